Background: an optimization exercise with open tools, aiming at small area. Do not read the settings as production practice.
Where RTL was checked, it was by simulation tests only, not by an equivalence proof against the original.
The runs stand in the order in which they began. Some may have run side by side, so a run need not build on the results above it, and the first need not be the original design.
Not every run is shown, and edits may drop behaviour that the tests do not exercise.
No functional check of the RTL was part of runs 3, 9, 12, 18 and 21.
Power and IR drop assume default switching activity.

--- flow/config.mk ---
export PLATFORM = sky130hd
export DESIGN_NAME = gshare_predictor
export DESIGN_NICKNAME = gshare_predictor
export VERILOG_FILES = /design/flow/design.v
export SDC_FILE = /design/flow/constraint.sdc
export NUM_CORES = 4
export LEC_CHECK = 0
export CAP_MARGIN = 20
export CORE_MARGIN = 2
export CORE_UTILIZATION = 40
export SETUP_SLACK_MARGIN = 0.3
export SLEW_MARGIN = 20
--- flow/constraint.sdc ---
create_clock -name core_clock -period 7.0 [get_ports {clk}]
set_input_delay 1.4000 -clock core_clock [delete_from_list [all_inputs] [get_ports {clk}]]
set_output_delay 1.4000 -clock core_clock [all_outputs]
set_load 0.01 [all_outputs]
--- flow/design.v ---
module gshare_predictor #(
    parameter int HISTORY_BITS = 8,
    parameter int BTB_ENTRIES  = 16
) (
    input  logic                    clk,
    input  logic                    rst,
    input  logic                    fetch_valid,
    input  logic                    fetch_fire,
    input  logic [31:0]             fetch_pc,
    output logic                    pred_valid,
    output logic                    pred_taken,
    output logic [31:0]             pred_target,
    output logic [HISTORY_BITS-1:0] pred_index,
    input  logic                    commit_valid,
    input  logic                    commit_pred_valid,
    input  logic [HISTORY_BITS-1:0] commit_index,
    input  logic                    commit_taken,
    input  logic [31:0]             commit_pc,
    input  logic [31:0]             commit_target,
    input  logic                    flush
);
    localparam int BI          = $clog2(BTB_ENTRIES);
    localparam int PHT_ENTRIES = 1 << HISTORY_BITS;
    localparam int TAG_W       = 32 - BI - 2;
    function automatic logic [1:0] sat_update(input logic [1:0] ctr, input logic taken);
        logic [1:0] res;
        if (taken) begin
            if (ctr == 2'b11) res = ctr;
            else              res = ctr + 2'b01;
        end else begin
            if (ctr == 2'b00) res = ctr;
            else              res = ctr - 2'b01;
        end
        sat_update = res;
    endfunction
    logic [1:0]              pht_r        [0:PHT_ENTRIES-1];
    logic [BTB_ENTRIES-1:0]  btb_valid_r;
    logic [TAG_W-1:0]        btb_tag_r    [0:BTB_ENTRIES-1];
    logic [31:0]             btb_target_r [0:BTB_ENTRIES-1];
    logic [HISTORY_BITS-1:0] spec_ghr_r;
    logic [HISTORY_BITS-1:0] arch_ghr_r;
    logic [HISTORY_BITS-1:0] idx_s;
    logic [BI-1:0]           fetch_set_s;
    logic [TAG_W-1:0]        fetch_tag_s;
    logic                    hit_s;
    logic [1:0]              ctr_s;
    logic [HISTORY_BITS-1:0] arch_next_s;
    logic [BI-1:0]           commit_set_s;
    logic [TAG_W-1:0]        commit_tag_s;
    logic                    unused_s;
    assign unused_s     = ^{fetch_pc[1:0], commit_pc[1:0]};
    assign commit_set_s = commit_pc[BI+1:2];
    assign commit_tag_s = commit_pc[31:BI+2];
    always_comb begin
        fetch_set_s = fetch_pc[BI+1:2];
        fetch_tag_s = fetch_pc[31:BI+2];
        idx_s       = fetch_pc[HISTORY_BITS+1:2] ^ spec_ghr_r;
        hit_s       = btb_valid_r[fetch_set_s] && (btb_tag_r[fetch_set_s] == fetch_tag_s);
        ctr_s       = pht_r[idx_s];
    end
    always_comb begin
        pred_valid  = 1'b0;
        pred_taken  = 1'b0;
        pred_target = 32'h0000_0000;
        pred_index  = {HISTORY_BITS{1'b0}};
        if (fetch_valid) begin
            pred_valid = hit_s;
            pred_taken = hit_s & ctr_s[1];
            pred_index = idx_s;
        end else begin
            pred_valid = 1'b0;
            pred_taken = 1'b0;
            pred_index = {HISTORY_BITS{1'b0}};
        end
        if (hit_s) begin
            pred_target = btb_target_r[fetch_set_s];
        end else begin
            pred_target = 32'h0000_0000;
        end
    end
    always_comb begin
        arch_next_s = arch_ghr_r;
        if (commit_valid && commit_pred_valid) begin
            arch_next_s = {arch_ghr_r[HISTORY_BITS-2:0], commit_taken};
        end else begin
            arch_next_s = arch_ghr_r;
        end
    end
    always_ff @(posedge clk or posedge rst) begin
        if (rst) begin
            spec_ghr_r <= {HISTORY_BITS{1'b0}};
            arch_ghr_r <= {HISTORY_BITS{1'b0}};
        end else begin
            arch_ghr_r <= arch_next_s;
            if (flush) begin
                spec_ghr_r <= arch_next_s;
            end else if (fetch_fire && pred_valid) begin
                spec_ghr_r <= {spec_ghr_r[HISTORY_BITS-2:0], pred_taken};
            end else begin
                spec_ghr_r <= spec_ghr_r;
            end
        end
    end
    always_ff @(posedge clk or posedge rst) begin
        if (rst) begin
            for (int i = 0; i < PHT_ENTRIES; i++) begin
                pht_r[i] <= 2'b01;
            end
        end else if (commit_valid) begin
            pht_r[commit_index] <= sat_update(pht_r[commit_index], commit_taken);
        end else begin
            pht_r[commit_index] <= pht_r[commit_index];
        end
    end
    always_ff @(posedge clk or posedge rst) begin
        if (rst) begin
            btb_valid_r <= {BTB_ENTRIES{1'b0}};
            for (int i = 0; i < BTB_ENTRIES; i++) begin
                btb_tag_r[i]    <= {TAG_W{1'b0}};
                btb_target_r[i] <= 32'h0000_0000;
            end
        end else if (commit_valid && commit_taken) begin
            btb_valid_r[commit_set_s]  <= 1'b1;
            btb_tag_r[commit_set_s]    <= commit_tag_s;
            btb_target_r[commit_set_s] <= commit_target;
        end else begin
            btb_valid_r <= btb_valid_r;
        end
    end
endmodule
--- flow/run.sh ---
#!/bin/bash
# synth_recipe.tcl (not shown) runs the flow's synth.tcl, then flattens the netlist and writes it again
# the make line also repeats each setting of config.mk as NAME=value (left out here)
make -C /OpenROAD-flow-scripts/flow DESIGN_CONFIG=/design/flow/config.mk WORK_HOME=/design/flow/orfs CLKGATE_MAP_FILE= SYNTH_SCRIPT=/design/flow/synth_recipe.tcl finish
==> results of run 1 <==
==> synthesized netlist by cell type, types with 12 or more instances <==
cell / n / area (µm²)
a21oi_1: 113 / 566
a2111oi_0: 12 / 105
nand4_1: 100 / 626
o21ai_2: 100 / 876
o32ai_1: 20 / 175
buf_2: 63 / 315
a22oi_1: 340 / 2550
o22ai_1: 100 / 626
a221oi_1: 95 / 832
xor2_1: 28 / 245
nor4b_1: 12 / 105
inv_1: 18 / 67.6
and4b_1: 21 / 210
o211ai_1: 22 / 165
nor4_1: 73 / 457
and3_1: 22 / 138
o21ai_1: 57 / 285
nor3_1: 31 / 155
nand3b_1: 15 / 113
dfstp_2: 256 / 6730
nand2b_1: 12 / 75.1
a32oi_1: 16 / 140
nand2_1: 870 / 3270
a222oi_1: 50 / 500
buf_1: 94 / 353
xnor2_1: 19 / 166
nor2b_1: 28 / 175
nand3_1: 318 / 1590
o21ai_0: 441 / 2210
clkbuf_1: 383 / 1440
dfrtp_1: 1216 / 30400
mux2_2: 957 / 10800
nor2_1: 121 / 454
a22o_1: 107 / 937
a211oi_1: 12 / 90.1
nor4bb_1: 20 / 200
mux2i_1: 22 / 220
a31oi_1: 27 / 169
==> logic make-up (layout without fill, tap and decap cells) <==
| group | after synthesis | count (layout) | share of synthesized area |
|---|---|---|---|
| adders and majority gates | 6 | 6 | 0.00103 |
| and+or+nand+nor | 1696 | 1696 | 0.114 |
| other | 0 | 9 | 0 |
| muxes | 985 | 985 | 0.158 |
| buffers and inverters | 589 | 987 | 0.0363 |
| AOI/OAI and AO/OA | 1592 | 1592 | 0.156 |
| DFF | 1472 | 1472 | 0.529 |
| xor gates and xnor gates | 47 | 47 | 0.00586 |
==> power by group <==
part,switching [mW],total [mW],internal (mW)
combinational,2.60,4.60,2.00
sequential,1.01,11.0,9.99
clock,3.77,8.85,5.08
==> stage by stage <==
stage          instance area (µm²)  TNS (ns)   util  instances
2_1_floorplan                70300         -      -       6387
3_3_place_gp                 77900    -13.47  0.447       8784
3_5_place_dp                 77900    -10.70  0.447       8784
4_1_cts                      83700         0  0.481       9103
5_1_grt                      84000         0  0.482       9114
6_report                     84000         0  0.482       9119
==> worst max-delay path, cell delays in order <==
cell and delay (ns):
clkdlybuf4s50_1 0.64, xor2_2 0.21, buf_12 0.20, nor4_2 0.09
buf_4 0.23, a222oi_1 0.42, nor2_1 0.08, or4_1 0.45
nor4_2 0.37, and4_2 0.34, o211ai_1 0.14, and3_1 0.20
clkdlybuf4s50_1 0.48
==> state kept, by name (all words and copies together), names as in the netlist <==
signal,count
arch_ghr_r,8
btb_tag_r,416
btb_target_r,512
btb_valid_r,16
pht_r,512
spec_ghr_r,8
==> final timing paths <==
| check | endpoint | depth (start not counted) |
|---|---|---|
| max | pred_taken | 13 |
| min | btb_valid_r[6] | 1 |
| max reg2reg | pht_r[54][0] | 15 |
| min reg2reg | btb_valid_r[6] | 1 |
| max in group asynchronous | btb_target_r[10][5] | 4 |
| min in group asynchronous | pht_r[75][1] | 2 |
==> final cells by class <==
cell class / instances / area [µm²]
Inverter: 19 / 78.8
Fill cell: 15900 / 90200
Tap cell: 2325 / 2910
Clock inverter: 61 / 749
Multi-Input combinational cell: 4326 / 31700
Antenna cell: 9 / 22.5
Sequential cell: 1472 / 37200
Timing Repair Buffer: 663 / 6530
Clock buffer: 244 / 4790
==> metal layers <==
metal  global-route usage  vias to the layer above  routed length [µm]
li1                     -                    24200                   -
met1                0.443                    29900              125000
met2                0.534                     2663              141000
met3               0.0601                      822               21700
met4                0.210                       12               22900
met5                    0                        -                  70
==> repair_timing <==
action	4_1_cts	5_1_grt
setup buffers	13	6
cloned	1	1
gates resized for setup	34	31
pin swaps	5	5
setup endpoints to repair	34	34
hold endpoints to repair	0	0
==> run notes, run 1 <==
outcome - complete, no violations
pre-CTS setup slack - -0.365 ns
Final Hold Vio Count - 0
total gr overflow - 0
cell row count - 153
HP Class - reg2reg
Overall Power - 24.5 mW
clock sink count - 1,472
core area - 0.174 mm²
R2R Path Start - pht_r[179][0]
Vias/cell - 6.32
R2R setup slack - 2.41 ns
Max Buffers Root-to-Sink - 3
ys async rst share - 1.00
most common flop cell mapped by yosys - dfrtp_1
Final ANT Viol Nets - 0
full die area - 0.179 mm²
Post-synth EDFFs - 0
CTS clk-pin slew, worst paths - 0.06 ns
min Tclk post-route - 6.66 ns
Syn Inst Count - 6,387
Buffers on Ports - 149
Setup CP Type - in2out
H-Tree Depth - 4
Slew @ Worst Pin - 1.33 ns
drt pass-1 iters - 8
share of cells above drive strength 1 - 0.334
Area Growth Syn to Fin - 19.5%
Total GRT Usage - 0.342
Die X - 423 µm
total detailed-routing wirelength - 311 mm
# hold bufs at CTS - 0
vias in the first global route - 57.1k
first-pass GRT wire length - 440 mm
DRC violations left - 0
Starting DRT DRC Count - 6,361
final net count - 6,761
max cap viols - 0
synthesized flop and latch total - 1,472
synthesized area per cell - 11.0 µm²
Mapped Nets - 6,504
clk_skew - 0.0680 ns
CTS buffer count - 162
Worst-Skew Late Latency - 0.84 ns
Lkg Pwr - 34.7 nW
VDD IR-drop max - 0.226 mV
clock root cell - clkbuf_16
commonest non-fill, non-tap cell in the layout - dfrtp_1
Worst Path Required - 5.60 ns
post-synthesis sequential area ratio - 0.529
initial antenna violation count - 16
nature of the critical path startpoint - input pin
Slew headroom - 0.109
CP Launch Point - fetch_pc[9]
unrepaired setup endpoints after global routing - true
CTS tree - built
die height - 423 µm
final count of negative-setup-slack endpoints - 0
hold path start - btb_valid_r[6]
Post-Syn Area - 0.0703 mm²
final setup margin - 0.341 ns
most frequent cells in the layout - dfrtp_1, mux2_2, nand2_1, o21ai_0, buf_4
arrival time worst endpoint - 5.26 ns
Post-DP HPWL - 212 mm
Hold WS - 0.457 ns
largest net degree at the start of global routing - 144
fmax - 0.150 GHz
Routability Congestion - 1.06
io pins - 154
routed len/inst - 34.1 µm
crit-path max FO - 22
CP Capture Type - output port
Ys Warns - 4
routed vias - 57.6k
Synth cell types - 87
Slew Limit Fails - 0
final worst-path cycle share - 0.951
Starting Density - 0.403
power per cell area - 291 mW/mm²
==> run 2, diff against run 1 <==
==> flow/design.v (replaced) <==
module gshare_predictor #(
    parameter int HISTORY_BITS = 8,
    parameter int BTB_ENTRIES  = 16
) (
    input  logic                    clk,
    input  logic                    rst,
    input  logic                    fetch_valid,
    input  logic                    fetch_fire,
    input  logic [31:0]             fetch_pc,
    output logic                    pred_valid,
    output logic                    pred_taken,
    output logic [31:0]             pred_target,
    output logic [HISTORY_BITS-1:0] pred_index,
    input  logic                    commit_valid,
    input  logic                    commit_pred_valid,
    input  logic [HISTORY_BITS-1:0] commit_index,
    input  logic                    commit_taken,
    input  logic [31:0]             commit_pc,
    input  logic [31:0]             commit_target,
    input  logic                    flush
);
    localparam int BI          = $clog2(BTB_ENTRIES);
    localparam int PHT_ENTRIES = 1 << HISTORY_BITS;
    localparam int TAG_W       = 32 - BI - 2;
    logic [PHT_ENTRIES-1:0]  pht_dir_r;
    logic [PHT_ENTRIES-1:0]  pht_str_r;
    logic [BTB_ENTRIES-1:0]  btb_valid_r;
    logic [TAG_W-1:0]        btb_tag_r    [0:BTB_ENTRIES-1];
    logic [31:0]             btb_target_r [0:BTB_ENTRIES-1];
    logic [HISTORY_BITS-1:0] spec_ghr_r;
    logic [HISTORY_BITS-1:0] arch_ghr_r;
    logic [HISTORY_BITS-1:0] idx_s;
    logic [BI-1:0]           fetch_set_s;
    logic [TAG_W-1:0]        fetch_tag_s;
    logic                    hit_s;
    logic [HISTORY_BITS-1:0] arch_next_s;
    logic [BI-1:0]           commit_set_s;
    logic [TAG_W-1:0]        commit_tag_s;
    logic                    unused_s;
    assign unused_s     = ^{fetch_pc[1:0], commit_pc[1:0]};
    assign commit_set_s = commit_pc[BI+1:2];
    assign commit_tag_s = commit_pc[31:BI+2];
    assign fetch_set_s = fetch_pc[BI+1:2];
    assign fetch_tag_s = fetch_pc[31:BI+2];
    assign idx_s       = fetch_pc[HISTORY_BITS+1:2] ^ spec_ghr_r;
    assign hit_s       = btb_valid_r[fetch_set_s] && (btb_tag_r[fetch_set_s] == fetch_tag_s);
    assign pred_valid  = fetch_valid & hit_s;
    assign pred_taken  = fetch_valid & hit_s & pht_dir_r[idx_s];
    assign pred_index  = fetch_valid ? idx_s : {HISTORY_BITS{1'b0}};
    assign pred_target = hit_s ? btb_target_r[fetch_set_s] : 32'h0000_0000;
    assign arch_next_s = (commit_valid && commit_pred_valid) ?
                         {arch_ghr_r[HISTORY_BITS-2:0], commit_taken} : arch_ghr_r;
    always_ff @(posedge clk or posedge rst) begin
        if (rst) begin
            spec_ghr_r <= {HISTORY_BITS{1'b0}};
            arch_ghr_r <= {HISTORY_BITS{1'b0}};
        end else begin
            arch_ghr_r <= arch_next_s;
            if (flush) begin
                spec_ghr_r <= arch_next_s;
            end else if (fetch_fire && pred_valid) begin
                spec_ghr_r <= {spec_ghr_r[HISTORY_BITS-2:0], pred_taken};
            end
        end
    end
    always_ff @(posedge clk or posedge rst) begin
        if (rst) begin
            pht_dir_r <= {PHT_ENTRIES{1'b0}};
            pht_str_r <= {PHT_ENTRIES{1'b0}};
        end else begin
            for (int i = 0; i < PHT_ENTRIES; i++) begin
                if (commit_valid && commit_index == i) begin
                    pht_str_r[i] <= (commit_taken == pht_dir_r[i]);
                    if (!pht_str_r[i]) pht_dir_r[i] <= commit_taken;
                end
            end
        end
    end
    always_ff @(posedge clk or posedge rst) begin
        if (rst) begin
            btb_valid_r <= {BTB_ENTRIES{1'b0}};
        end else if (commit_valid && commit_taken) begin
            btb_valid_r[commit_set_s] <= 1'b1;
        end
    end
    always_ff @(posedge clk) begin
        if (commit_valid && commit_taken) begin
            btb_tag_r[commit_set_s]    <= commit_tag_s;
            btb_target_r[commit_set_s] <= commit_target;
        end
    end
endmodule
==> run notes, run 2 <==
largest registers - btb_target_r: 512 flops, btb_tag_r: 416 flops
cell row count - 145 (-5.2%)
Post-DP HPWL - 82.8 mm (-61%)
Final Cell Area - 0.0723 mm² (-14%)
Lkg Pwr - 26.5 nW (-24%)
Crit path largest cell delay - 0.55 ns (-0.09 ns)
Mapped Nets - 3,984 (-39%)
CP Capture Type - output port
Setup TNS - 0 ns (unchanged)
area leader, netlist - edfxtp_1
min Tclk post-route - 6.56 ns (-0.104 ns)
Final ANT Viol Nets - 0 (unchanged)
Slew @ Worst Pin - 1.06 ns (-0.264 ns)
Slew headroom - 0.291 (+0.183)
Buffers on Ports - 149 (unchanged)
mux cell area share after synthesis - 0.177 (+0.0181)
commonest cells in the netlist - edfxtp_1, dfrtp_1, mux4_2
Worst-Skew Late Latency - 0.79 ns (-0.05 ns)
CTS clk-pin slew, worst paths - 0.06 ns (about the same)
Total GRT Usage - 0.187 (-0.155)
nature of the critical path startpoint - input pin
xor and xnor area share after synthesis - 0.0421 (+0.0363)
synthesized flop and latch total - 1,472 (unchanged)
Final Hold Vio Count - 0 (unchanged)
Most flops, register - btb_target_r
core area - 0.156 mm² (-10%)
ys async rst share - 0.370 (-0.630)
Routability Congestion - 0.732 (-31%)
vias in the first global route - 34.5k (-40%)
arrival time worst endpoint - 5.16 ns (-0.10 ns)
main combinational cell family by area after synthesis - multiplexers
clock sink count - 1,472 (unchanged)
adder-cell share of the synthesized area - 0.000993 (-0.0000391)
Die X - 401 µm (-5.3%)
CP Cell Sequence - buf_8, buf_12, buf_6, mux4_2, a221oi_1, xor2_1, nand4_1, nor4_4, buf_12, buf_4, and3_1, clkdlybuf4s50_1
Post-CTS Setup Bufs - 0 (-13)
max cap viols - 0 (unchanged)
Cell Area, Placed - 0.0672 mm² (-14%)
Synth top area share - 0.442 (+0.00955)
CP max-delay cell - clkdlybuf4s50_1
full die area - 0.161 mm² (-10%)
initial antenna violation count - 18 (+2)
Hold WS - 0.454 ns (-0.00282 ns)
total gr overflow - 0 (unchanged)
most used cell, CP - buf_12
Setup CP Type - in2out
first-pass GRT wire length - 226 mm (-49%)
Area Growth Syn to Fin - 14.9%
routed len/inst - 24.4 µm (-28%)
clk_skew - 0.0337 ns (-0.0343 ns)
crit-path max FO - 30 (+36%)
Area contributors post-synth - edfxtp_1, dfrtp_1, mux4_2
VDD IR-drop max - 0.209 mV (-7.4%)
most common cell in the netlist - edfxtp_1
# fillers - 13.3k (-16%)
Max Buffers Root-to-Sink - 3 (unchanged)
Synth cell types - 56 (-36%)
register area - 0.0415 mm² (+12%)
H-Tree Depth - 4 (unchanged)
Starting DRT DRC Count - 2,842 (-55%)
final count of negative-setup-slack endpoints - 0 (unchanged)
commonest non-fill, non-tap cell in the layout - edfxtp_1
Syn Inst Count - 3,867 (-39%)
most frequent cells in the layout - edfxtp_1, dfrtp_1, mux4_2, xor2_1, o21ai_0
Ys Warns - 1 (-3)
post-synthesis sequential area ratio - 0.659 (+0.130)
Starting Density - 0.403 (about the same)
share of cells above drive strength 1 - 0.240 (-0.0940)
fmax - 0.153 GHz (+1.6%)
Simple-Gate Fraction of Synth Area - 0.0395 (-0.0747)
total detailed-routing wirelength - 151 mm (-52%)
final worst-path cycle share - 0.936 (-0.0148)
synthesized area per cell - 16.3 µm² (+48%)
largest net degree at the start of global routing - 180 (+25%)
Vias/cell - 5.59 (-12%)
outcome - complete, no violations
Overall Power - 19.7 mW (-19%)
most common flop cell mapped by yosys - edfxtp_1
drt pass-1 iters - 5 (-3)
routed vias - 34.5k (-40%)
Post-Syn Area - 0.0630 mm² (-10%)
DRC violations left - 0 (unchanged)
io pins - 154 (unchanged)
CTS buffer count - 157 (-3.1%)
clock root cell - clkbuf_16
Post-synth EDFFs - 928 (+928)
die height - 401 µm (-5.3%)
max reg flops - 512
CTS tree - built
power per cell area - 272 mW/mm² (-6.5%)
multi-input logic area - 0.0204 mm² (-36%)
HP Class - reg2reg
unrepaired setup endpoints after global routing - false
post-synthesis compound-gate area fraction - 0.0609 (-0.0947)
Slew Limit Fails - 0 (unchanged)
Worst Path Required - 5.60 ns (about the same)
final net count - 4,101 (-39%)
## run 2: cell count changes after synthesis, moves of 279 or more
cell / delta
edfxtp_1: +928
mux2_2: -689
nand3_1: -279
mux4_2: +318
dfrtp_1: -672
nand2_1: -807
a22oi_1: -329
## run 2: final timing paths
| path | from | endpoint | slack (ns) | depth (start not counted) |
|---|---|---|---|---|
| min in group asynchronous | rst | pht_str_r[61] | 1.05 | 2 |
| max | fetch_pc[3] | pred_target[17] | 0.44 | 12 |
| min reg2reg | btb_valid_r[6] | btb_valid_r[6] | 0.45 | 1 |
| max reg2reg | spec_ghr_r[1] | spec_ghr_r[0] | 3.31 | 10 |
| max in group asynchronous | rst | btb_valid_r[9] | 4.64 | 3 |
| min | btb_valid_r[6] | btb_valid_r[6] | 0.45 | 1 |
## run 2: logic make-up (layout without fill, tap and decap cells)
kind of cell	after synthesis	in the layout
AO/OA/AOI/OAI	601	601
XOR/XNOR	303	303
adder cells (fa/ha/maj)	5	5
buffers and inverters	327	569
flip-flops	1472	1472
multiplexers	664	664
other	0	4
AND/OR/NAND/NOR	495	495
## run 2: area by class of cell
cell class                 count  share of cell area
clock inverter                68              0.0102
multi-input combinational   2068               0.282
antenna                        4            0.000138
clock buffer                 216              0.0597
inverter                      12            0.000709
tap                         2058              0.0356
timing repair buffer         273              0.0386
sequential                  1472               0.573
## run 2: what timing repair did
item | 4_1_cts | 5_1_grt
endpoints found under the setup margin | 12 | 12
gates resized for setup | 3 | 2
hold buffers | 0 | 0
## run 2: through the flow
stage               cells   util  setup WS, ns
floorplan            3867      -         -1.80
global placement     5883  0.430         0.225
detailed placement   5883  0.430         0.217
CTS                  6167  0.463         0.311
global route         6169  0.463         0.298
finish               6171  0.463         0.445
## run 2: routing by layer
layer	up-vias	global-route usage	wire [µm]
met3	221	0.0396	8380
met1	18100	0.248	64700
met5	-	0	118
li1	15400	-	-
met2	777	0.314	74600
met4	20	0.0460	2950
## run 2: power by group
group / internal, mW / switching (mW)
combinational: 0.792 / 1.12
sequential: 9.53 / 0.159
clock: 4.56 / 3.53
total: 14.9 / 4.81
## run 2: critical path: cells and delay by family
family,cells,cell delay (ns)
multiplexers,1,0.35
AND/OR/NAND/NOR,3,0.73
AO/OA/AOI/OAI,1,0.49
XOR/XNOR,1,0.18
buffers and inverters,6,1.92
==> run 3, diff against run 2 <==
--- a/flow/design.v
+++ b/flow/design.v
@@ -43,11 +43,37 @@
     assign fetch_set_s = fetch_pc[BI+1:2];
     assign fetch_tag_s = fetch_pc[31:BI+2];
     assign idx_s       = fetch_pc[HISTORY_BITS+1:2] ^ spec_ghr_r;
-    assign hit_s       = btb_valid_r[fetch_set_s] && (btb_tag_r[fetch_set_s] == fetch_tag_s);
+    logic [BTB_ENTRIES-1:0]  fset_oh_s;
+    logic [TAG_W-1:0]        rd_tag_s;
+    logic [31:0]             rd_target_s;
+    logic                    rd_valid_s;
+    logic [15:0]             idx_lo_oh_s;
+    logic [15:0]             idx_hi_oh_s;
+    logic [15:0]             pht_grp_s;
+    logic                    rd_dir_s;
+    always_comb begin
+        for (int s = 0; s < BTB_ENTRIES; s++) fset_oh_s[s] = (fetch_set_s == s);
+        rd_tag_s    = '0;
+        rd_target_s = '0;
+        rd_valid_s  = 1'b0;
+        for (int s = 0; s < BTB_ENTRIES; s++) begin
+            rd_tag_s    = rd_tag_s    | ({TAG_W{fset_oh_s[s]}} & btb_tag_r[s]);
+            rd_target_s = rd_target_s | ({32{fset_oh_s[s]}} & btb_target_r[s]);
+            rd_valid_s  = rd_valid_s  | (fset_oh_s[s] & btb_valid_r[s]);
+        end
+        for (int k = 0; k < 16; k++) begin
+            idx_lo_oh_s[k] = (idx_s[3:0] == k);
+            idx_hi_oh_s[k] = (idx_s[7:4] == k);
+        end
+        for (int g = 0; g < 16; g++)
+            pht_grp_s[g] = |(idx_lo_oh_s & pht_dir_r[16*g +: 16]);
+        rd_dir_s = |(idx_hi_oh_s & pht_grp_s);
+    end
+    assign hit_s       = rd_valid_s && (rd_tag_s == fetch_tag_s);
     assign pred_valid  = fetch_valid & hit_s;
-    assign pred_taken  = fetch_valid & hit_s & pht_dir_r[idx_s];
+    assign pred_taken  = fetch_valid & hit_s & rd_dir_s;
     assign pred_index  = fetch_valid ? idx_s : {HISTORY_BITS{1'b0}};
-    assign pred_target = hit_s ? btb_target_r[fetch_set_s] : 32'h0000_0000;
+    assign pred_target = hit_s ? rd_target_s : 32'h0000_0000;
     assign arch_next_s = (commit_valid && commit_pred_valid) ?
                          {arch_ghr_r[HISTORY_BITS-2:0], commit_taken} : arch_ghr_r;
     always_ff @(posedge clk or posedge rst) begin
--- a/flow/config.mk
+++ b/flow/config.mk
@@ -8,5 +8,6 @@
 export CAP_MARGIN = 20
 export CORE_MARGIN = 2
 export CORE_UTILIZATION = 40
+export CTS_BUF_LIST = sky130_fd_sc_hd__clkbuf_4
 export SETUP_SLACK_MARGIN = 0.3
 export SLEW_MARGIN = 20
==> run notes, run 3 <==
outcome - complete, no violations
CTS buffer count - 399 (+150%)
io pins - 154 (unchanged)
grt peak-use layer - met2
Final Cell Area - 0.0735 mm² (+1.7%)
commonest non-fill, non-tap cell in the layout - edfxtp_1
Die X - 399 µm (-0.39%)
Slew @ Worst Pin - 1.19 ns (+0.124 ns)
Vias/cell - 5.87 (+4.9%)
area leader, netlist - edfxtp_1
Starting DRT DRC Count - 4,256 (+50%)
placed insts - 6,563 (+12%)
max reg flops - 512 (unchanged)
DRC violations left - 0 (unchanged)
Finished Layout Cells - 7,263 (+18%)
CTS clk-pin slew, worst paths - 0.06 ns (about the same)
Post-Syn Area - 0.0625 mm² (-0.78%)
total detailed-routing wirelength - 189 mm (+26%)
Mapped Nets - 4,575 (+15%)
unrepaired setup endpoints after global routing - true
share of cells above drive strength 1 - 0.255 (+0.0154)
Final ANT Viol Nets - 0 (unchanged)
Syn Inst Count - 4,458 (+15%)
most frequent cells in the layout - edfxtp_1, clkbuf_4, dfrtp_1, mux2_2, o21ai_0
CTS tree - built
initial antenna violation count - 13 (-5)
most common cell in the netlist - edfxtp_1
final net count - 5,062 (+23%)
# fillers - 13.8k (+3.8%)
post-synthesis sequential area ratio - 0.664 (+0.00521)
clk_skew - 0.0977 ns (+0.0641 ns)
clock sink count - 1,472 (unchanged)
Synth cell types - 87 (+55%)
Post-DP HPWL - 107 mm (+29%)
Setup CP Type - in2out
clock root cell - clkbuf_4
Post-synth EDFFs - 928 (unchanged)
full die area - 0.159 mm² (-0.78%)
min Tclk post-route - 6.71 ns (+0.158 ns)
Cell Area, Placed - 0.0678 mm² (+0.89%)
synthesized area per cell - 14.0 µm² (-14%)
Area contributors post-synth - edfxtp_1, dfrtp_1, mux2_2
ys async rst share - 0.370 (unchanged)
Overall Power - 19.4 mW (-1.3%)
max cap viols - 0 (unchanged)
power per cell area - 264 mW/mm² (-2.9%)
Synth top area share - 0.446 (+0.00350)
Buffers on Ports - 149 (unchanged)
Final Hold Vio Count - 0 (unchanged)
Starting Density - 0.401 (-0.00177)
Area Growth Syn to Fin - 17.7%
routed vias - 42.6k (+23%)
Max Buffers Root-to-Sink - 4 (+1)
Slew headroom - 0.207 (-0.0843)
met2 GRT Util - 0.380 (+0.0669)
crit-path max FO - 9 (-70%)
Routability Congestion - 0.839 (+15%)
Lkg Pwr - 28.2 nW (+6.2%)
VDD IR-drop max - 0.200 mV (-4.6%)
H-Tree Depth - 5 (+1)
cell row count - 145 (unchanged)
Worst Path Required - 5.60 ns (about the same)
Final Util - 0.472 (+0.00936)
die height - 399 µm (-0.39%)
largest registers - btb_target_r: 512 flops, btb_tag_r: 416 flops
nature of the critical path startpoint - input pin
vias in the first global route - 41.7k (+21%)
total gr overflow - 0 (unchanged)
commonest cells in the netlist - edfxtp_1, dfrtp_1, mux2_2
Most flops, register - btb_target_r
fmax - 0.149 GHz (-2.4%)
M1 GR Usage - 0.311 (+0.0625)
routed len/inst - 26.1 µm (+6.8%)
CP Capture Type - output port
final worst-path cycle share - 0.959 (+0.0226)
GRT met3 Usage - 0.0524 (+0.0128)
HP Class - reg2reg
Total GRT Usage - 0.235 (+0.0479)
first-pass GRT wire length - 277 mm (+23%)
most common flop cell mapped by yosys - edfxtp_1
synthesized flop and latch total - 1,472 (unchanged)
largest net degree at the start of global routing - 162 (-10%)
Worst-Skew Late Latency - 1.35 ns (+0.56 ns)
arrival time worst endpoint - 5.31 ns (+0.15 ns)
Ys Warns - 1 (unchanged)
Slew Limit Fails - 0 (unchanged)
final count of negative-setup-slack endpoints - 0 (unchanged)
drt pass-1 iters - 6 (+1)
core area - 0.156 mm² (-0.35%)
## run 3: changes by cell type in the layout (fill, tap and decap cells not counted), moves of 35 or more
cell	previous run	this run
buf_4	95	247
clkbuf_16	158	4
a22oi_1	11	167
clkbuf_4	0	578
clkbuf_1	43	0
a221oi_1	8	105
nand2_1	63	106
a22o_1	5	116
clkinv_1	23	58
mux4_2	324	12
a21oi_1	9	44
## run 3: cell families (layout without fill, tap and decap cells)
group | after synthesis | count (layout) | synth area share
compound gates | 1198 | 1198 | 0.136
xor+xnor | 288 | 289 | 0.0405
fa+ha+maj | 5 | 5 | 0.00100
buf+inv | 376 | 1109 | 0.0254
flops | 1472 | 1472 | 0.664
mux | 401 | 401 | 0.0728
other cells | 0 | 13 | 0
simple gates | 718 | 718 | 0.0604
## run 3: what timing repair did
item                       4_1_cts  5_1_grt
hold buffers                     0        0
pin swaps                       21       14
setup endpoints to repair       34       32
setup buffers                   22        8
cloned                           4        4
gates resized for setup         63       62
## run 3: layout make-up
| type | instances | area, µm² | share of cell area |
|---|---|---|---|
| multi-input combinational | 2611 | 20200 | 0.274 |
| clock buffer | 578 | 4340 | 0.0590 |
| antenna | 13 | 32.5 | 0.000442 |
| inverter | 10 | 41.3 | 0.000561 |
| tap | 2058 | 2570 | 0.0350 |
| timing repair buffer | 451 | 4560 | 0.0621 |
| clock inverter | 70 | 325 | 0.00442 |
| sequential | 1472 | 41500 | 0.564 |
## run 3: final timing paths
path / start / to / slack [ns] / cells after the start
max: fetch_pc[3] / pred_target[20] / 0.29 / 15
min: btb_valid_r[13] / btb_valid_r[13] / 0.45 / 1
max reg2reg: btb_tag_r[0][2] / spec_ghr_r[0] / 3.36 / 13
min reg2reg: btb_valid_r[13] / btb_valid_r[13] / 0.45 / 1
max in group asynchronous: rst / pht_dir_r[74] / 4.97 / 4
min in group asynchronous: rst / pht_dir_r[146] / 0.49 / 2
## run 3: metrics by stage
step                setup WS [ns]  hold WS (ns)  setup TNS [ns]
finish                      0.287         0.454               0
CTS                         0.255         0.454               0
detailed placement         -0.347         0.439           -8.48
floorplan                   -1.80         0.422         -979.16
global route                0.195         0.418               0
global placement           -0.413         0.433          -10.06
## run 3: per-layer routing
layer / routed length [µm] / up-vias
li1: - / 18700
met1: 78000 / 21700
met2: 90300 / 1830
met3: 15300 / 390
met4: 5840 / 14
met5: 75 / -
## run 3: report_power, final
group / switching (mW) / internal (mW)
Sequential: 0.173 / 9.53
Combinational: 1.53 / 0.927
Clock: 3.49 / 3.80
## run 3: critical path, cell delays in order
cell and delay, ns:
buf_16 0.17, buf_16 0.17, nor2b_1 0.54, buf_4 0.29, a222oi_1 0.13, and4_1 0.26, nor4_2 0.24, nand4_1 0.18
nor4_4 0.53, buf_4 0.22, nand2_4 0.11, buf_12 0.20, a31oi_2 0.15, buf_4 0.15, clkdlybuf4s50_1 0.53
==> run 4, diff against run 3 <==
--- a/flow/design.v
+++ b/flow/design.v
@@ -43,37 +43,11 @@
     assign fetch_set_s = fetch_pc[BI+1:2];
     assign fetch_tag_s = fetch_pc[31:BI+2];
     assign idx_s       = fetch_pc[HISTORY_BITS+1:2] ^ spec_ghr_r;
-    logic [BTB_ENTRIES-1:0]  fset_oh_s;
-    logic [TAG_W-1:0]        rd_tag_s;
-    logic [31:0]             rd_target_s;
-    logic                    rd_valid_s;
-    logic [15:0]             idx_lo_oh_s;
-    logic [15:0]             idx_hi_oh_s;
-    logic [15:0]             pht_grp_s;
-    logic                    rd_dir_s;
-    always_comb begin
-        for (int s = 0; s < BTB_ENTRIES; s++) fset_oh_s[s] = (fetch_set_s == s);
-        rd_tag_s    = '0;
-        rd_target_s = '0;
-        rd_valid_s  = 1'b0;
-        for (int s = 0; s < BTB_ENTRIES; s++) begin
-            rd_tag_s    = rd_tag_s    | ({TAG_W{fset_oh_s[s]}} & btb_tag_r[s]);
-            rd_target_s = rd_target_s | ({32{fset_oh_s[s]}} & btb_target_r[s]);
-            rd_valid_s  = rd_valid_s  | (fset_oh_s[s] & btb_valid_r[s]);
-        end
-        for (int k = 0; k < 16; k++) begin
-            idx_lo_oh_s[k] = (idx_s[3:0] == k);
-            idx_hi_oh_s[k] = (idx_s[7:4] == k);
-        end
-        for (int g = 0; g < 16; g++)
-            pht_grp_s[g] = |(idx_lo_oh_s & pht_dir_r[16*g +: 16]);
-        rd_dir_s = |(idx_hi_oh_s & pht_grp_s);
-    end
-    assign hit_s       = rd_valid_s && (rd_tag_s == fetch_tag_s);
+    assign hit_s       = btb_valid_r[fetch_set_s] && (btb_tag_r[fetch_set_s] == fetch_tag_s);
     assign pred_valid  = fetch_valid & hit_s;
-    assign pred_taken  = fetch_valid & hit_s & rd_dir_s;
+    assign pred_taken  = fetch_valid & hit_s & pht_dir_r[idx_s];
     assign pred_index  = fetch_valid ? idx_s : {HISTORY_BITS{1'b0}};
-    assign pred_target = hit_s ? rd_target_s : 32'h0000_0000;
+    assign pred_target = hit_s ? btb_target_r[fetch_set_s] : 32'h0000_0000;
     assign arch_next_s = (commit_valid && commit_pred_valid) ?
                          {arch_ghr_r[HISTORY_BITS-2:0], commit_taken} : arch_ghr_r;
     always_ff @(posedge clk or posedge rst) begin
--- a/flow/config.mk
+++ b/flow/config.mk
@@ -8,6 +8,7 @@
 export CAP_MARGIN = 20
 export CORE_MARGIN = 2
 export CORE_UTILIZATION = 40
-export CTS_BUF_LIST = sky130_fd_sc_hd__clkbuf_4
+export CTS_CLUSTER_DIAMETER = 100
+export CTS_CLUSTER_SIZE = 25
 export SETUP_SLACK_MARGIN = 0.3
 export SLEW_MARGIN = 20
==> run notes, run 4 <==
Slew headroom - 0.288 (+0.0805)
R2R Path Start - btb_tag_r[1][15]
final net count - 4,014 (-21%)
Syn Inst Count - 3,867 (-13%)
post-synthesis compound-gate area fraction - 0.0609 (-0.0752)
placed insts - 5,883 (-10%)
Most flops, register - btb_target_r
most common flop cell mapped by yosys - edfxtp_1
hold path depth - 1 (unchanged)
max cap viols - 0 (unchanged)
Hold EP - btb_valid_r[7]
commonest cells in the netlist - edfxtp_1, dfrtp_1, mux4_2
outcome - complete, no violations
Area contributors post-synth - edfxtp_1, dfrtp_1, mux4_2
synthesized area per cell - 16.3 µm² (+16%)
xor and xnor area share after synthesis - 0.0421 (+0.00165)
Vias/cell - 5.63 (-4.1%)
most used cell, CP - buf_12
Slew Limit Fails - 0 (unchanged)
arrival time worst endpoint - 5.16 ns (-0.15 ns)
adder-cell share of the synthesized area - 0.000993 (-0.00000786)
HP Class - reg2reg
total gr overflow - 0 (unchanged)
power per cell area - 236 mW/mm² (-11%)
largest registers - btb_target_r: 512 flops, btb_tag_r: 416 flops
synthesized flop and latch total - 1,472 (unchanged)
mux cell area share after synthesis - 0.177 (+0.104)
CP Cell Sequence - buf_8, buf_12, buf_6, mux4_2, a221oi_1, xor2_1, nand4_1, nor4_4, buf_12, buf_4, and3_1, clkdlybuf4s50_1
Post-Syn Area - 0.0630 mm² (+0.79%)
unrepaired setup endpoints after global routing - false
commonest non-fill, non-tap cell in the layout - edfxtp_1
CTS tree - built
Final Hold Vio Count - 0 (unchanged)
CP max-delay cell - clkdlybuf4s50_1
CTS buffer count - 70 (-82%)
main combinational cell family by area after synthesis - multiplexers
largest net degree at the start of global routing - 180 (+11%)
nature of the critical path startpoint - input pin
Total GRT Usage - 0.183 (-0.0513)
Post-DP HPWL - 82.8 mm (-22%)
cell row count - 145 (unchanged)
ys async rst share - 0.370 (unchanged)
die height - 401 µm (+0.39%)
Slew @ Worst Pin - 1.07 ns (-0.118 ns)
min Tclk post-route - 6.56 ns (-0.156 ns)
Post-synth EDFFs - 928 (unchanged)
post-synthesis sequential area ratio - 0.659 (-0.00521)
drt pass-1 iters - 5 (-1)
vias in the first global route - 33.5k (-20%)
share of cells above drive strength 1 - 0.216 (-0.0393)
Area Growth Syn to Fin - 10.2%
total detailed-routing wirelength - 149 mm (-21%)
CP Capture Type - output port
core area - 0.156 mm² (+0.35%)
VDD IR-drop max - 0.255 mV (+28%)
Worst Path Required - 5.60 ns (about the same)
DRC violations left - 0 (unchanged)
routed len/inst - 24.8 µm (-4.9%)
full die area - 0.161 mm² (+0.78%)
# hold bufs at CTS - 0 (unchanged)
Starting Density - 0.403 (+0.00177)
hold path start - btb_valid_r[7]
H-Tree Depth - 3 (-2)
Crit path largest cell delay - 0.55 ns (about the same)
Simple-Gate Fraction of Synth Area - 0.0395 (-0.0208)
Synth top area share - 0.442 (-0.00350)
R2R setup slack - 3.32 ns (-0.04 ns)
crit-path max FO - 30 (+21)
most common cell in the netlist - edfxtp_1
CTS clk-pin slew, worst paths - 0.09 ns (+0.03 ns)
Finished Layout Cells - 5,995 (-17%)
clock sink count - 1,472 (unchanged)
Setup CP Type - in2out
final worst-path cycle share - 0.937 (-0.0223)
Critical path buffers and inverters - 6 (-1)
initial antenna violation count - 19 (+6)
reg2reg end - spec_ghr_r[0]
max reg flops - 512 (unchanged)
clock root cell - clkbuf_16
Max Buffers Root-to-Sink - 3 (-1)
io pins - 154 (unchanged)
crit-path leading delay family - buffers and inverters
routed vias - 33.7k (-21%)
first-pass GRT wire length - 222 mm (-20%)
final count of negative-setup-slack endpoints - 0 (unchanged)
Die X - 401 µm (+0.39%)
Final ANT Viol Nets - 0 (unchanged)
Lkg Pwr - 25.1 nW (-11%)
Mapped Nets - 3,984 (-13%)
Synth cell types - 56 (-36%)
area leader, netlist - edfxtp_1
Starting DRT DRC Count - 2,968 (-30%)
worst reg2reg path depth - 9 (-4)
clk_skew - 0.0311 ns (-0.0666 ns)
Worst-Skew Late Latency - 0.71 ns (-0.64 ns)
Overall Power - 16.4 mW (-16%)
Ys Warns - 1 (unchanged)
fmax - 0.152 GHz (+2.4%)
Routability Congestion - 0.732 (-13%)
Buffers on Ports - 149 (unchanged)
most frequent cells in the layout - edfxtp_1, dfrtp_1, mux4_2, xor2_1, o21ai_0
-- run 4: layer usage --
metal	routed length, µm	vias to the layer above	track usage
met5	130	-	0
met3	7360	158	0.0325
met1	64400	17800	0.248
li1	-	15100	-
met2	74400	648	0.313
met4	2440	22	0.0342
-- run 4: area by class of cell --
class,count,area [µm²]
fillers,13600,86800
clock inverters,12,230
multi-input cells,2068,20400
diodes,3,7.51
clock buffers,97,1870
inverters,12,51.3
well taps,2058,2570
flip-flops and latches,1472,41500
repair buffers,273,2790
-- run 4: worst max path at each step --
stage,cells past startpoint,to,startpoint,slack (ns)
after floorplan,1,arch_ghr_r[0],rst,-1.80
after global placement,11,pred_target[0],fetch_pc[3],0.22
after detailed placement,12,pred_target[17],fetch_pc[3],0.22
after CTS,12,pred_target[17],fetch_pc[2],0.30
after global routing,12,pred_target[0],fetch_pc[3],0.30
final,12,pred_target[17],fetch_pc[3],0.44
-- run 4: power breakdown --
part | leakage, nW | switching, mW | internal [mW] | total (mW)
Sequential | 15.8 | 0.159 | 9.52 | 9.67
Combinational | 8.27 | 1.12 | 0.792 | 1.92
Clock | 1.00 | 2.81 | 1.98 | 4.79
-- run 4: cell families (layout without fill, tap and decap cells) --
group	count (synthesis)	count (layout)
compound gates	601	601
xor+xnor	303	303
fa+ha+maj	5	5
buf+inv	327	394
flops	1472	1472
mux	664	664
other cells	0	3
simple gates	495	495
-- run 4: metrics by stage --
| stage | TNS (ns) | util | hold WS, ns | worst slack (ns) | area (µm²) |
|---|---|---|---|---|---|
| finish | 0 | 0.444 | 0.464 | 0.442 | 69400 |
| CTS | 0 | 0.444 | 0.466 | 0.304 | 69400 |
| global route | 0 | 0.444 | 0.479 | 0.297 | 69400 |
| floorplan | -979.16 | - | 0.423 | -1.80 | 63000 |
| detailed placement | 0 | 0.430 | 0.443 | 0.217 | 67200 |
| global placement | 0 | 0.430 | 0.436 | 0.225 | 67200 |
-- run 4: timing repair --
item | in CTS | in global routing
setup buffers | 0 | 0
resized for setup | 3 | 2
endpoints found under the setup margin | 12 | 12
==> run 5, diff against run 4 <==
--- a/flow/config.mk
+++ b/flow/config.mk
@@ -7,8 +7,8 @@
 export LEC_CHECK = 0
 export CAP_MARGIN = 20
 export CORE_MARGIN = 2
-export CORE_UTILIZATION = 40
-export CTS_CLUSTER_DIAMETER = 100
-export CTS_CLUSTER_SIZE = 25
+export CORE_UTILIZATION = 60
+export CTS_CLUSTER_DIAMETER = 60
+export CTS_CLUSTER_SIZE = 32
 export SETUP_SLACK_MARGIN = 0.3
 export SLEW_MARGIN = 20
==> run notes, run 5 <==
outcome - complete, no violations
Final Cell Area - 0.0706 mm² (+1.8%)
clk_skew - 0.0285 ns (-0.00264 ns)
Crit path largest cell delay - 0.59 ns (+0.04 ns)
io pins - 154 (unchanged)
max reg flops - 512 (unchanged)
first-pass GRT wire length - 223 mm (+0.35%)
Lkg Pwr - 26.1 nW (+4.2%)
Worst Path Required - 5.60 ns (about the same)
largest net degree at the start of global routing - 188 (+4.4%)
cell row count - 118 (-19%)
CP Capture Type - output port
arrival time worst endpoint - 5.20 ns (+0.04 ns)
most common cell in the netlist - edfxtp_1
Starting Density - 0.607 (+0.204)
nature of the critical path startpoint - input pin
routed len/inst - 27.2 µm (+9.5%)
Total GRT Usage - 0.278 (+0.0948)
Buffers on Ports - 149 (unchanged)
max cap viols - 0 (unchanged)
Worst-Skew Late Latency - 0.74 ns (+0.03 ns)
clock sink count - 1,472 (unchanged)
Mapped Nets - 3,984 (unchanged)
commonest cells in the netlist - edfxtp_1, dfrtp_1, mux4_2
Slew headroom - 0.299 (+0.0115)
final count of negative-setup-slack endpoints - 0 (unchanged)
post-synthesis sequential area ratio - 0.659 (unchanged)
final worst-path cycle share - 0.943 (+0.00586)
Max Buffers Root-to-Sink - 3 (unchanged)
Cell Area, Placed - 0.0663 mm² (-1.4%)
Starting DRT DRC Count - 3,038 (+2.4%)
Die X - 328 µm (-18%)
Final Hold Vio Count - 0 (unchanged)
die height - 328 µm (-18%)
total detailed-routing wirelength - 148 mm (-0.80%)
Ys Warns - 1 (unchanged)
Vias/cell - 6.44 (+14%)
Slew @ Worst Pin - 1.05 ns (-0.0172 ns)
clock root cell - clkbuf_16
core area - 0.104 mm² (-34%)
CTS buffer count - 113 (+61%)
Synth top area share - 0.442 (unchanged)
power per cell area - 263 mW/mm² (+11%)
largest registers - btb_target_r: 512 flops, btb_tag_r: 416 flops
Setup CP Type - in2out
vias in the first global route - 35.7k (+6.3%)
DRC violations left - 0 (unchanged)
area leader, netlist - edfxtp_1
crit-path leading delay family - simple AND/OR/NAND/NOR gates
CP max-delay cell - clkdlybuf4s50_1
Final ANT Viol Nets - 0 (unchanged)
CTS tree - built
ys async rst share - 0.370 (unchanged)
placed insts - 5,208 (-11%)
# hold bufs at CTS - 0 (unchanged)
Post-synth EDFFs - 928 (unchanged)
# fillers - 6,783 (-50%)
min Tclk post-route - 6.60 ns (+0.0410 ns)
Critical path buffers and inverters - 3 (-3)
fmax - 0.152 GHz (-0.62%)
synthesized flop and latch total - 1,472 (unchanged)
most frequent cells in the layout - edfxtp_1, dfrtp_1, mux4_2, xor2_1, o21ai_0
initial antenna violation count - 10 (-9)
Post-Syn Area - 0.0630 mm² (unchanged)
pre-CTS setup slack - 0.272 ns (+0.0556 ns)
commonest non-fill, non-tap cell in the layout - edfxtp_1
Post-DP HPWL - 85.0 mm (+2.7%)
Most flops, register - btb_target_r
Routability Congestion - 0.777 (+6.0%)
synthesized area per cell - 16.3 µm² (unchanged)
most common flop cell mapped by yosys - edfxtp_1
Area contributors post-synth - edfxtp_1, dfrtp_1, mux4_2
share of cells above drive strength 1 - 0.242 (+0.0263)
unrepaired setup endpoints after global routing - false
full die area - 0.108 mm² (-33%)
total gr overflow - 0 (unchanged)
final setup margin - 0.401 ns (-0.0410 ns)
CTS clk-pin slew, worst paths - 0.08 ns (about the same)
Syn Inst Count - 3,867 (unchanged)
H-Tree Depth - 3 (unchanged)
routed vias - 35.0k (+3.7%)
drt pass-1 iters - 7 (+2)
Area Growth Syn to Fin - 12.2%
final net count - 4,066 (+1.3%)
crit-path max FO - 27 (-10%)
Slew Limit Fails - 0 (unchanged)
Finished Layout Cells - 5,433 (-9.4%)
HP Class - reg2reg
CP Cell Sequence - clkbuf_8, mux4_2, mux2i_1, o22ai_1, mux2_2, or4_4, nor4_4, buf_4, nand2_1, nor3_1, clkdlybuf4s50_1
Synth cell types - 56 (unchanged)
VDD IR-drop max - 0.274 mV (+7.5%)
Final Util - 0.681 (+0.236)
[run 5: repair_timing]
item | CTS | global route
hold endpoints to repair | 0 | 0
gates resized for setup | 1 | 4
setup endpoints to repair | 1 | 15
pin swaps | 0 | 1
setup buffers | 0 | 1
gates cloned | 0 | 1
[run 5: report_power, final]
group	internal, mW	switching (mW)	leakage (nW)	total (mW)
sequential	9.52	0.165	15.8	9.68
clock	3.54	3.50	2.01	7.04
combinational	0.774	1.10	8.33	1.87
total	13.8	4.77	26.1	18.6
[run 5: cell type report]
class / count / area, µm² / share of cell area
sequential: 1472 / 41500 / 0.587
multi-input combinational: 2068 / 20400 / 0.288
clock buffer: 121 / 2890 / 0.0409
timing repair buffer: 282 / 2850 / 0.0404
tap: 1380 / 1730 / 0.0244
clock inverter: 93 / 1270 / 0.0180
inverter: 12 / 51.3 / 0.000726
antenna: 5 / 12.5 / 0.000177
[run 5: logic make-up after synthesis]
group	synth area share
DFF	0.659
xor gates and xnor gates	0.0421
adders and majority gates	0.000993
buffers and inverters	0.0213
AOI/OAI and AO/OA	0.0609
muxes	0.177
and+or+nand+nor	0.0395
[run 5: final timing paths]
path                                   from              end  slack (ns)  cells past startpoint
setup / recovery                fetch_pc[3]       pred_taken        0.40                     11
hold / removal              btb_valid_r[13]  btb_valid_r[13]        0.46                      1
setup reg to reg           btb_tag_r[14][8]    spec_ghr_r[0]        3.13                     11
hold reg to reg             btb_valid_r[13]  btb_valid_r[13]        0.46                      1
max in group asynchronous               rst   pht_dir_r[167]        4.31                      4
min in group asynchronous               rst   pht_dir_r[195]        1.12                      2
[run 5: metal layers]
metal	track usage	up-vias	routed length, µm
li1	-	15300	-
met4	0.0743	12	3470
met5	0	-	73
met1	0.376	18500	59700
met2	0.477	973	75900
met3	0.0424	212	8400
[run 5: per-stage QoR]
| step | setup TNS [ns] | total power, mW | hold WS [ns] |
|---|---|---|---|
| finish | 0 | 18.6 | 0.456 |
| detailed placement | 0 | 11.7 | 0.439 |
| CTS | 0 | 18.7 | 0.457 |
| global placement | 0 | 11.7 | 0.433 |
| global route | 0 | 19.2 | 0.487 |
| floorplan | -979.16 | 11.0 | 0.423 |
==> run 6, diff against run 5 <==
--- a/flow/config.mk
+++ b/flow/config.mk
@@ -7,8 +7,8 @@
 export LEC_CHECK = 0
 export CAP_MARGIN = 20
 export CORE_MARGIN = 2
-export CORE_UTILIZATION = 60
-export CTS_CLUSTER_DIAMETER = 60
-export CTS_CLUSTER_SIZE = 32
+export CORE_UTILIZATION = 40
+export CTS_CLUSTER_DIAMETER = 100
+export CTS_CLUSTER_SIZE = 28
 export SETUP_SLACK_MARGIN = 0.3
 export SLEW_MARGIN = 20
==> run notes, run 6 <==
ys async rst share - 0.370 (unchanged)
commonest non-fill, non-tap cell in the layout - edfxtp_1
Final Cell Area - 0.0691 mm² (-2.2%)
total gr overflow - 0 (unchanged)
most common cell in the netlist - edfxtp_1
largest net degree at the start of global routing - 180 (-4.3%)
first-pass GRT wire length - 222 mm (-0.56%)
Ys Warns - 1 (unchanged)
DRC violations left - 0 (unchanged)
final worst-path cycle share - 0.937 (-0.00528)
Slew @ Worst Pin - 1.07 ns (+0.0146 ns)
most common flop cell mapped by yosys - edfxtp_1
Area Growth Syn to Fin - 9.75%
commonest cells in the netlist - edfxtp_1, dfrtp_1, mux4_2
Clock power frac - 0.277 (-0.102)
Setup CP Type - in2out
area leader, netlist - edfxtp_1
routed len/inst - 24.8 µm (-8.7%)
max cap viols - 0 (unchanged)
sw frac - 0.250 (-0.00639)
Starting Density - 0.403 (-0.204)
Die X - 401 µm (+22%)
max reg flops - 512 (unchanged)
most frequent cells in the layout - edfxtp_1, dfrtp_1, mux4_2, xor2_1, o21ai_0
Syn Inst Count - 3,867 (unchanged)
total detailed-routing wirelength - 149 mm (+0.70%)
Post-DP HPWL - 82.8 mm (-2.6%)
synthesized flop and latch total - 1,472 (unchanged)
Slew Limit Fails - 0 (unchanged)
full die area - 0.161 mm² (+49%)
Worst-Skew Late Latency - 0.76 ns (+0.02 ns)
sequential power share - 0.603 (+0.082)
Cell Area, Placed - 0.0672 mm² (+1.4%)
Final Hold Vio Count - 0 (unchanged)
Lkg Pwr - 24.9 nW (-4.6%)
Logic pwr share - 0.119 (+0.018)
Max Buffers Root-to-Sink - 3 (unchanged)
crit-path max FO - 30 (+11%)
clock sink count - 1,472 (unchanged)
Post-Syn Area - 0.0630 mm² (unchanged)
cell row count - 145 (+23%)
core area - 0.156 mm² (+50%)
unrepaired setup endpoints after global routing - false
CP Capture Type - output port
vias in the first global route - 33.5k (-6.2%)
synthesized area per cell - 16.3 µm² (unchanged)
final setup margin - 0.438 ns (+0.0370 ns)
Final ANT Viol Nets - 0 (unchanged)
clock root cell - clkbuf_16
CTS clk-pin slew, worst paths - 0.11 ns (+0.03 ns)
fmax - 0.152 GHz (+0.56%)
Synth top area share - 0.442 (unchanged)
Routability Congestion - 0.732 (-5.7%)
routed vias - 33.8k (-3.4%)
Most flops, register - btb_target_r
drt pass-1 iters - 5 (-2)
Mapped Nets - 3,984 (unchanged)
CTS buffer count - 60 (-47%)
min Tclk post-route - 6.56 ns (-0.0370 ns)
Final Util - 0.442 (-0.238)
VDD IR-drop max - 0.275 mV (+0.18%)
share of cells above drive strength 1 - 0.214 (-0.0288)
arrival time worst endpoint - 5.16 ns (-0.04 ns)
outcome - complete, no violations
H-Tree Depth - 2 (-1)
Post-synth EDFFs - 928 (unchanged)
nature of the critical path startpoint - input pin
Pint - 12.0 mW (-13%)
pre-CTS setup slack - 0.217 ns (-0.0556 ns)
largest registers - btb_target_r: 512 flops, btb_tag_r: 416 flops
post-synthesis sequential area ratio - 0.659 (unchanged)
Buffers on Ports - 149 (unchanged)
# hold bufs at CTS - 0 (unchanged)
Synth cell types - 56 (unchanged)
HP Class - reg2reg
io pins - 154 (unchanged)
clk_skew - 0.0672 ns (+0.0387 ns)
initial antenna violation count - 19 (+9)
sw power - 4.01 mW (-16%)
CTS tree - built
power per cell area - 232 mW/mm² (-12%)
final count of negative-setup-slack endpoints - 0 (unchanged)
Vias/cell - 5.64 (-12%)
Slew headroom - 0.289 (-0.00972)
Total GRT Usage - 0.182 (-0.0960)
Worst Path Required - 5.60 ns (about the same)
die height - 401 µm (+22%)
final net count - 4,004 (-1.5%)
Starting DRT DRC Count - 2,949 (-2.9%)
Area contributors post-synth - edfxtp_1, dfrtp_1, mux4_2
[run 6: cells by family after synthesis]
family	count (synthesis)	synth area share
xor gates and xnor gates	303	0.0421
AOI/OAI and AO/OA	601	0.0609
muxes	664	0.177
DFF	1472	0.659
and+or+nand+nor	495	0.0395
adders and majority gates	5	0.000993
buffers and inverters	327	0.0213
[run 6: path summary, 6_finish.rpt]
| kind | startpoint | to | slack [ns] | cells after the start |
|---|---|---|---|---|
| hold / removal | btb_valid_r[7] | btb_valid_r[7] | 0.47 | 1 |
| hold reg to reg | btb_valid_r[7] | btb_valid_r[7] | 0.47 | 1 |
| setup reg to reg | spec_ghr_r[1] | spec_ghr_r[0] | 3.32 | 11 |
| max in group asynchronous | rst | btb_valid_r[9] | 4.62 | 3 |
| min in group asynchronous | rst | pht_str_r[61] | 1.07 | 2 |
| setup / recovery | fetch_pc[3] | pred_target[17] | 0.44 | 12 |
[run 6: power groups by stage]
stage | registers [mW] | logic, mW | clock network (mW)
2_1_floorplan | 9.82 | 1.16 | 0
3_3_place_gp | 9.85 | 1.92 | 0
3_5_place_dp | 9.86 | 1.94 | 0
4_1_cts | 9.68 | 1.94 | 4.60
5_1_grt | 9.71 | 2.07 | 4.88
6_report | 9.67 | 1.92 | 4.45
[run 6: final cells by class]
cell class / instances / area (µm²)
multi-input combinational: 2068 / 20400
clock inverter: 11 / 209
sequential: 1472 / 41500
tap: 2058 / 2570
fill: 13600 / 87100
clock buffer: 93 / 1640
inverter: 12 / 51.3
timing repair buffer: 273 / 2790
antenna: 4 / 10.0
[run 6: layer usage]
layer	up-vias	track usage	part of all wire
li1	15100	-	-
met1	17900	0.248	0.43
met2	627	0.312	0.50
met3	159	0.0286	0.047
met4	22	0.0350	0.018
met5	-	0	0.00094
[run 6: critical path: stages]
cell	delay [ns]
buf_8	0.30
buf_12	0.28
buf_6	0.31
mux4_2	0.35
a221oi_1	0.49
xor2_1	0.18
nand4_1	0.16
nor4_4	0.35
buf_12	0.22
buf_4	0.25
and3_1	0.21
clkdlybuf4s50_1	0.56
[run 6: what timing repair did]
action,CTS,global route
endpoints found under the setup margin,12,12
resized for setup,3,2
setup buffers,0,0
pin swaps,0,0
[run 6: metrics by stage]
step                      hold WS (ns)  power [mW]  cells  TNS (ns)
after floorplan                  0.423        11.0   3867   -979.16
after global placement           0.436        11.8   5883         0
after detailed placement         0.443        11.8   5883         0
after CTS                        0.468        16.2   5987         0
after global routing             0.483        16.7   5989         0
final                            0.467        16.0   5991         0
==> run 7, diff against run 6 <==
==> flow/config.mk (replaced) <==
export PLATFORM = sky130hd
export DESIGN_NAME = gshare_predictor
export DESIGN_NICKNAME = gshare_predictor
export VERILOG_FILES = /design/flow/design.v
export SDC_FILE = /design/flow/constraint.sdc
export NUM_CORES = 4
export LEC_CHECK = 0
export CAP_MARGIN = 10
export CORE_MARGIN = 2
export CORE_UTILIZATION = 40
export CTS_CLUSTER_DIAMETER = 100
export CTS_CLUSTER_SIZE = 28
export SETUP_SLACK_MARGIN = 0.0
export SLEW_MARGIN = 10
==> run notes, run 7 <==
DRC violations left - 0 (unchanged)
CP Capture Type - output port
unrepaired setup endpoints after global routing - false
Max Buffers Root-to-Sink - 3 (unchanged)
vias in the first global route - 33.2k (-0.81%)
total gr overflow - 0 (unchanged)
share of cells above drive strength 1 - 0.216 (+0.00285)
Total GRT Usage - 0.182 (+0.000216)
Routability Congestion - 0.753 (+2.9%)
clk_skew - 0.0684 ns (+0.00119 ns)
Area contributors post-synth - edfxtp_1, dfrtp_1, mux4_2
arrival time worst endpoint - 5.14 ns (-0.02 ns)
DR top layer - met5
Post-Syn Area - 0.0630 mm² (unchanged)
largest registers - btb_target_r: 512 flops, btb_tag_r: 416 flops
Worst-Skew Late Latency - 0.75 ns (about the same)
final worst-path cycle share - 0.935 (-0.00257)
most common cell in the netlist - edfxtp_1
first-pass GRT wire length - 221 mm (-0.25%)
WL met3 - 7.44 mm (+7.4%)
clock sink count - 1,472 (unchanged)
clock root cell - clkbuf_16
Crit path largest cell delay - 0.59 ns (+0.03 ns)
area leader, netlist - edfxtp_1
M1 wire length - 64.9 mm (+0.58%)
max reg flops - 512 (unchanged)
Vias/cell - 5.65 (+0.23%)
met2 WL - 73.5 mm (-0.92%)
fmax - 0.153 GHz (+0.27%)
CTS tree - built
CTS clk-pin slew, worst paths - 0.11 ns (about the same)
# hold bufs at CTS - 0 (unchanged)
min Tclk post-route - 6.54 ns (-0.0180 ns)
Synth cell types - 56 (unchanged)
largest net degree at the start of global routing - 170 (-5.6%)
# fillers - 13.6k (-0.23%)
most common flop cell mapped by yosys - edfxtp_1
Worst Path Required - 5.60 ns (about the same)
Most flops, register - btb_target_r
routed len/inst - 24.9 µm (+0.27%)
H-Tree Depth - 2 (unchanged)
Starting Density - 0.403 (unchanged)
Final ANT Viol Nets - 0 (unchanged)
Synth top area share - 0.442 (unchanged)
Area Growth Syn to Fin - 9.81% (about the same)
Hold WS - 0.464 ns (-0.00298 ns)
nature of the critical path startpoint - input pin
cell row count - 145 (unchanged)
Post-CTS Setup Bufs - 0 (unchanged)
initial antenna violation count - 22 (+3)
Slew @ Worst Pin - 1.19 ns (+0.120 ns)
final count of negative-setup-slack endpoints - 0 (unchanged)
die height - 401 µm (unchanged)
crit-path max FO - 34 (+13%)
drt pass-1 iters - 5 (unchanged)
Post-DP HPWL - 83.2 mm (+0.45%)
power per cell area - 231 mW/mm² (-0.37%)
Starting DRT DRC Count - 2,685 (-9.0%)
Setup CP Type - in2out
most frequent cells in the layout - edfxtp_1, dfrtp_1, mux4_2, xor2_1, o21ai_0
Slew Limit Fails - 0 (unchanged)
max cap viols - 0 (unchanged)
post-synthesis sequential area ratio - 0.659 (unchanged)
VDD IR-drop max - 0.251 mV (-8.8%)
Die X - 401 µm (unchanged)
Slew headroom - 0.205 (-0.0840)
Final Hold Vio Count - 0 (unchanged)
io pins - 154 (unchanged)
Ys Warns - 1 (unchanged)
outcome - complete, no violations
Resized cells post-CTS - 0 (-3)
Post-synth EDFFs - 928 (unchanged)
Buffers on Ports - 149 (unchanged)
full die area - 0.161 mm² (unchanged)
commonest cells in the netlist - edfxtp_1, dfrtp_1, mux4_2
HP Class - reg2reg
synthesized flop and latch total - 1,472 (unchanged)
total detailed-routing wirelength - 149 mm (+0.26%)
synthesized area per cell - 16.3 µm² (unchanged)
Mapped Nets - 3,984 (unchanged)
ys async rst share - 0.370 (unchanged)
CP Cell Sequence - clkbuf_8, buf_12, buf_12, mux2i_1, a221oi_1, o21ai_0, mux2i_1, or4_4, nor4_4, buf_12, and3_1, buf_4, clkdlybuf4s50_1
Lkg Pwr - 25.0 nW (+0.13%)
most used cell, CP - buf_12
final net count - 4,015 (+0.27%)
CTS buffer count - 61 (+1.7%)
Syn Inst Count - 3,867 (unchanged)
Overall Power - 16.0 mW (-0.33%)
routed vias - 33.9k (+0.21%)
core area - 0.156 mm² (unchanged)
commonest non-fill, non-tap cell in the layout - edfxtp_1
CP max-delay cell - or4_4
[run 7: cell counts after synthesis]
No cell type changed its count.
[run 7: cell families after synthesis]
kind of cell | Yosys count | synth area share
AO/OA/AOI/OAI | 601 | 0.0609
buffers and inverters | 327 | 0.0213
flip-flops | 1472 | 0.659
multiplexers | 664 | 0.177
adder cells (fa/ha/maj) | 5 | 0.000993
AND/OR/NAND/NOR | 495 | 0.0395
XOR/XNOR | 303 | 0.0421
[run 7: layer usage]
metal / GRT usage / vias up
met5: 0 / -
met4: 0.0403 / 24
met3: 0.0280 / 169
met2: 0.306 / 707
met1: 0.252 / 17900
li1: - / 15100
[run 7: worst max-delay path: cells and delay by family]
| family | cells | cell delay, ns |
|---|---|---|
| buf+inv | 6 | 1.62 |
| mux | 2 | 0.29 |
| simple gates | 3 | 1.22 |
| compound gates | 2 | 0.56 |
[run 7: cell type report]
class,instances,area [µm²],area share
antenna,4,10.0,0.000145
clock buffer,81,1610,0.0233
clock inverter,12,231,0.00335
inverter,12,51.3,0.000742
multi-input combinational,2068,20400,0.294
sequential,1472,41500,0.600
tap,2058,2570,0.0372
timing repair buffer,283,2840,0.0411
[run 7: per-stage QoR]
step           worst slack (ns)   util  instances  TNS (ns)  instance area (µm²)
4_1_cts                   0.379  0.443       5986         0                69100
5_1_grt                   0.268  0.443       5990         0                69200
3_5_place_dp              0.384  0.431       5893         0                67300
2_1_floorplan             -1.80      -       3867   -979.16                63000
6_report                  0.456  0.443       5990         0                69200
3_3_place_gp              0.389  0.431       5893         0                67300
[run 7: power breakdown]
part / internal, mW / leakage [nW] / total (mW) / switching (mW)
logic: 0.779 / 8.30 / 1.88 / 1.10
clock network: 1.71 / 0.873 / 4.44 / 2.73
registers: 9.52 / 15.8 / 9.67 / 0.159
total: 12.0 / 25.0 / 16.0 / 3.99
[run 7: final timing paths]
kind	startpoint	to	slack, ns	cells after the start
min in group asynchronous	rst	pht_str_r[74]	1.11	2
worst min-delay path	btb_valid_r[6]	btb_valid_r[6]	0.46	1
worst max register to register	spec_ghr_r[2]	spec_ghr_r[0]	3.18	10
worst min register to register	btb_valid_r[6]	btb_valid_r[6]	0.46	1
worst max-delay path	fetch_pc[3]	pred_target[31]	0.46	13
max in group asynchronous	rst	pht_str_r[42]	4.35	4
==> run 8, diff against run 7 <==
==> flow/flow/run.sh (new file) <==
#!/bin/bash
set -euo pipefail
export BUFFER_PORTS_ARGS="-buffer_cell sky130_fd_sc_hd__buf_2"
bash standard.sh > standard.log 2>&1
==> flow/standard.sh (new file) <==
#!/bin/bash
# synth_recipe.tcl (not shown) runs the flow's synth.tcl, then flattens the netlist and writes it again
# the make line also repeats each setting of config.mk as NAME=value (left out here)
make -C /OpenROAD-flow-scripts/flow DESIGN_CONFIG=/design/flow/config.mk WORK_HOME=/design/flow/orfs CLKGATE_MAP_FILE= SYNTH_SCRIPT=/design/flow/synth_recipe.tcl "${@:-finish}"
==> flow/config.mk (replaced) <==
export PLATFORM = sky130hd
export DESIGN_NAME = gshare_predictor
export DESIGN_NICKNAME = gshare_predictor
export VERILOG_FILES = /design/flow/design.v
export SDC_FILE = /design/flow/constraint.sdc
export NUM_CORES = 4
export LEC_CHECK = 0
export CAP_MARGIN = 20
export CORE_MARGIN = 2
export CORE_UTILIZATION = 40
export CTS_CLUSTER_DIAMETER = 100
export CTS_CLUSTER_SIZE = 28
export SETUP_SLACK_MARGIN = 0.3
export SLEW_MARGIN = 20
removed: flow/run.sh
==> run notes, run 8 <==
commonest cells in the netlist - edfxtp_1, dfrtp_1, mux4_2
outcome - complete, no violations
Finished Layout Cells - 5,979 (-0.18%)
max cap viols - 0 (unchanged)
Final Hold Vio Count - 0 (unchanged)
most common cell in the netlist - edfxtp_1
commonest non-fill, non-tap cell in the layout - edfxtp_1
Post-CTS Setup Bufs - 0 (unchanged)
io pins - 154 (unchanged)
# fillers - 13.6k (+0.15%)
Ys Warns - 1 (unchanged)
routed vias - 34.0k (+0.44%)
power per cell area - 232 mW/mm² (+0.44%)
Starting Density - 0.403 (unchanged)
CTS buffer count - 60 (-1.6%)
DRC violations left - 0 (unchanged)
largest net degree at the start of global routing - 199 (+17%)
Post-DP HPWL - 85.0 mm (+2.1%)
Slew Limit Fails - 0 (unchanged)
Slew @ Worst Pin - 1.14 ns (-0.0482 ns)
VDD IR-drop max - 0.216 mV (-14%)
first-pass GRT wire length - 225 mm (+1.5%)
area leader, netlist - edfxtp_1
post-synthesis sequential area ratio - 0.659 (unchanged)
Total GRT Usage - 0.184 (+0.00193)
R2R setup slack - 3.33 ns (+0.15 ns)
Lkg Pwr - 25.0 nW (about the same)
core area - 0.156 mm² (unchanged)
Most flops, register - btb_target_r
placed insts - 5,883 (-0.17%)
Syn Inst Count - 3,867 (unchanged)
arrival time worst endpoint - 4.96 ns (-0.18 ns)
total gr overflow - 0 (unchanged)
cell row count - 145 (unchanged)
most common flop cell mapped by yosys - edfxtp_1
final worst-path cycle share - 0.908 (-0.0265)
ys async rst share - 0.370 (unchanged)
min Tclk post-route - 6.36 ns (-0.186 ns)
CP Capture Type - output port
Post-Syn Area - 0.0630 mm² (unchanged)
crit-path max FO - 45 (+32%)
clock sink count - 1,472 (unchanged)
H-Tree Depth - 2 (unchanged)
most frequent cells in the layout - edfxtp_1, dfrtp_1, mux4_2, xor2_1, o21ai_0
Max Buffers Root-to-Sink - 3 (unchanged)
Mapped Nets - 3,984 (unchanged)
unrepaired setup endpoints after global routing - false
total detailed-routing wirelength - 149 mm (+0.19%)
Die X - 401 µm (unchanged)
synthesized area per cell - 16.3 µm² (unchanged)
clock root cell - clkbuf_16
synthesized flop and latch total - 1,472 (unchanged)
clk_skew - 0.0256 ns (-0.0428 ns)
routed len/inst - 25.0 µm (+0.38%)
Synth top area share - 0.442 (unchanged)
initial antenna violation count - 35 (+59%)
Hold WS - 0.460 ns (-0.00343 ns)
largest registers - btb_target_r: 512 flops, btb_tag_r: 416 flops
Slew headroom - 0.242 (+0.0364)
drt pass-1 iters - 7 (+2)
max reg flops - 512 (unchanged)
Overall Power - 15.8 mW (-1.0%)
Resized cells post-CTS - 0 (unchanged)
Buffers on Ports - 149 (unchanged)
full die area - 0.161 mm² (unchanged)
Final ANT Viol Nets - 0 (unchanged)
Vias/cell - 5.69 (+0.62%)
CTS clk-pin slew, worst paths - 0.10 ns (about the same)
Routability Congestion - 0.747 (-0.89%)
Starting DRT DRC Count - 2,859 (+6.5%)
final net count - 4,004 (-0.27%)
HP Class - reg2reg
Setup CP Type - in2out
Final Util - 0.436 (-0.00647)
final count of negative-setup-slack endpoints - 0 (unchanged)
fmax - 0.157 GHz (+2.9%)
die height - 401 µm (unchanged)
Synth cell types - 56 (unchanged)
Worst Path Required - 5.60 ns (about the same)
vias in the first global route - 33.9k (+2.1%)
Worst-Skew Late Latency - 0.74 ns (about the same)
CTS tree - built
Area Growth Syn to Fin - 8.20%
share of cells above drive strength 1 - 0.250 (+0.0338)
Setup TNS - 0 ns (unchanged)
# hold bufs at CTS - 0 (unchanged)
Post-synth EDFFs - 928 (unchanged)
Area contributors post-synth - edfxtp_1, dfrtp_1, mux4_2
nature of the critical path startpoint - input pin
[run 8: cell counts after synthesis]
Identical to the previous run, type by type.
[run 8: final timing paths]
check	startpoint	endpoint	cells past startpoint
worst max-delay path	fetch_pc[2]	pred_target[0]	7
worst min-delay path	btb_valid_r[5]	btb_valid_r[5]	1
worst max register to register	btb_tag_r[11][2]	spec_ghr_r[0]	11
worst min register to register	btb_valid_r[5]	btb_valid_r[5]	1
max in group asynchronous	rst	pht_dir_r[181]	4
min in group asynchronous	rst	pht_dir_r[55]	2
[run 8: area by class of cell]
type | instances | area [µm²] | share of cell area
tap | 2058 | 2570 | 0.0378
multi-input combinational | 2068 | 20400 | 0.299
inverter | 12 | 51.3 | 0.000753
antenna | 4 | 10.0 | 0.000147
clock buffer | 82 | 1580 | 0.0232
timing repair buffer | 273 | 1950 | 0.0286
sequential | 1472 | 41500 | 0.609
clock inverter | 10 | 125 | 0.00184
[run 8: metrics by stage]
step / setup slack (ns) / area (µm²)
2_1_floorplan: -1.80 / 63000
3_3_place_gp: 0.560 / 66400
3_5_place_dp: 0.552 / 66400
4_1_cts: 0.550 / 68100
5_1_grt: 0.347 / 68100
6_report: 0.642 / 68100
[run 8: per-layer routing]
layer,up-vias,global-route usage,share of wire
met4,40,0.0389,0.020
met3,193,0.0351,0.057
met2,753,0.305,0.49
met5,-,0,0.0016
met1,18000,0.255,0.44
li1,15100,-,-
[run 8: cell families after synthesis]
group,Yosys count,share of synthesized area
adders and majority gates,5,0.000993
xor gates and xnor gates,303,0.0421
buffers and inverters,327,0.0213
and+or+nand+nor,495,0.0395
AOI/OAI and AO/OA,601,0.0609
muxes,664,0.177
DFF,1472,0.659
[run 8: worst max-delay path, cell delays in order]
cell and delay (ns):
buf_8 0.33, buf_4 0.52, buf_4 0.80, mux4_2 0.62, mux4_2 0.52, and3_1 0.39, buf_2 0.24
[run 8: report_power, final]
group / switching (mW) / internal, mW
logic: 1.12 / 0.724
clock network: 2.68 / 1.63
registers: 0.159 / 9.51
==> run 9, diff against run 8 <==
--- a/flow/design.v
+++ b/flow/design.v
@@ -43,11 +43,37 @@
     assign fetch_set_s = fetch_pc[BI+1:2];
     assign fetch_tag_s = fetch_pc[31:BI+2];
     assign idx_s       = fetch_pc[HISTORY_BITS+1:2] ^ spec_ghr_r;
-    assign hit_s       = btb_valid_r[fetch_set_s] && (btb_tag_r[fetch_set_s] == fetch_tag_s);
+    logic [BTB_ENTRIES-1:0]  fset_oh_s;
+    logic [TAG_W-1:0]        rd_tag_s;
+    logic [31:0]             rd_target_s;
+    logic                    rd_valid_s;
+    logic [15:0]             idx_lo_oh_s;
+    logic [15:0]             idx_hi_oh_s;
+    logic [15:0]             pht_grp_s;
+    logic                    rd_dir_s;
+    always_comb begin
+        for (int s = 0; s < BTB_ENTRIES; s++) fset_oh_s[s] = (fetch_set_s == s);
+        rd_tag_s    = '0;
+        rd_target_s = '0;
+        rd_valid_s  = 1'b0;
+        for (int s = 0; s < BTB_ENTRIES; s++) begin
+            rd_tag_s    = rd_tag_s    | ({TAG_W{fset_oh_s[s]}} & btb_tag_r[s]);
+            rd_target_s = rd_target_s | ({32{fset_oh_s[s]}} & btb_target_r[s]);
+            rd_valid_s  = rd_valid_s  | (fset_oh_s[s] & btb_valid_r[s]);
+        end
+        for (int k = 0; k < 16; k++) begin
+            idx_lo_oh_s[k] = (idx_s[3:0] == k);
+            idx_hi_oh_s[k] = (idx_s[7:4] == k);
+        end
+        for (int g = 0; g < 16; g++)
+            pht_grp_s[g] = |(idx_lo_oh_s & pht_dir_r[16*g +: 16]);
+        rd_dir_s = |(idx_hi_oh_s & pht_grp_s);
+    end
+    assign hit_s       = rd_valid_s && (rd_tag_s == fetch_tag_s);
     assign pred_valid  = fetch_valid & hit_s;
-    assign pred_taken  = fetch_valid & hit_s & pht_dir_r[idx_s];
+    assign pred_taken  = fetch_valid & hit_s & rd_dir_s;
     assign pred_index  = fetch_valid ? idx_s : {HISTORY_BITS{1'b0}};
-    assign pred_target = hit_s ? btb_target_r[fetch_set_s] : 32'h0000_0000;
+    assign pred_target = hit_s ? rd_target_s : 32'h0000_0000;
     assign arch_next_s = (commit_valid && commit_pred_valid) ?
                          {arch_ghr_r[HISTORY_BITS-2:0], commit_taken} : arch_ghr_r;
     always_ff @(posedge clk or posedge rst) begin
==> flow/run.sh (new file) <==
#!/bin/bash
# synth_recipe.tcl (not shown) runs the flow's synth.tcl, then flattens the netlist and writes it again
# the make line also repeats each setting of config.mk as NAME=value (left out here)
make -C /OpenROAD-flow-scripts/flow DESIGN_CONFIG=/design/flow/config.mk WORK_HOME=/design/flow/orfs CLKGATE_MAP_FILE= SYNTH_SCRIPT=/design/flow/synth_recipe.tcl finish
removed: flow/flow/run.sh
removed: flow/standard.sh
==> run notes, run 9 <==
Slew @ Worst Pin - 1.14 ns (+0.00279 ns)
drt pass-1 iters - 6 (-1)
Post-Syn Area - 0.0625 mm² (-0.78%)
cell row count - 145 (unchanged)
min Tclk post-route - 6.71 ns (+0.352 ns)
fmax - 0.149 GHz (-5.3%)
Synth cell types - 87 (+55%)
CTS tree - built
Overall Power - 16.6 mW (+4.8%)
Post-synth EDFFs - 928 (unchanged)
CP Capture Type - output port
Buffers on Ports - 149 (unchanged)
Total GRT Usage - 0.226 (+0.0415)
total gr overflow - 0 (unchanged)
most common flop cell mapped by yosys - edfxtp_1
outcome - complete, no violations
final worst-path cycle share - 0.959 (+0.0504)
largest registers - btb_target_r: 512 flops, btb_tag_r: 416 flops
Ys Warns - 1 (unchanged)
final count of negative-setup-slack endpoints - 0 (unchanged)
power per cell area - 236 mW/mm² (+1.6%)
Max Buffers Root-to-Sink - 3 (unchanged)
io pins - 154 (unchanged)
Syn Inst Count - 4,458 (+15%)
Routability Congestion - 0.839 (+12%)
Lkg Pwr - 25.8 nW (+3.3%)
Final Util - 0.452 (+0.0156)
met2 WL - 87.7 mm (+21%)
crit-path max FO - 32 (-29%)
# hold bufs at CTS - 0 (unchanged)
routed vias - 40.3k (+19%)
commonest non-fill, non-tap cell in the layout - edfxtp_1
H-Tree Depth - 2 (unchanged)
commonest cells in the netlist - edfxtp_1, dfrtp_1, mux2_2
DRC violations left - 0 (unchanged)
max cap viols - 0 (unchanged)
unrepaired setup endpoints after global routing - true
placed insts - 6,563 (+12%)
routed len/inst - 27.4 µm (+9.9%)
first-pass GRT wire length - 268 mm (+19%)
Starting DRT DRC Count - 4,401 (+54%)
Finished Layout Cells - 6,692 (+12%)
max reg flops - 512 (unchanged)
die height - 399 µm (-0.39%)
final net count - 4,704 (+17%)
M1 wire length - 78.1 mm (+20%)
Worst-Skew Late Latency - 0.78 ns (+0.04 ns)
area leader, netlist - edfxtp_1
vias in the first global route - 38.4k (+13%)
Post-DP HPWL - 107 mm (+26%)
DR top layer - met5
clk_skew - 0.0812 ns (+0.0556 ns)
ys async rst share - 0.370 (unchanged)
arrival time worst endpoint - 5.31 ns (+0.35 ns)
Mapped Nets - 4,575 (+15%)
nature of the critical path startpoint - input pin
synthesized flop and latch total - 1,472 (unchanged)
HP Class - reg2reg
WL met3 - 12.5 mm (+48%)
Final Hold Vio Count - 0 (unchanged)
Synth top area share - 0.446 (+0.00350)
CTS clk-pin slew, worst paths - 0.11 ns (about the same)
Worst Path Required - 5.60 ns (about the same)
Slew Limit Fails - 0 (unchanged)
largest net degree at the start of global routing - 162 (-19%)
Setup TNS - 0 ns (unchanged)
Area Growth Syn to Fin - 12.6%
post-synthesis sequential area ratio - 0.664 (+0.00521)
Most flops, register - btb_target_r
Vias/cell - 6.03 (+5.9%)
Area contributors post-synth - edfxtp_1, dfrtp_1, mux2_2
clock root cell - clkbuf_16
share of cells above drive strength 1 - 0.169 (-0.0814)
VDD IR-drop max - 0.252 mV (+17%)
Slew headroom - 0.238 (-0.00366)
most common cell in the netlist - edfxtp_1
Final ANT Viol Nets - 0 (unchanged)
CTS buffer count - 61 (+1.7%)
full die area - 0.159 mm² (-0.78%)
most frequent cells in the layout - edfxtp_1, dfrtp_1, mux2_2, o21ai_0, nor3_1
Die X - 399 µm (-0.39%)
Hold WS - 0.466 ns (+0.00541 ns)
Setup CP Type - in2out
core area - 0.156 mm² (-0.35%)
synthesized area per cell - 14.0 µm² (-14%)
initial antenna violation count - 13 (-63%)
total detailed-routing wirelength - 184 mm (+23%)
Starting Density - 0.401 (-0.00177)
clock sink count - 1,472 (unchanged)
run 9: changes by cell type after synthesis, moves of 18 or more:
cell      change
mux4_2      -312
clkbuf_1     +29
mux2_2       +34
a22o_1      +111
a22oi_1     +159
nand2_1      +44
o21ai_0      +25
nor2_1       +41
a31oi_1      +38
a21oi_1      +36
nand3b_1     +18
a221oi_1    +102
a32oi_1      +19
o22ai_1      +18
run 9: layout make-up:
| type | count | area, µm² |
|---|---|---|
| fill | 13900 | 85300 |
| sequential | 1472 | 41500 |
| multi-input combinational | 2611 | 20100 |
| timing repair buffer | 431 | 4270 |
| tap | 2058 | 2570 |
| clock buffer | 96 | 1670 |
| clock inverter | 12 | 201 |
| inverter | 10 | 41.3 |
| antenna | 2 | 5.00 |
run 9: per-stage QoR:
stage / setup slack, ns / instance area (µm²)
after floorplan: -1.80 / 62500
after global routing: 0.210 / 70300
final: 0.290 / 70300
after CTS: 0.261 / 70100
after detailed placement: -0.347 / 67800
after global placement: -0.413 / 67800
run 9: where the power goes:
group	total, mW	switching (mW)	internal [mW]	leakage, nW
sequential	9.69	0.174	9.52	15.8
combinational	2.41	1.52	0.889	9.10
clock	4.49	2.78	1.71	0.881
total	16.6	4.48	12.1	25.8
run 9: cells by family after synthesis:
kind of cell	synth area share
compound gates	0.136
xor+xnor	0.0405
fa+ha+maj	0.00100
buf+inv	0.0254
flops	0.664
mux	0.0728
simple gates	0.0604
run 9: critical path, cell delays in order:
cell,delay (ns)
buf_12,0.17
buf_4,0.29
nor4bb_4,0.08
buf_4,0.25
a22oi_2,0.25
nand3_1,0.11
nor4_2,0.26
xor2_1,0.31
nand4_1,0.32
nor4_4,0.46
buf_4,0.21
nand2_2,0.06
buf_12,0.20
a31oi_1,0.19
buf_4,0.17
clkdlybuf4s50_1,0.54
run 9: worst paths after layout:
kind,startpoint,to,slack [ns],cells after the start
min in group asynchronous,rst,pht_dir_r[145],1.10,2
worst max-delay path,fetch_pc[3],pred_target[29],0.29,16
worst max register to register,spec_ghr_r[1],spec_ghr_r[0],3.13,12
worst min-delay path,btb_valid_r[13],btb_valid_r[13],0.47,1
worst min register to register,btb_valid_r[13],btb_valid_r[13],0.47,1
max in group asynchronous,rst,pht_str_r[69],4.36,4
run 9: repair_timing:
| item | CTS | global route |
|---|---|---|
| endpoints found under the hold margin | 0 | 0 |
| cloned | 2 | 3 |
| pin swaps | 12 | 9 |
| endpoints found under the setup margin | 34 | 32 |
| setup buffers | 10 | 3 |
| gates resized for setup | 53 | 31 |
run 9: routing by layer:
metal	track usage	vias up
met5	0	-
met1	0.316	21000
met3	0.0294	272
met2	0.371	1476
met4	0.0602	18
li1	-	17600
==> run 10, diff against run 9 <==
--- a/flow/design.v
+++ b/flow/design.v
@@ -43,37 +43,11 @@
     assign fetch_set_s = fetch_pc[BI+1:2];
     assign fetch_tag_s = fetch_pc[31:BI+2];
     assign idx_s       = fetch_pc[HISTORY_BITS+1:2] ^ spec_ghr_r;
-    logic [BTB_ENTRIES-1:0]  fset_oh_s;
-    logic [TAG_W-1:0]        rd_tag_s;
-    logic [31:0]             rd_target_s;
-    logic                    rd_valid_s;
-    logic [15:0]             idx_lo_oh_s;
-    logic [15:0]             idx_hi_oh_s;
-    logic [15:0]             pht_grp_s;
-    logic                    rd_dir_s;
-    always_comb begin
-        for (int s = 0; s < BTB_ENTRIES; s++) fset_oh_s[s] = (fetch_set_s == s);
-        rd_tag_s    = '0;
-        rd_target_s = '0;
-        rd_valid_s  = 1'b0;
-        for (int s = 0; s < BTB_ENTRIES; s++) begin
-            rd_tag_s    = rd_tag_s    | ({TAG_W{fset_oh_s[s]}} & btb_tag_r[s]);
-            rd_target_s = rd_target_s | ({32{fset_oh_s[s]}} & btb_target_r[s]);
-            rd_valid_s  = rd_valid_s  | (fset_oh_s[s] & btb_valid_r[s]);
-        end
-        for (int k = 0; k < 16; k++) begin
-            idx_lo_oh_s[k] = (idx_s[3:0] == k);
-            idx_hi_oh_s[k] = (idx_s[7:4] == k);
-        end
-        for (int g = 0; g < 16; g++)
-            pht_grp_s[g] = |(idx_lo_oh_s & pht_dir_r[16*g +: 16]);
-        rd_dir_s = |(idx_hi_oh_s & pht_grp_s);
-    end
-    assign hit_s       = rd_valid_s && (rd_tag_s == fetch_tag_s);
+    assign hit_s       = btb_valid_r[fetch_set_s] && (btb_tag_r[fetch_set_s] == fetch_tag_s);
     assign pred_valid  = fetch_valid & hit_s;
-    assign pred_taken  = fetch_valid & hit_s & rd_dir_s;
+    assign pred_taken  = fetch_valid & hit_s & pht_dir_r[idx_s];
     assign pred_index  = fetch_valid ? idx_s : {HISTORY_BITS{1'b0}};
-    assign pred_target = hit_s ? rd_target_s : 32'h0000_0000;
+    assign pred_target = hit_s ? btb_target_r[fetch_set_s] : 32'h0000_0000;
     assign arch_next_s = (commit_valid && commit_pred_valid) ?
                          {arch_ghr_r[HISTORY_BITS-2:0], commit_taken} : arch_ghr_r;
     always_ff @(posedge clk or posedge rst) begin
==> flow/flow/run.sh (new file) <==
#!/bin/bash
set -euo pipefail
export BUFFER_PORTS_ARGS="-buffer_cell sky130_fd_sc_hd__buf_1"
bash standard.sh > standard.log 2>&1
==> flow/standard.sh (new file) <==
#!/bin/bash
# synth_recipe.tcl (not shown) runs the flow's synth.tcl, then flattens the netlist and writes it again
# the make line also repeats each setting of config.mk as NAME=value (left out here)
make -C /OpenROAD-flow-scripts/flow DESIGN_CONFIG=/design/flow/config.mk WORK_HOME=/design/flow/orfs CLKGATE_MAP_FILE= SYNTH_SCRIPT=/design/flow/synth_recipe.tcl "${@:-finish}"
removed: flow/run.sh
==> run notes, run 10 <==
Post-DP HPWL - 83.8 mm (-22%)
drt pass-1 iters - 7 (+1)
CTS buffer count - 59 (-3.3%)
crit-path leading delay family - buffers and inverters
synthesized area per cell - 16.3 µm² (+16%)
largest net degree at the start of global routing - 148 (-8.6%)
Area Growth Syn to Fin - 8.00%
VDD IR-drop max - 0.223 mV (-11%)
unrepaired setup endpoints after global routing - false
# hold bufs at CTS - 0 (unchanged)
final net count - 3,996 (-15%)
H-Tree Depth - 2 (unchanged)
Total GRT Usage - 0.182 (-0.0437)
CTS tree - built
Starting DRT DRC Count - 3,113 (-29%)
# fillers - 13.6k (-1.7%)
initial antenna violation count - 18 (+5)
core area - 0.156 mm² (+0.35%)
routed vias - 33.9k (-16%)
min Tclk post-route - 6.43 ns (-0.278 ns)
Critical path buffers and inverters - 5 (-2)
CP Capture Type - output port
clk_skew - 0.0553 ns (-0.0259 ns)
outcome - complete, no violations
CTS clk-pin slew, worst paths - 0.11 ns (about the same)
Resized cells post-CTS - 0 (-100%)
Die X - 401 µm (+0.39%)
Most flops, register - btb_target_r
Ys Warns - 1 (unchanged)
pre-CTS setup slack - 0.451 ns (+0.798 ns)
Max Buffers Root-to-Sink - 3 (unchanged)
DRC violations left - 0 (unchanged)
vias in the first global route - 33.5k (-13%)
Buffers on Ports - 149 (unchanged)
arrival time worst endpoint - 5.03 ns (-0.28 ns)
CP Cell Sequence - clkbuf_4, buf_4, mux4_2, a22o_1, a221oi_1, xor2_1, nand4_1, nor4_4, buf_12, and3_1, buf_12, buf_4
Lkg Pwr - 24.5 nW (-5.0%)
Routability Congestion - 0.749 (-11%)
Slew headroom - 0.293 (+0.0548)
final worst-path cycle share - 0.919 (-0.0397)
Post-Syn Area - 0.0630 mm² (+0.79%)
Synth cell types - 56 (-36%)
routed len/inst - 24.7 µm (-9.9%)
Setup TNS - 0 ns (unchanged)
Area contributors post-synth - edfxtp_1, dfrtp_1, mux4_2
Final Util - 0.435 (-0.0164)
total gr overflow - 0 (unchanged)
max cap viols - 0 (unchanged)
Slew @ Worst Pin - 1.06 ns (-0.0796 ns)
Synth top area share - 0.442 (-0.00350)
nature of the critical path startpoint - input pin
total detailed-routing wirelength - 148 mm (-19%)
Vias/cell - 5.67 (-5.9%)
die height - 401 µm (+0.39%)
final setup margin - 0.568 ns (+0.278 ns)
fmax - 0.155 GHz (+4.3%)
Final ANT Viol Nets - 0 (unchanged)
Final Hold Vio Count - 0 (unchanged)
first-pass GRT wire length - 222 mm (-17%)
share of cells above drive strength 1 - 0.212 (+0.0432)
cell row count - 145 (unchanged)
largest registers - btb_target_r: 512 flops, btb_tag_r: 416 flops
full die area - 0.161 mm² (+0.78%)
clock root cell - clkbuf_16
HP Class - reg2reg
most common flop cell mapped by yosys - edfxtp_1
Syn Inst Count - 3,867 (-13%)
clock sink count - 1,472 (unchanged)
most frequent cells in the layout - edfxtp_1, dfrtp_1, mux4_2, xor2_1, o21ai_0
post-synthesis sequential area ratio - 0.659 (-0.00521)
commonest cells in the netlist - edfxtp_1, dfrtp_1, mux4_2
CP max-delay cell - mux4_2
Setup CP Type - in2out
final count of negative-setup-slack endpoints - 0 (unchanged)
power per cell area - 233 mW/mm² (-1.0%)
Worst Path Required - 5.60 ns (about the same)
commonest non-fill, non-tap cell in the layout - edfxtp_1
crit-path max FO - 34 (+6.3%)
Post-synth EDFFs - 928 (unchanged)
ys async rst share - 0.370 (unchanged)
Post-CTS Setup Bufs - 0 (-10)
area leader, netlist - edfxtp_1
synthesized flop and latch total - 1,472 (unchanged)
io pins - 154 (unchanged)
Mapped Nets - 3,984 (-13%)
max reg flops - 512 (unchanged)
Slew Limit Fails - 0 (unchanged)
Starting Density - 0.403 (+0.00177)
Worst-Skew Late Latency - 0.73 ns (-0.05 ns)
most common cell in the netlist - edfxtp_1
Crit path largest cell delay - 0.57 ns (+0.03 ns)
-- run 10: cell count changes after synthesis, sizes merged, moves of 44 or more --
| cell | delta |
|---|---|
| a221oi | -103 |
| a22o | -111 |
| a22oi | -159 |
| mux4 | +317 |
| nand2 | -44 |
-- run 10: layout make-up --
cell class	instances	area, µm²	area share
sequential	1472	41500	0.610
multi-input combinational	2068	20400	0.299
tap	2058	2570	0.0379
timing repair buffer	266	1790	0.0263
clock buffer	92	1600	0.0235
clock inverter	10	143	0.00210
inverter	12	51.3	0.000754
antenna	3	7.51	0.000110
-- run 10: path summary, 6_finish.rpt --
path	from	endpoint	slack, ns	cells after the start
max in group asynchronous	rst	pht_str_r[41]	4.61	4
worst min-delay path	btb_valid_r[6]	btb_valid_r[6]	0.46	1
worst max register to register	btb_tag_r[14][8]	spec_ghr_r[0]	3.33	10
worst max-delay path	fetch_pc[2]	pred_target[0]	0.57	12
worst min register to register	btb_valid_r[6]	btb_valid_r[6]	0.46	1
min in group asynchronous	rst	pht_str_r[74]	0.89	2
-- run 10: report_power, final --
part	internal [mW]	leakage (nW)	total (mW)	switching, mW
registers	9.52	15.8	9.68	0.160
clock network	1.66	0.824	4.36	2.70
logic	0.718	7.85	1.85	1.13
total	11.9	24.5	15.9	3.99
-- run 10: per-stage QoR --
step / hold WS (ns) / cell area [µm²] / power [mW] / instances
2_1_floorplan: 0.423 / 63000 / 11.0 / 3867
3_3_place_gp: 0.435 / 66200 / 11.7 / 5875
3_5_place_dp: 0.439 / 66200 / 11.7 / 5875
4_1_cts: 0.464 / 68000 / 16.0 / 5977
5_1_grt: 0.491 / 68000 / 16.5 / 5981
6_report: 0.461 / 68000 / 15.9 / 5981
-- run 10: cells by family (layout without fill, tap and decap cells) --
kind of cell / Yosys count / in the layout / share of synthesized area
flops: 1472 / 1472 / 0.659
mux: 664 / 664 / 0.177
compound gates: 601 / 601 / 0.0609
simple gates: 495 / 495 / 0.0395
buf+inv: 327 / 380 / 0.0213
xor+xnor: 303 / 303 / 0.0421
fa+ha+maj: 5 / 5 / 0.000993
other cells: 0 / 3 / 0
-- run 10: routing by layer --
metal / up-vias / routed length [µm] / global-route usage
li1: 15000 / - / -
met1: 18000 / 64200 / 0.251
met2: 696 / 72700 / 0.304
met3: 155 / 7950 / 0.0305
met4: 16 / 2900 / 0.0384
met5: - / 110 / 0
==> run 11, diff against run 10 <==
--- a/flow/config.mk
+++ b/flow/config.mk
@@ -7,7 +7,7 @@
 export LEC_CHECK = 0
 export CAP_MARGIN = 20
 export CORE_MARGIN = 2
-export CORE_UTILIZATION = 40
+export CORE_UTILIZATION = 55
 export CTS_CLUSTER_DIAMETER = 100
 export CTS_CLUSTER_SIZE = 28
 export SETUP_SLACK_MARGIN = 0.3
==> run notes, run 11 <==
crit-path leading delay family - simple AND/OR/NAND/NOR gates
largest registers - btb_target_r: 512 flops, btb_tag_r: 416 flops
initial antenna violation count - 13 (-5)
Post-Syn Area - 0.0630 mm² (unchanged)
CTS buffer count - 59 (unchanged)
Post-CTS Setup Bufs - 0 (unchanged)
area leader, netlist - edfxtp_1
pre-CTS setup slack - 0.610 ns (+0.159 ns)
post-synthesis sequential area ratio - 0.659 (unchanged)
most common cell in the netlist - edfxtp_1
clk_skew - 0.0785 ns (+0.0232 ns)
Vias/cell - 6.33 (+12%)
min Tclk post-route - 6.39 ns (-0.0383 ns)
Area Growth Syn to Fin - 6.73%
Synth top area share - 0.442 (unchanged)
total gr overflow - 0 (unchanged)
drt pass-1 iters - 5 (-2)
Slew Limit Fails - 0 (unchanged)
register area - 0.0415 mm² (unchanged)
Critical path buffers and inverters - 3 (-2)
cell row count - 124 (-14%)
most frequent cells in the layout - edfxtp_1, dfrtp_1, mux4_2, xor2_1, o21ai_0
Crit path largest cell delay - 0.65 ns (+0.08 ns)
H-Tree Depth - 2 (unchanged)
Syn Inst Count - 3,867 (unchanged)
Mapped Nets - 3,984 (unchanged)
total detailed-routing wirelength - 148 mm (-0.17%)
Buffers on Ports - 149 (unchanged)
Post-synth EDFFs - 928 (unchanged)
CTS tree - built
CP max-delay cell - mux4_1
routed len/inst - 27.2 µm (+10%)
Final ANT Viol Nets - 0 (unchanged)
commonest non-fill, non-tap cell in the layout - edfxtp_1
outcome - complete, no violations
multi-input logic area - 0.0203 mm² (-0.10%)
Worst-Skew Late Latency - 0.77 ns (+0.04 ns)
max cap viols - 0 (unchanged)
Post-DP HPWL - 85.6 mm (+2.2%)
io pins - 154 (unchanged)
CTS clk-pin slew, worst paths - 0.11 ns (about the same)
fmax - 0.156 GHz (+0.60%)
synthesized area per cell - 16.3 µm² (unchanged)
max reg flops - 512 (unchanged)
routed vias - 34.3k (+1.1%)
Hold WS - 0.468 ns (+0.00728 ns)
Ys Warns - 1 (unchanged)
Setup TNS - 0 ns (unchanged)
Slew headroom - 0.253 (-0.0402)
# fillers - 8,563 (-37%)
nature of the critical path startpoint - input pin
Final Hold Vio Count - 0 (unchanged)
final worst-path cycle share - 0.913 (-0.00547)
Lkg Pwr - 24.4 nW (-0.14%)
first-pass GRT wire length - 222 mm (+0.25%)
Total GRT Usage - 0.254 (+0.0720)
Routability Congestion - 0.796 (+6.4%)
unrepaired setup endpoints after global routing - false
crit-path max FO - 19 (-44%)
VDD IR-drop max - 0.216 mV (-3.3%)
ys async rst share - 0.370 (unchanged)
Starting Density - 0.553 (+0.150)
full die area - 0.117 mm² (-27%)
Slew @ Worst Pin - 1.12 ns (+0.0602 ns)
share of cells above drive strength 1 - 0.210 (-0.00179)
CP Cell Sequence - clkbuf_4, mux4_1, mux4_2, xor2_1, or4_4, nor4_4, nand2_1, nor3_1, buf_4, buf_1
die height - 342 µm (-15%)
Worst Path Required - 5.60 ns (about the same)
commonest cells in the netlist - edfxtp_1, dfrtp_1, mux4_2
# hold bufs at CTS - 0 (unchanged)
vias in the first global route - 35.0k (+4.5%)
most common flop cell mapped by yosys - edfxtp_1
final setup margin - 0.606 ns (+0.0383 ns)
power per cell area - 234 mW/mm² (about the same)
Final Util - 0.590 (+0.155)
synthesized flop and latch total - 1,472 (unchanged)
clock sink count - 1,472 (unchanged)
arrival time worst endpoint - 4.99 ns (-0.04 ns)
Die X - 342 µm (-15%)
final count of negative-setup-slack endpoints - 0 (unchanged)
Synth cell types - 56 (unchanged)
HP Class - reg2reg
Setup CP Type - in2out
Cell Area, Placed - 0.0655 mm² (-1.1%)
largest net degree at the start of global routing - 216 (+46%)
clock root cell - clkbuf_16
Most flops, register - btb_target_r
core area - 0.114 mm² (-27%)
final net count - 3,990 (-0.15%)
Starting DRT DRC Count - 2,972 (-4.5%)
CP Capture Type - output port
Area contributors post-synth - edfxtp_1, dfrtp_1, mux4_2
Final Cell Area - 0.0672 mm² (-1.2%)
Max Buffers Root-to-Sink - 3 (unchanged)
Resized cells post-CTS - 0 (unchanged)
DRC violations left - 0 (unchanged)
==> run 11: final cells by class <==
type | instances | share of cell area
Clock buffer | 82 | 0.0235
Multi-Input combinational cell | 2068 | 0.303
Sequential cell | 1472 | 0.617
Tap cell | 1512 | 0.0281
Antenna cell | 4 | 0.000149
Inverter | 12 | 0.000763
Clock inverter | 7 | 0.00136
Timing Repair Buffer | 260 | 0.0262
==> run 11: path summary, 6_finish.rpt <==
kind	startpoint	endpoint	slack (ns)	depth (start not counted)
setup / recovery	fetch_pc[2]	pred_taken	0.61	10
hold / removal	btb_valid_r[5]	btb_valid_r[5]	0.47	1
setup reg to reg	btb_tag_r[1][15]	spec_ghr_r[0]	3.20	9
hold reg to reg	btb_valid_r[5]	btb_valid_r[5]	0.47	1
max in group asynchronous	rst	pht_str_r[174]	4.80	3
min in group asynchronous	rst	pht_str_r[82]	0.82	2
==> run 11: where the power goes <==
part	switching, mW	internal, mW	total [mW]
Combinational	1.08	0.703	1.79
Clock	2.63	1.61	4.24
Sequential	0.161	9.52	9.68
Total	3.87	11.8	15.7
==> run 11: layer usage <==
layer / wire length, µm / part of all wire / GRT usage
met5: 95 / 0.00064 / 0
met4: 4070 / 0.028 / 0.0712
met3: 6830 / 0.046 / 0.0332
met2: 76000 / 0.52 / 0.443
met1: 60500 / 0.41 / 0.338
==> run 11: cell families (layout without fill, tap and decap cells) <==
logic type | after synthesis | count (layout) | synth area share
buf+inv | 327 | 361 | 0.0213
compound gates | 601 | 601 | 0.0609
other cells | 0 | 4 | 0
flops | 1472 | 1472 | 0.659
mux | 664 | 664 | 0.177
simple gates | 495 | 495 | 0.0395
fa+ha+maj | 5 | 5 | 0.000993
xor+xnor | 303 | 303 | 0.0421
==> run 11: per-stage QoR <==
step           instances  total power, mW
5_1_grt             5414             16.3
2_1_floorplan       3867             11.0
6_report            5417             15.7
3_3_place_gp        5321             11.6
4_1_cts             5411             15.8
3_5_place_dp        5322             11.7
==> run 11: worst reg2reg max path, cell delays in order (launching register included) <==
cell and delay [ns]:
edfxtp_1 0.39, mux4_1 0.54, mux4_2 0.49, xor2_1 0.20
or4_4 0.53, nor4_4 0.52, buf_12 0.26, nand4_4 0.31
mux2i_1 0.21, mux2_2 0.27
==> run 12, diff against run 11 <==
--- a/flow/design.v
+++ b/flow/design.v
@@ -43,11 +43,26 @@
     assign fetch_set_s = fetch_pc[BI+1:2];
     assign fetch_tag_s = fetch_pc[31:BI+2];
     assign idx_s       = fetch_pc[HISTORY_BITS+1:2] ^ spec_ghr_r;
-    assign hit_s       = btb_valid_r[fetch_set_s] && (btb_tag_r[fetch_set_s] == fetch_tag_s);
+    logic [BTB_ENTRIES-1:0]  fset_oh_s;
+    logic [TAG_W-1:0]        rd_tag_s;
+    logic [31:0]             rd_target_s;
+    logic                    rd_valid_s;
+    always_comb begin
+        for (int s = 0; s < BTB_ENTRIES; s++) fset_oh_s[s] = (fetch_set_s == s);
+        rd_tag_s    = '0;
+        rd_target_s = '0;
+        rd_valid_s  = 1'b0;
+        for (int s = 0; s < BTB_ENTRIES; s++) begin
+            rd_tag_s    = rd_tag_s    | ({TAG_W{fset_oh_s[s]}} & btb_tag_r[s]);
+            rd_target_s = rd_target_s | ({32{fset_oh_s[s]}} & btb_target_r[s]);
+            rd_valid_s  = rd_valid_s  | (fset_oh_s[s] & btb_valid_r[s]);
+        end
+    end
+    assign hit_s       = rd_valid_s && (rd_tag_s == fetch_tag_s);
     assign pred_valid  = fetch_valid & hit_s;
     assign pred_taken  = fetch_valid & hit_s & pht_dir_r[idx_s];
     assign pred_index  = fetch_valid ? idx_s : {HISTORY_BITS{1'b0}};
-    assign pred_target = hit_s ? btb_target_r[fetch_set_s] : 32'h0000_0000;
+    assign pred_target = hit_s ? rd_target_s : 32'h0000_0000;
     assign arch_next_s = (commit_valid && commit_pred_valid) ?
                          {arch_ghr_r[HISTORY_BITS-2:0], commit_taken} : arch_ghr_r;
     always_ff @(posedge clk or posedge rst) begin
--- a/flow/config.mk
+++ b/flow/config.mk
@@ -7,7 +7,7 @@
 export LEC_CHECK = 0
 export CAP_MARGIN = 20
 export CORE_MARGIN = 2
-export CORE_UTILIZATION = 55
+export CORE_UTILIZATION = 40
 export CTS_CLUSTER_DIAMETER = 100
 export CTS_CLUSTER_SIZE = 28
 export SETUP_SLACK_MARGIN = 0.3
==> run notes, run 12 <==
Post-DP HPWL - 98.8 mm (+15%)
Lkg Pwr - 24.4 nW (-0.28%)
pre-CTS setup slack - 0.132 ns (-0.478 ns)
synthesized area per cell - 14.5 µm² (-11%)
total gr overflow - 0 (unchanged)
Post-Syn Area - 0.0623 mm² (-1.1%)
Slew headroom - 0.286 (+0.0333)
initial antenna violation count - 16 (+3)
Hold EP - btb_valid_r[6]
CP max-delay cell - or4_4
post-synthesis compound-gate area fraction - 0.126 (+0.0651)
clock sink count - 1,472 (unchanged)
Finished Layout Cells - 6,442 (+19%)
CTS buffer count - 60 (+1.7%)
Vias/cell - 5.96 (-5.8%)
GRT met3 Usage - 0.0247 (-0.00854)
Area contributors post-synth - edfxtp_1, dfrtp_1, mux2_2
Setup CP Type - in2out
Post-CTS Setup Bufs - 0 (unchanged)
crit-path max FO - 15 (-4)
Die X - 399 µm (+16%)
VDD IR-drop max - 0.222 mV (+2.9%)
max cap viols - 0 (unchanged)
largest registers - btb_target_r: 512 flops, btb_tag_r: 416 flops
most common flop cell mapped by yosys - edfxtp_1
grt peak-use layer - met2
min Tclk post-route - 6.60 ns (+0.208 ns)
crit-path leading delay family - simple AND/OR/NAND/NOR gates
R2R Path Start - btb_tag_r[5][12]
Final ANT Viol Nets - 0 (unchanged)
placed insts - 6,349 (+19%)
Synth cell types - 74 (+32%)
Crit path largest cell delay - 0.65 ns (about the same)
M1 GR Usage - 0.292 (-0.0454)
ys async rst share - 0.370 (unchanged)
final net count - 4,486 (+12%)
multi-input logic area - 0.0197 mm² (-3.3%)
Critical path buffers and inverters - 5 (+2)
Starting Density - 0.403 (-0.150)
adder-cell share of the synthesized area - 0.00100 (+0.0000108)
Slew Limit Fails - 0 (unchanged)
Ys Warns - 1 (unchanged)
Final Hold Vio Count - 0 (unchanged)
most used cell, CP - buf_4
Mapped Nets - 4,424 (+11%)
arrival time worst endpoint - 5.20 ns (+0.21 ns)
H-Tree Depth - 2 (unchanged)
register area - 0.0415 mm² (unchanged)
Total GRT Usage - 0.211 (-0.0430)
most frequent cells in the layout - edfxtp_1, dfrtp_1, mux2_2, o21ai_0, xor2_1
vias in the first global route - 36.4k (+4.1%)
CP Capture Type - output port
clock root cell - clkbuf_16
clk_skew - 0.0958 ns (+0.0173 ns)
most common cell in the netlist - edfxtp_1
cell row count - 144 (+16%)
nature of the critical path startpoint - input pin
final setup margin - 0.398 ns (-0.208 ns)
mux cell area share after synthesis - 0.0853 (-0.0912)
Syn Inst Count - 4,307 (+11%)
reg2reg end - spec_ghr_r[7]
synthesized flop and latch total - 1,472 (unchanged)
final count of negative-setup-slack endpoints - 0 (unchanged)
share of cells above drive strength 1 - 0.167 (-0.0433)
Setup TNS - 0 ns (unchanged)
DRC violations left - 0 (unchanged)
commonest cells in the netlist - edfxtp_1, dfrtp_1, clkbuf_1, mux2_2, o21ai_0
post-synthesis sequential area ratio - 0.666 (+0.00713)
outcome - complete, no violations
unrepaired setup endpoints after global routing - false
Worst-Skew Late Latency - 0.76 ns (about the same)
Simple-Gate Fraction of Synth Area - 0.0548 (+0.0152)
Buffers on Ports - 149 (unchanged)
Most flops, register - btb_target_r
io pins - 154 (unchanged)
Slew @ Worst Pin - 1.07 ns (-0.0499 ns)
CP Cell Sequence - clkbuf_4, nor2b_1, buf_4, a32oi_2, o31ai_1, or4_1, xor2_1, or4b_1, or4_4, buf_12, nor3b_1, buf_4, buf_1
max reg flops - 512 (unchanged)
power per cell area - 233 mW/mm² (-0.25%)
hold path start - btb_valid_r[6]
Worst Path Required - 5.60 ns (about the same)
xor and xnor area share after synthesis - 0.0420 (-0.000126)
HP Class - reg2reg
die height - 399 µm (+16%)
CTS clk-pin slew, worst paths - 0.11 ns (about the same)
R2R setup slack - 3.39 ns (+0.19 ns)
largest net degree at the start of global routing - 201 (-6.9%)
met2 GRT Util - 0.352 (-0.0908)
Synth top area share - 0.447 (+0.00479)
Post-synth EDFFs - 928 (unchanged)
# fillers - 13.7k (+60%)
Overall Power - 15.9 mW (+0.96%)
routed vias - 38.4k (+12%)
Max Buffers Root-to-Sink - 3 (unchanged)
full die area - 0.159 mm² (+36%)
final worst-path cycle share - 0.943 (+0.0298)
Routability Congestion - 0.868 (+8.9%)
core area - 0.154 mm² (+36%)
Area Growth Syn to Fin - 9.20%
Starting DRT DRC Count - 4,273 (+44%)
hold path depth - 1 (unchanged)
total detailed-routing wirelength - 171 mm (+16%)
first-pass GRT wire length - 250 mm (+12%)
fmax - 0.151 GHz (-3.2%)
CTS tree - built
commonest non-fill, non-tap cell in the layout - edfxtp_1
drt pass-1 iters - 6 (+1)
main combinational cell family by area after synthesis - compound AO/OA/AOI/OAI gates
# hold bufs at CTS - 0 (unchanged)
routed len/inst - 26.6 µm (-2.4%)
area leader, netlist - edfxtp_1
worst reg2reg path depth - 9 (unchanged)
-- run 12: cell count changes in the layout (fill, tap and decap cells not counted), moves of 12 or more --
cell	change
buf_4	+101
o22ai_1	+14
nand4_1	+21
nand3_1	+29
a221oi_1	+88
nand2_1	+23
a31oi_1	+32
mux2i_1	-18
a21oi_1	+14
mux4_2	-257
a22o_1	+108
mux2_2	+24
nand2b_1	+12
a22oi_1	+146
-- run 12: final cells by class --
cell class / instances / area share
clock inverter: 9 / 0.00257
timing repair buffer: 357 / 0.0365
tap: 2044 / 0.0376
sequential: 1472 / 0.610
clock buffer: 77 / 0.0233
antenna: 5 / 0.000184
multi-input combinational: 2465 / 0.289
inverter: 13 / 0.000772
-- run 12: repair_timing --
item,4_1_cts,5_1_grt
gates resized for setup,7,15
cloned,0,1
setup endpoints to repair,33,25
pin swaps,1,2
-- run 12: cells by family (layout without fill, tap and decap cells) --
family | count (synthesis) | in the layout
xor gates and xnor gates | 298 | 298
adders and majority gates | 5 | 5
DFF | 1472 | 1472
other | 0 | 5
buffers and inverters | 370 | 456
and+or+nand+nor | 659 | 659
AOI/OAI and AO/OA | 1093 | 1093
muxes | 410 | 410
-- run 12: per-stage QoR --
stage | hold slack, ns | util | cell area [µm²]
6_report | 0.473 | 0.441 | 68000
5_1_grt | 0.492 | 0.441 | 68000
4_1_cts | 0.476 | 0.440 | 67900
3_5_place_dp | 0.447 | 0.428 | 66100
3_3_place_gp | 0.439 | 0.428 | 66100
2_1_floorplan | 0.427 | - | 62300
-- run 12: where the power goes --
part	internal, mW	leakage (nW)	switching, mW
Sequential	9.52	15.8	0.162
Clock	1.67	0.849	2.71
Combinational	0.634	7.73	1.15
Total	11.8	24.4	4.03
-- run 12: worst max path at each step --
stage / cells past startpoint / start / slack [ns] / endpoint
5_1_grt: 14 / fetch_pc[2] / 0.34 / pred_taken
2_1_floorplan: 1 / rst / -1.80 / arch_ghr_r[0]
4_1_cts: 13 / fetch_pc[2] / 0.31 / pred_target[2]
3_3_place_gp: 13 / fetch_pc[5] / 0.12 / pred_target[9]
6_report: 13 / fetch_pc[2] / 0.40 / pred_taken
3_5_place_dp: 13 / fetch_pc[5] / 0.13 / pred_target[2]
-- run 12: metal layers --
metal,routed length (µm),vias to the layer above
met4,5000,22
met1,72400,19900
met2,83300,1287
met5,146,-
li1,-,16900
met3,10500,258
==> run 13, diff against run 12 <==
--- a/flow/design.v
+++ b/flow/design.v
@@ -43,26 +43,11 @@
     assign fetch_set_s = fetch_pc[BI+1:2];
     assign fetch_tag_s = fetch_pc[31:BI+2];
     assign idx_s       = fetch_pc[HISTORY_BITS+1:2] ^ spec_ghr_r;
-    logic [BTB_ENTRIES-1:0]  fset_oh_s;
-    logic [TAG_W-1:0]        rd_tag_s;
-    logic [31:0]             rd_target_s;
-    logic                    rd_valid_s;
-    always_comb begin
-        for (int s = 0; s < BTB_ENTRIES; s++) fset_oh_s[s] = (fetch_set_s == s);
-        rd_tag_s    = '0;
-        rd_target_s = '0;
-        rd_valid_s  = 1'b0;
-        for (int s = 0; s < BTB_ENTRIES; s++) begin
-            rd_tag_s    = rd_tag_s    | ({TAG_W{fset_oh_s[s]}} & btb_tag_r[s]);
-            rd_target_s = rd_target_s | ({32{fset_oh_s[s]}} & btb_target_r[s]);
-            rd_valid_s  = rd_valid_s  | (fset_oh_s[s] & btb_valid_r[s]);
-        end
-    end
-    assign hit_s       = rd_valid_s && (rd_tag_s == fetch_tag_s);
+    assign hit_s       = btb_valid_r[fetch_set_s] && (btb_tag_r[fetch_set_s] == fetch_tag_s);
     assign pred_valid  = fetch_valid & hit_s;
     assign pred_taken  = fetch_valid & hit_s & pht_dir_r[idx_s];
     assign pred_index  = fetch_valid ? idx_s : {HISTORY_BITS{1'b0}};
-    assign pred_target = hit_s ? rd_target_s : 32'h0000_0000;
+    assign pred_target = hit_s ? btb_target_r[fetch_set_s] : 32'h0000_0000;
     assign arch_next_s = (commit_valid && commit_pred_valid) ?
                          {arch_ghr_r[HISTORY_BITS-2:0], commit_taken} : arch_ghr_r;
     always_ff @(posedge clk or posedge rst) begin
--- a/flow/config.mk
+++ b/flow/config.mk
@@ -7,7 +7,7 @@
 export LEC_CHECK = 0
 export CAP_MARGIN = 20
 export CORE_MARGIN = 2
-export CORE_UTILIZATION = 40
+export CORE_UTILIZATION = 70
 export CTS_CLUSTER_DIAMETER = 100
 export CTS_CLUSTER_SIZE = 28
 export SETUP_SLACK_MARGIN = 0.3
==> run notes, run 13 <==
Clock power frac - 0.266 (-0.011)
post-synthesis sequential area ratio - 0.659 (-0.00713)
unrepaired setup endpoints after global routing - false
Simple-Gate Fraction of Synth Area - 0.0395 (-0.0152)
most frequent cells in the layout - edfxtp_1, dfrtp_1, mux4_2, xor2_1, o21ai_0
most common flop cell mapped by yosys - edfxtp_1
Final ANT Viol Nets - 0 (unchanged)
R2R Path Start - btb_tag_r[15][8]
worst reg2reg path depth - 10 (+1)
crit-path max FO - 33 (+18)
largest registers - btb_target_r: 512 flops, btb_tag_r: 416 flops
Setup CP Type - in2out
Slew headroom - 0.235 (-0.0510)
register area - 0.0415 mm² (unchanged)
Ys Warns - 1 (unchanged)
sw power - 3.75 mW (-6.8%)
Pint - 11.8 mW (about the same)
M1 GR Usage - 0.419 (+0.126)
die height - 304 µm (-24%)
ys async rst share - 0.370 (unchanged)
Cell Area, Placed - 0.0649 mm² (-1.8%)
Synth cell types - 56 (-24%)
Final Cell Area - 0.0667 mm² (-1.9%)
clk_skew - 0.0323 ns (-0.0635 ns)
H-Tree Depth - 2 (unchanged)
final setup margin - 0.461 ns (+0.0631 ns)
DRC violations left - 0 (unchanged)
cell row count - 110 (-24%)
Buffers on Ports - 149 (unchanged)
Post-CTS Setup Bufs - 0 (unchanged)
multi-input logic area - 0.0204 mm² (+3.4%)
Routability Congestion - 0.821 (-5.4%)
Most flops, register - btb_target_r
max cap viols - 0 (unchanged)
most common cell in the netlist - edfxtp_1
pre-CTS setup slack - 0.493 ns (+0.361 ns)
full die area - 0.0924 mm² (-42%)
Post-DP HPWL - 83.5 mm (-15%)
synthesized flop and latch total - 1,472 (unchanged)
nature of the critical path startpoint - input pin
post-synthesis compound-gate area fraction - 0.0609 (-0.0651)
Final Util - 0.745 (+0.304)
placed insts - 4,987 (-21%)
sw frac - 0.241 (-0.0134)
vias in the first global route - 35.4k (-3.0%)
Crit path depth - 9 (-4)
grt peak-use layer - met2
Area Growth Syn to Fin - 5.98%
final net count - 3,993 (-11%)
largest net degree at the start of global routing - 223 (+11%)
Final Hold Vio Count - 0 (unchanged)
Max Buffers Root-to-Sink - 3 (unchanged)
CP Launch Point - fetch_pc[5]
VDD IR-drop max - 0.263 mV (+18%)
Starting DRT DRC Count - 4,182 (-2.1%)
Crit path largest cell delay - 0.64 ns (about the same)
adder-cell share of the synthesized area - 0.000993 (-0.0000108)
initial antenna violation count - 12 (-4)
io pins - 154 (unchanged)
Overall Power - 15.6 mW (-1.7%)
met2 GRT Util - 0.532 (+0.180)
max reg flops - 512 (unchanged)
routed len/inst - 27.8 µm (+4.6%)
Finished Layout Cells - 5,080 (-21%)
Slew Limit Fails - 0 (unchanged)
CP Capture Type - output port
final worst-path cycle share - 0.934 (-0.00901)
Hold WS - 0.469 ns (-0.00354 ns)
commonest non-fill, non-tap cell in the layout - edfxtp_1
Mapped Nets - 3,984 (-9.9%)
sequential power share - 0.621 (+0.011)
total gr overflow - 0 (unchanged)
total detailed-routing wirelength - 141 mm (-17%)
Starting Density - 0.703 (+0.299)
reg2reg end - spec_ghr_r[0]
synthesized area per cell - 16.3 µm² (+13%)
Logic pwr share - 0.113 (about the same)
clock sink count - 1,472 (unchanged)
first-pass GRT wire length - 215 mm (-14%)
Post-Syn Area - 0.0630 mm² (+1.1%)
CTS tree - built
area leader, netlist - edfxtp_1
outcome - complete, no violations
final count of negative-setup-slack endpoints - 0 (unchanged)
CP endpoint - pred_target[16]
Total GRT Usage - 0.309 (+0.0976)
Critical path buffers and inverters - 4 (-1)
Post-synth EDFFs - 928 (unchanged)
mux cell area share after synthesis - 0.177 (+0.0912)
CP max-delay cell - mux4_2
clock root cell - clkbuf_16
Worst-Skew Late Latency - 0.70 ns (-0.06 ns)
core area - 0.0896 mm² (-42%)
crit-path leading delay family - buffers and inverters
xor and xnor area share after synthesis - 0.0421 (+0.000126)
routed vias - 34.7k (-9.5%)
Worst Path Required - 5.60 ns (about the same)
share of cells above drive strength 1 - 0.210 (+0.0434)
Die X - 304 µm (-24%)
commonest cells in the netlist - edfxtp_1, dfrtp_1, mux4_2
CP Cell Sequence - clkbuf_2, clkinv_2, mux4_2, xor2_1, or4_4, nor4_4, buf_4, and3_1, buf_1
arrival time worst endpoint - 5.14 ns (-0.06 ns)
power per cell area - 234 mW/mm² (+0.24%)
R2R setup slack - 3.10 ns (-0.29 ns)
main combinational cell family by area after synthesis - multiplexers
CTS clk-pin slew, worst paths - 0.11 ns (about the same)
CTS buffer count - 58 (-3.3%)
Slew @ Worst Pin - 1.14 ns (+0.0738 ns)
Area contributors post-synth - edfxtp_1, dfrtp_1, mux4_2
HP Class - reg2reg
GRT met3 Usage - 0.0353 (+0.0106)
fmax - 0.153 GHz (+0.97%)
Setup TNS - 0 ns (unchanged)
Syn Inst Count - 3,867 (-10%)
Vias/cell - 6.84 (+15%)
min Tclk post-route - 6.54 ns (-0.0631 ns)
drt pass-1 iters - 5 (-1)
Lkg Pwr - 24.4 nW (+0.27%)
Synth top area share - 0.442 (-0.00479)
# fillers - 5,190 (-62%)
## run 13: cell count changes after synthesis, sizes merged, moves of 29 or more
| cell | before | now |
|---|---|---|
| a221oi | 99 | 8 |
| a22o | 113 | 5 |
| a22oi | 157 | 11 |
| a31oi | 43 | 2 |
| clkbuf | 292 | 255 |
| mux4 | 67 | 329 |
| nand3 | 68 | 39 |
## run 13: metal layers
metal  vias up  wire length (µm)
met5         -                76
met4        12              4660
met3       224              9490
met2      1295             73400
met1     18200             53800
li1      15000                 -
## run 13: worst min path at each step
stage	slack, ns	startpoint	endpoint	cells past startpoint
floorplan	0.42	btb_valid_r[13]	btb_valid_r[13]	1
global route	0.49	btb_valid_r[13]	btb_valid_r[13]	1
CTS	0.47	btb_valid_r[5]	btb_valid_r[5]	1
global placement	0.43	btb_valid_r[15]	btb_valid_r[15]	1
detailed placement	0.45	btb_valid_r[5]	btb_valid_r[5]	1
finish	0.47	btb_valid_r[5]	btb_valid_r[5]	1
## run 13: kinds of logic after synthesis
logic type | Yosys count
AOI/OAI and AO/OA | 601
xor gates and xnor gates | 303
adders and majority gates | 5
buffers and inverters | 327
DFF | 1472
muxes | 664
and+or+nand+nor | 495
## run 13: layout make-up
type | count | area share
Antenna cell | 4 | 0.000150
Clock buffer | 80 | 0.0235
Clock inverter | 4 | 0.00133
Timing Repair Buffer | 264 | 0.0258
Sequential cell | 1472 | 0.621
Multi-Input combinational cell | 2068 | 0.305
Inverter | 12 | 0.000750
Tap cell | 1176 | 0.0220
## run 13: timing repair
item | 4_1_cts | 5_1_grt
resized for setup | 0 | 1
hold buffers | 0 | 0
setup endpoints to repair | 0 | 13
## run 13: power groups by stage
stage | clock [mW] | combinational (mW) | sequential [mW]
global placement | 0 | 1.69 | 9.84
detailed placement | 0 | 1.74 | 9.87
finish | 4.15 | 1.76 | 9.68
floorplan | 0 | 1.16 | 9.82
global route | 4.47 | 1.89 | 9.72
CTS | 4.21 | 1.75 | 9.68
==> run 14, diff against run 13 <==
--- a/flow/config.mk
+++ b/flow/config.mk
@@ -9,6 +9,6 @@
 export CORE_MARGIN = 2
 export CORE_UTILIZATION = 70
 export CTS_CLUSTER_DIAMETER = 100
-export CTS_CLUSTER_SIZE = 28
+export CTS_CLUSTER_SIZE = 32
 export SETUP_SLACK_MARGIN = 0.3
 export SLEW_MARGIN = 20
==> run notes, run 14 <==
outcome - complete, no violations
max cap viols - 0 (unchanged)
final setup margin - 0.467 ns (+0.00632 ns)
CP Capture Type - output port
Hold WS - 0.470 ns (+0.00120 ns)
Post-DP HPWL - 83.5 mm (unchanged)
sequential power share - 0.629 (+0.008)
unrepaired setup endpoints after global routing - false
Syn Inst Count - 3,867 (unchanged)
min Tclk post-route - 6.53 ns (-0.00632 ns)
Area contributors post-synth - edfxtp_1, dfrtp_1, mux4_2
Pint - 11.7 mW (-1.5%)
Setup TNS - 0 ns (unchanged)
Lkg Pwr - 24.4 nW (-0.34%)
vias in the first global route - 35.2k (-0.54%)
fmax - 0.153 GHz (about the same)
CTS buffer count - 52 (-10%)
H-Tree Depth - 2 (unchanged)
Slew headroom - 0.245 (+0.0102)
Max Buffers Root-to-Sink - 3 (unchanged)
Routability Congestion - 0.821 (unchanged)
post-synthesis sequential area ratio - 0.659 (unchanged)
Total GRT Usage - 0.309 (+0.000314)
Post-synth EDFFs - 928 (unchanged)
clock root cell - clkbuf_16
sw power - 3.74 mW (-0.44%)
VDD IR-drop max - 0.322 mV (+22%)
cell row count - 110 (unchanged)
CTS clk-pin slew, worst paths - 0.12 ns (about the same)
M1 GR Usage - 0.423 (+0.00450)
max reg flops - 512 (unchanged)
power per cell area - 231 mW/mm² (-1.0%)
Area Growth Syn to Fin - 5.74%
most common cell in the netlist - edfxtp_1
most common flop cell mapped by yosys - edfxtp_1
Starting Density - 0.703 (unchanged)
nature of the critical path startpoint - input pin
Logic pwr share - 0.114 (about the same)
final net count - 3,987 (-0.15%)
drt pass-1 iters - 5 (unchanged)
R2R setup slack - 3.11 ns (about the same)
routed vias - 34.7k (-0.13%)
Resized cells post-CTS - 0 (unchanged)
# fillers - 5,221 (+0.60%)
die height - 304 µm (unchanged)
io pins - 154 (unchanged)
DRC violations left - 0 (unchanged)
sw frac - 0.243 (+0.00198)
Slew Limit Fails - 0 (unchanged)
clk_skew - 0.0201 ns (-0.0123 ns)
Clock power frac - 0.257 (-0.009)
Final Hold Vio Count - 0 (unchanged)
met2 GRT Util - 0.531 (-0.000958)
largest net degree at the start of global routing - 223 (unchanged)
R2R Path Start - btb_tag_r[15][8]
Post-CTS Setup Bufs - 0 (unchanged)
share of cells above drive strength 1 - 0.209 (-0.00160)
grt peak-use layer - met2
final count of negative-setup-slack endpoints - 0 (unchanged)
commonest non-fill, non-tap cell in the layout - edfxtp_1
Die X - 304 µm (unchanged)
CP Launch Point - fetch_pc[5]
Starting DRT DRC Count - 4,110 (-1.7%)
Cell Area, Placed - 0.0649 mm² (unchanged)
Slew @ Worst Pin - 1.13 ns (-0.0126 ns)
largest registers - btb_target_r: 512 flops, btb_tag_r: 416 flops
Buffers on Ports - 149 (unchanged)
arrival time worst endpoint - 5.13 ns (about the same)
Worst-Skew Late Latency - 0.68 ns (-0.02 ns)
synthesized area per cell - 16.3 µm² (unchanged)
core area - 0.0896 mm² (unchanged)
CTS tree - built
Final Cell Area - 0.0666 mm² (-0.22%)
routed len/inst - 27.8 µm (-0.21%)
Worst Path Required - 5.60 ns (about the same)
Synth top area share - 0.442 (unchanged)
hold path start - btb_valid_r[5]
first-pass GRT wire length - 215 mm (about the same)
Most flops, register - btb_target_r
Mapped Nets - 3,984 (unchanged)
Ys Warns - 1 (unchanged)
Synth cell types - 56 (unchanged)
full die area - 0.0924 mm² (unchanged)
total detailed-routing wirelength - 141 mm (about the same)
total gr overflow - 0 (unchanged)
initial antenna violation count - 12 (unchanged)
Vias/cell - 6.81 (-0.31%)
pre-CTS setup slack - 0.493 ns (unchanged)
GRT met3 Usage - 0.0370 (+0.00167)
commonest cells in the netlist - edfxtp_1, dfrtp_1, mux4_2
clock sink count - 1,472 (unchanged)
final worst-path cycle share - 0.933 (about the same)
crit-path max FO - 33 (unchanged)
area leader, netlist - edfxtp_1
Final ANT Viol Nets - 0 (unchanged)
most frequent cells in the layout - edfxtp_1, dfrtp_1, mux4_2, xor2_1, o21ai_0
synthesized flop and latch total - 1,472 (unchanged)
# hold bufs at CTS - 0 (unchanged)
HP Class - reg2reg
Setup CP Type - in2out
Post-Syn Area - 0.0630 mm² (unchanged)
ys async rst share - 0.370 (unchanged)
run 14: cell counts after synthesis:
Identical to the previous run, type by type.
run 14: cells by family after synthesis:
logic type / count (synthesis) / synth area share
compound gates: 601 / 0.0609
fa+ha+maj: 5 / 0.000993
xor+xnor: 303 / 0.0421
flops: 1472 / 0.659
mux: 664 / 0.177
buf+inv: 327 / 0.0213
simple gates: 495 / 0.0395
run 14: area by class of cell:
cell class	instances	area, µm²	area share
multi-input combinational	2068	20400	0.306
timing repair buffer	264	1710	0.0257
tap	1176	1470	0.0221
sequential	1472	41500	0.623
antenna	7	17.5	0.000263
clock buffer	83	1420	0.0213
clock inverter	7	86.3	0.00130
inverter	12	50.0	0.000752
run 14: per-stage QoR:
stage                     total power [mW]  utilization  cells
after global routing                  15.9        0.743   5088
after floorplan                       11.0            -   3867
after global placement                11.5        0.725   4987
final                                 15.4        0.743   5089
after CTS                             15.5        0.742   5077
after detailed placement              11.6        0.725   4987
run 14: layer usage:
layer  vias up  routed length (µm)
li1      15000                   -
met5         -                  52
met1     18100               54400
met2      1290               73100
met3       202                9560
met4         8                4250
run 14: worst paths after layout:
| kind | end | cells after the start |
|---|---|---|
| setup / recovery | pred_target[28] | 9 |
| hold / removal | btb_valid_r[5] | 1 |
| setup reg to reg | spec_ghr_r[0] | 10 |
| hold reg to reg | btb_valid_r[5] | 1 |
| max in group asynchronous | arch_ghr_r[2] | 4 |
| min in group asynchronous | pht_dir_r[58] | 2 |
run 14: power by group through the flow:
stage	Combinational [mW]	Sequential, mW	Clock [mW]
6_report	1.75	9.68	3.96
5_1_grt	1.89	9.72	4.29
2_1_floorplan	1.16	9.82	0
4_1_cts	1.75	9.68	4.02
3_3_place_gp	1.69	9.84	0
3_5_place_dp	1.74	9.87	0
run 14: critical path: stages:
cell and delay [ns]:
clkbuf_2 0.47, clkinv_2 0.62, mux4_2 0.64, xor2_1 0.19, or4_4 0.54, nor4_4 0.40
buf_4 0.42, and3_1 0.23, buf_1 0.16
==> run 15, diff against run 14 <==
--- a/flow/config.mk
+++ b/flow/config.mk
@@ -8,7 +8,8 @@
 export CAP_MARGIN = 20
 export CORE_MARGIN = 2
 export CORE_UTILIZATION = 70
+export CTS_BUF_LIST = sky130_fd_sc_hd__clkbuf_8
 export CTS_CLUSTER_DIAMETER = 100
-export CTS_CLUSTER_SIZE = 32
+export CTS_CLUSTER_SIZE = 18
 export SETUP_SLACK_MARGIN = 0.3
 export SLEW_MARGIN = 20
==> run notes, run 15 <==
largest net degree at the start of global routing - 223 (unchanged)
Area Growth Syn to Fin - 5.68% (about the same)
CTS clk-pin slew, worst paths - 0.11 ns (about the same)
outcome - complete, no violations
unrepaired setup endpoints after global routing - false
VDD IR-drop max - 0.249 mV (-23%)
most common cell in the netlist - edfxtp_1
Slew Limit Fails - 0 (unchanged)
Starting DRT DRC Count - 3,601 (-12%)
routed len/inst - 27.5 µm (-0.97%)
min Tclk post-route - 6.56 ns (+0.0269 ns)
WL met3 - 9.72 mm (+1.6%)
most common flop cell mapped by yosys - edfxtp_1
Starting Density - 0.703 (unchanged)
# hold bufs at CTS - 0 (unchanged)
Slew headroom - 0.201 (-0.0439)
fmax - 0.152 GHz (-0.41%)
post-synthesis sequential area ratio - 0.659 (unchanged)
most frequent cells in the layout - edfxtp_1, dfrtp_1, mux4_2, xor2_1, o21ai_0
final worst-path cycle share - 0.937 (+0.00384)
clock root cell - clkbuf_8
Total GRT Usage - 0.309 (+0.000401)
H-Tree Depth - 3 (+1)
nature of the critical path startpoint - input pin
Worst-Skew Late Latency - 0.80 ns (+0.12 ns)
vias in the first global route - 35.5k (+1.0%)
Ys Warns - 1 (unchanged)
Setup CP Type - in2out
Post-DP HPWL - 83.5 mm (unchanged)
met2 WL - 72.6 mm (-0.70%)
Buffers on Ports - 149 (unchanged)
Mapped Nets - 3,984 (unchanged)
Synth cell types - 56 (unchanged)
clk_skew - 0.0277 ns (+0.00761 ns)
Most flops, register - btb_target_r
CP Capture Type - output port
Simple-Gate Fraction of Synth Area - 0.0395 (unchanged)
routed vias - 34.6k (-0.13%)
core area - 0.0896 mm² (unchanged)
final net count - 4,026 (+0.98%)
Post-Syn Area - 0.0630 mm² (unchanged)
synthesized area per cell - 16.3 µm² (unchanged)
Routability Congestion - 0.821 (unchanged)
DR top layer - met5
drt pass-1 iters - 5 (unchanged)
first-pass GRT wire length - 215 mm (-0.18%)
Vias/cell - 6.76 (-0.77%)
adder-cell share of the synthesized area - 0.000993 (unchanged)
Post-CTS Setup Bufs - 0 (unchanged)
total gr overflow - 0 (unchanged)
largest registers - btb_target_r: 512 flops, btb_tag_r: 416 flops
Final ANT Viol Nets - 0 (unchanged)
Area contributors post-synth - edfxtp_1, dfrtp_1, mux4_2
CTS buffer count - 91 (+75%)
Die X - 304 µm (unchanged)
max cap viols - 0 (unchanged)
CTS tree - built
cell row count - 110 (unchanged)
io pins - 154 (unchanged)
arrival time worst endpoint - 5.16 ns (+0.03 ns)
xor and xnor area share after synthesis - 0.0421 (unchanged)
commonest non-fill, non-tap cell in the layout - edfxtp_1
final count of negative-setup-slack endpoints - 0 (unchanged)
# fillers - 5,264 (+0.82%)
crit-path max FO - 33 (unchanged)
Syn Inst Count - 3,867 (unchanged)
ys async rst share - 0.370 (unchanged)
max reg flops - 512 (unchanged)
Final Hold Vio Count - 0 (unchanged)
synthesized flop and latch total - 1,472 (unchanged)
clock sink count - 1,472 (unchanged)
total detailed-routing wirelength - 141 mm (-0.32%)
area leader, netlist - edfxtp_1
commonest cells in the netlist - edfxtp_1, dfrtp_1, mux4_2
full die area - 0.0924 mm² (unchanged)
mux cell area share after synthesis - 0.177 (unchanged)
Setup TNS - 0 ns (unchanged)
Max Buffers Root-to-Sink - 3 (unchanged)
Post-synth EDFFs - 928 (unchanged)
post-synthesis compound-gate area fraction - 0.0609 (unchanged)
power per cell area - 229 mW/mm² (-0.77%)
M1 wire length - 53.7 mm (-1.4%)
Slew @ Worst Pin - 1.19 ns (+0.0629 ns)
initial antenna violation count - 11 (-1)
Worst Path Required - 5.60 ns (about the same)
share of cells above drive strength 1 - 0.217 (+0.00799)
HP Class - reg2reg
die height - 304 µm (unchanged)
Overall Power - 15.3 mW (-0.83%)
Synth top area share - 0.442 (unchanged)
DRC violations left - 0 (unchanged)
main combinational cell family by area after synthesis - multiplexers
Lkg Pwr - 24.5 nW (+0.56%)
run 15: worst paths after layout:
path | startpoint | to | slack [ns] | cells past startpoint
min in group asynchronous | rst | pht_dir_r[56] | 0.63 | 2
setup reg to reg | btb_tag_r[12][8] | spec_ghr_r[0] | 3.11 | 10
setup / recovery | fetch_pc[5] | pred_target[28] | 0.44 | 9
max in group asynchronous | rst | pht_str_r[95] | 4.51 | 4
hold reg to reg | btb_valid_r[6] | btb_valid_r[6] | 0.47 | 1
hold / removal | btb_valid_r[6] | btb_valid_r[6] | 0.47 | 1
run 15: power breakdown:
group	leakage, nW	switching [mW]	internal [mW]	total, mW
combinational	7.85	1.06	0.698	1.76
clock	0.851	2.57	1.26	3.83
sequential	15.8	0.168	9.52	9.68
run 15: logic make-up after synthesis:
kind of cell,after synthesis
mux,664
flops,1472
fa+ha+maj,5
simple gates,495
compound gates,601
xor+xnor,303
buf+inv,327
run 15: stage by stage:
step	hold WS (ns)	worst slack [ns]	instance area, µm²	util	std cells
floorplan	0.423	-1.80	63000	-	3867
global placement	0.434	0.536	64900	0.725	4987
detailed placement	0.447	0.493	64900	0.725	4987
finish	0.468	0.440	66600	0.743	5122
CTS	0.473	0.503	66400	0.741	5113
global route	0.498	0.355	66600	0.743	5122
run 15: repair_timing:
action	CTS	global route
endpoints found under the setup margin	0	3
resized for setup	0	1
hold endpoints to repair	0	0
run 15: final cells by class:
cell class                 instances  area, µm²  share of cell area
antenna                            4       10.0            0.000150
clock buffer                      92       1270              0.0190
inverter                          12       50.0            0.000752
tap                             1176       1470              0.0221
multi-input combinational       2068      20400               0.306
clock inverter                    34        198             0.00297
timing repair buffer             264       1720              0.0258
sequential                      1472      41500               0.623
run 15: critical path, cell delays in order:
cell and delay, ns:
clkbuf_2 0.49, clkinv_2 0.63, mux4_2 0.64, xor2_1 0.19, or4_4 0.54, nor4_4 0.41
buf_4 0.41, and3_1 0.23, buf_1 0.16
run 15: layer usage:
| layer | GRT usage | vias up |
|---|---|---|
| met5 | 0 | - |
| met4 | 0.105 | 8 |
| met3 | 0.0444 | 249 |
| met2 | 0.528 | 1306 |
| met1 | 0.417 | 18000 |
| li1 | - | 15100 |
==> run 16, diff against run 15 <==
--- a/flow/design.v
+++ b/flow/design.v
@@ -1,3 +1,41 @@
+module gshare_predictor_sel4 (
+    input  logic [3:0] d,
+    input  logic [3:0] oh,
+    output logic       y
+);
+    assign y = |(d & oh);
+endmodule
+module gshare_predictor_or4 (
+    input  logic [3:0] a,
+    output logic       y
+);
+    assign y = |a;
+endmodule
+module gshare_predictor_sel16 (
+    input  logic [15:0] d,
+    input  logic [15:0] oh,
+    output logic        y
+);
+    logic [3:0] q;
+    for (genvar k = 0; k < 4; k++) begin : g_q
+        gshare_predictor_sel4 u_q (.d(d[4*k +: 4]), .oh(oh[4*k +: 4]), .y(q[k]));
+    end
+    gshare_predictor_or4 u_or (.a(q), .y(y));
+endmodule
+module gshare_predictor_pht_next (
+    input  logic row_n,
+    input  logic row_up_n,
+    input  logic row_dn_n,
+    input  logic col_n,
+    input  logic taken,
+    input  logic dir,
+    input  logic str,
+    output logic dir_nx,
+    output logic str_nx
+);
+    assign dir_nx = ~((row_up_n | col_n | str) & ~(dir & (row_dn_n | col_n | str)));
+    assign str_nx = (~row_n & ~col_n) ? (taken ~^ dir) : str;
+endmodule
 module gshare_predictor #(
     parameter int HISTORY_BITS = 8,
     parameter int BTB_ENTRIES  = 16
@@ -43,11 +81,45 @@
     assign fetch_set_s = fetch_pc[BI+1:2];
     assign fetch_tag_s = fetch_pc[31:BI+2];
     assign idx_s       = fetch_pc[HISTORY_BITS+1:2] ^ spec_ghr_r;
-    assign hit_s       = btb_valid_r[fetch_set_s] && (btb_tag_r[fetch_set_s] == fetch_tag_s);
+    logic [BTB_ENTRIES-1:0] fset_oh_s;
+    logic [TAG_W-1:0]       rd_tag_s;
+    logic [31:0]            rd_target_s;
+    logic                   rd_valid_s;
+    always_comb begin
+        for (int s = 0; s < BTB_ENTRIES; s++) fset_oh_s[s] = (fetch_set_s == s);
+    end
+    for (genvar b = 0; b < TAG_W; b++) begin : g_rd_tag
+        logic [BTB_ENTRIES-1:0] col;
+        always_comb begin
+            for (int s = 0; s < BTB_ENTRIES; s++) col[s] = btb_tag_r[s][b];
+        end
+        gshare_predictor_sel16 u_sel (.d(col), .oh(fset_oh_s), .y(rd_tag_s[b]));
+    end
+    for (genvar b = 0; b < 32; b++) begin : g_rd_target
+        logic [BTB_ENTRIES-1:0] col;
+        always_comb begin
+            for (int s = 0; s < BTB_ENTRIES; s++) col[s] = btb_target_r[s][b];
+        end
+        gshare_predictor_sel16 u_sel (.d(col), .oh(fset_oh_s), .y(rd_target_s[b]));
+    end
+    gshare_predictor_sel16 u_rd_valid (.d(btb_valid_r), .oh(fset_oh_s), .y(rd_valid_s));
+    assign hit_s = rd_valid_s && (rd_tag_s == fetch_tag_s);
+    logic [15:0] idx_lo_oh_s, idx_hi_oh_s, pht_grp_s;
+    logic        rd_dir_s;
+    always_comb begin
+        for (int k = 0; k < 16; k++) begin
+            idx_lo_oh_s[k] = (idx_s[3:0] == k);
+            idx_hi_oh_s[k] = (idx_s[7:4] == k);
+        end
+    end
+    for (genvar g = 0; g < 16; g++) begin : g_rd_pht
+        gshare_predictor_sel16 u_sel (.d(pht_dir_r[16*g +: 16]), .oh(idx_lo_oh_s), .y(pht_grp_s[g]));
+    end
+    gshare_predictor_sel16 u_rd_pht (.d(pht_grp_s), .oh(idx_hi_oh_s), .y(rd_dir_s));
     assign pred_valid  = fetch_valid & hit_s;
-    assign pred_taken  = fetch_valid & hit_s & pht_dir_r[idx_s];
+    assign pred_taken  = fetch_valid & hit_s & rd_dir_s;
     assign pred_index  = fetch_valid ? idx_s : {HISTORY_BITS{1'b0}};
-    assign pred_target = hit_s ? btb_target_r[fetch_set_s] : 32'h0000_0000;
+    assign pred_target = hit_s ? rd_target_s : 32'h0000_0000;
     assign arch_next_s = (commit_valid && commit_pred_valid) ?
                          {arch_ghr_r[HISTORY_BITS-2:0], commit_taken} : arch_ghr_r;
     always_ff @(posedge clk or posedge rst) begin
@@ -63,17 +135,36 @@
             end
         end
     end
+    logic [15:0]            row_n_s, row_up_n_s, row_dn_n_s, col_n_s;
+    logic [PHT_ENTRIES-1:0] pht_dir_nx_s, pht_str_nx_s;
+    always_comb begin
+        for (int k = 0; k < 16; k++) begin
+            row_n_s[k]    = ~(commit_valid & (commit_index[7:4] == k));
+            row_up_n_s[k] = ~(commit_valid & commit_taken & (commit_index[7:4] == k));
+            row_dn_n_s[k] = ~(commit_valid & ~commit_taken & (commit_index[7:4] == k));
+            col_n_s[k]    = ~(commit_index[3:0] == k);
+        end
+    end
+    for (genvar i = 0; i < PHT_ENTRIES; i++) begin : g_pht
+        gshare_predictor_pht_next u_nx (
+            .row_n   (row_n_s[i/16]),
+            .row_up_n(row_up_n_s[i/16]),
+            .row_dn_n(row_dn_n_s[i/16]),
+            .col_n   (col_n_s[i%16]),
+            .taken   (commit_taken),
+            .dir     (pht_dir_r[i]),
+            .str     (pht_str_r[i]),
+            .dir_nx  (pht_dir_nx_s[i]),
+            .str_nx  (pht_str_nx_s[i])
+        );
+    end
     always_ff @(posedge clk or posedge rst) begin
         if (rst) begin
             pht_dir_r <= {PHT_ENTRIES{1'b0}};
             pht_str_r <= {PHT_ENTRIES{1'b0}};
         end else begin
-            for (int i = 0; i < PHT_ENTRIES; i++) begin
-                if (commit_valid && commit_index == i) begin
-                    pht_str_r[i] <= (commit_taken == pht_dir_r[i]);
-                    if (!pht_str_r[i]) pht_dir_r[i] <= commit_taken;
-                end
-            end
+            pht_dir_r <= pht_dir_nx_s;
+            pht_str_r <= pht_str_nx_s;
         end
     end
     always_ff @(posedge clk or posedge rst) begin
==> flow/run.sh (new file) <==
#!/bin/bash
# synth_recipe.tcl (not shown) runs the flow's synth.tcl, then flattens the netlist and writes it again
# the make line also repeats each setting of config.mk as NAME=value (left out here)
make -C /OpenROAD-flow-scripts/flow DESIGN_CONFIG=/design/flow/config.mk WORK_HOME=/design/flow/orfs CLKGATE_MAP_FILE= SYNTH_SCRIPT=/design/flow/synth_recipe.tcl finish
--- a/flow/config.mk
+++ b/flow/config.mk
@@ -8,8 +8,8 @@
 export CAP_MARGIN = 20
 export CORE_MARGIN = 2
 export CORE_UTILIZATION = 70
-export CTS_BUF_LIST = sky130_fd_sc_hd__clkbuf_8
 export CTS_CLUSTER_DIAMETER = 100
-export CTS_CLUSTER_SIZE = 18
+export CTS_CLUSTER_SIZE = 28
 export SETUP_SLACK_MARGIN = 0.3
 export SLEW_MARGIN = 20
+export SYNTH_HIERARCHICAL = 1
removed: flow/flow/run.sh
removed: flow/standard.sh
==> run notes, run 16 <==
CTS buffer count - 58 (-36%)
reg2reg end - spec_ghr_r[0]
Area contributors post-synth - edfxtp_1, dfrtp_1, o31ai_1
Worst Path Required - 5.60 ns (about the same)
CTS clk-pin slew, worst paths - 0.11 ns (about the same)
clock sink count - 1,472 (unchanged)
drt pass-1 iters - 6 (+1)
Lkg Pwr - 25.7 nW (+4.8%)
Post-synth EDFFs - 928 (unchanged)
final setup margin - 0.369 ns (-0.0707 ns)
Final Hold Vio Count - 0 (unchanged)
most used cell, CP - buf_12
Final Cell Area - 0.0675 mm² (+1.5%)
main combinational cell family by area after synthesis - compound AO/OA/AOI/OAI gates
routed len/inst - 29.1 µm (+5.8%)
min Tclk post-route - 6.63 ns (+0.0707 ns)
Cell Area, Placed - 0.0643 mm² (-0.91%)
H-Tree Depth - 2 (-1)
post-synthesis sequential area ratio - 0.700 (+0.0409)
Mapped Nets - 4,226 (+6.1%)
R2R setup slack - 3.08 ns (-0.03 ns)
cell row count - 106 (-3.6%)
CP Cell Sequence - dlymetal6s2s_1, buf_6, buf_12, nand2b_4, buf_6, nor3_4, buf_4, buf_4, a22oi_1, nand2_1, or4_4, xnor2_2, nand4_1, nor4_4, and3_4, buf_12, buf_6, buf_12, buf_16, buf_12, and2_1, buf_2
Buffers on Ports - 149 (unchanged)
Area Growth Syn to Fin - 13.9%
Most flops, register - btb_target_r
die height - 295 µm (-2.9%)
Simple-Gate Fraction of Synth Area - 0.0515 (+0.0120)
Starting Density - 0.707 (+0.00452)
clk_skew - 0.0408 ns (+0.0131 ns)
# fillers - 4,708 (-11%)
CP max-delay cell - or4_4
fmax - 0.151 GHz (-1.1%)
CP endpoint - pred_target[22]
Routability Congestion - 0.884 (+7.6%)
Post-DP HPWL - 92.8 mm (+11%)
adder-cell share of the synthesized area - 0.00106 (+0.0000617)
xor and xnor area share after synthesis - 0.0433 (+0.00114)
CTS tree - built
full die area - 0.0871 mm² (-5.8%)
Slew Limit Fails - 0 (unchanged)
synthesized area per cell - 14.4 µm² (-11%)
most common flop cell mapped by yosys - edfxtp_1
routed vias - 41.1k (+19%)
outcome - complete, no violations
most common cell in the netlist - edfxtp_1
sw frac - 0.243 (-0.00538)
VDD IR-drop max - 0.328 mV (+32%)
CP Launch Point - fetch_pc[3]
max reg flops - 512 (unchanged)
Slew headroom - 0.234 (+0.0330)
arrival time worst endpoint - 5.23 ns (+0.07 ns)
mux cell area share after synthesis - 0.00152 (-0.175)
commonest cells in the netlist - edfxtp_1, o31ai_1, a22oi_1
HP Class - reg2reg
power per cell area - 228 mW/mm² (-0.52%)
max cap viols - 0 (unchanged)
sequential power share - 0.630 (-0.004)
most frequent cells in the layout - edfxtp_1, o31ai_1, a22oi_1, dfrtp_1, nand2_1
area leader, netlist - edfxtp_1
synthesized flop and latch total - 1,472 (unchanged)
Synth top area share - 0.470 (+0.0275)
CP Capture Type - output port
initial antenna violation count - 12 (+1)
Synth cell types - 41 (-27%)
pre-CTS setup slack - -0.339 ns (-0.833 ns)
post-synthesis compound-gate area fraction - 0.201 (+0.140)
largest net degree at the start of global routing - 170 (-24%)
vias in the first global route - 39.7k (+12%)
Overall Power - 15.4 mW (+0.96%)
Pint - 11.7 mW (+1.7%)
Ys Warns - 7 (+6)
crit-path max FO - 4 (-88%)
io pins - 154 (unchanged)
Max Buffers Root-to-Sink - 3 (unchanged)
nature of the critical path startpoint - input pin
R2R Path Start - spec_ghr_r[3]
ys async rst share - 0.370 (unchanged)
Logic pwr share - 0.105 (-0.010)
first-pass GRT wire length - 245 mm (+14%)
total gr overflow - 0 (unchanged)
clock root cell - clkbuf_16
worst reg2reg path depth - 14 (+4)
Post-Syn Area - 0.0593 mm² (-5.8%)
sw power - 3.75 mW (-1.2%)
total detailed-routing wirelength - 167 mm (+18%)
Starting DRT DRC Count - 5,316 (+48%)
share of cells above drive strength 1 - 0.114 (-0.103)
Clock power frac - 0.266 (+0.015)
Final ANT Viol Nets - 0 (unchanged)
commonest non-fill, non-tap cell in the layout - edfxtp_1
Setup CP Type - in2out
final worst-path cycle share - 0.947 (+0.0101)
Crit path largest cell delay - 0.54 ns (-0.10 ns)
final net count - 4,674 (+16%)
core area - 0.0838 mm² (-6.4%)
unrepaired setup endpoints after global routing - false
Total GRT Usage - 0.378 (+0.0690)
register area - 0.0415 mm² (unchanged)
Syn Inst Count - 4,109 (+6.3%)
multi-input logic area - 0.0185 mm² (-8.9%)
Die X - 295 µm (-2.9%)
Vias/cell - 7.18 (+6.2%)
Slew @ Worst Pin - 1.15 ns (-0.0493 ns)
Worst-Skew Late Latency - 0.70 ns (-0.10 ns)
largest registers - btb_target_r: 512 flops, btb_tag_r: 416 flops
DRC violations left - 0 (unchanged)
final count of negative-setup-slack endpoints - 0 (unchanged)
-- run 16: cell types whose count changed in the layout (fill, tap and decap cells not counted), moves of 55 or more --
cell / previous run / this run
mux2_2: 268 / 8
a22oi_1: 11 / 587
buf_1: 144 / 0
buf_4: 96 / 165
mux2i_1: 67 / 0
or4_1: 1 / 56
nand2_1: 63 / 330
o31ai_1: 257 / 768
clkdlybuf4s50_1: 0 / 112
clkbuf_8: 92 / 0
mux4_2: 324 / 0
clkbuf_16: 0 / 63
nor3_1: 264 / 2
-- run 16: power groups by stage --
stage               registers (mW)  clock network [mW]  logic (mW)
floorplan                     9.84                   0       0.728
global placement              9.87                   0        1.41
detailed placement            9.88                   0        1.46
CTS                           9.70                4.10        1.54
global route                  9.74                4.38        1.71
finish                        9.71                4.09        1.61
-- run 16: critical path: cells and delay by family --
kind                   cells  cell delay [ns]
AO/OA/AOI/OAI              1             0.24
XOR/XNOR                   1             0.19
buffers and inverters     12             1.54
AND/OR/NAND/NOR            8             1.84
-- run 16: layer usage --
layer  track usage  vias up  share of wire
li1              -    17600              -
met3        0.0568      494           0.11
met4         0.179        8          0.051
met5             0        -        0.00031
met2         0.606     2483           0.47
met1         0.520    20500           0.37
-- run 16: worst min path at each step --
stage / slack, ns / start / end / cells after the start
after global placement: 0.45 / btb_valid_r[5] / btb_valid_r[5] / 1
after global routing: 0.47 / pht_str_r[152] / pht_dir_r[152] / 1
after detailed placement: 0.45 / btb_valid_r[6] / btb_valid_r[6] / 1
after floorplan: 0.43 / btb_valid_r[5] / btb_valid_r[5] / 1
after CTS: 0.45 / pht_str_r[152] / pht_dir_r[152] / 1
final: 0.45 / pht_str_r[237] / pht_dir_r[237] / 1
-- run 16: what timing repair did --
item,CTS,global route
endpoints found under the setup margin,34,34
cloned,12,5
hold buffers,0,0
setup buffers,39,20
pin swaps,17,21
gates resized for setup,143,72
-- run 16: final cells by class --
type | count | share of cell area
inverter | 5 | 0.000333
antenna | 9 | 0.000333
multi-input combinational | 2612 | 0.274
clock inverter | 4 | 0.000815
sequential | 1472 | 0.614
tap | 1134 | 0.0210
clock buffer | 81 | 0.0228
timing repair buffer | 408 | 0.0662
-- run 16: cells by family after synthesis --
family / count (synthesis)
compound gates: 1672
flops: 1472
simple gates: 631
xor+xnor: 293
buf+inv: 28
mux: 8
fa+ha+maj: 5
-- run 16: modules after synthesis (local to each module, per instance), excerpt --
module	flops+latches	area [µm²]	cells inside
gshare_predictor	1472	43700	1841
gshare_predictor_pht_next	0	36.3	5
gshare_predictor_sel4	0	18.8	3
gshare_predictor_or4	0	7.51	1
-- run 16: stage by stage --
step / setup TNS, ns / hold slack, ns / utilization / instances
2_1_floorplan: -979.16 / 0.429 / - / 4109
3_3_place_gp: -5.00 / 0.445 / 0.767 / 5548
3_5_place_dp: -10.28 / 0.450 / 0.768 / 5553
4_1_cts: 0 / 0.448 / 0.799 / 5689
5_1_grt: 0 / 0.469 / 0.806 / 5720
6_report: 0 / 0.446 / 0.806 / 5725
==> run 17, diff against run 16 <==
==> flow/flow/run.sh (new file) <==
#!/bin/bash
set -euo pipefail
export BUFFER_PORTS_ARGS="-buffer_cell sky130_fd_sc_hd__buf_1"
bash standard.sh > standard.log 2>&1
==> flow/standard.sh (new file) <==
#!/bin/bash
# synth_recipe.tcl (not shown) runs the flow's synth.tcl, then flattens the netlist and writes it again
# the make line also repeats each setting of config.mk as NAME=value (left out here)
make -C /OpenROAD-flow-scripts/flow DESIGN_CONFIG=/design/flow/config.mk WORK_HOME=/design/flow/orfs CLKGATE_MAP_FILE= SYNTH_SCRIPT=/design/flow/synth_recipe.tcl "${@:-finish}"
removed: flow/run.sh
==> run notes, run 17 <==
DRC violations left - 0 (unchanged)
Final Hold Vio Count - 0 (unchanged)
Synth cell types - 41 (unchanged)
met2 GRT Util - 0.571 (-0.0352)
Max Buffers Root-to-Sink - 3 (unchanged)
CP Capture Type - output port
die height - 295 µm (unchanged)
Buffers on Ports - 149 (unchanged)
H-Tree Depth - 2 (unchanged)
Starting Density - 0.707 (unchanged)
Crit path largest cell delay - 1.01 ns (+0.47 ns)
Post-Syn Area - 0.0593 mm² (unchanged)
unrepaired setup endpoints after global routing - false
post-synthesis sequential area ratio - 0.700 (unchanged)
crit-path max FO - 13 (+9)
VDD IR-drop max - 0.311 mV (-5.2%)
Slew Limit Fails - 0 (unchanged)
CTS buffer count - 58 (unchanged)
CP Cell Sequence - buf_1, buf_4, nand2b_2, nor2_2, a22oi_1, nand2_1, or4_1, xnor2_1, nand4_1, nor4_4, and3_4, buf_4, and2_1, buf_1
drt pass-1 iters - 8 (+2)
Hold EP - pht_dir_r[83]
# fillers - 5,152 (+9.4%)
most common flop cell mapped by yosys - edfxtp_1
hold path start - pht_str_r[83]
CTS tree - built
Most flops, register - btb_target_r
Final Cell Area - 0.0644 mm² (-4.6%)
nature of the critical path startpoint - input pin
largest registers - btb_target_r: 512 flops, btb_tag_r: 416 flops
routed vias - 39.6k (-3.7%)
pre-CTS setup slack - 0.377 ns (+0.716 ns)
ys async rst share - 0.370 (unchanged)
arrival time worst endpoint - 5.25 ns (+0.02 ns)
GRT met3 Usage - 0.0561 (-0.000677)
Area Growth Syn to Fin - 8.68%
routed len/inst - 28.1 µm (-3.4%)
most common cell in the netlist - edfxtp_1
io pins - 154 (unchanged)
Starting DRT DRC Count - 5,397 (+1.5%)
final count of negative-setup-slack endpoints - 0 (unchanged)
Vias/cell - 7.07 (-1.5%)
worst reg2reg path depth - 13 (-1)
Routability Congestion - 0.881 (-0.27%)
final setup margin - 0.350 ns (-0.0192 ns)
Worst Path Required - 5.60 ns (about the same)
max cap viols - 0 (unchanged)
share of cells above drive strength 1 - 0.0689 (-0.0450)
Syn Inst Count - 4,109 (unchanged)
initial antenna violation count - 16 (+4)
crit-path leading delay family - simple AND/OR/NAND/NOR gates
Final ANT Viol Nets - 0 (unchanged)
cell row count - 106 (unchanged)
clock root cell - clkbuf_16
Ys Warns - 7 (unchanged)
Final Util - 0.769 (-0.0370)
core area - 0.0838 mm² (unchanged)
grt peak-use layer - met2
synthesized flop and latch total - 1,472 (unchanged)
first-pass GRT wire length - 231 mm (-5.5%)
Setup CP Type - in2out
commonest cells in the netlist - edfxtp_1, o31ai_1, a22oi_1
Post-synth EDFFs - 928 (unchanged)
reg2reg end - spec_ghr_r[0]
total gr overflow - 0 (unchanged)
Total GRT Usage - 0.357 (-0.0210)
final worst-path cycle share - 0.950 (+0.00275)
full die area - 0.0871 mm² (unchanged)
CP max-delay cell - nor2_2
final net count - 4,535 (-3.0%)
Worst-Skew Late Latency - 0.71 ns (about the same)
clock sink count - 1,472 (unchanged)
Post-DP HPWL - 87.9 mm (-5.2%)
fmax - 0.150 GHz (-0.29%)
synthesized area per cell - 14.4 µm² (unchanged)
clk_skew - 0.0302 ns (-0.0106 ns)
Mapped Nets - 4,226 (unchanged)
Cell Area, Placed - 0.0626 mm² (-2.7%)
Slew headroom - 0.145 (-0.0898)
total detailed-routing wirelength - 157 mm (-5.6%)
Die X - 295 µm (unchanged)
R2R setup slack - 2.85 ns (-0.23 ns)
Setup TNS - 0 ns (unchanged)
Lkg Pwr - 24.1 nW (-6.3%)
max reg flops - 512 (unchanged)
largest net degree at the start of global routing - 174 (+2.4%)
M1 GR Usage - 0.503 (-0.0169)
CTS clk-pin slew, worst paths - 0.12 ns (about the same)
power per cell area - 236 mW/mm² (+3.2%)
outcome - complete, no violations
most frequent cells in the layout - edfxtp_1, o31ai_1, a22oi_1, dfrtp_1, nand2_1
Synth top area share - 0.470 (unchanged)
Area contributors post-synth - edfxtp_1, dfrtp_1, o31ai_1
vias in the first global route - 37.6k (-5.4%)
Critical path buffers and inverters - 4 (-8)
R2R Path Start - spec_ghr_r[0]
HP Class - reg2reg
min Tclk post-route - 6.65 ns (+0.0192 ns)
Slew @ Worst Pin - 1.28 ns (+0.136 ns)
hold path depth - 1 (unchanged)
commonest non-fill, non-tap cell in the layout - edfxtp_1
area leader, netlist - edfxtp_1
run 17: logic make-up after synthesis:
logic type | synth area share
flops | 0.700
compound gates | 0.201
buf+inv | 0.00228
mux | 0.00152
fa+ha+maj | 0.00106
simple gates | 0.0515
xor+xnor | 0.0433
run 17: metrics by stage:
step	total power, mW	hold slack, ns	std cells
2_1_floorplan	10.6	0.429	4109
3_3_place_gp	11.1	0.444	5485
3_5_place_dp	11.2	0.446	5485
4_1_cts	15.2	0.460	5583
5_1_grt	15.6	0.490	5594
6_report	15.2	0.456	5597
run 17: routing by layer:
layer,part of all wire,up-vias
li1,-,17300
met1,0.38,19700
met2,0.47,2168
met3,0.10,380
met4,0.041,18
met5,0.00079,-
run 17: how the worst max path moves through the flow:
stage	start	to	cells past startpoint
2_1_floorplan	rst	arch_ghr_r[0]	1
3_3_place_gp	fetch_pc[5]	pred_target[23]	15
3_5_place_dp	fetch_pc[5]	pred_target[23]	15
4_1_cts	fetch_pc[5]	pred_target[23]	15
5_1_grt	fetch_pc[4]	pred_target[23]	17
6_report	fetch_pc[5]	pred_target[23]	14
run 17: cell type report:
type                    instances  area, µm²  area share
repair buffers                270       1730      0.0269
multi-input cells            2611      18100       0.281
clock buffers                  93       1590      0.0247
flip-flops and latches       1472      41500       0.644
diodes                          7       17.5    0.000272
clock inverters                 5       83.8     0.00130
inverters                       5       22.5    0.000349
well taps                    1134       1420      0.0220
run 17: worst reg2reg max path, delay by kind of cell (launching register included):
| family | cells | cell delay (ns) |
|---|---|---|
| buf+inv | 1 | 0.28 |
| simple gates | 7 | 2.33 |
| flops | 1 | 0.44 |
| xor+xnor | 1 | 0.35 |
| compound gates | 4 | 0.64 |
run 17: timing repair:
item,in CTS,in global routing
setup endpoints to repair,0,34
hold buffers,0,0
setup buffers,0,5
resized for setup,0,10
run 17: power breakdown:
part | leakage (nW) | internal [mW] | switching, mW
logic | 7.47 | 0.404 | 0.946
registers | 15.8 | 9.52 | 0.182
clock network | 0.790 | 1.59 | 2.54
total | 24.1 | 11.5 | 3.67
run 17: per-module statistics from Yosys (local to each module, per instance), a selection:
module / area, µm² / times used
gshare_predictor_or4: 7.51 / 76
gshare_predictor_sel4: 18.8 / 304
gshare_predictor_pht_next: 36.3 / 256
gshare_predictor: 43700 / 1
==> run 18, diff against run 17 <==
--- a/flow/design.v
+++ b/flow/design.v
@@ -1,26 +1,48 @@
-module gshare_predictor_sel4 (
-    input  logic [3:0] d,
-    input  logic [3:0] oh,
+module gshare_predictor_sel3n (
+    input  logic [2:0] d,
+    input  logic [2:0] oh,
+    output logic       y_n
+);
+    assign y_n = ~|(d & oh);
+endmodule
+module gshare_predictor_sel1n (
+    input  logic d,
+    input  logic oh,
+    output logic y_n
+);
+    assign y_n = ~(d & oh);
+endmodule
+module gshare_predictor_nand3 (
+    input  logic [2:0] a,
     output logic       y
 );
-    assign y = |(d & oh);
-endmodule
-module gshare_predictor_or4 (
-    input  logic [3:0] a,
-    output logic       y
-);
-    assign y = |a;
+    assign y = ~&a;
 endmodule
 module gshare_predictor_sel16 (
     input  logic [15:0] d,
     input  logic [15:0] oh,
-    output logic        y
-);
-    logic [3:0] q;
-    for (genvar k = 0; k < 4; k++) begin : g_q
-        gshare_predictor_sel4 u_q (.d(d[4*k +: 4]), .oh(oh[4*k +: 4]), .y(q[k]));
-    end
-    gshare_predictor_or4 u_or (.a(q), .y(y));
+    output logic [1:0]  y
+);
+    logic [5:0] t_n;
+    for (genvar k = 0; k < 5; k++) begin : g_t
+        gshare_predictor_sel3n u_t (.d(d[3*k +: 3]), .oh(oh[3*k +: 3]), .y_n(t_n[k]));
+    end
+    gshare_predictor_sel1n u_t5 (.d(d[15]), .oh(oh[15]), .y_n(t_n[5]));
+    gshare_predictor_nand3 u_y0 (.a(t_n[2:0]), .y(y[0]));
+    gshare_predictor_nand3 u_y1 (.a(t_n[5:3]), .y(y[1]));
+endmodule
+module gshare_predictor_or2 (
+    input  logic [1:0] a,
+    output logic       y
+);
+    assign y = |a;
+endmodule
+module gshare_predictor_or2and (
+    input  logic [1:0] a,
+    input  logic       b,
+    output logic       y
+);
+    assign y = (a[0] | a[1]) & b;
 endmodule
 module gshare_predictor_pht_next (
     input  logic row_n,
@@ -83,7 +105,7 @@
     assign idx_s       = fetch_pc[HISTORY_BITS+1:2] ^ spec_ghr_r;
     logic [BTB_ENTRIES-1:0] fset_oh_s;
     logic [TAG_W-1:0]       rd_tag_s;
-    logic [31:0]            rd_target_s;
+    logic [1:0]             rd_target_part_s [0:31];
     logic                   rd_valid_s;
     always_comb begin
         for (int s = 0; s < BTB_ENTRIES; s++) fset_oh_s[s] = (fetch_set_s == s);
@@ -93,16 +115,21 @@
         always_comb begin
             for (int s = 0; s < BTB_ENTRIES; s++) col[s] = btb_tag_r[s][b];
         end
-        gshare_predictor_sel16 u_sel (.d(col), .oh(fset_oh_s), .y(rd_tag_s[b]));
+        logic [1:0] part;
+        gshare_predictor_sel16 u_sel (.d(col), .oh(fset_oh_s), .y(part));
+        gshare_predictor_or2   u_or  (.a(part), .y(rd_tag_s[b]));
     end
     for (genvar b = 0; b < 32; b++) begin : g_rd_target
         logic [BTB_ENTRIES-1:0] col;
         always_comb begin
             for (int s = 0; s < BTB_ENTRIES; s++) col[s] = btb_target_r[s][b];
         end
-        gshare_predictor_sel16 u_sel (.d(col), .oh(fset_oh_s), .y(rd_target_s[b]));
-    end
-    gshare_predictor_sel16 u_rd_valid (.d(btb_valid_r), .oh(fset_oh_s), .y(rd_valid_s));
+        gshare_predictor_sel16 u_sel (.d(col), .oh(fset_oh_s), .y(rd_target_part_s[b]));
+        gshare_predictor_or2and u_out (.a(rd_target_part_s[b]), .b(hit_s), .y(pred_target[b]));
+    end
+    logic [1:0] rd_valid_part_s;
+    gshare_predictor_sel16 u_rd_valid (.d(btb_valid_r), .oh(fset_oh_s), .y(rd_valid_part_s));
+    gshare_predictor_or2   u_rd_valid_or (.a(rd_valid_part_s), .y(rd_valid_s));
     assign hit_s = rd_valid_s && (rd_tag_s == fetch_tag_s);
     logic [15:0] idx_lo_oh_s, idx_hi_oh_s, pht_grp_s;
     logic        rd_dir_s;
@@ -113,13 +140,16 @@
         end
     end
     for (genvar g = 0; g < 16; g++) begin : g_rd_pht
-        gshare_predictor_sel16 u_sel (.d(pht_dir_r[16*g +: 16]), .oh(idx_lo_oh_s), .y(pht_grp_s[g]));
-    end
-    gshare_predictor_sel16 u_rd_pht (.d(pht_grp_s), .oh(idx_hi_oh_s), .y(rd_dir_s));
+        logic [1:0] part;
+        gshare_predictor_sel16 u_sel (.d(pht_dir_r[16*g +: 16]), .oh(idx_lo_oh_s), .y(part));
+        gshare_predictor_or2   u_or  (.a(part), .y(pht_grp_s[g]));
+    end
+    logic [1:0] rd_dir_part_s;
+    gshare_predictor_sel16 u_rd_pht (.d(pht_grp_s), .oh(idx_hi_oh_s), .y(rd_dir_part_s));
+    gshare_predictor_or2   u_rd_pht_or (.a(rd_dir_part_s), .y(rd_dir_s));
     assign pred_valid  = fetch_valid & hit_s;
     assign pred_taken  = fetch_valid & hit_s & rd_dir_s;
     assign pred_index  = fetch_valid ? idx_s : {HISTORY_BITS{1'b0}};
-    assign pred_target = hit_s ? rd_target_s : 32'h0000_0000;
     assign arch_next_s = (commit_valid && commit_pred_valid) ?
                          {arch_ghr_r[HISTORY_BITS-2:0], commit_taken} : arch_ghr_r;
     always_ff @(posedge clk or posedge rst) begin
==> run notes, run 18 <==
Slew Limit Fails - 0 (unchanged)
Worst-Skew Late Latency - 0.70 ns (about the same)
xor and xnor area share after synthesis - 0.0442 (+0.000898)
Vias/cell - 7.71 (+9.0%)
area leader, netlist - edfxtp_1
crit-path max FO - 28 (+15)
Slew headroom - 0.193 (+0.0488)
Ys Warns - 8 (+1)
max cap viols - 0 (unchanged)
vias in the first global route - 39.5k (+5.2%)
Final ANT Viol Nets - 0 (unchanged)
synthesized area per cell - 15.4 µm² (+6.7%)
CTS buffer count - 58 (unchanged)
Syn Inst Count - 3,774 (-8.2%)
CTS tree - built
power per cell area - 239 mW/mm² (+1.5%)
# fillers - 4,851 (-5.8%)
Mapped Nets - 3,891 (-7.9%)
Synth top area share - 0.480 (+0.00975)
fmax - 0.151 GHz (+0.65%)
clk_skew - 0.0137 ns (-0.0165 ns)
post-synthesis sequential area ratio - 0.714 (+0.0145)
Most flops, register - btb_target_r
Total GRT Usage - 0.381 (+0.0235)
most common flop cell mapped by yosys - edfxtp_1
cell row count - 105 (-0.94%)
DRC violations left - 0 (unchanged)
max reg flops - 512 (unchanged)
Routability Congestion - 0.895 (+1.5%)
unrepaired setup endpoints after global routing - false
largest net degree at the start of global routing - 202 (+16%)
nature of the critical path startpoint - input pin
ys async rst share - 0.370 (unchanged)
mux cell area share after synthesis - 0.00136 (-0.000162)
main combinational cell family by area after synthesis - compound AO/OA/AOI/OAI gates
most frequent cells in the layout - edfxtp_1, o31ai_1, dfrtp_1, a222oi_1, xor2_1
total detailed-routing wirelength - 164 mm (+4.0%)
Final Hold Vio Count - 0 (unchanged)
total gr overflow - 0 (unchanged)
full die area - 0.0853 mm² (-2.0%)
min Tclk post-route - 6.61 ns (-0.0431 ns)
Critical path buffers and inverters - 7 (+3)
final net count - 4,206 (-7.3%)
# hold bufs at CTS - 0 (unchanged)
Max Buffers Root-to-Sink - 3 (unchanged)
clock root cell - clkbuf_16
Area Growth Syn to Fin - 8.77% (about the same)
Lkg Pwr - 22.7 nW (-5.8%)
Hold WS - 0.479 ns (+0.0231 ns)
pre-CTS setup slack - 0.145 ns (-0.232 ns)
routed vias - 39.9k (+0.82%)
Slew @ Worst Pin - 1.21 ns (-0.0718 ns)
io pins - 154 (unchanged)
Simple-Gate Fraction of Synth Area - 0.0424 (-0.00914)
Area contributors post-synth - edfxtp_1, dfrtp_1, o31ai_1
Starting DRT DRC Count - 6,747 (+25%)
CTS clk-pin slew, worst paths - 0.11 ns (about the same)
Crit path largest cell delay - 0.32 ns (-0.69 ns)
initial antenna violation count - 14 (-2)
core area - 0.0821 mm² (-2.0%)
post-synthesis compound-gate area fraction - 0.195 (-0.00592)
HP Class - reg2reg
Post-synth EDFFs - 928 (unchanged)
routed len/inst - 31.6 µm (+12%)
die height - 292 µm (-1.0%)
CP Cell Sequence - buf_1, buf_4, nand2b_4, nor3_4, buf_12, buf_4, a222oi_1, nand3_1, or2_1, xnor2_1, nand3_1, nor3_2, buf_4, and2_2, buf_12, o21a_1, buf_1
most used cell, CP - buf_4
commonest cells in the netlist - edfxtp_1, o31ai_1, dfrtp_1
CP max-delay cell - buf_1
Starting Density - 0.707 (about the same)
Finished Layout Cells - 5,176 (-7.5%)
Buffers on Ports - 149 (unchanged)
Worst Path Required - 5.60 ns (about the same)
Overall Power - 15.1 mW (-0.50%)
most common cell in the netlist - edfxtp_1
Post-Syn Area - 0.0581 mm² (-2.0%)
outcome - complete, no violations
final count of negative-setup-slack endpoints - 0 (unchanged)
H-Tree Depth - 2 (unchanged)
synthesized flop and latch total - 1,472 (unchanged)
first-pass GRT wire length - 243 mm (+5.2%)
Setup CP Type - in2out
Synth cell types - 41 (unchanged)
Die X - 292 µm (-1.0%)
Post-DP HPWL - 89.8 mm (+2.2%)
commonest non-fill, non-tap cell in the layout - edfxtp_1
final setup margin - 0.393 ns (+0.0431 ns)
CP Capture Type - output port
VDD IR-drop max - 0.318 mV (+2.3%)
arrival time worst endpoint - 5.21 ns (-0.04 ns)
share of cells above drive strength 1 - 0.0715 (+0.00262)
placed insts - 5,083 (-7.3%)
final worst-path cycle share - 0.944 (-0.00615)
adder-cell share of the synthesized area - 0.00108 (+0.0000219)
largest registers - btb_target_r: 512 flops, btb_tag_r: 416 flops
clock sink count - 1,472 (unchanged)
drt pass-1 iters - 14 (+6)
crit-path leading delay family - buffers and inverters
[run 18: cell types whose count changed in the layout (fill, tap and decap cells not counted), moves of 11 or more]
cell | previous run | this run
nor2_1 | 25 | 36
xor2_1 | 277 | 266
nand4_1 | 10 | 33
nand2_1 | 332 | 102
o21a_1 | 0 | 32
a22oi_1 | 608 | 0
clkbuf_1 | 34 | 6
or4_1 | 77 | 1
nand3_1 | 14 | 163
xnor2_1 | 16 | 27
a222oi_1 | 0 | 380
and2_1 | 34 | 11
or2_1 | 0 | 44
[run 18: logic make-up (layout without fill, tap and decap cells)]
group           after synthesis  count (layout)
compound gates             1469            1469
xor+xnor                    293             293
fa+ha+maj                     5               5
buf+inv                      30             350
flops                      1472            1472
mux                           7               7
other cells                   0               9
simple gates                498             501
[run 18: stage by stage]
step	TNS, ns	cell area, µm²	utilization
global route	0	63200	0.769
global placement	0	61300	0.747
CTS	0	63000	0.767
detailed placement	0	61300	0.747
finish	0	63200	0.770
floorplan	-979.16	58200	-
[run 18: final timing paths]
check                      slack [ns]           start  depth (start not counted)               to
setup / recovery                 0.39     fetch_pc[3]                         17  pred_target[10]
hold reg to reg                  0.48  pht_str_r[183]                          1   pht_dir_r[183]
min in group asynchronous        0.83             rst                          2   pht_dir_r[198]
max in group asynchronous        4.59             rst                          4     pht_dir_r[0]
setup reg to reg                 3.38   spec_ghr_r[1]                         12    spec_ghr_r[0]
hold / removal                   0.48  pht_str_r[183]                          1   pht_dir_r[183]
[run 18: layer usage]
metal | part of all wire | GRT usage
met1 | 0.35 | 0.515
met2 | 0.47 | 0.600
met3 | 0.13 | 0.0808
met4 | 0.051 | 0.184
met5 | 0.00056 | 0
[run 18: repair_timing]
item / in CTS / in global routing
setup endpoints to repair: 33 / 33
gates cloned: 3 / 0
gates resized for setup: 4 / 10
setup buffers: 5 / 5
endpoints found under the hold margin: 0 / 0
pin swaps: 5 / 3
[run 18: layout make-up]
| type | count | area [µm²] | share of cell area |
|---|---|---|---|
| Clock buffer | 65 | 1500 | 0.0237 |
| Antenna cell | 9 | 22.5 | 0.000356 |
| Timing Repair Buffer | 275 | 1790 | 0.0283 |
| Clock inverter | 3 | 76.3 | 0.00121 |
| Inverter | 7 | 30.0 | 0.000475 |
| Sequential cell | 1472 | 41500 | 0.656 |
| Multi-Input combinational cell | 2275 | 16900 | 0.268 |
| Tap cell | 1070 | 1340 | 0.0212 |
[run 18: report_power, final]
group | switching, mW | internal (mW)
combinational | 0.949 | 0.389
clock | 2.53 | 1.54
sequential | 0.184 | 9.51
[run 18: per-module statistics from Yosys, one instance, submodules excluded, a selection]
| module | flops+latches | area (µm²) | times used |
|---|---|---|---|
| gshare_predictor | 1472 | 43400 | 1 |
| gshare_predictor_nand3 | 0 | 5.00 | 152 |
| gshare_predictor_or2 | 0 | 6.26 | 44 |
| gshare_predictor_or2and | 0 | 7.51 | 32 |
| gshare_predictor_pht_next | 0 | 36.3 | 256 |
| gshare_predictor_sel1n | 0 | 3.75 | 76 |
| gshare_predictor_sel3n | 0 | 10.0 | 380 |
==> run 19, diff against run 18 <==
--- a/flow/design.v
+++ b/flow/design.v
@@ -44,19 +44,30 @@
 );
     assign y = (a[0] | a[1]) & b;
 endmodule
+module gshare_predictor_hold (
+    input  logic we,
+    input  logic we_n,
+    input  logic d,
+    input  logic q,
+    output logic y
+);
+    assign y = (we & d) | (we_n & q);
+endmodule
 module gshare_predictor_pht_next (
     input  logic row_n,
     input  logic row_up_n,
     input  logic row_dn_n,
+    input  logic row_str_n,
     input  logic col_n,
-    input  logic taken,
     input  logic dir,
     input  logic str,
     output logic dir_nx,
     output logic str_nx
 );
+    logic hold_n;
     assign dir_nx = ~((row_up_n | col_n | str) & ~(dir & (row_dn_n | col_n | str)));
-    assign str_nx = (~row_n & ~col_n) ? (taken ~^ dir) : str;
+    assign hold_n = ~((row_n | col_n) & str);
+    assign str_nx = ~(hold_n & (row_str_n | col_n));
 endmodule
 module gshare_predictor #(
     parameter int HISTORY_BITS = 8,
@@ -165,27 +176,45 @@
             end
         end
     end
-    logic [15:0]            row_n_s, row_up_n_s, row_dn_n_s, col_n_s;
+    logic [15:0]            row_n_s, row_up_n_s, row_dn_n_s, row_str_n_s, col_n_s;
+    logic [15:0]            cidx_lo_oh_s, cidx_hi_oh_s, cpht_grp_s;
+    logic                   cdir_s, new_str_s;
     logic [PHT_ENTRIES-1:0] pht_dir_nx_s, pht_str_nx_s;
     always_comb begin
         for (int k = 0; k < 16; k++) begin
-            row_n_s[k]    = ~(commit_valid & (commit_index[7:4] == k));
-            row_up_n_s[k] = ~(commit_valid & commit_taken & (commit_index[7:4] == k));
-            row_dn_n_s[k] = ~(commit_valid & ~commit_taken & (commit_index[7:4] == k));
-            col_n_s[k]    = ~(commit_index[3:0] == k);
+            cidx_lo_oh_s[k] = (commit_index[3:0] == k);
+            cidx_hi_oh_s[k] = (commit_index[7:4] == k);
+        end
+    end
+    for (genvar g = 0; g < 16; g++) begin : g_crd_pht
+        logic [1:0] part;
+        gshare_predictor_sel16 u_sel (.d(pht_dir_r[16*g +: 16]), .oh(cidx_lo_oh_s), .y(part));
+        gshare_predictor_or2   u_or  (.a(part), .y(cpht_grp_s[g]));
+    end
+    logic [1:0] cdir_part_s;
+    gshare_predictor_sel16 u_crd_pht (.d(cpht_grp_s), .oh(cidx_hi_oh_s), .y(cdir_part_s));
+    gshare_predictor_or2   u_crd_pht_or (.a(cdir_part_s), .y(cdir_s));
+    assign new_str_s = (commit_taken == cdir_s);
+    always_comb begin
+        for (int k = 0; k < 16; k++) begin
+            row_n_s[k]     = ~(commit_valid & cidx_hi_oh_s[k]);
+            row_up_n_s[k]  = ~(commit_valid & commit_taken & cidx_hi_oh_s[k]);
+            row_dn_n_s[k]  = ~(commit_valid & ~commit_taken & cidx_hi_oh_s[k]);
+            row_str_n_s[k] = ~(commit_valid & new_str_s & cidx_hi_oh_s[k]);
+            col_n_s[k]     = ~cidx_lo_oh_s[k];
         end
     end
     for (genvar i = 0; i < PHT_ENTRIES; i++) begin : g_pht
         gshare_predictor_pht_next u_nx (
-            .row_n   (row_n_s[i/16]),
-            .row_up_n(row_up_n_s[i/16]),
-            .row_dn_n(row_dn_n_s[i/16]),
-            .col_n   (col_n_s[i%16]),
-            .taken   (commit_taken),
-            .dir     (pht_dir_r[i]),
-            .str     (pht_str_r[i]),
-            .dir_nx  (pht_dir_nx_s[i]),
-            .str_nx  (pht_str_nx_s[i])
+            .row_n    (row_n_s[i/16]),
+            .row_up_n (row_up_n_s[i/16]),
+            .row_dn_n (row_dn_n_s[i/16]),
+            .row_str_n(row_str_n_s[i/16]),
+            .col_n    (col_n_s[i%16]),
+            .dir      (pht_dir_r[i]),
+            .str      (pht_str_r[i]),
+            .dir_nx   (pht_dir_nx_s[i]),
+            .str_nx   (pht_str_nx_s[i])
         );
     end
     always_ff @(posedge clk or posedge rst) begin
@@ -204,10 +233,29 @@
             btb_valid_r[commit_set_s] <= 1'b1;
         end
     end
+    logic [BTB_ENTRIES-1:0] btb_we_s, btb_we_n_s;
+    logic [TAG_W-1:0]       btb_tag_nx_s    [0:BTB_ENTRIES-1];
+    logic [31:0]            btb_target_nx_s [0:BTB_ENTRIES-1];
+    always_comb begin
+        for (int s = 0; s < BTB_ENTRIES; s++) begin
+            btb_we_s[s]   = commit_valid & commit_taken & (commit_set_s == s);
+            btb_we_n_s[s] = ~btb_we_s[s];
+        end
+    end
+    for (genvar s = 0; s < BTB_ENTRIES; s++) begin : g_btb
+        for (genvar b = 0; b < TAG_W; b++) begin : g_tag
+            gshare_predictor_hold u_h (.we(btb_we_s[s]), .we_n(btb_we_n_s[s]), .d(commit_tag_s[b]),
+                                       .q(btb_tag_r[s][b]), .y(btb_tag_nx_s[s][b]));
+        end
+        for (genvar b = 0; b < 32; b++) begin : g_tgt
+            gshare_predictor_hold u_h (.we(btb_we_s[s]), .we_n(btb_we_n_s[s]), .d(commit_target[b]),
+                                       .q(btb_target_r[s][b]), .y(btb_target_nx_s[s][b]));
+        end
+    end
     always_ff @(posedge clk) begin
-        if (commit_valid && commit_taken) begin
-            btb_tag_r[commit_set_s]    <= commit_tag_s;
-            btb_target_r[commit_set_s] <= commit_target;
-        end
-    end
-endmodule
+        for (int s = 0; s < BTB_ENTRIES; s++) begin
+            btb_tag_r[s]    <= btb_tag_nx_s[s];
+            btb_target_r[s] <= btb_target_nx_s[s];
+        end
+    end
+endmodule
--- a/flow/config.mk
+++ b/flow/config.mk
@@ -7,7 +7,7 @@
 export LEC_CHECK = 0
 export CAP_MARGIN = 20
 export CORE_MARGIN = 2
-export CORE_UTILIZATION = 70
+export CORE_UTILIZATION = 55
 export CTS_CLUSTER_DIAMETER = 100
 export CTS_CLUSTER_SIZE = 28
 export SETUP_SLACK_MARGIN = 0.3
==> run notes, run 19 <==
Final Util - 0.610 (-0.160)
Routability Congestion - 0.852 (-4.8%)
hold path depth - 1 (unchanged)
routed len/inst - 31.8 µm (+0.71%)
commonest cells in the netlist - a22o_1, dfxtp_1, dfrtp_1
total gr overflow - 0 (unchanged)
power per cell area - 277 mW/mm² (+16%)
vias in the first global route - 44.4k (+12%)
adder-cell share of the synthesized area - 0.00113 (+0.0000496)
die height - 322 µm (+10%)
Buffers on Ports - 149 (unchanged)
outcome - complete, no violations
largest registers - btb_target_r: 512 flops, btb_tag_r: 416 flops
ys async rst share - 0.370 (unchanged)
Area contributors post-synth - dfxtp_1, dfrtp_1, a22o_1
clock sink count - 1,472 (unchanged)
arrival time worst endpoint - 5.16 ns (-0.05 ns)
mux cell area share after synthesis - 0.00162 (+0.000265)
Total GRT Usage - 0.378 (-0.00251)
Starting Density - 0.555 (-0.153)
max cap viols - 0 (unchanged)
HP Class - reg2reg
initial antenna violation count - 8 (-6)
VDD IR-drop max - 0.245 mV (-23%)
Ys Warns - 14 (+6)
final net count - 5,119 (+22%)
CP Capture Type - output port
clk_skew - 0.0365 ns (+0.0228 ns)
final worst-path cycle share - 0.936 (-0.00733)
main combinational cell family by area after synthesis - compound AO/OA/AOI/OAI gates
first-pass GRT wire length - 295 mm (+21%)
clock root cell - clkbuf_16
crit-path max FO - 32 (+14%)
full die area - 0.104 mm² (+21%)
Starting DRT DRC Count - 7,452 (+10%)
CTS tree - built
Hold WS - 0.460 ns (-0.0191 ns)
Slew @ Worst Pin - 1.29 ns (+0.0795 ns)
Post-synth EDFFs - 0 (-100%)
Vias/cell - 7.43 (-3.6%)
core area - 0.100 mm² (+22%)
synthesized flop and latch total - 1,472 (unchanged)
Slew headroom - 0.139 (-0.0539)
routed vias - 47.0k (+18%)
area leader, netlist - dfxtp_1
H-Tree Depth - 2 (unchanged)
share of cells above drive strength 1 - 0.0651 (-0.00638)
cell row count - 116 (+10%)
unrepaired setup endpoints after global routing - false
Setup CP Type - in2out
Most flops, register - btb_target_r
fmax - 0.153 GHz (+0.78%)
max reg flops - 512 (unchanged)
Area Growth Syn to Fin - 10.0%
R2R Path Start - spec_ghr_r[3]
DRC violations left - 0 (unchanged)
synthesized area per cell - 11.9 µm² (-23%)
most frequent cells in the layout - a22o_1, dfxtp_1, dfrtp_1, o31ai_1, o21ai_0
Post-DP HPWL - 112 mm (+25%)
nature of the critical path startpoint - input pin
multi-input logic area - 0.0235 mm² (+39%)
xor and xnor area share after synthesis - 0.00626 (-0.0379)
io pins - 154 (unchanged)
post-synthesis sequential area ratio - 0.580 (-0.134)
worst reg2reg path depth - 12 (unchanged)
drt pass-1 iters - 13 (-1)
Post-Syn Area - 0.0555 mm² (-4.4%)
post-synthesis compound-gate area fraction - 0.354 (+0.159)
Die X - 322 µm (+10%)
Final ANT Viol Nets - 0 (unchanged)
total detailed-routing wirelength - 201 mm (+23%)
CTS clk-pin slew, worst paths - 0.11 ns (about the same)
Synth top area share - 0.335 (-0.145)
Overall Power - 16.9 mW (+12%)
hold path start - pht_str_r[72]
min Tclk post-route - 6.56 ns (-0.0513 ns)
# hold bufs at CTS - 0 (unchanged)
Lkg Pwr - 25.2 nW (+11%)
Max Buffers Root-to-Sink - 3 (unchanged)
register area - 0.0322 mm² (-22%)
Syn Inst Count - 4,676 (+24%)
largest net degree at the start of global routing - 181 (-10%)
Slew Limit Fails - 0 (unchanged)
final count of negative-setup-slack endpoints - 0 (unchanged)
most common flop cell mapped by yosys - dfxtp_1
Synth cell types - 42 (+2.4%)
Mapped Nets - 4,793 (+23%)
CTS buffer count - 59 (+1.7%)
Worst Path Required - 5.60 ns (about the same)
CP Launch Point - fetch_pc[4]
Simple-Gate Fraction of Synth Area - 0.0519 (+0.00954)
Worst-Skew Late Latency - 0.75 ns (+0.05 ns)
Final Hold Vio Count - 0 (unchanged)
# fillers - 8,286 (+71%)
==> run 19: changes by cell type after synthesis, sizes merged, moves of 85 or more <==
cell,change
a22o,+928
dfxtp,+928
edfxtp,-928
o31ai,-256
xor2,-256
o21ai,+255
a222oi,+85
==> run 19: logic make-up (layout without fill, tap and decap cells) <==
group / after synthesis / in the layout
compound gates: 2482 / 2482
xor+xnor: 38 / 38
other cells: 0 / 7
simple gates: 595 / 595
mux: 8 / 8
flops: 1472 / 1472
buf+inv: 76 / 420
fa+ha+maj: 5 / 5
==> run 19: layout make-up <==
class / count / share of cell area
Multi-Input combinational cell: 3128 / 0.385
Inverter: 52 / 0.00360
Antenna cell: 7 / 0.000287
Tap cell: 1298 / 0.0266
Sequential cell: 1472 / 0.527
Clock buffer: 74 / 0.0254
Timing Repair Buffer: 289 / 0.0310
Clock inverter: 5 / 0.00135
==> run 19: routing by layer <==
| layer | up-vias | GRT usage | routed length [µm] |
|---|---|---|---|
| li1 | 20400 | - | - |
| met1 | 23200 | 0.518 | 80300 |
| met2 | 2796 | 0.576 | 89000 |
| met3 | 536 | 0.0938 | 23000 |
| met4 | 8 | 0.154 | 8990 |
| met5 | - | 0.00331 | 73 |
==> run 19: report_power, final <==
part | switching (mW) | internal, mW | leakage (nW)
clock | 2.69 | 1.62 | 0.795
sequential | 0.704 | 9.66 | 15.2
combinational | 1.20 | 1.03 | 9.27
total | 4.60 | 12.3 | 25.2
==> run 19: what timing repair did <==
| action | 4_1_cts | 5_1_grt |
|---|---|---|
| setup buffers | 0 | 4 |
| endpoints found under the setup margin | 0 | 32 |
| hold endpoints to repair | 0 | 0 |
| resized for setup | 0 | 11 |
==> run 19: path summary, 6_finish.rpt <==
check                                   to  slack, ns
setup reg to reg             spec_ghr_r[0]       3.16
hold / removal               pht_dir_r[72]       0.46
max in group asynchronous   pht_dir_r[234]       4.70
setup / recovery           pred_target[21]       0.44
hold reg to reg              pht_dir_r[72]       0.46
min in group asynchronous    pht_dir_r[39]       0.74
==> run 19: critical path: stages <==
cell and delay [ns]:
clkbuf_2 0.17, buf_4 0.21, nand2_1 0.30, nor2_4 0.17, buf_12 0.20, a222oi_1 0.30, nand3_1 0.13, or2_1 0.26
xnor2_1 0.16, nand4_1 0.46, nor4_4 0.29, buf_4 0.19, and2_2 0.17, buf_12 0.23, o21a_1 0.24, buf_1 0.18
==> run 19: per-stage QoR <==
step | worst slack, ns | setup TNS, ns | std cells | area, µm²
2_1_floorplan | -1.80 | -979.16 | 4676 | 55700
3_3_place_gp | 0.339 | 0 | 6230 | 59300
3_5_place_dp | 0.316 | 0 | 6233 | 59300
4_1_cts | 0.304 | 0 | 6312 | 61000
5_1_grt | 0.353 | 0 | 6321 | 61100
6_report | 0.445 | 0 | 6325 | 61100
==> run 19: per-module statistics from Yosys (local to each module, per instance), excerpt <==
module                     flip-flops and latches  cell area, µm²  copies in the design  cells inside
gshare_predictor_sel3n                          0            10.0                   465             1
gshare_predictor_pht_next                       0            25.0                   256             4
gshare_predictor_or2and                         0            7.51                    32             1
gshare_predictor                             1472           34400                     1          1887
gshare_predictor_or2                            0            6.26                    61             1
gshare_predictor_hold                           0            8.76                   928             1
gshare_predictor_nand3                          0            5.00                   186             1
gshare_predictor_sel1n                          0            3.75                    93             1
==> run 20, diff against run 19 <==
--- a/flow/config.mk
+++ b/flow/config.mk
@@ -7,7 +7,7 @@
 export LEC_CHECK = 0
 export CAP_MARGIN = 20
 export CORE_MARGIN = 2
-export CORE_UTILIZATION = 55
+export CORE_UTILIZATION = 70
 export CTS_CLUSTER_DIAMETER = 100
 export CTS_CLUSTER_SIZE = 28
 export SETUP_SLACK_MARGIN = 0.3
==> run notes, run 20 <==
share of cells above drive strength 1 - 0.0609 (-0.00429)
outcome - complete, no violations
Post-Syn Area - 0.0555 mm² (unchanged)
Syn Inst Count - 4,676 (unchanged)
Worst Path Required - 5.60 ns (about the same)
Ys Warns - 14 (unchanged)
largest net degree at the start of global routing - 134 (-26%)
Setup CP Type - in2out
CP endpoint - pred_target[31]
CTS buffer count - 58 (-1.7%)
commonest cells in the netlist - a22o_1, dfxtp_1, dfrtp_1
Slew Limit Fails - 0 (unchanged)
Starting DRT DRC Count - 9,199 (+23%)
most frequent cells in the layout - a22o_1, dfxtp_1, dfrtp_1, o31ai_1, o21ai_0
Synth top area share - 0.335 (unchanged)
most common flop cell mapped by yosys - dfxtp_1
Max Buffers Root-to-Sink - 3 (unchanged)
initial antenna violation count - 12 (+4)
drt pass-1 iters - 13 (unchanged)
crit-path max FO - 32 (unchanged)
unrepaired setup endpoints after global routing - false
synthesized flop and latch total - 1,472 (unchanged)
CP max-delay cell - nand2b_1
cell row count - 103 (-11%)
CTS tree - built
Overall Power - 16.8 mW (-0.84%)
Vias/cell - 8.02 (+8.0%)
DRC violations left - 0 (unchanged)
core area - 0.0787 mm² (-21%)
ys async rst share - 0.370 (unchanged)
max cap viols - 0 (unchanged)
# hold bufs at CTS - 0 (unchanged)
first-pass GRT wire length - 285 mm (-3.5%)
R2R setup slack - 3.40 ns (+0.24 ns)
Worst-Skew Late Latency - 0.72 ns (-0.03 ns)
H-Tree Depth - 2 (unchanged)
Final ANT Viol Nets - 0 (unchanged)
most used cell, CP - buf_1
R2R Path Start - spec_ghr_r[2]
Synth cell types - 42 (unchanged)
Slew @ Worst Pin - 1.30 ns (+0.0107 ns)
Slew headroom - 0.132 (-0.00717)
total detailed-routing wirelength - 190 mm (-5.6%)
final count of negative-setup-slack endpoints - 0 (unchanged)
CP Capture Type - output port
synthesized area per cell - 11.9 µm² (unchanged)
Starting Density - 0.705 (+0.151)
hold path depth - 1 (unchanged)
clk_skew - 0.0321 ns (-0.00446 ns)
CP Launch Point - fetch_pc[5]
full die area - 0.0816 mm² (-21%)
final net count - 5,113 (-0.12%)
HP Class - reg2reg
arrival time worst endpoint - 5.24 ns (+0.08 ns)
worst reg2reg path depth - 12 (unchanged)
Lkg Pwr - 25.1 nW (-0.41%)
routed vias - 48.7k (+3.6%)
VDD IR-drop max - 0.267 mV (+8.9%)
clock root cell - clkbuf_16
largest registers - btb_target_r: 512 flops, btb_tag_r: 416 flops
clock sink count - 1,472 (unchanged)
Die X - 286 µm (-11%)
io pins - 154 (unchanged)
max reg flops - 512 (unchanged)
Area Growth Syn to Fin - 8.99%
Post-DP HPWL - 106 mm (-5.8%)
routed len/inst - 31.3 µm (-1.7%)
Crit path largest cell delay - 0.43 ns (-0.03 ns)
Total GRT Usage - 0.452 (+0.0738)
total gr overflow - 0 (unchanged)
Most flops, register - btb_target_r
Buffers on Ports - 149 (unchanged)
post-synthesis sequential area ratio - 0.580 (unchanged)
power per cell area - 277 mW/mm² (about the same)
final worst-path cycle share - 0.949 (+0.0124)
Final Hold Vio Count - 0 (unchanged)
vias in the first global route - 46.6k (+4.9%)
die height - 286 µm (-11%)
Post-synth EDFFs - 0 (unchanged)
fmax - 0.151 GHz (-1.3%)
CTS clk-pin slew, worst paths - 0.11 ns (about the same)
area leader, netlist - dfxtp_1
Routability Congestion - 0.899 (+5.6%)
CP Cell Sequence - buf_1, nand2b_1, nor2_4, buf_4, a222oi_1, nand3_1, or2_1, xnor2_1, nand4_1, nor4_4, and2_2, buf_12, o21a_1, buf_1
min Tclk post-route - 6.64 ns (+0.0865 ns)
nature of the critical path startpoint - input pin
Final Util - 0.769 (+0.159)
Area contributors post-synth - dfxtp_1, dfrtp_1, a22o_1
reg2reg end - spec_ghr_r[0]
Mapped Nets - 4,793 (unchanged)
[run 20: cell counts after synthesis]
Identical to the previous run, type by type.
[run 20: worst min-delay path by stage]
stage,startpoint,end
after floorplan,btb_valid_r[6],btb_valid_r[6]
after global placement,btb_valid_r[5],btb_valid_r[5]
after detailed placement,btb_valid_r[6],btb_valid_r[6]
after CTS,pht_str_r[193],pht_dir_r[193]
after global routing,pht_str_r[102],pht_dir_r[102]
final,pht_str_r[202],pht_dir_r[202]
[run 20: layout make-up]
cell class | count | area [µm²]
flip-flops and latches | 1472 | 32200
inverters | 52 | 219
clock buffers | 73 | 1530
clock inverters | 3 | 45.0
well taps | 1050 | 1310
multi-input cells | 3128 | 23400
repair buffers | 284 | 1760
fillers | 5359 | 18200
diodes | 9 | 22.5
[run 20: what timing repair did]
action | CTS | global route
setup buffers | 0 | 3
endpoints found under the setup margin | 0 | 33
gates resized for setup | 0 | 3
[run 20: modules after synthesis, one instance, submodules excluded, a selection]
module	flops+latches	cells
gshare_predictor	1472	1887
gshare_predictor_pht_next	0	4
gshare_predictor_sel3n	0	1
gshare_predictor_hold	0	1
gshare_predictor_or2and	0	1
gshare_predictor_or2	0	1
gshare_predictor_nand3	0	1
gshare_predictor_sel1n	0	1
[run 20: worst max-delay path: cells and delay by family]
kind | cells | cell delay (ns)
AO/OA/AOI/OAI | 2 | 0.57
XOR/XNOR | 1 | 0.15
buffers and inverters | 4 | 0.96
AND/OR/NAND/NOR | 7 | 2.08
[run 20: kinds of logic after synthesis]
logic type               count (synthesis)  synth area share
AO/OA/AOI/OAI                         2482             0.354
XOR/XNOR                                38           0.00626
adder cells (fa/ha/maj)                  5           0.00113
flip-flops                            1472             0.580
AND/OR/NAND/NOR                        595            0.0519
buffers and inverters                   76           0.00527
multiplexers                             8           0.00162
[run 20: layer usage]
| metal | track usage | part of all wire | up-vias |
|---|---|---|---|
| li1 | - | - | 20400 |
| met1 | 0.606 | 0.36 | 23700 |
| met2 | 0.671 | 0.43 | 3842 |
| met3 | 0.133 | 0.15 | 738 |
| met4 | 0.230 | 0.057 | 12 |
| met5 | 0.00291 | 0.00048 | - |
[run 20: per-stage QoR]
| step | std cells | hold WS (ns) | setup TNS, ns | instance area [µm²] | setup WS (ns) |
|---|---|---|---|---|---|
| 2_1_floorplan | 4676 | 0.427 | -979.16 | 55700 | -1.80 |
| 3_3_place_gp | 5978 | 0.449 | 0 | 58800 | 0.429 |
| 3_5_place_dp | 5978 | 0.448 | 0 | 58800 | 0.374 |
| 4_1_cts | 6054 | 0.465 | 0 | 60300 | 0.371 |
| 5_1_grt | 6066 | 0.490 | 0 | 60500 | 0.311 |
| 6_report | 6071 | 0.460 | 0 | 60500 | 0.358 |
[run 20: report_power, final]
group          total [mW]  switching, mW  internal, mW  leakage (nW)
clock network        4.15           2.59          1.56         0.765
logic                2.22           1.19          1.03          9.20
registers            10.4          0.737          9.67          15.2
total                16.8           4.53          12.3          25.1
==> run 21, diff against run 20 <==
--- a/flow/design.v
+++ b/flow/design.v
@@ -55,8 +55,7 @@
 endmodule
 module gshare_predictor_pht_next (
     input  logic row_n,
-    input  logic row_up_n,
-    input  logic row_dn_n,
+    input  logic row_dir_n,
     input  logic row_str_n,
     input  logic col_n,
     input  logic dir,
@@ -64,10 +63,11 @@
     output logic dir_nx,
     output logic str_nx
 );
-    logic hold_n;
-    assign dir_nx = ~((row_up_n | col_n | str) & ~(dir & (row_dn_n | col_n | str)));
-    assign hold_n = ~((row_n | col_n) & str);
-    assign str_nx = ~(hold_n & (row_str_n | col_n));
+    logic hold_dir_n, hold_str_n;
+    assign hold_dir_n = ~((row_n | col_n) & dir);
+    assign dir_nx     = ~(hold_dir_n & (row_dir_n | col_n));
+    assign hold_str_n = ~((row_n | col_n) & str);
+    assign str_nx     = ~(hold_str_n & (row_str_n | col_n));
 endmodule
 module gshare_predictor #(
     parameter int HISTORY_BITS = 8,
@@ -176,9 +176,9 @@
             end
         end
     end
-    logic [15:0]            row_n_s, row_up_n_s, row_dn_n_s, row_str_n_s, col_n_s;
-    logic [15:0]            cidx_lo_oh_s, cidx_hi_oh_s, cpht_grp_s;
-    logic                   cdir_s, new_str_s;
+    logic [15:0]            row_n_s, row_dir_n_s, row_str_n_s, col_n_s;
+    logic [15:0]            cidx_lo_oh_s, cidx_hi_oh_s, cpht_grp_s, cstr_grp_s;
+    logic                   cdir_s, cstr_s, new_dir_s, new_str_s;
     logic [PHT_ENTRIES-1:0] pht_dir_nx_s, pht_str_nx_s;
     always_comb begin
         for (int k = 0; k < 16; k++) begin
@@ -187,19 +187,23 @@
         end
     end
     for (genvar g = 0; g < 16; g++) begin : g_crd_pht
-        logic [1:0] part;
-        gshare_predictor_sel16 u_sel (.d(pht_dir_r[16*g +: 16]), .oh(cidx_lo_oh_s), .y(part));
-        gshare_predictor_or2   u_or  (.a(part), .y(cpht_grp_s[g]));
-    end
-    logic [1:0] cdir_part_s;
+        logic [1:0] part, spart;
+        gshare_predictor_sel16 u_sel  (.d(pht_dir_r[16*g +: 16]), .oh(cidx_lo_oh_s), .y(part));
+        gshare_predictor_or2   u_or   (.a(part), .y(cpht_grp_s[g]));
+        gshare_predictor_sel16 u_ssel (.d(pht_str_r[16*g +: 16]), .oh(cidx_lo_oh_s), .y(spart));
+        gshare_predictor_or2   u_sor  (.a(spart), .y(cstr_grp_s[g]));
+    end
+    logic [1:0] cdir_part_s, cstr_part_s;
     gshare_predictor_sel16 u_crd_pht (.d(cpht_grp_s), .oh(cidx_hi_oh_s), .y(cdir_part_s));
     gshare_predictor_or2   u_crd_pht_or (.a(cdir_part_s), .y(cdir_s));
+    gshare_predictor_sel16 u_crd_str (.d(cstr_grp_s), .oh(cidx_hi_oh_s), .y(cstr_part_s));
+    gshare_predictor_or2   u_crd_str_or (.a(cstr_part_s), .y(cstr_s));
     assign new_str_s = (commit_taken == cdir_s);
+    assign new_dir_s = cstr_s ? cdir_s : commit_taken;
     always_comb begin
         for (int k = 0; k < 16; k++) begin
             row_n_s[k]     = ~(commit_valid & cidx_hi_oh_s[k]);
-            row_up_n_s[k]  = ~(commit_valid & commit_taken & cidx_hi_oh_s[k]);
-            row_dn_n_s[k]  = ~(commit_valid & ~commit_taken & cidx_hi_oh_s[k]);
+            row_dir_n_s[k] = ~(commit_valid & new_dir_s & cidx_hi_oh_s[k]);
             row_str_n_s[k] = ~(commit_valid & new_str_s & cidx_hi_oh_s[k]);
             col_n_s[k]     = ~cidx_lo_oh_s[k];
         end
@@ -207,8 +211,7 @@
     for (genvar i = 0; i < PHT_ENTRIES; i++) begin : g_pht
         gshare_predictor_pht_next u_nx (
             .row_n    (row_n_s[i/16]),
-            .row_up_n (row_up_n_s[i/16]),
-            .row_dn_n (row_dn_n_s[i/16]),
+            .row_dir_n(row_dir_n_s[i/16]),
             .row_str_n(row_str_n_s[i/16]),
             .col_n    (col_n_s[i%16]),
             .dir      (pht_dir_r[i]),
--- a/flow/config.mk
+++ b/flow/config.mk
@@ -7,7 +7,7 @@
 export LEC_CHECK = 0
 export CAP_MARGIN = 20
 export CORE_MARGIN = 2
-export CORE_UTILIZATION = 70
+export CORE_UTILIZATION = 55
 export CTS_CLUSTER_DIAMETER = 100
 export CTS_CLUSTER_SIZE = 28
 export SETUP_SLACK_MARGIN = 0.3
==> run notes, run 21 <==
CTS clk-pin slew, worst paths - 0.10 ns (about the same)
synthesized flop and latch total - 1,472 (unchanged)
grt peak-use layer - met2
sequential power share - 0.616 (-0.004)
Mapped Nets - 4,933 (+2.9%)
Worst Path Required - 5.60 ns (about the same)
Ys Warns - 14 (unchanged)
final worst-path cycle share - 0.958 (+0.00897)
Area Growth Syn to Fin - 10.1%
sw frac - 0.271 (+0.00128)
Post-synth EDFFs - 0 (unchanged)
multi-input logic area - 0.0233 mm² (-0.44%)
Most flops, register - btb_target_r
reg2reg end - pht_str_r[92]
Max Buffers Root-to-Sink - 3 (unchanged)
vias in the first global route - 46.1k (-0.96%)
Worst-Skew Late Latency - 0.74 ns (+0.02 ns)
Hold EP - btb_target_r[5][25]
area leader, netlist - dfxtp_1
Overall Power - 16.8 mW (+0.23%)
most common flop cell mapped by yosys - dfxtp_1
ys async rst share - 0.370 (unchanged)
HP Class - reg2reg
Hold WS - 0.481 ns (+0.0208 ns)
arrival time worst endpoint - 5.30 ns (+0.06 ns)
hold path depth - 1 (unchanged)
most frequent cells in the layout - o21ai_0, a22o_1, dfxtp_1, a222oi_1, dfrtp_1
share of cells above drive strength 1 - 0.0649 (+0.00405)
full die area - 0.103 mm² (+27%)
final net count - 5,284 (+3.3%)
Syn Inst Count - 4,816 (+3.0%)
crit-path max FO - 32 (unchanged)
M1 GR Usage - 0.517 (-0.0893)
commonest cells in the netlist - o21ai_0, a22o_1, dfxtp_1
Lkg Pwr - 25.6 nW (+2.0%)
Synth top area share - 0.335 (+0.000604)
Die X - 321 µm (+13%)
Starting DRT DRC Count - 8,184 (-11%)
outcome - complete, no violations
Finished Layout Cells - 6,500 (+7.1%)
Routability Congestion - 0.910 (+1.2%)
GRT met3 Usage - 0.0662 (-0.0672)
Vias/cell - 7.41 (-7.6%)
Post-Syn Area - 0.0554 mm² (-0.18%)
hold path start - btb_target_r[5][25]
Buffers on Ports - 149 (unchanged)
# hold bufs at CTS - 0 (unchanged)
CTS tree - built
Setup CP Type - in2out
max reg flops - 512 (unchanged)
min Tclk post-route - 6.70 ns (+0.0628 ns)
commonest non-fill, non-tap cell in the layout - o21ai_0
cell row count - 116 (+13%)
Slew @ Worst Pin - 1.20 ns (-0.101 ns)
Slew Limit Fails - 0 (unchanged)
VDD IR-drop max - 0.228 mV (-14%)
largest registers - btb_target_r: 512 flops, btb_tag_r: 416 flops
clock sink count - 1,472 (unchanged)
fmax - 0.149 GHz (-0.94%)
post-synthesis sequential area ratio - 0.581 (+0.00105)
synthesized area per cell - 11.5 µm² (-3.1%)
Total GRT Usage - 0.388 (-0.0640)
initial antenna violation count - 15 (+3)
Synth cell types - 45 (+7.1%)
worst reg2reg path depth - 9 (-3)
clk_skew - 0.0250 ns (-0.00708 ns)
max cap viols - 0 (unchanged)
register area - 0.0322 mm² (unchanged)
routed vias - 48.2k (-1.1%)
CP Capture Type - output port
Final Hold Vio Count - 0 (unchanged)
unrepaired setup endpoints after global routing - false
routed len/inst - 31.7 µm (+1.3%)
drt pass-1 iters - 14 (+1)
clock root cell - clkbuf_16
total detailed-routing wirelength - 206 mm (+8.4%)
Pint - 12.3 mW (about the same)
core area - 0.100 mm² (+27%)
Area contributors post-synth - dfxtp_1, dfrtp_1, a22o_1
Slew headroom - 0.200 (+0.0677)
Logic pwr share - 0.131 (-0.002)
die height - 321 µm (+13%)
CTS buffer count - 58 (unchanged)
Starting Density - 0.554 (-0.151)
placed insts - 6,395 (+7.0%)
final setup margin - 0.295 ns (-0.0628 ns)
H-Tree Depth - 2 (unchanged)
Post-DP HPWL - 115 mm (+8.7%)
CP Launch Point - fetch_pc[4]
# fillers - 8,376 (+56%)
R2R Path Start - pht_dir_r[57]
met2 GRT Util - 0.611 (-0.0599)
io pins - 154 (unchanged)
pre-CTS setup slack - 0.256 ns (-0.118 ns)
first-pass GRT wire length - 305 mm (+6.9%)
power per cell area - 275 mW/mm² (-0.64%)
final count of negative-setup-slack endpoints - 0 (unchanged)
Final ANT Viol Nets - 0 (unchanged)
nature of the critical path startpoint - input pin
total gr overflow - 0 (unchanged)
DRC violations left - 0 (unchanged)
R2R setup slack - 2.94 ns (-0.46 ns)
Clock power frac - 0.254 (+0.007)
most common cell in the netlist - o21ai_0
sw power - 4.56 mW (+0.71%)
largest net degree at the start of global routing - 179 (+34%)
[run 21: cell types whose count changed in the layout (fill, tap and decap cells not counted), sizes merged, moves of 18 or more]
cell,delta
nand2,+24
o21ai,+512
or2,+18
buf,+25
o31ai,-512
nand3,+34
a222oi,+85
[run 21: per-module statistics from Yosys, one instance, submodules excluded, excerpt]
module                     copies in the design  area [µm²]
gshare_predictor                              1       34400
gshare_predictor_pht_next                   256        20.0
gshare_predictor_sel3n                      550        10.0
gshare_predictor_hold                       928        8.76
gshare_predictor_or2and                      32        7.51
gshare_predictor_or2                         78        6.26
gshare_predictor_nand3                      220        5.00
gshare_predictor_sel1n                      110        3.75
[run 21: power by group through the flow]
stage	clock network [mW]	registers [mW]	logic, mW
global route	4.58	10.5	2.38
CTS	4.30	10.3	2.16
global placement	0	10.5	2.08
floorplan	0	10.3	1.47
finish	4.26	10.4	2.20
detailed placement	0	10.5	2.15
[run 21: layer usage]
layer	vias up	routed length, µm	part of all wire
met3	628	21400	0.10
met4	6	11700	0.057
li1	20700	-	-
met5	-	41	0.00020
met2	2985	93000	0.45
met1	23800	79800	0.39
[run 21: what timing repair did]
item | CTS | global route
resized for setup | 4 | 6
pin swaps | 0 | 3
setup buffers | 0 | 9
setup endpoints to repair | 5 | 34
[run 21: per-stage QoR]
step	instance area [µm²]	util	setup TNS (ns)
5_1_grt	61000	0.610	0
6_report	61100	0.611	0
3_3_place_gp	59300	0.593	0
4_1_cts	60900	0.609	0
3_5_place_dp	59300	0.593	0
2_1_floorplan	55600	-	-979.16
[run 21: area by class of cell]
type	count	area share
antenna	10	0.000410
clock buffer	81	0.0255
clock inverter	4	0.000779
inverter	52	0.00359
multi-input combinational	3272	0.382
sequential	1472	0.527
tap	1298	0.0266
timing repair buffer	311	0.0335
[run 21: kinds of logic after synthesis]
kind of cell / after synthesis / synth area share
AO/OA/AOI/OAI: 2574 / 0.348
XOR/XNOR: 38 / 0.00655
adder cells (fa/ha/maj): 5 / 0.00113
buffers and inverters: 72 / 0.00526
flip-flops: 1472 / 0.581
multiplexers: 9 / 0.00183
AND/OR/NAND/NOR: 646 / 0.0565
[run 21: worst max path at each step]
stage                     endpoint  slack, ns  depth (start not counted)
floorplan            arch_ghr_r[0]      -1.80                          1
global placement        pred_taken       0.32                         14
detailed placement      pred_taken       0.26                         14
CTS                     pred_taken       0.31                         15
global route        pred_target[1]       0.31                         16
finish              pred_target[1]       0.30                         16
[run 21: critical path: stages]
cell and delay (ns):
buf_1 0.21, buf_4 0.27, nand2_1 0.26, nor2_4 0.38
buf_12 0.26, buf_4 0.32, a222oi_1 0.14, nand3_1 0.13
or2_1 0.34, nand4_2 0.30, nor3_1 0.22, buf_4 0.16
and2_2 0.16, buf_12 0.28, o21a_1 0.23, buf_1 0.17
==> run 22, diff against run 21 <==
==> flow/design.v: back to that of run 19 <==
--- a/flow/config.mk
+++ b/flow/config.mk
@@ -10,6 +10,7 @@
 export CORE_UTILIZATION = 55
 export CTS_CLUSTER_DIAMETER = 100
 export CTS_CLUSTER_SIZE = 28
+export PLACE_DENSITY = 0.8
 export SETUP_SLACK_MARGIN = 0.3
 export SLEW_MARGIN = 20
 export SYNTH_HIERARCHICAL = 1
==> run notes, run 22 <==
Simple-Gate Fraction of Synth Area - 0.0519 (-0.00459)
mux cell area share after synthesis - 0.00162 (-0.000206)
Post-Syn Area - 0.0555 mm² (+0.18%)
post-synthesis compound-gate area fraction - 0.354 (+0.00611)
final net count - 5,108 (-3.3%)
CP Capture Type - output port
final worst-path cycle share - 0.940 (-0.0180)
full die area - 0.104 mm² (+0.18%)
synthesized flop and latch total - 1,472 (unchanged)
clk_skew - 0.0592 ns (+0.0342 ns)
Synth cell types - 42 (-6.7%)
Max Buffers Root-to-Sink - 3 (unchanged)
min Tclk post-route - 6.58 ns (-0.126 ns)
Slew @ Worst Pin - 1.29 ns (+0.0868 ns)
Starting Density - 0.555 (about the same)
first-pass GRT wire length - 289 mm (-5.0%)
Die X - 322 µm (about the same)
Finished Layout Cells - 6,322 (-2.7%)
fmax - 0.152 GHz (+1.9%)
Syn Inst Count - 4,676 (-2.9%)
Post-synth EDFFs - 0 (unchanged)
VDD IR-drop max - 0.236 mV (+3.4%)
Final ANT Viol Nets - 0 (unchanged)
share of cells above drive strength 1 - 0.0596 (-0.00530)
outcome - complete, no violations
synthesized area per cell - 11.9 µm² (+3.2%)
Slew Limit Fails - 0 (unchanged)
Synth top area share - 0.335 (-0.000604)
routed len/inst - 30.7 µm (-3.1%)
xor and xnor area share after synthesis - 0.00626 (-0.000282)
Lkg Pwr - 25.1 nW (-2.0%)
unrepaired setup endpoints after global routing - false
CP Cell Sequence - buf_1, xor2_1, nand2b_1, nor2_1, buf_4, a222oi_1, nand3_1, or2_1, a222oi_1, nand3_1, or2_1, and2_1, buf_1
Total GRT Usage - 0.363 (-0.0256)
Vias/cell - 7.73 (+4.2%)
die height - 322 µm (about the same)
arrival time worst endpoint - 5.18 ns (-0.12 ns)
Setup TNS - 0 ns (unchanged)
Setup CP Type - in2out
Most flops, register - btb_target_r
Worst Path Required - 5.60 ns (about the same)
Buffers on Ports - 149 (unchanged)
placed insts - 6,225 (-2.7%)
CTS buffer count - 59 (+1.7%)
Routability Congestion - 0.973 (+6.8%)
largest registers - btb_target_r: 512 flops, btb_tag_r: 416 flops
hold path depth - 1 (unchanged)
# fillers - 7,971 (-4.8%)
final count of negative-setup-slack endpoints - 0 (unchanged)
total gr overflow - 0 (unchanged)
Overall Power - 16.9 mW (+0.45%)
HP Class - reg2reg
ys async rst share - 0.370 (unchanged)
CP max-delay cell - nor2_1
drt pass-1 iters - 11 (-3)
adder-cell share of the synthesized area - 0.00113 (-0.00000203)
Mapped Nets - 4,793 (-2.8%)
commonest cells in the netlist - a22o_1, dfxtp_1, dfrtp_1
nature of the critical path startpoint - input pin
Final Util - 0.609 (-0.00180)
Worst-Skew Late Latency - 0.74 ns (about the same)
total detailed-routing wirelength - 194 mm (-5.8%)
largest net degree at the start of global routing - 182 (+1.7%)
main combinational cell family by area after synthesis - compound AO/OA/AOI/OAI gates
post-synthesis sequential area ratio - 0.580 (-0.00105)
clock root cell - clkbuf_16
Starting DRT DRC Count - 9,333 (+14%)
R2R setup slack - 2.96 ns (+0.02 ns)
most frequent cells in the layout - a22o_1, dfxtp_1, dfrtp_1, o31ai_1, o21ai_0
vias in the first global route - 46.9k (+1.5%)
most common flop cell mapped by yosys - dfxtp_1
Area Growth Syn to Fin - 9.77%
Post-DP HPWL - 105 mm (-8.3%)
max reg flops - 512 (unchanged)
core area - 0.100 mm² (+0.14%)
Crit path largest cell delay - 1.00 ns (+0.62 ns)
hold path start - pht_str_r[136]
worst reg2reg path depth - 12 (+3)
Ys Warns - 14 (unchanged)
initial antenna violation count - 18 (+3)
CTS tree - built
io pins - 154 (unchanged)
Slew headroom - 0.138 (-0.0623)
Final Hold Vio Count - 0 (unchanged)
area leader, netlist - dfxtp_1
DRC violations left - 0 (unchanged)
reg2reg end - spec_ghr_r[0]
crit-path max FO - 9 (-72%)
max cap viols - 0 (unchanged)
crit-path leading delay family - simple AND/OR/NAND/NOR gates
R2R Path Start - spec_ghr_r[1]
# hold bufs at CTS - 0 (unchanged)
Critical path buffers and inverters - 3 (-4)
Area contributors post-synth - dfxtp_1, dfrtp_1, a22o_1
power per cell area - 277 mW/mm² (+0.60%)
routed vias - 48.8k (+1.4%)
H-Tree Depth - 2 (unchanged)
cell row count - 116 (unchanged)
CTS clk-pin slew, worst paths - 0.11 ns (about the same)
Hold EP - pht_dir_r[136]
clock sink count - 1,472 (unchanged)
## run 22: cell types whose count changed in the layout (fill, tap and decap cells not counted), sizes merged, moves of 18 or more
cell / change
buf: -35
or2: -18
nand2: -24
nand3: -34
o31ai: +512
o21ai: -512
a222oi: -85
## run 22: worst max-delay path by stage
stage                startpoint         endpoint  slack (ns)  depth (start not counted)
global placement    fetch_pc[5]       pred_taken        0.41                         15
finish              fetch_pc[3]       pred_taken        0.42                         13
detailed placement  fetch_pc[4]  pred_target[29]        0.39                         14
global route        fetch_pc[2]       pred_taken        0.41                         16
floorplan                   rst    arch_ghr_r[0]       -1.80                          1
CTS                 fetch_pc[4]  pred_target[29]        0.39                         14
## run 22: power by group
part	switching (mW)	internal, mW	leakage, nW
clock	2.67	1.59	0.796
sequential	0.733	9.66	15.2
combinational	1.19	1.03	9.17
## run 22: timing repair
item | CTS | global route
resized for setup | 0 | 5
setup endpoints to repair | 0 | 26
setup buffers | 0 | 1
## run 22: final cells by class
type,count,area (µm²),share of cell area
Clock buffer,82,1560,0.0256
Sequential cell,1472,32200,0.528
Multi-Input combinational cell,3128,23400,0.384
Inverter,52,219,0.00359
Tap cell,1298,1620,0.0266
Timing Repair Buffer,278,1810,0.0297
Antenna cell,8,20.0,0.000328
Clock inverter,4,106,0.00174
## run 22: layer usage
| layer | GRT usage | wire, µm | up-vias |
|---|---|---|---|
| li1 | - | - | 20400 |
| met3 | 0.102 | 27300 | 931 |
| met5 | 0 | 145 | - |
| met4 | 0.201 | 12500 | 26 |
| met2 | 0.549 | 83800 | 3659 |
| met1 | 0.470 | 70300 | 23800 |
## run 22: metrics by stage
| step | setup slack, ns | area, µm² | hold slack, ns |
|---|---|---|---|
| 2_1_floorplan | -1.80 | 55700 | 0.427 |
| 3_3_place_gp | 0.407 | 59200 | 0.449 |
| 3_5_place_dp | 0.385 | 59200 | 0.447 |
| 4_1_cts | 0.387 | 60900 | 0.447 |
| 5_1_grt | 0.409 | 61000 | 0.475 |
| 6_report | 0.421 | 61000 | 0.450 |
## run 22: kinds of logic (layout without fill, tap and decap cells)
family | Yosys count | after routing
compound gates | 2482 | 2482
flops | 1472 | 1472
simple gates | 595 | 595
buf+inv | 76 | 416
xor+xnor | 38 | 38
mux | 8 | 8
fa+ha+maj | 5 | 5
other cells | 0 | 8
## run 22: modules after synthesis (local to each module, per instance), a selection
| module | times used | cell area, µm² | flops+latches | cells inside |
|---|---|---|---|---|
| gshare_predictor_or2 | 61 | 6.26 | 0 | 1 |
| gshare_predictor_pht_next | 256 | 25.0 | 0 | 4 |
| gshare_predictor_nand3 | 186 | 5.00 | 0 | 1 |
| gshare_predictor_sel1n | 93 | 3.75 | 0 | 1 |
| gshare_predictor | 1 | 34400 | 1472 | 1887 |
| gshare_predictor_hold | 928 | 8.76 | 0 | 1 |
| gshare_predictor_sel3n | 465 | 10.0 | 0 | 1 |
| gshare_predictor_or2and | 32 | 7.51 | 0 | 1 |
==> run 23, diff against run 22 <==
--- a/flow/config.mk
+++ b/flow/config.mk
@@ -10,7 +10,6 @@
 export CORE_UTILIZATION = 55
 export CTS_CLUSTER_DIAMETER = 100
 export CTS_CLUSTER_SIZE = 28
-export PLACE_DENSITY = 0.8
-export SETUP_SLACK_MARGIN = 0.3
+export SETUP_SLACK_MARGIN = 0.0
 export SLEW_MARGIN = 20
 export SYNTH_HIERARCHICAL = 1
==> run notes, run 23 <==
outcome - complete, no violations
commonest cells in the netlist - a22o_1, dfxtp_1, dfrtp_1
Synth cell types - 42 (unchanged)
final net count - 5,121 (+0.25%)
Starting DRT DRC Count - 7,738 (-17%)
crit-path max FO - 36 (+27)
clock sink count - 1,472 (unchanged)
Routability Congestion - 0.896 (-7.8%)
CP Cell Sequence - buf_1, buf_4, nor4_4, buf_12, buf_4, a222oi_1, nand3_1, or2_1, nand4_1, nor4_4, and2_2, buf_12, o21a_1, buf_1
Syn Inst Count - 4,676 (unchanged)
GRT met3 Usage - 0.0738 (-0.0285)
core area - 0.100 mm² (unchanged)
power per cell area - 275 mW/mm² (-0.63%)
Buffers on Ports - 149 (unchanged)
Setup CP Type - in2out
Hold WS - 0.466 ns (+0.0167 ns)
Slew @ Worst Pin - 1.29 ns (+0.00838 ns)
H-Tree Depth - 2 (unchanged)
unrepaired setup endpoints after global routing - false
M1 GR Usage - 0.504 (+0.0348)
synthesized flop and latch total - 1,472 (unchanged)
final worst-path cycle share - 0.920 (-0.0197)
most common flop cell mapped by yosys - dfxtp_1
met2 GRT Util - 0.584 (+0.0356)
vias in the first global route - 44.6k (-4.9%)
cell row count - 116 (unchanged)
largest net degree at the start of global routing - 181 (-0.55%)
Synth top area share - 0.335 (unchanged)
Crit path largest cell delay - 0.47 ns (-0.53 ns)
Vias/cell - 7.38 (-4.5%)
first-pass GRT wire length - 295 mm (+2.0%)
largest registers - btb_target_r: 512 flops, btb_tag_r: 416 flops
initial antenna violation count - 7 (-11)
grt peak-use layer - met2
total detailed-routing wirelength - 199 mm (+2.7%)
fmax - 0.155 GHz (+2.1%)
Resized cells post-CTS - 0 (unchanged)
CTS buffer count - 58 (-1.7%)
min Tclk post-route - 6.44 ns (-0.138 ns)
drt pass-1 iters - 12 (+1)
total gr overflow - 0 (unchanged)
CTS clk-pin slew, worst paths - 0.11 ns (about the same)
Post-DP HPWL - 111 mm (+5.9%)
max reg flops - 512 (unchanged)
CP max-delay cell - buf_4
Worst-Skew Late Latency - 0.74 ns (about the same)
Slew headroom - 0.136 (-0.00122)
VDD IR-drop max - 0.208 mV (-12%)
routed len/inst - 31.5 µm (+2.6%)
most frequent cells in the layout - a22o_1, dfxtp_1, dfrtp_1, o31ai_1, o21ai_0
nature of the critical path startpoint - input pin
Starting Density - 0.555 (unchanged)
final count of negative-setup-slack endpoints - 0 (unchanged)
Mapped Nets - 4,793 (unchanged)
Most flops, register - btb_target_r
Post-CTS Setup Bufs - 0 (unchanged)
Post-Syn Area - 0.0555 mm² (unchanged)
max cap viols - 0 (unchanged)
share of cells above drive strength 1 - 0.0633 (+0.00365)
Die X - 322 µm (unchanged)
arrival time worst endpoint - 5.04 ns (-0.14 ns)
Area contributors post-synth - dfxtp_1, dfrtp_1, a22o_1
Slew Limit Fails - 0 (unchanged)
full die area - 0.104 mm² (unchanged)
post-synthesis sequential area ratio - 0.580 (unchanged)
Final Util - 0.609 (about the same)
Max Buffers Root-to-Sink - 3 (unchanged)
HP Class - reg2reg
clock root cell - clkbuf_16
clk_skew - 0.0265 ns (-0.0326 ns)
area leader, netlist - dfxtp_1
Total GRT Usage - 0.376 (+0.0133)
Ys Warns - 14 (unchanged)
Worst Path Required - 5.60 ns (about the same)
CP Capture Type - output port
Area Growth Syn to Fin - 9.87% (about the same)
synthesized area per cell - 11.9 µm² (unchanged)
Final Hold Vio Count - 0 (unchanged)
Final ANT Viol Nets - 0 (unchanged)
io pins - 154 (unchanged)
Post-synth EDFFs - 0 (unchanged)
routed vias - 46.7k (-4.4%)
ys async rst share - 0.370 (unchanged)
DRC violations left - 0 (unchanged)
CTS tree - built
# hold bufs at CTS - 0 (unchanged)
die height - 322 µm (unchanged)
Lkg Pwr - 25.2 nW (+0.30%)
run 23: layout make-up:
class	instances	area [µm²]
Antenna cell	3	7.51
Timing Repair Buffer	292	1930
Clock buffer	79	1540
Inverter	52	223
Tap cell	1298	1620
Multi-Input combinational cell	3128	23500
Fill cell	8369	39100
Clock inverter	4	50.0
Sequential cell	1472	32200
run 23: routing by layer:
metal,vias to the layer above,wire length (µm)
met5,-,95
met4,10,10600
met3,558,20300
met2,2662,89200
met1,23000,79100
li1,20500,-
run 23: through the flow:
stage	instances	worst slack [ns]	cell area [µm²]	power [mW]	TNS, ns
after floorplan	4676	-1.80	55600	11.8	-979.16
after global placement	6236	0.607	59300	12.6	0
after detailed placement	6237	0.591	59300	12.7	0
after CTS	6320	0.576	60900	16.8	0
after global routing	6326	0.427	61000	17.5	0
final	6328	0.559	61000	16.8	0
run 23: kinds of logic (layout without fill, tap and decap cells):
logic type               count (synthesis)  count (layout)  synth area share
AND/OR/NAND/NOR                        595             595            0.0519
AO/OA/AOI/OAI                         2482            2482             0.354
adder cells (fa/ha/maj)                  5               5           0.00113
multiplexers                             8               8           0.00162
XOR/XNOR                                38              38           0.00626
other                                    0               3                 0
buffers and inverters                   76             427           0.00527
flip-flops                            1472            1472             0.580
run 23: where the power goes:
| group | internal (mW) | switching, mW |
|---|---|---|
| combinational | 1.03 | 1.18 |
| clock | 1.56 | 2.66 |
| sequential | 9.66 | 0.701 |
| total | 12.3 | 4.54 |
run 23: path summary, 6_finish.rpt:
kind | startpoint | endpoint | slack [ns] | cells past startpoint
worst min register to register | pht_str_r[192] | pht_dir_r[192] | 0.47 | 1
max in group asynchronous | rst | btb_valid_r[6] | 4.71 | 4
min in group asynchronous | rst | pht_str_r[71] | 0.71 | 2
worst max-delay path | fetch_pc[5] | pred_target[21] | 0.56 | 14
worst min-delay path | pht_str_r[192] | pht_dir_r[192] | 0.47 | 1
worst max register to register | spec_ghr_r[2] | spec_ghr_r[0] | 3.34 | 11
run 23: Yosys stat by module, one instance, submodules excluded, a selection:
module / times used / area [µm²] / cells
gshare_predictor_or2: 61 / 6.26 / 1
gshare_predictor: 1 / 34400 / 1887
gshare_predictor_pht_next: 256 / 25.0 / 4
gshare_predictor_sel3n: 465 / 10.0 / 1
gshare_predictor_or2and: 32 / 7.51 / 1
gshare_predictor_sel1n: 93 / 3.75 / 1
gshare_predictor_hold: 928 / 8.76 / 1
gshare_predictor_nand3: 186 / 5.00 / 1
run 23: critical path: cells and delay by family:
kind / cells / cell delay (ns)
buffers and inverters: 6 / 1.56
AND/OR/NAND/NOR: 6 / 1.51
AO/OA/AOI/OAI: 2 / 0.48
==> run 24, diff against run 23 <==
--- a/flow/design.v
+++ b/flow/design.v
@@ -55,8 +55,8 @@
 endmodule
 module gshare_predictor_pht_next (
     input  logic row_n,
-    input  logic row_up_n,
-    input  logic row_dn_n,
+    input  logic row_keep,
+    input  logic row_dir_n,
     input  logic row_str_n,
     input  logic col_n,
     input  logic dir,
@@ -64,10 +64,11 @@
     output logic dir_nx,
     output logic str_nx
 );
-    logic hold_n;
-    assign dir_nx = ~((row_up_n | col_n | str) & ~(dir & (row_dn_n | col_n | str)));
-    assign hold_n = ~((row_n | col_n) & str);
-    assign str_nx = ~(hold_n & (row_str_n | col_n));
+    logic hold_dir_n, hold_str_n;
+    assign hold_dir_n = ~((row_n | col_n) & dir & row_keep);
+    assign dir_nx     = ~(hold_dir_n & (row_dir_n | col_n));
+    assign hold_str_n = ~((row_n | col_n) & str & row_keep);
+    assign str_nx     = ~(hold_str_n & (row_str_n | col_n));
 endmodule
 module gshare_predictor #(
     parameter int HISTORY_BITS = 8,
@@ -95,6 +96,7 @@
     localparam int TAG_W       = 32 - BI - 2;
     logic [PHT_ENTRIES-1:0]  pht_dir_r;
     logic [PHT_ENTRIES-1:0]  pht_str_r;
+    logic [15:0]             pht_row_valid_r;
     logic [BTB_ENTRIES-1:0]  btb_valid_r;
     logic [TAG_W-1:0]        btb_tag_r    [0:BTB_ENTRIES-1];
     logic [31:0]             btb_target_r [0:BTB_ENTRIES-1];
@@ -156,7 +158,7 @@
         gshare_predictor_or2   u_or  (.a(part), .y(pht_grp_s[g]));
     end
     logic [1:0] rd_dir_part_s;
-    gshare_predictor_sel16 u_rd_pht (.d(pht_grp_s), .oh(idx_hi_oh_s), .y(rd_dir_part_s));
+    gshare_predictor_sel16 u_rd_pht (.d(pht_grp_s), .oh(idx_hi_oh_s & pht_row_valid_r), .y(rd_dir_part_s));
     gshare_predictor_or2   u_rd_pht_or (.a(rd_dir_part_s), .y(rd_dir_s));
     assign pred_valid  = fetch_valid & hit_s;
     assign pred_taken  = fetch_valid & hit_s & rd_dir_s;
@@ -176,9 +178,9 @@
             end
         end
     end
-    logic [15:0]            row_n_s, row_up_n_s, row_dn_n_s, row_str_n_s, col_n_s;
-    logic [15:0]            cidx_lo_oh_s, cidx_hi_oh_s, cpht_grp_s;
-    logic                   cdir_s, new_str_s;
+    logic [15:0]            row_sel_s, row_n_s, row_keep_s, row_dir_n_s, row_str_n_s, col_n_s;
+    logic [15:0]            cidx_lo_oh_s, cidx_hi_oh_s, cpht_grp_s, cstr_grp_s;
+    logic                   cdir_s, cstr_s, new_dir_s, new_str_s;
     logic [PHT_ENTRIES-1:0] pht_dir_nx_s, pht_str_nx_s;
     always_comb begin
         for (int k = 0; k < 16; k++) begin
@@ -187,28 +189,34 @@
         end
     end
     for (genvar g = 0; g < 16; g++) begin : g_crd_pht
-        logic [1:0] part;
-        gshare_predictor_sel16 u_sel (.d(pht_dir_r[16*g +: 16]), .oh(cidx_lo_oh_s), .y(part));
-        gshare_predictor_or2   u_or  (.a(part), .y(cpht_grp_s[g]));
-    end
-    logic [1:0] cdir_part_s;
-    gshare_predictor_sel16 u_crd_pht (.d(cpht_grp_s), .oh(cidx_hi_oh_s), .y(cdir_part_s));
+        logic [1:0] part, spart;
+        gshare_predictor_sel16 u_sel  (.d(pht_dir_r[16*g +: 16]), .oh(cidx_lo_oh_s), .y(part));
+        gshare_predictor_or2   u_or   (.a(part), .y(cpht_grp_s[g]));
+        gshare_predictor_sel16 u_ssel (.d(pht_str_r[16*g +: 16]), .oh(cidx_lo_oh_s), .y(spart));
+        gshare_predictor_or2   u_sor  (.a(spart), .y(cstr_grp_s[g]));
+    end
+    logic [1:0] cdir_part_s, cstr_part_s;
+    gshare_predictor_sel16 u_crd_pht (.d(cpht_grp_s), .oh(cidx_hi_oh_s & pht_row_valid_r), .y(cdir_part_s));
     gshare_predictor_or2   u_crd_pht_or (.a(cdir_part_s), .y(cdir_s));
+    gshare_predictor_sel16 u_crd_str (.d(cstr_grp_s), .oh(cidx_hi_oh_s & pht_row_valid_r), .y(cstr_part_s));
+    gshare_predictor_or2   u_crd_str_or (.a(cstr_part_s), .y(cstr_s));
     assign new_str_s = (commit_taken == cdir_s);
+    assign new_dir_s = cstr_s ? cdir_s : commit_taken;
     always_comb begin
         for (int k = 0; k < 16; k++) begin
-            row_n_s[k]     = ~(commit_valid & cidx_hi_oh_s[k]);
-            row_up_n_s[k]  = ~(commit_valid & commit_taken & cidx_hi_oh_s[k]);
-            row_dn_n_s[k]  = ~(commit_valid & ~commit_taken & cidx_hi_oh_s[k]);
-            row_str_n_s[k] = ~(commit_valid & new_str_s & cidx_hi_oh_s[k]);
+            row_sel_s[k]   = commit_valid & cidx_hi_oh_s[k];
+            row_n_s[k]     = ~row_sel_s[k];
+            row_keep_s[k]  = ~(row_sel_s[k] & ~pht_row_valid_r[k]);
+            row_dir_n_s[k] = ~(row_sel_s[k] & new_dir_s);
+            row_str_n_s[k] = ~(row_sel_s[k] & new_str_s);
             col_n_s[k]     = ~cidx_lo_oh_s[k];
         end
     end
     for (genvar i = 0; i < PHT_ENTRIES; i++) begin : g_pht
         gshare_predictor_pht_next u_nx (
             .row_n    (row_n_s[i/16]),
-            .row_up_n (row_up_n_s[i/16]),
-            .row_dn_n (row_dn_n_s[i/16]),
+            .row_keep (row_keep_s[i/16]),
+            .row_dir_n(row_dir_n_s[i/16]),
             .row_str_n(row_str_n_s[i/16]),
             .col_n    (col_n_s[i%16]),
             .dir      (pht_dir_r[i]),
@@ -219,12 +227,14 @@
     end
     always_ff @(posedge clk or posedge rst) begin
         if (rst) begin
-            pht_dir_r <= {PHT_ENTRIES{1'b0}};
-            pht_str_r <= {PHT_ENTRIES{1'b0}};
+            pht_row_valid_r <= 16'h0000;
         end else begin
-            pht_dir_r <= pht_dir_nx_s;
-            pht_str_r <= pht_str_nx_s;
-        end
+            pht_row_valid_r <= pht_row_valid_r | row_sel_s;
+        end
+    end
+    always_ff @(posedge clk) begin
+        pht_dir_r <= pht_dir_nx_s;
+        pht_str_r <= pht_str_nx_s;
     end
     always_ff @(posedge clk or posedge rst) begin
         if (rst) begin
--- a/flow/config.mk
+++ b/flow/config.mk
@@ -7,9 +7,9 @@
 export LEC_CHECK = 0
 export CAP_MARGIN = 20
 export CORE_MARGIN = 2
-export CORE_UTILIZATION = 55
+export CORE_UTILIZATION = 70
 export CTS_CLUSTER_DIAMETER = 100
 export CTS_CLUSTER_SIZE = 28
-export SETUP_SLACK_MARGIN = 0.0
+export SETUP_SLACK_MARGIN = 0.3
 export SLEW_MARGIN = 20
 export SYNTH_HIERARCHICAL = 1
==> run notes, run 24 <==
outcome - complete, no violations
die height - 283 µm (-12%)
HP Class - reg2reg
Most flops, register - btb_target_r
Syn Inst Count - 5,117 (+9.4%)
max reg flops - 512 (unchanged)
CP Cell Sequence - clkbuf_2, buf_4, xor2_4, nand2b_2, nor2_2, buf_4, a222oi_1, nand3_1, or2_1, a222oi_1, nand3_1, or2_1, inv_1, nor2_1, buf_1
# fillers - 5,399 (-35%)
Synth top area share - 0.529 (+0.195)
H-Tree Depth - 2 (unchanged)
synthesized area per cell - 10.6 µm² (-10%)
CP max-delay cell - a222oi_1
arrival time worst endpoint - 5.24 ns (+0.20 ns)
total detailed-routing wirelength - 197 mm (-0.94%)
Crit path largest cell delay - 0.95 ns (+0.48 ns)
Slew Limit Fails - 0 (unchanged)
core area - 0.0772 mm² (-23%)
cell row count - 102 (-12%)
final count of negative-setup-slack endpoints - 0 (unchanged)
Final ANT Viol Nets - 0 (unchanged)
max cap viols - 0 (unchanged)
area leader, netlist - dfxtp_1
share of cells above drive strength 1 - 0.0648 (+0.00157)
Finished Layout Cells - 6,545 (+3.4%)
largest net degree at the start of global routing - 60 (-67%)
Mapped Nets - 5,234 (+9.2%)
Worst Path Required - 5.60 ns (about the same)
min Tclk post-route - 6.64 ns (+0.195 ns)
Slew headroom - 0.196 (+0.0600)
Die X - 283 µm (-12%)
commonest cells in the netlist - dfxtp_1, a22o_1, nand2_1
most common cell in the netlist - dfxtp_1
fmax - 0.151 GHz (-2.9%)
final net count - 5,596 (+9.3%)
CTS clk-pin slew, worst paths - 0.10 ns (about the same)
Ys Warns - 14 (unchanged)
CTS tree - built
Setup CP Type - in2out
Routability Congestion - 1.09 (+21%)
Slew @ Worst Pin - 1.20 ns (-0.0930 ns)
vias in the first global route - 48.2k (+8.1%)
CP Capture Type - output port
clk_skew - 0.0351 ns (+0.00857 ns)
Synth cell types - 43 (+2.4%)
first-pass GRT wire length - 290 mm (-1.8%)
CTS buffer count - 59 (+1.7%)
nature of the critical path startpoint - input pin
unrepaired setup endpoints after global routing - false
Lkg Pwr - 23.2 nW (-7.8%)
initial antenna violation count - 21 (+14)
placed insts - 6,455 (+3.5%)
Max Buffers Root-to-Sink - 3 (unchanged)
largest registers - btb_target_r: 512 flops, btb_tag_r: 416 flops
io pins - 154 (unchanged)
Vias/cell - 7.85 (+6.4%)
Starting DRT DRC Count - 9,719 (+26%)
crit-path max FO - 10 (-72%)
Area contributors post-synth - dfxtp_1, a22o_1, a222oi_1
post-synthesis sequential area ratio - 0.552 (-0.0282)
synthesized flop and latch total - 1,488 (+1.1%)
DRC violations left - 0 (unchanged)
full die area - 0.0800 mm² (-23%)
Post-Syn Area - 0.0544 mm² (-2.0%)
R2R setup slack - 2.70 ns (-0.64 ns)
VDD IR-drop max - 0.242 mV (+17%)
routed vias - 51.4k (+10%)
clock root cell - clkbuf_16
most frequent cells in the layout - dfxtp_1, a22o_1, nand2_1, a222oi_1, o22ai_1
clock sink count - 1,488 (+1.1%)
Starting Density - 0.705 (+0.151)
routed len/inst - 30.2 µm (-4.2%)
Worst-Skew Late Latency - 0.73 ns (about the same)
commonest non-fill, non-tap cell in the layout - dfxtp_1
total gr overflow - 0 (unchanged)
final worst-path cycle share - 0.948 (+0.0278)
Final Hold Vio Count - 0 (unchanged)
Area Growth Syn to Fin - 9.82% (about the same)
# hold bufs at CTS - 0 (unchanged)
Post-DP HPWL - 114 mm (+2.4%)
ys async rst share - 0.0323 (-0.337)
Post-synth EDFFs - 0 (unchanged)
power per cell area - 283 mW/mm² (+3.0%)
Total GRT Usage - 0.472 (+0.0962)
Setup TNS - 0 ns (unchanged)
Buffers on Ports - 149 (unchanged)
drt pass-1 iters - 13 (+1)
most common flop cell mapped by yosys - dfxtp_1
## run 24: cell types whose count changed after synthesis, moves of 496 or more
cell,before,now
dfxtp_1,928,1440
o21ai_0,512,6
dfrtp_1,544,48
o31ai_1,512,0
nand2_1,159,697
o22ai_1,0,512
## run 24: repair_timing
item	4_1_cts	5_1_grt
gates resized for setup	1	13
setup buffers	0	2
endpoints found under the setup margin	30	33
endpoints found under the hold margin	0	0
pin swaps	0	2
## run 24: cells by family (layout without fill, tap and decap cells)
logic type | after synthesis | after routing | synth area share
AOI/OAI and AO/OA | 2060 | 2060 | 0.319
xor gates and xnor gates | 40 | 40 | 0.00643
adders and majority gates | 5 | 5 | 0.00115
buffers and inverters | 70 | 444 | 0.00485
DFF | 1488 | 1488 | 0.552
muxes | 9 | 9 | 0.00186
other | 0 | 14 | 0
and+or+nand+nor | 1445 | 1445 | 0.115
## run 24: cell type report
type | count | area, µm² | area share
antenna | 14 | 35.0 | 0.000586
multi-input combinational | 3559 | 24600 | 0.411
clock inverter | 5 | 81.3 | 0.00136
sequential | 1488 | 30000 | 0.502
clock buffer | 68 | 1530 | 0.0256
tap | 1040 | 1300 | 0.0218
inverter | 56 | 231 | 0.00387
timing repair buffer | 315 | 2010 | 0.0336
## run 24: Yosys stat by module (local to each module, per instance), a selection
module	cells	flip-flops and latches
gshare_predictor_pht_next	5	0
gshare_predictor_sel3n	1	0
gshare_predictor_sel1n	1	0
gshare_predictor	1919	1488
gshare_predictor_hold	1	0
gshare_predictor_or2and	1	0
gshare_predictor_nand3	1	0
gshare_predictor_or2	1	0
## run 24: final timing paths
kind	startpoint	to	cells past startpoint
max in group asynchronous	rst	pht_row_valid_r[1]	3
max reg2reg	pht_str_r[96]	pht_dir_r[20]	9
min	pht_str_r[4]	pht_str_r[4]	2
min reg2reg	pht_str_r[4]	pht_str_r[4]	2
min in group asynchronous	rst	btb_valid_r[0]	3
max	fetch_pc[5]	pred_taken	15
## run 24: through the flow
| stage | utilization | instance area, µm² | total power, mW | worst slack, ns | hold slack, ns |
|---|---|---|---|---|---|
| after global routing | 0.774 | 59800 | 17.4 | 0.336 | 0.485 |
| after global placement | 0.751 | 58000 | 12.6 | 0.325 | 0.438 |
| after floorplan | - | 54600 | 11.9 | 0.358 | 0.427 |
| after CTS | 0.772 | 59600 | 16.8 | 0.357 | 0.472 |
| after detailed placement | 0.752 | 58000 | 12.7 | 0.293 | 0.449 |
| final | 0.774 | 59800 | 17.0 | 0.365 | 0.471 |
## run 24: power by group
part | total, mW | internal [mW] | leakage, nW | switching (mW)
Combinational | 2.24 | 1.06 | 10.0 | 1.19
Sequential | 10.5 | 9.73 | 12.4 | 0.766
Clock | 4.21 | 1.58 | 0.786 | 2.64
## run 24: routing by layer
| layer | GRT usage | part of all wire | up-vias |
|---|---|---|---|
| li1 | - | - | 21700 |
| met1 | 0.604 | 0.35 | 24400 |
| met2 | 0.706 | 0.43 | 4298 |
| met3 | 0.128 | 0.15 | 975 |
| met4 | 0.307 | 0.070 | 20 |
| met5 | 0 | 0.00063 | - |
## run 24: worst max-delay path: cells and delay by family
| kind | cells | cell delay, ns |
|---|---|---|
| simple gates | 7 | 1.35 |
| buf+inv | 5 | 0.98 |
| compound gates | 2 | 1.22 |
| xor+xnor | 1 | 0.24 |
==> run 25, diff against run 24 <==
--- a/flow/config.mk
+++ b/flow/config.mk
@@ -7,7 +7,7 @@
 export LEC_CHECK = 0
 export CAP_MARGIN = 20
 export CORE_MARGIN = 2
-export CORE_UTILIZATION = 70
+export CORE_UTILIZATION = 55
 export CTS_CLUSTER_DIAMETER = 100
 export CTS_CLUSTER_SIZE = 28
 export SETUP_SLACK_MARGIN = 0.3
==> run notes, run 25 <==
max cap viols - 0 (unchanged)
cell row count - 115 (+13%)
full die area - 0.102 mm² (+27%)
Synth cell types - 43 (unchanged)
total gr overflow - 0 (unchanged)
Worst Path Required - 5.60 ns (about the same)
Finished Layout Cells - 6,785 (+3.7%)
die height - 319 µm (+13%)
CP Capture Type - output port
clock root cell - clkbuf_16
Setup CP Type - in2out
fmax - 0.150 GHz (-0.40%)
share of cells above drive strength 1 - 0.0647 (-0.000135)
Buffers on Ports - 149 (unchanged)
Most flops, register - btb_target_r
final count of negative-setup-slack endpoints - 0 (unchanged)
first-pass GRT wire length - 301 mm (+4.0%)
clock sink count - 1,488 (unchanged)
io pins - 154 (unchanged)
DRC violations left - 0 (unchanged)
# fillers - 8,456 (+57%)
Worst-Skew Late Latency - 0.75 ns (+0.02 ns)
ys async rst share - 0.0323 (unchanged)
grt peak-use layer - met2
largest registers - btb_target_r: 512 flops, btb_tag_r: 416 flops
Mapped Nets - 5,234 (unchanged)
CTS buffer count - 59 (unchanged)
Syn Inst Count - 5,117 (unchanged)
Slew Limit Fails - 0 (unchanged)
Routability Congestion - 1.03 (-5.1%)
M1 GR Usage - 0.507 (-0.0970)
Max Buffers Root-to-Sink - 3 (unchanged)
Final Util - 0.611 (-0.164)
CTS tree - built
synthesized area per cell - 10.6 µm² (unchanged)
# hold bufs at CTS - 0 (unchanged)
most common flop cell mapped by yosys - dfxtp_1
Starting DRT DRC Count - 8,258 (-15%)
initial antenna violation count - 17 (-19%)
max reg flops - 512 (unchanged)
HP Class - reg2reg
met2 GRT Util - 0.612 (-0.0938)
Slew @ Worst Pin - 1.28 ns (+0.0838 ns)
crit-path max FO - 15 (+5)
core area - 0.0983 mm² (+27%)
routed len/inst - 30.0 µm (-0.41%)
Synth top area share - 0.529 (unchanged)
Area Growth Syn to Fin - 10.2%
Die X - 319 µm (+13%)
area leader, netlist - dfxtp_1
Lkg Pwr - 23.2 nW (-0.31%)
Area contributors post-synth - dfxtp_1, a22o_1, a222oi_1
Slew headroom - 0.143 (-0.0538)
total detailed-routing wirelength - 204 mm (+3.2%)
min Tclk post-route - 6.66 ns (+0.0264 ns)
multi-input logic area - 0.0246 mm² (+0.13%)
commonest non-fill, non-tap cell in the layout - dfxtp_1
H-Tree Depth - 2 (unchanged)
power per cell area - 282 mW/mm² (-0.67%)
Final Hold Vio Count - 0 (unchanged)
unrepaired setup endpoints after global routing - false
routed vias - 49.5k (-3.7%)
placed insts - 6,698 (+3.8%)
synthesized flop and latch total - 1,488 (unchanged)
commonest cells in the netlist - dfxtp_1, a22o_1, nand2_1
final net count - 5,592 (-0.071%)
Total GRT Usage - 0.384 (-0.0878)
CTS clk-pin slew, worst paths - 0.10 ns (about the same)
Final ANT Viol Nets - 0 (unchanged)
clk_skew - 0.0236 ns (-0.0115 ns)
Setup TNS - 0 ns (unchanged)
outcome - complete, no violations
most frequent cells in the layout - dfxtp_1, a22o_1, nand2_1, a222oi_1, o22ai_1
largest net degree at the start of global routing - 60 (unchanged)
vias in the first global route - 46.6k (-3.3%)
drt pass-1 iters - 13 (unchanged)
register area - 0.0300 mm² (unchanged)
nature of the critical path startpoint - input pin
Post-synth EDFFs - 0 (unchanged)
Vias/cell - 7.30 (-7.1%)
Ys Warns - 14 (unchanged)
final worst-path cycle share - 0.952 (+0.00377)
Starting Density - 0.554 (-0.151)
Post-Syn Area - 0.0544 mm² (unchanged)
Hold WS - 0.472 ns (+0.000351 ns)
post-synthesis sequential area ratio - 0.552 (unchanged)
arrival time worst endpoint - 5.26 ns (+0.02 ns)
most common cell in the netlist - dfxtp_1
GRT met3 Usage - 0.0711 (-0.0568)
Post-DP HPWL - 118 mm (+3.7%)
VDD IR-drop max - 0.265 mV (+9.3%)
## run 25: cell counts after synthesis
Identical to the previous run, type by type.
## run 25: worst max-delay path, cell delays in order
cell	delay [ns]
buf_1	0.33
nand2b_1	0.33
buf_4	0.20
nor2_4	0.09
buf_4	0.23
a222oi_1	0.35
nand3_1	0.14
or2_1	0.26
xnor2_1	0.20
nand4_1	0.28
nor4_4	0.42
and3_4	0.42
buf_12	0.20
o21a_1	0.19
buf_1	0.18
## run 25: worst paths after layout
path	start	endpoint	slack [ns]	cells after the start
setup / recovery	fetch_pc[2]	pred_target[3]	0.34	15
hold / removal	pht_str_r[144]	pht_str_r[144]	0.47	2
setup reg to reg	pht_dir_r[176]	pht_str_r[32]	2.66	9
hold reg to reg	pht_str_r[144]	pht_str_r[144]	0.47	2
max in group asynchronous	rst	pht_row_valid_r[8]	5.67	3
min in group asynchronous	rst	btb_valid_r[8]	0.81	3
## run 25: metal layers
| metal | vias up | routed length [µm] |
|---|---|---|
| li1 | 21800 | - |
| met3 | 577 | 20800 |
| met4 | 16 | 10100 |
| met1 | 24300 | 80100 |
| met5 | - | 110 |
| met2 | 2887 | 92600 |
## run 25: per-stage QoR
stage / setup WS [ns] / cell area (µm²) / power, mW
after floorplan: 0.358 / 54600 / 11.9
after global routing: 0.304 / 60000 / 17.5
after global placement: 0.124 / 58300 / 12.7
after CTS: 0.353 / 59900 / 16.9
after detailed placement: 0.0639 / 58300 / 12.7
final: 0.339 / 60000 / 16.9
## run 25: final cells by class
| type | count | share of cell area |
|---|---|---|
| Antenna cell | 11 | 0.000459 |
| Clock buffer | 68 | 0.0252 |
| Timing Repair Buffer | 309 | 0.0321 |
| Tap cell | 1287 | 0.0268 |
| Clock inverter | 5 | 0.00104 |
| Multi-Input combinational cell | 3561 | 0.410 |
| Sequential cell | 1488 | 0.500 |
| Inverter | 56 | 0.00384 |
## run 25: power breakdown
group          leakage (nW)  internal, mW  switching, mW
Combinational          9.99          1.04           1.16
Sequential             12.4          9.73          0.724
Clock                 0.767          1.55           2.69
Total                  23.2          12.3           4.58
## run 25: modules after synthesis (local to each module, per instance), a selection
module / cells / flip-flops and latches / times used
gshare_predictor_or2: 1 / 0 / 78
gshare_predictor_or2and: 1 / 0 / 32
gshare_predictor_sel3n: 1 / 0 / 550
gshare_predictor_pht_next: 5 / 0 / 256
gshare_predictor_sel1n: 1 / 0 / 110
gshare_predictor: 1919 / 1488 / 1
gshare_predictor_hold: 1 / 0 / 928
gshare_predictor_nand3: 1 / 0 / 220
## run 25: timing repair
item / 4_1_cts / 5_1_grt
setup endpoints to repair: 32 / 29
pin swaps: 2 / 0
resized for setup: 4 / 3
gates cloned: 2 / 0
setup buffers: 0 / 0
## run 25: cells by family (layout without fill, tap and decap cells)
logic type	Yosys count	after routing	synth area share
xor gates and xnor gates	40	40	0.00643
AOI/OAI and AO/OA	2060	2060	0.319
DFF	1488	1488	0.552
adders and majority gates	5	5	0.00115
buffers and inverters	70	438	0.00485
and+or+nand+nor	1445	1447	0.115
other	0	11	0
muxes	9	9	0.00186
==> run 26, diff against run 25 <==
--- a/flow/config.mk
+++ b/flow/config.mk
@@ -10,6 +10,7 @@
 export CORE_UTILIZATION = 55
 export CTS_CLUSTER_DIAMETER = 100
 export CTS_CLUSTER_SIZE = 28
-export SETUP_SLACK_MARGIN = 0.3
+export PLACE_DENSITY = 0.8
+export SETUP_SLACK_MARGIN = 0.0
 export SLEW_MARGIN = 20
 export SYNTH_HIERARCHICAL = 1
==> run notes, run 26 <==
power per cell area - 284 mW/mm² (+0.76%)
core area - 0.0983 mm² (unchanged)
Starting DRT DRC Count - 10.0k (+21%)
total detailed-routing wirelength - 196 mm (-3.7%)
initial antenna violation count - 23 (+6)
Final Cell Area - 0.0597 mm² (-0.44%)
GRT met3 Usage - 0.100 (+0.0289)
# fillers - 8,098 (-4.2%)
Post-Syn Area - 0.0544 mm² (unchanged)
io pins - 154 (unchanged)
VDD IR-drop max - 0.270 mV (+1.7%)
# hold bufs at CTS - 0 (unchanged)
Slew headroom - 0.201 (+0.0584)
Final Util - 0.608 (-0.00271)
Total GRT Usage - 0.367 (-0.0178)
Resized cells post-CTS - 0 (-4)
clock sink count - 1,488 (unchanged)
Cell Area, Placed - 0.0581 mm² (-0.49%)
die height - 319 µm (unchanged)
max cap viols - 0 (unchanged)
full die area - 0.102 mm² (unchanged)
met2 GRT Util - 0.555 (-0.0574)
routed len/inst - 29.1 µm (-3.2%)
CTS clk-pin slew, worst paths - 0.11 ns (about the same)
max reg flops - 512 (unchanged)
Post-synth EDFFs - 0 (unchanged)
CTS buffer count - 59 (unchanged)
CP Capture Type - output port
Lkg Pwr - 23.0 nW (-0.61%)
drt pass-1 iters - 12 (-1)
most frequent cells in the layout - dfxtp_1, a22o_1, nand2_1, a222oi_1, o22ai_1
Slew Limit Fails - 0 (unchanged)
placed insts - 6,667 (-0.46%)
Max Buffers Root-to-Sink - 3 (unchanged)
Hold WS - 0.469 ns (-0.00284 ns)
synthesized flop and latch total - 1,488 (unchanged)
Area Growth Syn to Fin - 9.73%
Final Hold Vio Count - 0 (unchanged)
clock root cell - clkbuf_16
Setup CP Type - in2out
Most flops, register - btb_target_r
DRC violations left - 0 (unchanged)
final net count - 5,559 (-0.59%)
largest net degree at the start of global routing - 60 (unchanged)
most common flop cell mapped by yosys - dfxtp_1
min Tclk post-route - 6.79 ns (+0.128 ns)
Vias/cell - 7.54 (+3.3%)
commonest non-fill, non-tap cell in the layout - dfxtp_1
routed vias - 50.9k (+2.9%)
grt peak-use layer - met2
Post-CTS Setup Bufs - 0 (unchanged)
clk_skew - 0.0600 ns (+0.0364 ns)
Worst-Skew Late Latency - 0.77 ns (+0.02 ns)
crit-path max FO - 32 (+17)
Ys Warns - 14 (unchanged)
final count of negative-setup-slack endpoints - 0 (unchanged)
Routability Congestion - 0.983 (-4.6%)
Buffers on Ports - 149 (unchanged)
Syn Inst Count - 5,117 (unchanged)
total gr overflow - 0 (unchanged)
Final ANT Viol Nets - 0 (unchanged)
Starting Density - 0.554 (unchanged)
final worst-path cycle share - 0.970 (+0.0184)
post-synthesis sequential area ratio - 0.552 (unchanged)
Setup TNS - 0 ns (unchanged)
area leader, netlist - dfxtp_1
nature of the critical path startpoint - input pin
largest registers - btb_target_r: 512 flops, btb_tag_r: 416 flops
outcome - complete, no violations
Finished Layout Cells - 6,754 (-0.46%)
vias in the first global route - 47.8k (+2.6%)
Synth top area share - 0.529 (unchanged)
first-pass GRT wire length - 292 mm (-3.1%)
cell row count - 115 (unchanged)
ys async rst share - 0.0323 (unchanged)
HP Class - reg2reg
Synth cell types - 43 (unchanged)
Slew @ Worst Pin - 1.20 ns (-0.0875 ns)
arrival time worst endpoint - 5.39 ns (+0.13 ns)
CTS tree - built
Post-DP HPWL - 110 mm (-6.8%)
Mapped Nets - 5,234 (unchanged)
Die X - 319 µm (unchanged)
M1 GR Usage - 0.471 (-0.0364)
H-Tree Depth - 2 (unchanged)
commonest cells in the netlist - dfxtp_1, a22o_1, nand2_1
share of cells above drive strength 1 - 0.0585 (-0.00623)
Worst Path Required - 5.60 ns (about the same)
unrepaired setup endpoints after global routing - false
most common cell in the netlist - dfxtp_1
synthesized area per cell - 10.6 µm² (unchanged)
Area contributors post-synth - dfxtp_1, a22o_1, a222oi_1
fmax - 0.147 GHz (-1.9%)
[run 26: layout make-up]
class | count | area (µm²) | share of cell area
well taps | 1287 | 1610 | 0.0270
inverters | 56 | 230 | 0.00385
clock inverters | 7 | 125 | 0.00209
diodes | 11 | 27.5 | 0.000461
multi-input cells | 3559 | 24500 | 0.411
repair buffers | 278 | 1670 | 0.0280
clock buffers | 68 | 1510 | 0.0253
flip-flops and latches | 1488 | 30000 | 0.503
[run 26: final timing paths]
| kind | slack, ns | cells after the start | from | end |
|---|---|---|---|---|
| max | 0.21 | 15 | fetch_pc[5] | pred_target[2] |
| min | 0.47 | 1 | btb_valid_r[1] | btb_valid_r[1] |
| max reg2reg | 2.96 | 10 | pht_dir_r[57] | pht_str_r[100] |
| min reg2reg | 0.47 | 1 | btb_valid_r[1] | btb_valid_r[1] |
| max in group asynchronous | 5.66 | 3 | rst | pht_row_valid_r[4] |
| min in group asynchronous | 0.80 | 3 | rst | btb_valid_r[13] |
[run 26: cell families (layout without fill, tap and decap cells)]
group	count (synthesis)	after routing	share of synthesized area
AO/OA/AOI/OAI	2060	2060	0.319
flip-flops	1488	1488	0.552
AND/OR/NAND/NOR	1445	1445	0.115
buffers and inverters	70	409	0.00485
XOR/XNOR	40	40	0.00643
multiplexers	9	9	0.00186
adder cells (fa/ha/maj)	5	5	0.00115
other	0	11	0
[run 26: routing by layer]
layer / wire length [µm] / vias up
met5: 159 / -
met3: 29000 / 869
met2: 84000 / 4071
met4: 12600 / 26
li1: - / 21700
met1: 70500 / 24300
[run 26: Yosys stat by module, one instance, submodules excluded, excerpt]
module / cells inside / area (µm²) / times used
gshare_predictor_nand3: 1 / 5.00 / 220
gshare_predictor_pht_next: 5 / 23.8 / 256
gshare_predictor_sel1n: 1 / 3.75 / 110
gshare_predictor_hold: 1 / 8.76 / 928
gshare_predictor_or2and: 1 / 7.51 / 32
gshare_predictor_or2: 1 / 6.26 / 78
gshare_predictor: 1919 / 32500 / 1
gshare_predictor_sel3n: 1 / 10.0 / 550
[run 26: metrics by stage]
stage          power, mW  setup WS (ns)
2_1_floorplan       11.8          0.138
3_3_place_gp        12.6          0.510
3_5_place_dp        12.7          0.455
4_1_cts             16.8          0.434
5_1_grt             17.5          0.176
6_report            16.9          0.210
[run 26: critical path: stages]
cell	delay, ns
buf_1	0.23
buf_4	0.27
nand2b_1	0.32
nor2_4	0.17
buf_4	0.23
a222oi_1	0.35
nand3_1	0.15
or2_1	0.26
xnor2_1	0.49
nand2_1	0.25
nor4_4	0.32
and3_2	0.24
buf_12	0.26
o21a_1	0.25
buf_1	0.17
[run 26: where the power goes]
group / internal [mW] / switching, mW
registers: 9.73 / 0.732
clock network: 1.59 / 2.68
logic: 1.04 / 1.18
total: 12.4 / 4.59

-- port drivers added, routing unchanged --
How much do the figures lean on ideal ports? The routed layouts below were timed once more, with nothing changed but the port constraints. Step 1, drivers: a clkbuf_16 drives clk and a buf_2 each remaining input, both assumed. Step 2 adds t to the input delays and takes it off the output delays; t is the mean of the earliest and latest rising clock arrival at the registers after step 1. Input paths then give back, and output paths get back, about the clock's delay inside the block. a / b / c = no drivers / after step 1 / after step 2; a / b = the first two.
run | shift t [ns] | setup WS [ns] | hold WS [ns] | latest minus earliest clock arrival (ns) | slew at the worst register clock pin (ns)
run 1 | 0.894 | 0.341 / 0.309 / 0.102 | 0.457 / 0.457 / 0.457 | 0.068 / 0.068 | 0.07 / 0.07
run 2 | 0.853 | 0.445 / 0.391 / 0.391 | 0.454 / 0.454 / 0.454 | 0.044 / 0.044 | 0.06 / 0.06
run 3 | 1.337 | 0.287 / 0.131 / 0.131 | 0.454 / 0.442 / 0.454 | 0.172 / 0.172 | 0.08 / 0.08
run 4 | 0.772 | 0.442 / 0.388 / 0.388 | 0.464 / 0.464 / 0.464 | 0.046 / 0.046 | 0.11 / 0.11
run 5 | 0.792 | 0.401 / 0.352 / 0.352 | 0.456 / 0.456 / 0.456 | 0.037 / 0.037 | 0.10 / 0.10
run 6 | 0.802 | 0.438 / 0.384 / 0.384 | 0.467 / 0.467 / 0.467 | 0.080 / 0.080 | 0.12 / 0.12
run 7 | 0.784 | 0.456 / 0.419 / 0.419 | 0.464 / 0.464 / 0.464 | 0.103 / 0.102 | 0.12 / 0.12
run 8 | 0.788 | 0.642 / 0.572 / 0.572 | 0.460 / 0.460 / 0.460 | 0.048 / 0.048 | 0.12 / 0.12
run 9 | 0.807 | 0.290 / 0.134 / 0.134 | 0.466 / 0.466 / 0.466 | 0.101 / 0.101 | 0.12 / 0.12
run 10 | 0.784 | 0.568 / 0.512 / 0.512 | 0.461 / 0.461 / 0.461 | 0.069 / 0.069 | 0.12 / 0.12
run 11 | 0.800 | 0.606 / 0.579 / 0.579 | 0.468 / 0.468 / 0.468 | 0.079 / 0.079 | 0.12 / 0.12
run 12 | 0.787 | 0.398 / 0.360 / 0.360 | 0.473 / 0.473 / 0.473 | 0.131 / 0.131 | 0.12 / 0.12
run 13 | 0.746 | 0.461 / 0.428 / 0.428 | 0.469 / 0.469 / 0.469 | 0.043 / 0.043 | 0.11 / 0.11
run 14 | 0.738 | 0.467 / 0.433 / 0.433 | 0.470 / 0.470 / 0.470 | 0.030 / 0.030 | 0.13 / 0.13
run 15 | 0.843 | 0.440 / 0.407 / 0.407 | 0.468 / 0.468 / 0.468 | 0.054 / 0.053 | 0.12 / 0.12
run 16 | 0.755 | 0.369 / 0.344 / 0.344 | 0.446 / 0.446 / 0.446 | 0.048 / 0.048 | 0.11 / 0.11
run 17 | 0.763 | 0.350 / 0.275 / 0.275 | 0.456 / 0.456 / 0.456 | 0.052 / 0.052 | 0.12 / 0.12
run 18 | 0.761 | 0.393 / 0.258 / 0.258 | 0.479 / 0.479 / 0.479 | 0.026 / 0.026 | 0.11 / 0.11
run 19 | 0.803 | 0.445 / 0.424 / 0.382 | 0.460 / 0.460 / 0.460 | 0.049 / 0.050 | 0.12 / 0.12
run 20 | 0.770 | 0.358 / 0.284 / 0.284 | 0.460 / 0.460 / 0.460 | 0.042 / 0.042 | 0.12 / 0.12
run 21 | 0.812 | 0.295 / 0.273 / 0.273 | 0.481 / 0.481 / 0.481 | 0.032 / 0.032 | 0.12 / 0.12
run 22 | 0.776 | 0.421 / 0.261 / 0.261 | 0.450 / 0.450 / 0.450 | 0.060 / 0.059 | 0.12 / 0.12
run 23 | 0.807 | 0.559 / 0.532 / 0.532 | 0.466 / 0.466 / 0.466 | 0.033 / 0.033 | 0.12 / 0.12
run 24 | 0.792 | 0.365 / 0.269 / 0.269 | 0.471 / 0.471 / 0.471 | 0.037 / 0.038 | 0.12 / 0.12
run 25 | 0.814 | 0.339 / 0.315 / 0.126 | 0.472 / 0.472 / 0.472 | 0.035 / 0.035 | 0.12 / 0.12
run 26 | 0.815 | 0.210 / 0.134 / 0.134 | 0.469 / 0.469 / 0.469 | 0.069 / 0.068 | 0.12 / 0.12
After both steps setup and hold are still met in every run listed. The setup slack of run 1, which loses most, moves by -0.032 ns with the drivers and by -0.239 ns with both steps.
